What follows belongs to an exercise in optimizing a design on an open flow for small area and a short achievable clock period; a production flow would make more cautious choices. RTL that was checked went through simulation tests only; none was proved equivalent to the original. Order is by start time. A run may have started before the one above it ended, and the first run may already hold edits. Not every run is shown, and edits may drop behaviour that the tests do not exercise. Function not checked in runs 2 and 5: the RTL went through the layout flow alone. Power is estimated from default activity; no workload was simulated.

--- design/flow/run.sh ---
#!/bin/bash
# synth_recipe.tcl (not shown) runs the flow's synth.tcl, then flattens the netlist and writes it again
# the make line also repeats each setting of config.mk as NAME=value (left out here)
make -C /OpenROAD-flow-scripts/flow DESIGN_CONFIG=/design/flow/config.mk WORK_HOME=/design/flow/orfs CLKGATE_MAP_FILE= SYNTH_SCRIPT=/design/flow/synth_recipe.tcl finish
--- design/flow/config.mk ---
export PLATFORM = sky130hd
export DESIGN_NAME = mips_instr_sequencer
export DESIGN_NICKNAME = mips_instr_sequencer
export VERILOG_FILES = /design/flow/design.v
export SDC_FILE = /design/flow/constraint.sdc
export NUM_CORES = 4
export LEC_CHECK = 0
export CAP_MARGIN = 20
export CORE_MARGIN = 2
export CORE_UTILIZATION = 45
export PLACE_DENSITY = 0.6
export SLEW_MARGIN = 20
--- design/flow/constraint.sdc ---
create_clock -name core_clock -period 4.5 [get_ports {clk}]
set_input_delay 0.9000 -clock core_clock [delete_from_list [all_inputs] [get_ports {clk}]]
set_output_delay 0.9000 -clock core_clock [all_outputs]
set_load 0.01 [all_outputs]
--- design/flow/design.v ---
`default_nettype none
module mips_instr_sequencer #(
  parameter int                DATA_W       = 32,
  parameter int                DEPTH        = 64,
  parameter int                ADDR_W       = $clog2(DEPTH),
  parameter logic [DATA_W-1:0] NOP_WORD     = '0,
  parameter int                DRAIN_CYCLES = 12
) (
  input  logic              clk,
  input  logic              reset,
  input  logic              load_en,
  input  logic [ADDR_W-1:0] load_addr,
  input  logic [DATA_W-1:0] load_data,
  input  logic [ADDR_W:0]   prog_len,
  input  logic              start,
  input  logic              step_mode,
  input  logic              step,
  input  logic              loop_en,
  input  logic              stall,
  input  logic              abort,
  output logic [DATA_W-1:0] instr,
  output logic              instr_valid,
  output logic [ADDR_W-1:0] pc_idx,
  output logic              busy,
  output logic              done,
  output logic [15:0]       issued_cnt
);
  localparam logic [ADDR_W:0] c_DEPTH = (ADDR_W+1)'(DEPTH);
  localparam logic [7:0]      c_DRAIN = 8'(DRAIN_CYCLES);
  typedef enum logic [2:0] {
    S_IDLE  = 3'd0,
    S_RUN   = 3'd1,
    S_STEP  = 3'd2,
    S_DRAIN = 3'd3,
    S_DONE  = 3'd4
  } state_t;
  logic [DATA_W-1:0] mem [DEPTH];
  state_t            state_q, state_d;
  logic [ADDR_W-1:0] idx_q, idx_d;
  logic [ADDR_W:0]   len_q, len_d;
  logic              loop_q, loop_d;
  logic [7:0]        drain_q, drain_d;
  logic [DATA_W-1:0] instr_q, instr_d;
  logic              valid_q, valid_d;
  logic [ADDR_W-1:0] pc_q, pc_d;
  logic [15:0]       cnt_q, cnt_d;
  logic              done_q, done_d;
  logic              w_load_ok;
  logic [ADDR_W:0]   w_eff_len;
  logic              w_issue;
  logic [ADDR_W-1:0] w_issue_idx;
  logic [ADDR_W:0]   w_issue_len;
  logic              w_issue_loop;
  logic              w_go_drain;
  assign w_load_ok = load_en && ((state_q == S_IDLE) || (state_q == S_DONE));
  assign w_eff_len = (prog_len > c_DEPTH) ? c_DEPTH : prog_len;
  always_ff @(posedge clk) begin
    if (w_load_ok) begin
      mem[load_addr] <= load_data;
    end
  end
  always_comb begin
    state_d      = state_q;
    idx_d        = idx_q;
    len_d        = len_q;
    loop_d       = loop_q;
    drain_d      = drain_q;
    instr_d      = instr_q;
    valid_d      = valid_q;
    pc_d         = pc_q;
    cnt_d        = cnt_q;
    done_d       = 1'b0;
    w_issue      = 1'b0;
    w_issue_idx  = idx_q;
    w_issue_len  = len_q;
    w_issue_loop = loop_q;
    w_go_drain   = 1'b0;
    case (state_q)
      S_IDLE, S_DONE: begin
        if (start) begin
          len_d   = w_eff_len;
          loop_d  = loop_en;
          idx_d   = '0;
          cnt_d   = '0;
          instr_d = NOP_WORD;
          valid_d = 1'b0;
          if (w_eff_len == '0) begin
            w_go_drain = 1'b1;
          end else if (step_mode) begin
            state_d = S_STEP;
          end else begin
            state_d      = S_RUN;
            w_issue      = 1'b1;
            w_issue_idx  = '0;
            w_issue_len  = w_eff_len;
            w_issue_loop = loop_en;
          end
        end
      end
      S_RUN: begin
        if (abort) begin
          w_go_drain = 1'b1;
        end else if (!stall) begin
          w_issue = 1'b1;
        end
      end
      S_STEP: begin
        if (abort) begin
          w_go_drain = 1'b1;
        end else if (!stall) begin
          if (step) begin
            w_issue = 1'b1;
          end else begin
            instr_d = NOP_WORD;
            valid_d = 1'b0;
          end
        end
      end
      S_DRAIN: begin
        instr_d = NOP_WORD;
        valid_d = 1'b0;
        if (drain_q == 8'd0) begin
          state_d = S_DONE;
          done_d  = 1'b1;
        end else begin
          drain_d = drain_q - 8'd1;
        end
      end
      default: begin
        state_d = S_IDLE;
      end
    endcase
    if (w_issue) begin
      if (w_load_ok && (load_addr == w_issue_idx)) begin
        instr_d = load_data;
      end else begin
        instr_d = mem[w_issue_idx];
      end
      valid_d = 1'b1;
      pc_d    = w_issue_idx;
      if (cnt_d != 16'hFFFF) begin
        cnt_d = cnt_d + 16'd1;
      end
      if ({1'b0, w_issue_idx} == (w_issue_len - (ADDR_W+1)'(1))) begin
        idx_d = '0;
        if (!w_issue_loop) begin
          w_go_drain = 1'b1;
        end
      end else begin
        idx_d = w_issue_idx + ADDR_W'(1);
      end
    end
    if (w_go_drain) begin
      state_d = S_DRAIN;
      drain_d = c_DRAIN;
      if (!w_issue) begin
        instr_d = NOP_WORD;
        valid_d = 1'b0;
      end
    end
  end
  always_ff @(posedge clk) begin
    if (reset) begin
      state_q <= S_IDLE;
      idx_q   <= '0;
      len_q   <= '0;
      loop_q  <= 1'b0;
      drain_q <= '0;
      instr_q <= NOP_WORD;
      valid_q <= 1'b0;
      pc_q    <= '0;
      cnt_q   <= '0;
      done_q  <= 1'b0;
    end else begin
      state_q <= state_d;
      idx_q   <= idx_d;
      len_q   <= len_d;
      loop_q  <= loop_d;
      drain_q <= drain_d;
      instr_q <= instr_d;
      valid_q <= valid_d;
      pc_q    <= pc_d;
      cnt_q   <= cnt_d;
      done_q  <= done_d;
    end
  end
  assign instr       = instr_q;
  assign instr_valid = valid_q;
  assign pc_idx      = pc_q;
  assign busy        = (state_q == S_RUN) || (state_q == S_STEP) || (state_q == S_DRAIN);
  assign done        = done_q;
  assign issued_cnt  = cnt_q;
endmodule
`default_nettype wire
==> notes.md, run 1 <==
- The run finished with no timing, DRC or antenna violations.
- The leading register cell type out of synthesis is edfxtp_1.
- The time the worst path needs with I/O delays and setup is 4.169 ns.
- The fraction of layout instances using a drive strength above 1 is 18.26%.
- Along the worst hold path, the cell count comes to 2.
- In the routed layout, each cell is associated on average with a via count of 6.766.
- The total detailed-routing wirelength is 332600 um.
- The number of distinct standard cells referenced by the synthesized netlist is 85.
- In the post-route analysis, the smallest setup slack over all paths is 0.3309 ns.
- The count of nets left with antenna violations once routing finished came out at 0.
- The class of the most critical setup path is in -> reg.
- The CTS buffer count is 215.
- The via count is 59802.
- Setup violations remaining at the end of the flow were counted as 0.
- For this configuration, the core starts out at a cell density of 45.36%.
- The number of enable-type register cells in the synthesized netlist is 2048.
- Synthesis produced 5657 cells.
- For this run, the total global-route usage over all layers was measured as 34.25%.
- The setup slack after placement is -0.3150 ns.
- The initial antenna violation count came to 26.
- In this run the deepest clock path goes through 3 buffers.
- In this run the number of H-tree levels came out at 4.
- The die covers 0.1908 mm^2.
- The final clock skew is 0.04618 ns.
- The worst min-delay path category is reg -> reg.
- The number of pins with negative max-slew slack in the final report is 0.
- The area of the mapped netlist is 0.08430 mm^2.
- The die height is 436.8 um.
- Ranked by instance count, the synthesized netlist is headed by edfxtp_1, nand2_1, a21oi_1.
- The area of the placeable core is 0.1858 mm^2.
- In this run the biggest area consumer among cell types represents 72.96% of the synthesized area.
- The proportion of synthesized flip-flops having asynchronous set or reset is 0%.
- At the later pin of the worst-skew pair, clock insertion delay measures 0.87 ns.
- The number of failing hold endpoints at the final stage is 0.
- At the end of the flow, the number of nets in the layout was 6218.
- The static power due to leakage is 31.68 nW.
- The worst-margin pin slew is 1.170 ns.
- STA classifies the critical path endpoint as a flop.
- The wire-length estimate of the detail-placed layout is 201800 um.
- Each instance of the synthesized netlist takes up on average 14.90 um^2.
- The clock net in this run drives a total of 2129 sinks.
- The placer's final routability congestion estimate is 0.9446.
- The ratio of final minimum period to clock period is 92.65%.
- For this design, the CTS-stage hold fixing added 0 buffers.
- The proportion of synthesized chip area in sequential cells is 74.88%.
- The number of gates resized after CTS was 0.
- The number of inserted filler cells in the final layout is 15034.
- The via count of the first global-routing pass was 55875.
- Data on the critical path is required at its endpoint by 5.22 ns.
- The power density over the cells is 463.8 mW/mm^2.
- The port buffer count is 110.
- The number of violations of the max-capacitance limit is 0.
- The largest net degree at the start of global routing is 66.
- The first-iteration detailed-routing DRC count is 10706.
- The average routed wire per standard cell is 37.63 um.
- Including well taps, the total number of placed cells is 8421.
- The post-CTS setup-driven buffer insertion count is 0.
- In the post-synthesis netlist, the cell with the most instances is edfxtp_1.
- The depth of the worst register-to-register path is 10.
- Clock tree synthesis selected as its root buffer the cell clkbuf_16.
- In the post-synthesis netlist, the biggest area contributors are edfxtp_1, mux2i_1, a21oi_1, o21ai_0, dfxtp_1.
- Setup repair after global routing left no endpoint under its margin.
- The tightest hold path in the finished design has a slack of 0.4523 ns.
- The top achievable clock speed is 239.9 MHz.
- Across the VDD grid, the largest voltage drop is 0.0003617 V.
- The final routed DRC violation total is 0.
- The signal arrival time at the worst endpoint is 4.89 ns.
- The synthesized net count is 5716.
- The worst setup path is launched from a primary input.
- The highest net fanout along the worst path is 21.
- After floorplanning, the core was divided into 158 placement rows.
- The headroom to the max-slew limit is 22.01%.
- The synthesized design spends more area on one cell type than any other, namely edfxtp_1.
- For this run, the share of the core covered by cells in the final layout is 53.98%.
- The clock-pin slew on the worst setup and hold paths is 0.06 ns.
- For this run, the number of Yosys warnings is 1.
- Measured along the x axis, the die boundary spans 436.8 um.
- The synthesis-to-layout area growth is 19.00%.
- The finished layout holds 8839 standard cells, fillers aside.
- The total iterations of the first detailed-routing run is 6.
- The residual overflow from global routing is 0.
- 111 I/O pins were placed.
- The synthesized design contains 2129 register bits.
- The first-pass GRT wire length is 455100 um.
- The CTS tree is done.
[registers in the layout (all words and copies together), names as in the netlist]
register / count
idx_q: 6
drain_q: 8
valid_q: 1
cnt_q: 16
mem: 2048
state_q: 3
pc_q: 6
done_q: 1
len_q: 7
instr_q: 32
loop_q: 1
[worst max-delay path, cell delays in order]
cell,delay [ns]
clkdlybuf4s50_1,0.44
or4_1,0.69
o21ai_4,0.25
buf_12,0.22
buf_4,0.20
nand2_4,0.11
buf_12,0.20
buf_12,0.17
o22ai_1,0.15
o21ai_0,0.16
nor4_1,0.34
a31oi_1,0.10
a21oi_1,0.82
nor2_1,0.07
[report_power, final]
group / total [mW] / internal [mW] / switching, mW
logic: 6.63 / 2.09 / 4.53
registers: 22.3 / 21.9 / 0.339
clock network: 17.6 / 9.86 / 7.76
[placed cells by master, fill, tap and decap left out, types with 44 or more instances in the layout]
cell type	netlist	final
edfxtp_1	2048	2048
buf_4	3	426
nand2_1	418	413
a21oi_1	365	365
o21ai_0	348	348
nor2_1	341	267
clkbuf_16	0	219
mux2i_1	214	214
o22ai_1	187	187
o221ai_1	165	165
nor3_1	154	153
buf_12	0	147
a31oi_1	120	120
nand3_1	101	101
mux2_2	92	92
dfxtp_1	81	77
clkdlybuf4s50_1	0	77
nor2_4	0	69
o211ai_1	62	62
clkbuf_1	226	61
or3_1	50	50
a211oi_1	44	44
[routing by layer]
layer | track usage (%) | up-vias | share of wire [%]
met1 | 46.00 | 30213 | 36
met4 | 18.31 | 18 | 6.4
li1 | - | 23504 | -
met5 | 0 | - | 0.035
met2 | 50.70 | 4965 | 43
met3 | 9.553 | 1102 | 14
[stage by stage]
step | power (mW) | TNS (ns) | area, um^2
after CTS | 46.28 | 0 | 100200
after global placement | 28.99 | -1.399 | 93410
after global routing | 47.41 | 0 | 100300
after detailed placement | 29.03 | -1.931 | 93410
final | 46.52 | 0 | 100300
after floorplan | 25.41 | 0 | 84300
[cell families (layout without fill, tap and decap cells)]
| group | after synthesis | count (layout) | synth area share (%) |
|---|---|---|---|
| other cells | 0 | 23 | 0 |
| simple gates | 1216 | 1216 | 6.504 |
| fa+ha+maj | 5 | 5 | 0.07421 |
| buf+inv | 414 | 1093 | 2.069 |
| flops | 2129 | 2129 | 74.88 |
| compound gates | 1524 | 1524 | 11.54 |
| mux | 336 | 336 | 4.572 |
| xor+xnor | 33 | 33 | 0.3592 |
[layout make-up]
class	count	area, um^2	share of cell area (%)
diodes	23	57.56	0.05738
clock buffers	294	5902	5.883
clock inverters	100	924.6	0.9217
inverters	16	68.82	0.06860
multi-input cells	3114	20050	19.99
flip-flops and latches	2129	63130	62.93
well taps	2480	3103	3.093
repair buffers	683	7077	7.055
[worst paths after layout]
path                                  start     endpoint  slack [ns]
worst max-delay path            prog_len[5]  instr_q[22]        0.33
worst min-delay path                pc_q[0]      pc_q[0]        0.45
worst max register to register     idx_q[2]  instr_q[22]        0.44
worst min register to register      pc_q[0]      pc_q[0]        0.45
==> inputs of run 2 (changes only) <==
==> design/flow/design.v (replaced) <==
`default_nettype none
module mips_instr_sequencer #(
  parameter int                DATA_W       = 32,
  parameter int                DEPTH        = 64,
  parameter int                ADDR_W       = $clog2(DEPTH),
  parameter logic [DATA_W-1:0] NOP_WORD     = '0,
  parameter int                DRAIN_CYCLES = 12
) (
  input  logic              clk,
  input  logic              reset,
  input  logic              load_en,
  input  logic [ADDR_W-1:0] load_addr,
  input  logic [DATA_W-1:0] load_data,
  input  logic [ADDR_W:0]   prog_len,
  input  logic              start,
  input  logic              step_mode,
  input  logic              step,
  input  logic              loop_en,
  input  logic              stall,
  input  logic              abort,
  output logic [DATA_W-1:0] instr,
  output logic              instr_valid,
  output logic [ADDR_W-1:0] pc_idx,
  output logic              busy,
  output logic              done,
  output logic [15:0]       issued_cnt
);
  localparam logic [3:0] c_DRAIN = 4'(DRAIN_CYCLES);
  logic [DATA_W-1:0] mem [DEPTH];
  logic              run_q, step_q, drain_q, busy_q;
  logic [3:0]        dcnt_q;
  logic [ADDR_W-1:0] idx_q;       
  logic [ADDR_W-1:0] last_q;      
  logic              loop_q;
  logic [DATA_W-1:0] instr_q;
  logic              valid_q;
  logic [ADDR_W-1:0] pc_q;
  logic [15:0]       cnt_q;
  logic              done_q;
  logic idle;
  assign idle = !(run_q || step_q || drain_q);
  logic load_ok;
  assign load_ok = load_en && idle;
  always_ff @(posedge clk) begin
    if (load_ok) begin
      mem[load_addr] <= load_data;
    end
  end
  logic [DEPTH-1:0]  rsel;
  logic [DATA_W-1:0] rdata;
  always_comb begin
    rsel = '0;
    rsel[idx_q] = 1'b1;
    rdata = '0;
    for (int w = 0; w < DEPTH; w++) begin
      rdata = rdata | ({DATA_W{rsel[w]}} & mem[w]);
    end
  end
  logic len_nz, len_one;
  logic [ADDR_W-1:0] len_last;
  assign len_nz   = |prog_len;
  assign len_one  = (prog_len == (ADDR_W+1)'(1));
  assign len_last = prog_len[ADDR_W] ? {ADDR_W{1'b1}} : (prog_len[ADDR_W-1:0] - ADDR_W'(1));
  logic start_ok, issue_st, issue_rs, issue, hold, at_last, wrap_loop;
  logic go_drain, byp;
  assign start_ok = idle && start;
  assign issue_st = start_ok && len_nz && !step_mode;
  assign issue_rs = ((run_q && !stall) || (step_q && !stall && step)) && !abort;
  assign issue    = issue_st || issue_rs;
  assign hold     = (run_q || step_q) && !abort && stall;
  assign at_last  = issue_st ? len_one : (idx_q == last_q);
  assign wrap_loop = issue_st ? loop_en : loop_q;
  assign byp      = load_en && (load_addr == '0);
  assign go_drain = (start_ok && !len_nz)
                 || ((run_q || step_q) && abort)
                 || (issue && at_last && !wrap_loop);
  logic run_n, step_n, drain_n, dend;
  assign dend = drain_q && (dcnt_q == 4'd0);
  always_comb begin
    run_n   = run_q;
    step_n  = step_q;
    drain_n = drain_q && !dend;
    if (start_ok && len_nz) begin
      run_n  = !step_mode;
      step_n = step_mode;
    end
    if (go_drain) begin
      run_n   = 1'b0;
      step_n  = 1'b0;
      drain_n = 1'b1;
    end
  end
  logic [15:0] cnt_inc;
  assign cnt_inc = (cnt_q == 16'hFFFF) ? cnt_q : cnt_q + 16'd1;
  always_ff @(posedge clk) begin
    if (reset) begin
      run_q   <= 1'b0;
      step_q  <= 1'b0;
      drain_q <= 1'b0;
      busy_q  <= 1'b0;
      dcnt_q  <= '0;
      idx_q   <= '0;
      last_q  <= '0;
      loop_q  <= 1'b0;
      instr_q <= NOP_WORD;
      valid_q <= 1'b0;
      pc_q    <= '0;
      cnt_q   <= '0;
      done_q  <= 1'b0;
    end else begin
      run_q   <= run_n;
      step_q  <= step_n;
      drain_q <= drain_n;
      busy_q  <= run_n || step_n || drain_n;
      done_q  <= dend;
      if (go_drain) begin
        dcnt_q <= c_DRAIN;
      end else if (drain_q && !dend) begin
        dcnt_q <= dcnt_q - 4'd1;
      end
      if (start_ok) begin
        last_q <= len_last;
        loop_q <= loop_en;
      end
      if (issue) begin
        idx_q <= at_last ? '0 : idx_q + ADDR_W'(1);
      end else if (go_drain) begin
        idx_q <= '0;
      end
      if (issue) begin
        instr_q <= (issue_st && byp) ? load_data : rdata;
      end else if (!hold) begin
        instr_q <= NOP_WORD;
      end
      valid_q <= issue || (hold && valid_q);
      if (issue) begin
        pc_q <= idx_q;
      end
      if (start_ok) begin
        cnt_q <= issue ? 16'd1 : 16'd0;
      end else if (issue) begin
        cnt_q <= cnt_inc;
      end
    end
  end
  assign instr       = instr_q;
  assign instr_valid = valid_q;
  assign pc_idx      = pc_q;
  assign busy        = busy_q;
  assign done        = done_q;
  assign issued_cnt  = cnt_q;
endmodule
`default_nettype wire
--- a/design/flow/config.mk
+++ b/design/flow/config.mk
@@ -6,7 +6,9 @@
 export NUM_CORES = 4
 export LEC_CHECK = 0
+export ABC_CLOCK_PERIOD_IN_PS = 2000
 export CAP_MARGIN = 20
 export CORE_MARGIN = 2
-export CORE_UTILIZATION = 45
-export PLACE_DENSITY = 0.6
+export CORE_UTILIZATION = 55
+export PLACE_DENSITY = 0.65
+export SETUP_SLACK_MARGIN = 2.2
 export SLEW_MARGIN = 20
==> run 2 against run 1 <==
Compared with the run above: core utilization rose by 16 points; routed wire length rose by 3.7%; highest routed layer unchanged; global-route usage up 12 points; via count is 6.2% lower; sequential power down 2%; total power decreased by 8.0%; final cell count decreased by 16%; critical path type is now reg -> reg; combinational power is 39% lower; register-to-register slack improved by 0.11 ns; first-iteration DRC count up 17%; synthesized cell count down 21%; largest cell class unchanged; clock skew is 0.011 ns higher.
==> notes.md, run 2 <==
- The initial core utilization was 55.23% (was 45.36%).
- The data required time of the critical path is 5.24 ns (was 5.22 ns).
- The area of the multi-input gates is 0.01765 mm^2 (was 0.02005 mm^2).
- The top achievable clock speed is 253.4 MHz (was 239.9 MHz).
- The power density over the cells was 428.5 mW/mm^2 (was 463.8 mW/mm^2).
- The number of flip-flops under the largest register name was 2048 (unchanged).
- The horizontal extent of the die was 383.1 um (was 436.8 um).
- Unrepaired setup endpoints after global routing: yes (was no).
- The launch instance of the worst min-delay path is pc_q[4] (was pc_q[0]).
- The count of non-filler cells in the finished layout is 7435 (was 8839).
- The cell chosen for the clock root is clkbuf_16 (unchanged).
- The CTS buffer count is 202 (was 215).
- The endpoint type of the worst setup path is a flop (unchanged).
- The number of pins with negative max-slew slack in the final report is 0 (unchanged).
- The number of failing hold endpoints at the final stage is 0 (unchanged).
- The final routed DRC violation total is 0 (unchanged).
- The placer's final routability congestion estimate came to 0.9965 (was 0.9446).
- The area occupied by registers is 0.06318 mm^2 (was 0.06313 mm^2).
- The area of the mapped netlist was 0.07905 mm^2 (was 0.08430 mm^2).
- The number of distinct standard cells referenced by the synthesized netlist is 96 (was 85).
- The flip-flop and latch count after synthesis was 2125 (was 2129).
- The sink count of the clock tree is 2125 (was 2129).
- The final clock skew was 0.05703 ns (was 0.04618 ns).
- The count of yosys warnings during synthesis is 1 (unchanged).
- The number of cells on the worst hold path is 2 (unchanged).
- The final instance area is 0.09986 mm^2 (was 0.1003 mm^2).
- The synthesis-to-layout area growth came to 26.33% (was 19.00%).
- The sum of net half-perimeters after detailed placement is 194300 um (was 201800 um).
- Commonest cells after routing, fill and taps aside: edfxtp_1, buf_4, a22oi_1 (was edfxtp_1, buf_4, nand2_1).
- The total detailed-routing wirelength came to 344900 um (was 332600 um).
- The most used standard cell by instance count after synthesis is edfxtp_1 (unchanged).
- The proportion of synthesized flip-flops having asynchronous set or reset came to 0% (unchanged).
- The top-level I/O count came to 111 (unchanged).
- The number of levels the H-tree was split into is 4 (unchanged).
- Biggest registers after layout: mem x2048, instr_q x32, cnt_q x16 (unchanged).
- The number of inserted filler cells in the final layout came to 8965 (was 15034).
- The most common cell after layout, fill and taps aside is edfxtp_1 (unchanged).
- The total of endpoints with negative setup slack in the final report is 0 (unchanged).
- The maximum ir drop on the vdd rail is 0.0003828 V (was 0.0003617 V).
- List of most frequent post-synthesis cells: edfxtp_1, a22oi_1, nand2_1 (was edfxtp_1, nand2_1, a21oi_1).
- The total iterations of the first detailed-routing run is 10 (was 6).
- The total power draw is 42.80 mW (was 46.52 mW).
- The worst hold endpoint is pc_q[4] (was pc_q[0]).
- The static power due to leakage is 32.72 nW (was 31.68 nW).
- The area of the placeable core is 0.1431 mm^2 (was 0.1858 mm^2).
- The CTS tree is done (unchanged).
- The depth of the worst register-to-register path was 12 (was 10).
- The number of placement rows was 139 (was 158).
- The overall die area was 0.1468 mm^2 (was 0.1908 mm^2).
- The leading register cell type out of synthesis is edfxtp_1 (unchanged).
- The clock-pin slew on the worst setup and hold paths is 0.06 ns (about the same).
- The largest net degree at the start of global routing is 66 (unchanged).
- The first-pass GRT wire length is 445800 um (was 455100 um).
- The residual overflow from global routing is 0 (unchanged).
- The highest net fanout along the worst path is 8 (was 21).
- The register with the most flip-flops is mem (unchanged).
- The synthesized net count is 4558 (was 5716).
- The initial antenna violation count is 27 (was 26).
- The launching point of the worst reg2reg path is idx_q[1] (was idx_q[2]).
- The proportion of synthesized chip area in sequential cells is 79.74% (was 74.88%).
- The global-route usage over all layers is 45.86% (was 34.25%).
- The number of violations of the max-capacitance limit came to 0 (unchanged).
- The time the worst path needs with I/O delays and setup was 3.947 ns (was 4.169 ns).
- The total instance count after detailed placement is 6639 (was 8421).
- The average cell area after synthesis is 17.59 um^2 (was 14.90 um^2).
- The detail-routed via count per cell is 7.549 (was 6.766).
- The cell taking the most area after synthesis is edfxtp_1 (unchanged).
- The later-pin clock latency in the skew report is 0.86 ns (was 0.87 ns).
- The number of nets in the layout is 5413 (was 6218).
- The number of enable-type register cells in the synthesized netlist is 2048 (unchanged).
- The reg-to-reg setup timing slack is 0.55 ns (was 0.44 ns).
- The endpoint of the worst-slack reg-to-reg timing path is instr_q[9] (was instr_q[22]).
- The average routed wire per standard cell is 46.39 um (was 37.63 um).
- The via count of the first global-routing pass is 50251 (was 55875).
- The worst-margin pin slew is 1.234 ns (was 1.170 ns).
- The startpoint class of the critical path is a flop (was primary input).
- The signal arrival time at the worst endpoint is 4.69 ns (was 4.89 ns).
- Status: timing/DRC/antenna clean (unchanged).
- The hold slack is 0.4546 ns (was 0.4523 ns).
- The die height came to 383.1 um (was 436.8 um).
- The proportion of netlist area held by the largest area contributor was 77.79% (was 72.96%).
- The worst min-delay path category was reg -> reg (unchanged).
- The ratio of final minimum period to clock period is 87.71% (was 92.65%).
- The post-detailed-placement cell area is 0.08669 mm^2 (was 0.09341 mm^2).
- The number of buffers inserted for hold repair after clock tree synthesis came to 0 (unchanged).
- The via count is 56124 (was 59802).
- The number of instances in the synthesized netlist is 4495 (was 5657).
- Ranking of synthesized cells by area: edfxtp_1, a22oi_1, dfxtp_1, a22o_1, a221oi_1 (was edfxtp_1, mux2i_1, a21oi_1, o21ai_0, dfxtp_1).
- The class of the most critical setup path is reg -> reg (was in -> reg).
- The maximum root-to-sink buffer count was 3 (unchanged).
- The port buffer count is 110 (unchanged).
- The first-iteration detailed-routing DRC count was 12503 (was 10706).
- The headroom to the max-slew limit is 17.72% (was 22.01%).
- The number of antenna-violating nets in the routed design is 0 (unchanged).
- The fraction of layout instances using a drive strength above 1 is 29.81% (was 18.26%).
==> run 2: cells by family after synthesis <==
group                      count (synthesis)  share of synthesized area, %
AOI/OAI and AO/OA                       1269                         12.83
xor gates and xnor gates                  26                        0.3118
adders and majority gates                  9                        0.1424
buffers and inverters                    274                         1.687
DFF                                     2125                         79.74
muxes                                     35                        0.4732
and+or+nand+nor                          757                         4.808
==> run 2: repair_timing <==
action | 4_1_cts | 5_1_grt
pin swaps | 115 | 149
setup buffers | 231 | 155
endpoints found under the setup margin | 2167 | 2168
gates cloned | 11 | 12
gates resized for setup | 292 | 465
==> run 2: cell type report <==
cell class | instances | share of cell area [%]
clock buffers | 266 | 5.416
inverters | 12 | 0.05513
multi-input cells | 2097 | 17.67
flip-flops and latches | 2125 | 63.27
clock inverters | 110 | 1.042
diodes | 10 | 0.02506
well taps | 1903 | 2.384
repair buffers | 912 | 10.14
==> run 2: worst max-delay path, stage by stage, from the launching register on <==
cell and delay (ns):
dfxtp_4 0.36, inv_4 0.07, ha_4 0.17, or3b_4 0.50
nand3_4 0.19, buf_6 0.14, a211oi_4 0.11, buf_12 0.16
a22o_1 0.18, a221o_2 0.39, nor4_4 0.60, nand4_1 0.52
o41a_1 0.46
==> run 2: worst max-delay path by stage <==
stage / from / to / slack [ns] / depth (start not counted)
floorplan: idx_q[1] / instr_q[9] / 1.53 / 14
global placement: prog_len[2] / instr_q[18] / -0.80 / 10
detailed placement: prog_len[2] / instr_q[18] / -0.45 / 10
CTS: idx_q[0] / instr_q[9] / 0.90 / 14
global route: idx_q[0] / instr_q[31] / 0.68 / 13
finish: idx_q[1] / instr_q[9] / 0.55 / 12
==> run 2: per-stage QoR <==
step | TNS, ns | utilization (%) | worst slack [ns]
2_1_floorplan | 0 | - | 1.530
3_3_place_gp | -2.121 | 60.51 | -0.8028
3_5_place_dp | -1.586 | 60.57 | -0.4535
4_1_cts | 0 | 67.85 | 0.8983
5_1_grt | 0 | 69.76 | 0.6796
6_report | 0 | 69.77 | 0.5529
==> run 2: per-layer routing <==
| metal | track usage [%] | up-vias | share of wire [%] |
|---|---|---|---|
| met3 | 20.20 | 1422 | 19 |
| met4 | 28.22 | 22 | 7.8 |
| met2 | 62.67 | 6178 | 41 |
| li1 | - | 20689 | - |
| met5 | 0 | - | 0.12 |
| met1 | 60.22 | 27813 | 32 |
==> run 2: where the power goes <==
part | internal [mW] | switching [mW] | leakage [nW] | total (mW)
Combinational | 1.41 | 2.65 | 10.5 | 4.06
Clock | 9.39 | 7.44 | 3.16 | 16.8
Sequential | 21.8 | 0.105 | 19.1 | 21.9
==> inputs of run 3 (changes only) <==
--- a/design/flow/design.v
+++ b/design/flow/design.v
@@ -27,8 +27,8 @@
 );
   localparam logic [3:0] c_DRAIN = 4'(DRAIN_CYCLES);
-  logic [DATA_W-1:0] mem [DEPTH];
   logic              run_q, step_q, drain_q, busy_q;
   logic [3:0]        dcnt_q;
   logic [ADDR_W-1:0] idx_q;       
+  logic [DEPTH-1:0]  oh_q;        
   logic [ADDR_W-1:0] last_q;      
   logic              loop_q;
@@ -40,20 +40,53 @@
   logic idle;
   assign idle = !(run_q || step_q || drain_q);
-  logic load_ok;
+  logic [DATA_W-1:0] mem_q [DEPTH];
+  logic [DATA_W-1:0] mem_d [DEPTH];
+  logic [DEPTH-1:0]  wr_en, keep;
+  logic              load_ok;
   assign load_ok = load_en && idle;
+  always_comb begin
+    for (int w = 0; w < DEPTH; w++) begin
+      wr_en[w] =  (load_ok && (load_addr == ADDR_W'(w)));
+      keep[w]  = !(load_ok && (load_addr == ADDR_W'(w)));
+    end
+  end
+  for (genvar w = 0; w < DEPTH; w++) begin : g_w
+    for (genvar b = 0; b < DATA_W; b++) begin : g_b
+      mips_seq_a22o u_wr (
+        .a1(wr_en[w]), .a2(load_data[b]), .b1(keep[w]), .b2(mem_q[w][b]), .x(mem_d[w][b])
+      );
+    end
+  end
   always_ff @(posedge clk) begin
-    if (load_ok) begin
-      mem[load_addr] <= load_data;
-    end
-  end
-  logic [DEPTH-1:0]  rsel;
-  logic [DATA_W-1:0] rdata;
-  always_comb begin
-    rsel = '0;
-    rsel[idx_q] = 1'b1;
-    rdata = '0;
     for (int w = 0; w < DEPTH; w++) begin
-      rdata = rdata | ({DATA_W{rsel[w]}} & mem[w]);
-    end
+      mem_q[w] <= mem_d[w];
+    end
+  end
+  logic [1:0] rd_n [DATA_W];
+  for (genvar b = 0; b < DATA_W; b++) begin : g_rd
+    logic [21:0] l1_n;
+    logic [5:0]  l2;
+    for (genvar k = 0; k < 20; k++) begin : g_l1
+      mips_seq_a222oi u_l1 (
+        .a1(oh_q[3*k]),   .a2(mem_q[3*k][b]),
+        .b1(oh_q[3*k+1]), .b2(mem_q[3*k+1][b]),
+        .c1(oh_q[3*k+2]), .c2(mem_q[3*k+2][b]),
+        .y(l1_n[k])
+      );
+    end
+    mips_seq_a22oi u_l1a (
+      .a1(oh_q[60]), .a2(mem_q[60][b]), .b1(oh_q[61]), .b2(mem_q[61][b]), .y(l1_n[20])
+    );
+    mips_seq_a22oi u_l1b (
+      .a1(oh_q[62]), .a2(mem_q[62][b]), .b1(oh_q[63]), .b2(mem_q[63][b]), .y(l1_n[21])
+    );
+    for (genvar k = 0; k < 5; k++) begin : g_l2
+      mips_seq_nand4 u_l2 (
+        .a(l1_n[4*k]), .b(l1_n[4*k+1]), .c(l1_n[4*k+2]), .d(l1_n[4*k+3]), .y(l2[k])
+      );
+    end
+    mips_seq_nand2 u_l2b (.a(l1_n[20]), .b(l1_n[21]), .y(l2[5]));
+    mips_seq_nor3 u_l3a (.a(l2[0]), .b(l2[1]), .c(l2[2]), .y(rd_n[b][0]));
+    mips_seq_nor3 u_l3b (.a(l2[3]), .b(l2[4]), .c(l2[5]), .y(rd_n[b][1]));
   end
   logic len_nz, len_one;
@@ -63,5 +96,5 @@
   assign len_last = prog_len[ADDR_W] ? {ADDR_W{1'b1}} : (prog_len[ADDR_W-1:0] - ADDR_W'(1));
   logic start_ok, issue_st, issue_rs, issue, hold, at_last, wrap_loop;
-  logic go_drain, byp;
+  logic go_drain, byp, to_zero;
   assign start_ok = idle && start;
   assign issue_st = start_ok && len_nz && !step_mode;
@@ -75,4 +108,16 @@
                  || ((run_q || step_q) && abort)
                  || (issue && at_last && !wrap_loop);
+  assign to_zero  = (issue && at_last) || (!issue && go_drain);
+  logic s_rd, s_ld, s_hold;
+  assign s_rd   = issue && !(issue_st && byp);
+  assign s_ld   = issue_st && byp;
+  assign s_hold = hold;
+  logic [DATA_W-1:0] instr_d;
+  for (genvar b = 0; b < DATA_W; b++) begin : g_out
+    mips_seq_omux_n u_o (
+      .s_rd(s_rd), .r0(rd_n[b][0]), .r1(rd_n[b][1]),
+      .s_ld(s_ld), .ld(load_data[b]), .s_hold(s_hold), .q(instr_q[b]), .x(instr_d[b])
+    );
+  end
   logic run_n, step_n, drain_n, dend;
   assign dend = drain_q && (dcnt_q == 4'd0);
@@ -101,4 +146,5 @@
       dcnt_q  <= '0;
       idx_q   <= '0;
+      oh_q    <= DEPTH'(1);
       last_q  <= '0;
       loop_q  <= 1'b0;
@@ -123,14 +169,12 @@
         loop_q <= loop_en;
       end
-      if (issue) begin
-        idx_q <= at_last ? '0 : idx_q + ADDR_W'(1);
-      end else if (go_drain) begin
+      if (to_zero) begin
         idx_q <= '0;
-      end
-      if (issue) begin
-        instr_q <= (issue_st && byp) ? load_data : rdata;
-      end else if (!hold) begin
-        instr_q <= NOP_WORD;
-      end
+        oh_q  <= DEPTH'(1);
+      end else if (issue) begin
+        idx_q <= idx_q + ADDR_W'(1);
+        oh_q  <= {oh_q[DEPTH-2:0], oh_q[DEPTH-1]};
+      end
+      instr_q <= instr_d;
       valid_q <= issue || (hold && valid_q);
       if (issue) begin
@@ -151,3 +195,57 @@
   assign issued_cnt  = cnt_q;
 endmodule
+module mips_seq_a22o (
+  input  logic a1, a2, b1, b2,
+  output logic x
+);
+  assign x = (a1 & a2) | (b1 & b2);
+endmodule
+module mips_seq_a22oi (
+  input  logic a1, a2, b1, b2,
+  output logic y
+);
+  assign y = !((a1 & a2) | (b1 & b2));
+endmodule
+module mips_seq_a222oi (
+  input  logic a1, a2, b1, b2, c1, c2,
+  output logic y
+);
+  assign y = !((a1 & a2) | (b1 & b2) | (c1 & c2));
+endmodule
+module mips_seq_nand4 (
+  input  logic a, b, c, d,
+  output logic y
+);
+  assign y = !(a & b & c & d);
+endmodule
+module mips_seq_nand2 (
+  input  logic a, b,
+  output logic y
+);
+  assign y = !(a & b);
+endmodule
+module mips_seq_nor3 (
+  input  logic a, b, c,
+  output logic y
+);
+  assign y = !(a | b | c);
+endmodule
+module mips_seq_nor2 (
+  input  logic a, b,
+  output logic y
+);
+  assign y = !(a | b);
+endmodule
+module mips_seq_omux_n (
+  input  logic s_rd, r0, r1, s_ld, ld, s_hold, q,
+  output logic x
+);
+  assign x = (s_rd & !(r0 & r1)) | (s_ld & ld) | (s_hold & q);
+endmodule
+module mips_seq_omux_p (
+  input  logic s_rd, r0, r1, s_ld, ld, s_hold, q,
+  output logic x
+);
+  assign x = (s_rd & (r0 | r1)) | (s_ld & ld) | (s_hold & q);
+endmodule
 `default_nettype wire
==> design/flow/config.mk (replaced) <==
export PLATFORM = sky130hd
export DESIGN_NAME = mips_instr_sequencer
export DESIGN_NICKNAME = mips_instr_sequencer
export VERILOG_FILES = /design/flow/design.v
export SDC_FILE = /design/flow/constraint.sdc
export NUM_CORES = 4
export LEC_CHECK = 0
export CAP_MARGIN = 20
export CORE_MARGIN = 2
export CORE_UTILIZATION = 70
export CTS_CLUSTER_DIAMETER = 100
export CTS_CLUSTER_SIZE = 25
export PLACE_DENSITY = 0.8
export SETUP_SLACK_MARGIN = 1.9
export SLEW_MARGIN = 20
export SYNTH_HIERARCHICAL = 1
export SYNTH_MINIMUM_KEEP_SIZE = 0
==> run 3 against run 2 <==
Compared with the run above: die area down 25%; non-clock buffer count down 476; worst setup slack better by 0.71 ns; via count up 19%; critical endpoint is now instr_q[28]; combinational power down 5.2%; routed wire length down 16%.
==> notes.md, run 3 <==
- The static power due to leakage came to 33.32 nW (was 32.72 nW).
- The sum of net half-perimeters after detailed placement came to 158300 um (was 194300 um).
- Status: timing/DRC/antenna clean (unchanged).
- List of most frequent post-synthesis cells: dfxtp_1, a22o_1, a222oi_1 (was edfxtp_1, a22oi_1, nand2_1).
- The number of antenna-violating nets in the routed design is 0 (unchanged).
- The launching point of the worst reg2reg path was oh_q[0] (was idx_q[1]).
- The initial core utilization came to 70.52% (was 55.23%).
- The share of total power consumed by net switching is 25.14% (was 23.83%).
- The number of flip-flops under the largest register name is 2048 (unchanged).
- The cell taking the most area after synthesis is dfxtp_1 (was edfxtp_1).
- The global-route usage over all layers was 49.41% (was 45.86%).
- The data required time of the critical path is 5.11 ns (was 5.24 ns).
- The area of the mapped netlist is 0.07550 mm^2 (was 0.07905 mm^2).
- The total detailed-routing wirelength is 288900 um (was 344900 um).
- The count of yosys warnings during synthesis is 11 (was 1).
- The CTS buffer count came to 97 (was 202).
- The average routed wire per standard cell was 36.57 um (was 46.39 um).
- The number of enable-type register cells in the synthesized netlist is 0 (was 2048).
- The detail-routed via count per cell is 8.464 (was 7.549).
- The number of buffers inserted for hold repair after clock tree synthesis is 0 (unchanged).
- The residual overflow from global routing is 0 (unchanged).
- The endpoint of the worst-slack reg-to-reg timing path was instr_q[28] (was instr_q[9]).
- The leading register cell type out of synthesis is dfxtp_1 (was edfxtp_1).
- The horizontal extent of the die is 332.4 um (was 383.1 um).
- The flip-flop and latch count after synthesis came to 2189 (was 2125).
- The die height is 332.4 um (was 383.1 um).
- The post-detailed-placement cell area is 0.08035 mm^2 (was 0.08669 mm^2).
- The clock network fraction of design power is 26.8% (was 39.3%).
- The reg-to-reg setup timing slack came to 1.26 ns (was 0.55 ns).
- The beginning of the critical path is oh_q[0] (was idx_q[1]).
- The proportion of netlist area held by the largest area contributor is 58.04% (was 77.79%).
- The worst min-delay path category is reg -> reg (unchanged).
- The sink count of the clock tree is 2189 (was 2125).
- The power dissipated by switching net loads is 9.394 mW (was 10.20 mW).
- The final clock skew came to 0.04041 ns (was 0.05703 ns).
- The via count came to 66864 (was 56124).
- The fraction of layout instances using a drive strength above 1 is 14.54% (was 29.81%).
- The area of the placeable core is 0.1071 mm^2 (was 0.1431 mm^2).
- The proportion of synthesized chip area in sequential cells came to 58.04% (was 79.74%).
- The most common cell after layout, fill and taps aside is dfxtp_1 (was edfxtp_1).
- The maximum root-to-sink buffer count is 3 (unchanged).
- The number of placement rows is 120 (was 139).
- The initial antenna violation count is 19 (was 27).
- The fraction of power consumed by sequential logic came to 62.9% (was 51.2%).
- The number of pins with negative max-slew slack in the final report is 0 (unchanged).
- The time the worst path needs with I/O delays and setup is 3.239 ns (was 3.947 ns).
- The final routed DRC violation total is 0 (unchanged).
- The via count of the first global-routing pass was 62971 (was 50251).
- The placer's final routability congestion estimate is 1.005 (was 0.9965).
- The startpoint class of the critical path is a flop (unchanged).
- The total of endpoints with negative setup slack in the final report came to 0 (unchanged).
- The later-pin clock latency in the skew report is 0.76 ns (was 0.86 ns).
- Biggest registers after layout: mem_q x2048, oh_q x64, instr_q x32 (was mem x2048, instr_q x32, cnt_q x16).
- The capture point of the worst path was instr_q[28] (was instr_q[9]).
- The worst-margin pin slew is 1.194 ns (was 1.234 ns).
- The most used standard cell by instance count after synthesis was dfxtp_1 (was edfxtp_1).
- The first-pass GRT wire length is 415600 um (was 445800 um).
- The overall die area was 0.1105 mm^2 (was 0.1468 mm^2).
- The largest net degree at the start of global routing is 74 (was 66).
- The number of nets in the layout came to 6546 (was 5413).
- The signal arrival time at the worst endpoint was 3.85 ns (was 4.69 ns).
- The cell chosen for the clock root is clkbuf_16 (unchanged).
- The register with the most flip-flops is mem_q (was mem).
- The proportion of synthesized flip-flops having asynchronous set or reset was 0% (unchanged).
- Ranking of synthesized cells by area: dfxtp_1, a22o_1, a222oi_1, nand4_1, a22oi_2 (was edfxtp_1, a22oi_1, dfxtp_1, a22o_1, a221oi_1).
- The headroom to the max-slew limit is 20.39% (was 17.72%).
- The combinational group share of total power is 10.3% (was 9.5%).
- The port buffer count is 110 (unchanged).
- The class of the most critical setup path was reg -> reg (unchanged).
- The highest net fanout along the worst path came to 7 (was 8).
- The final total negative setup slack was 0 ns (unchanged).
- The share of the core filled with cells in the final layout came to 79.98% (was 69.77%).
- The synthesis-to-layout area growth came to 13.41% (was 26.33%).
- The CTS tree is done (unchanged).
- The number of violations of the max-capacitance limit was 0 (unchanged).
- The clock-pin slew on the worst setup and hold paths was 0.11 ns (was 0.06 ns).
- The endpoint type of the worst setup path is a flop (unchanged).
- Commonest cells after routing, fill and taps aside: dfxtp_1, a22o_1, a222oi_1 (was edfxtp_1, buf_4, a22oi_1).
- Unrepaired setup endpoints after global routing: yes (unchanged).
- The number of failing hold endpoints at the final stage was 0 (unchanged).
- The final instance area is 0.08562 mm^2 (was 0.09986 mm^2).
- The number of distinct standard cells referenced by the synthesized netlist is 60 (was 96).
- The number of instances in the synthesized netlist is 5979 (was 4495).
- The synthesized net count was 6039 (was 4558).
- The ratio of final minimum period to clock period is 71.98% (was 87.71%).
- The power density over the cells is 436.3 mW/mm^2 (was 428.5 mW/mm^2).
- The number of levels the H-tree was split into came to 3 (was 4).
- The maximum ir drop on the vdd rail is 0.0003737 V (was 0.0003828 V).
- The internal power summed over all cells is 27.97 mW (was 32.60 mW).
- The total iterations of the first detailed-routing run was 12 (was 10).
- The average cell area after synthesis is 12.63 um^2 (was 17.59 um^2).
- The top achievable clock speed came to 308.7 MHz (was 253.4 MHz).
- The depth of the worst register-to-register path came to 8 (was 12).
- The top-level I/O count is 111 (unchanged).
- The first-iteration detailed-routing DRC count is 14694 (was 12503).
[run 3: cell types whose count changed after synthesis, moves of 60 or more]
cell | before | now
edfxtp_1 | 2048 | 0
a222oi_1 | 83 | 640
a22oi_2 | 4 | 64
nand4_1 | 96 | 168
a221oi_1 | 123 | 0
nor3_2 | 2 | 64
a22o_1 | 148 | 2048
nor2_1 | 164 | 40
nand2_1 | 199 | 132
a21oi_1 | 103 | 25
buf_2 | 118 | 6
dfxtp_1 | 77 | 2189
a22oi_1 | 480 | 0
[run 3: worst max-delay path, stage by stage, from the launching register on]
cell and delay [ns]:
dfxtp_4 0.40, buf_6 0.15, buf_6 0.12, a222oi_1 0.73, nand4_1 0.60, nor3_4 0.57, a21boi_1 0.13, a221o_1 0.28
nor2b_1 0.13
[run 3: layer usage]
metal	wire length [um]	vias to the layer above	GRT usage (%)
met5	273	-	0
met2	116100	6269	68.16
met1	100800	32490	64.79
met3	51160	1189	19.58
li1	-	26890	-
met4	20610	26	30.48
[run 3: power groups by stage]
stage	clock, mW	combinational, mW	sequential [mW]
after floorplan	0	2.38	23.4
after global placement	0	3.30	23.7
after detailed placement	0	3.48	23.8
after CTS	9.92	3.61	23.4
after global routing	10.6	4.02	23.7
final	10.0	3.85	23.5
[run 3: how the worst min path moves through the flow]
| stage | startpoint | end | slack [ns] | cells after the start |
|---|---|---|---|---|
| floorplan | mem_q[9][0] | mem_q[9][0] | 0.44 | 1 |
| global route | mem_q[55][26] | mem_q[55][26] | 0.48 | 1 |
| global placement | valid_q | valid_q | 0.45 | 2 |
| detailed placement | mem_q[6][13] | mem_q[6][13] | 0.45 | 1 |
| CTS | valid_q | valid_q | 0.47 | 2 |
| finish | mem_q[58][1] | mem_q[58][1] | 0.48 | 1 |
[run 3: what timing repair did]
| item | CTS | global route |
|---|---|---|
| cloned | 42 | 6 |
| endpoints found under the setup margin | 2219 | 1643 |
| pin swaps | 93 | 77 |
| setup buffers | 73 | 57 |
| resized for setup | 243 | 90 |
[run 3: final cells by class]
cell class              count  area, um^2
diodes                      6       15.01
clock buffers             101        2527
clock inverters             3       33.78
fillers                  6577       21430
inverters                  57       394.1
multi-input cells        3663       32250
flip-flops and latches   2189       44060
well taps                1403        1755
repair buffers            436        4272
repair inverters           42       315.3
[run 3: metrics by stage]
step                setup slack, ns  instances  hold slack, ns  power, mW
floorplan                     1.579       5979          0.4381      25.77
global placement            0.03999       7611          0.4453      27.01
detailed placement          0.02762       7611          0.4512      27.26
CTS                           1.584       7830          0.4727      36.91
global route                  1.337       7898          0.4844      38.30
finish                        1.261       7900          0.4772      37.36
[run 3: kinds of logic (layout without fill, tap and decap cells)]
family | count (synthesis) | after routing | synth area share, %
AO/OA/AOI/OAI | 3036 | 3036 | 36.28
XOR/XNOR | 11 | 11 | 0.1276
adder cells (fa/ha/maj) | 6 | 6 | 0.09943
buffers and inverters | 130 | 639 | 0.7259
flip-flops | 2189 | 2189 | 58.04
multiplexers | 8 | 8 | 0.1061
other | 0 | 6 | 0
AND/OR/NAND/NOR | 599 | 602 | 4.614
[run 3: modules after synthesis (local to each module, per instance), a selection]
module | times used | area [um^2] | flops+latches
mips_seq_omux_n | 32 | 17.52 | 0
mips_seq_a22oi | 64 | 12.51 | 0
mips_seq_nor3 | 64 | 10.01 | 0
mips_seq_a222oi | 640 | 10.01 | 0
mips_seq_nand4 | 160 | 6.256 | 0
mips_seq_nand2 | 32 | 3.754 | 0
==> inputs of run 4 (changes only) <==
--- a/design/flow/design.v
+++ b/design/flow/design.v
@@ -33,11 +33,12 @@
   logic [ADDR_W-1:0] last_q;      
   logic              loop_q;
-  logic [DATA_W-1:0] instr_q;
+  logic [DATA_W-1:0] instr_q;     
   logic              valid_q;
   logic [ADDR_W-1:0] pc_q;
   logic [15:0]       cnt_q;
   logic              done_q;
+  logic idle_q;                   
   logic idle;
-  assign idle = !(run_q || step_q || drain_q);
+  assign idle = idle_q;
   logic [DATA_W-1:0] mem_q [DEPTH];
   logic [DATA_W-1:0] mem_d [DEPTH];
@@ -63,5 +64,5 @@
     end
   end
-  logic [1:0] rd_n [DATA_W];
+  logic [2:0] rd_n [DATA_W];
   for (genvar b = 0; b < DATA_W; b++) begin : g_rd
     logic [21:0] l1_n;
@@ -87,6 +88,7 @@
     end
     mips_seq_nand2 u_l2b (.a(l1_n[20]), .b(l1_n[21]), .y(l2[5]));
-    mips_seq_nor3 u_l3a (.a(l2[0]), .b(l2[1]), .c(l2[2]), .y(rd_n[b][0]));
-    mips_seq_nor3 u_l3b (.a(l2[3]), .b(l2[4]), .c(l2[5]), .y(rd_n[b][1]));
+    for (genvar k = 0; k < 3; k++) begin : g_l3
+      mips_seq_nor2 u_l3 (.a(l2[2*k]), .b(l2[2*k+1]), .y(rd_n[b][k]));
+    end
   end
   logic len_nz, len_one;
@@ -109,14 +111,17 @@
                  || (issue && at_last && !wrap_loop);
   assign to_zero  = (issue && at_last) || (!issue && go_drain);
-  logic s_rd, s_ld, s_hold;
-  assign s_rd   = issue && !(issue_st && byp);
-  assign s_ld   = issue_st && byp;
-  assign s_hold = hold;
+  logic s_rd_n, s_ld, s_hold;
+  assign s_rd_n = reset || !issue || (issue_st && byp);
+  assign s_ld   = !reset && issue_st && byp;
+  assign s_hold = !reset && hold;
   logic [DATA_W-1:0] instr_d;
   for (genvar b = 0; b < DATA_W; b++) begin : g_out
-    mips_seq_omux_n u_o (
-      .s_rd(s_rd), .r0(rd_n[b][0]), .r1(rd_n[b][1]),
-      .s_ld(s_ld), .ld(load_data[b]), .s_hold(s_hold), .q(instr_q[b]), .x(instr_d[b])
-    );
+    logic keep_n, rd_u;
+    mips_seq_a22oi u_k (.a1(s_ld), .a2(load_data[b]), .b1(s_hold), .b2(instr_q[b]), .y(keep_n));
+    mips_seq_a31o u_m (.a1(rd_n[b][0]), .a2(rd_n[b][1]), .a3(rd_n[b][2]), .b1(s_rd_n), .x(rd_u));
+    mips_seq_nand2 u_o (.a(keep_n), .b(rd_u), .y(instr_d[b]));
+  end
+  always_ff @(posedge clk) begin
+    instr_q <= instr_d;
   end
   logic run_n, step_n, drain_n, dend;
@@ -144,4 +149,5 @@
       drain_q <= 1'b0;
       busy_q  <= 1'b0;
+      idle_q  <= 1'b1;
       dcnt_q  <= '0;
       idx_q   <= '0;
@@ -149,5 +155,4 @@
       last_q  <= '0;
       loop_q  <= 1'b0;
-      instr_q <= NOP_WORD;
       valid_q <= 1'b0;
       pc_q    <= '0;
@@ -159,4 +164,5 @@
       drain_q <= drain_n;
       busy_q  <= run_n || step_n || drain_n;
+      idle_q  <= !(run_n || step_n || drain_n);
       done_q  <= dend;
       if (go_drain) begin
@@ -176,5 +182,4 @@
         oh_q  <= {oh_q[DEPTH-2:0], oh_q[DEPTH-1]};
       end
-      instr_q <= instr_d;
       valid_q <= issue || (hold && valid_q);
       if (issue) begin
@@ -237,15 +242,9 @@
   assign y = !(a | b);
 endmodule
-module mips_seq_omux_n (
-  input  logic s_rd, r0, r1, s_ld, ld, s_hold, q,
+module mips_seq_a31o (
+  input  logic a1, a2, a3, b1,
   output logic x
 );
-  assign x = (s_rd & !(r0 & r1)) | (s_ld & ld) | (s_hold & q);
-endmodule
-module mips_seq_omux_p (
-  input  logic s_rd, r0, r1, s_ld, ld, s_hold, q,
-  output logic x
-);
-  assign x = (s_rd & (r0 | r1)) | (s_ld & ld) | (s_hold & q);
+  assign x = (a1 & a2 & a3) | b1;
 endmodule
 `default_nettype wire
==> design/flow/flow/run.sh (new file) <==
#!/bin/bash
# Standard layout (standard.sh, all steps) with one change: the port
# buffers that global placement inserts are buf_4 cells instead of the
# resizer's default pick (a clkdlybuf4s50_1 delay cell).
set -euo pipefail
export BUFFER_PORTS_ARGS="-buffer_cell sky130_fd_sc_hd__buf_4"
bash standard.sh finish > standard_make.log 2>&1
==> design/flow/standard.sh (new file) <==
#!/bin/bash
# synth_recipe.tcl (not shown) runs the flow's synth.tcl, then flattens the netlist and writes it again
# the make line also repeats each setting of config.mk as NAME=value (left out here)
make -C /OpenROAD-flow-scripts/flow DESIGN_CONFIG=/design/flow/config.mk WORK_HOME=/design/flow/orfs CLKGATE_MAP_FILE= SYNTH_SCRIPT=/design/flow/synth_recipe.tcl "${@:-finish}"
removed: design/flow/run.sh
==> run 4 against run 3 <==
Compared with the run above: largest power group unchanged; fmax increased by 21%; core utilization decreased by 2.7 points; clock power about the same; critical path type unchanged; critical path depth decreased by 2; worst setup slack improved by 0.55 ns; non-clock buffer count decreased by 139; register-to-register slack improved by 0.55 ns; combinational power decreased by 25%; worst hold slack got worse by 0.099 ns; synthesized area decreased by 1.3%; clock skew decreased by 0.0095 ns; still clean.
==> notes.md, run 4 <==
- The highest net fanout along the worst path is 18 (was 7).
- The global-route layer with the greatest usage is met2 (unchanged).
- The proportion of synthesized chip area in sequential cells is 58.84% (was 58.04%).
- The largest net degree at the start of global routing is 76 (was 74).
- The number of violations of the max-capacitance limit is 0 (unchanged).
- The top achievable clock speed was 372.1 MHz (was 308.7 MHz).
- The combinational group share of total power is 8.1% (was 10.3%).
- The headroom to the max-slew limit was 20.77% (was 20.39%).
- The internal power summed over all cells is 27.29 mW (was 27.97 mW).
- The first-iteration detailed-routing DRC count came to 11979 (was 14694).
- The worst min-delay path category is in -> reg (was reg -> reg).
- The class of the most critical setup path was reg -> reg (unchanged).
- The ratio of final minimum period to clock period is 59.73% (was 71.98%).
- Biggest registers after layout: mem_q x2048, oh_q x64, instr_q x32 (unchanged).
- Status: timing/DRC/antenna clean (unchanged).
- The register with the most flip-flops is mem_q (unchanged).
- The fraction of layout instances using a drive strength above 1 is 9.777% (was 14.54%).
- The total iterations of the first detailed-routing run is 22 (was 12).
- The met2 track demand over resource is 62.02% (was 68.16%).
- The via count was 63191 (was 66864).
- The global routing met1 resource utilization came to 61.73% (was 64.79%).
- The number of distinct standard cells referenced by the synthesized netlist is 54 (was 60).
- The cell chosen for the clock root is clkbuf_16 (unchanged).
- The time the worst path needs with I/O delays and setup was 2.688 ns (was 3.239 ns).
- The met3 demand-to-capacity share in global routing is 15.94% (was 19.58%).
- The adder-cell share of the synthesized area is 0.1008% (was 0.09944%).
- The final total negative setup slack came to 0 ns (unchanged).
- The area of the placeable core was 0.1054 mm^2 (was 0.1071 mm^2).
- The number of antenna-violating nets in the routed design is 0 (unchanged).
- The proportion of netlist area held by the largest area contributor came to 58.84% (was 58.04%).
- The synthesis-to-layout area growth is 9.366% (was 13.41%).
- The CTS buffer count is 97 (unchanged).
- The later-pin clock latency in the skew report is 0.75 ns (was 0.76 ns).
- The sink count of the clock tree is 2190 (was 2189).
- List of most frequent post-synthesis cells: dfxtp_1, a22o_1, a222oi_1 (unchanged).
- The number of inserted filler cells in the final layout came to 6998 (was 6577).
- The static power due to leakage was 31.95 nW (was 33.32 nW).
- The via count of the first global-routing pass is 59258 (was 62971).
- The number of enable-type register cells in the synthesized netlist is 0 (unchanged).
- The global-route usage over all layers was 45.26% (was 49.41%).
- The data required time of the critical path is 5.13 ns (was 5.11 ns).
- The total instance count after detailed placement came to 7583 (was 7611).
- The leading register cell type out of synthesis is dfxtp_1 (unchanged).
- The fraction of power consumed by sequential logic was 63.9% (was 62.9%).
- Series of cell instances along the critical path: buf_4 > a222oi_1 > nand4_1 > nor2_2 > a31o_1 > nand2_1 (was buf_6 > buf_6 > a222oi_1 > nand4_1 > nor3_4 > a21boi_1 > a221o_1 > nor2b_1).
- The number of instances in the synthesized netlist was 5954 (was 5979).
- The share of total power consumed by net switching was 23.85% (was 25.14%).
- The overall die area was 0.1091 mm^2 (was 0.1105 mm^2).
- The area fraction in compound gates after synthesis came to 36.31% (was 36.28%).
- The number of nets in the layout is 6365 (was 6546).
- The cell taking the most area after synthesis is dfxtp_1 (unchanged).
- The count of yosys warnings during synthesis is 11 (unchanged).
- The total of endpoints with negative setup slack in the final report was 0 (unchanged).
- The number of placement rows was 119 (was 120).
- The port buffer count is 110 (unchanged).
- The proportion of synthesized flip-flops having asynchronous set or reset is 0% (unchanged).
- The average routed wire per standard cell is 33.56 um (was 36.57 um).
- The mux contribution to synthesized area is 0.04198% (was 0.1061%).
- The flip-flop and latch count after synthesis was 2190 (was 2189).
- The number of levels the H-tree was split into is 3 (unchanged).
- The total detailed-routing wirelength is 258500 um (was 288900 um).
- The residual overflow from global routing came to 0 (unchanged).
- Unrepaired setup endpoints after global routing: yes (unchanged).
- The most common cell after layout, fill and taps aside is dfxtp_1 (unchanged).
- The synthesized net count came to 6014 (was 6039).
- The final routed DRC violation total is 0 (unchanged).
- The area of the mapped netlist is 0.07451 mm^2 (was 0.07550 mm^2).
- The number of failing hold endpoints at the final stage is 0 (unchanged).
- Commonest cells after routing, fill and taps aside: dfxtp_1, a22o_1, a222oi_1 (unchanged).
- The detail-routed via count per cell is 8.202 (was 8.464).
- The combinational family with the most area after synthesis is compound AO/OA/AOI/OAI gates (unchanged).
- Ranking of synthesized cells by area: dfxtp_1, a22o_1, a222oi_1, a22oi_2, nand4_1 (was dfxtp_1, a22o_1, a222oi_1, nand4_1, a22oi_2).
- The worst-margin pin slew is 1.188 ns (was 1.194 ns).
- The placer's final routability congestion estimate is 0.9092 (was 1.005).
- The sum of net half-perimeters after detailed placement is 147200 um (was 158300 um).
- The initial antenna violation count was 8 (was 19).
- The die height was 330.2 um (was 332.4 um).
- The initial core utilization is 70.68% (was 70.52%).
- The average cell area after synthesis came to 12.51 um^2 (was 12.63 um^2).
- The number of pins with negative max-slew slack in the final report was 0 (unchanged).
- The endpoint type of the worst setup path was a flop (unchanged).
- The count of non-filler cells in the finished layout is 7704 (was 7900).
- The CTS tree is done (unchanged).
- The xor and xnor area share after synthesis is 0.1411% (was 0.1276%).
- The signal arrival time at the worst endpoint is 3.32 ns (was 3.85 ns).
- The cell with the largest stage delay on the worst path is a222oi_1 (unchanged).
- The maximum root-to-sink buffer count is 3 (unchanged).
- The power density over the cells is 439.8 mW/mm^2 (was 436.3 mW/mm^2).
- The final clock skew came to 0.03089 ns (was 0.04041 ns).
- The number of flip-flops under the largest register name came to 2048 (unchanged).
- The maximum ir drop on the vdd rail came to 0.0003659 V (was 0.0003737 V).
- The power dissipated by switching net loads is 8.549 mW (was 9.394 mW).
- The startpoint class of the critical path was a flop (unchanged).
- The top-level I/O count is 111 (unchanged).
- The first-pass GRT wire length is 378300 um (was 415600 um).
- The clock network fraction of design power was 28.0% (was 26.8%).
- The post-synthesis simple-gate area fraction is 3.873% (was 4.614%).
- The most used standard cell by instance count after synthesis is dfxtp_1 (unchanged).
- The delay of the slowest cell on the worst path is 0.71 ns (was 0.73 ns).
- The horizontal extent of the die is 330.2 um (was 332.4 um).
- The clock-pin slew on the worst setup and hold paths is 0.10 ns (was 0.11 ns).
run 4: cell count changes after synthesis, moves of 52 or more:
cell	previous run	this run
a21oi_1	25	90
o21ai_0	25	77
nor2_1	40	123
a211oi_2	54	0
o21ai_1	54	2
nor3_2	64	0
run 4: final cells by class:
cell class	count	area, um^2	area share, %
antenna	2	5.005	0.006142
timing repair buffer	297	2416	2.965
tap	1391	1740	2.136
clock buffer	103	2577	3.163
clock inverter	2	20.02	0.02457
inverter	77	375.4	0.4607
timing repair inverter	8	60.06	0.07371
sequential	2190	43890	53.86
multi-input combinational	3634	30400	37.31
run 4: logic make-up (layout without fill, tap and decap cells):
logic type | after synthesis | in the layout
buffers and inverters | 130 | 487
other | 0 | 2
multiplexers | 3 | 3
XOR/XNOR | 12 | 12
adder cells (fa/ha/maj) | 6 | 6
AO/OA/AOI/OAI | 3033 | 3033
flip-flops | 2190 | 2190
AND/OR/NAND/NOR | 580 | 580
run 4: metrics by stage:
stage                     instance area (um^2)  setup WS, ns  utilization [%]  total power, mW  hold WS [ns]
final                                    81480         1.812            77.30            35.84        0.3786
after CTS                                81270         1.819            77.09            35.65        0.3567
after detailed placement                 78600         1.073            74.56            26.05        0.4515
after global routing                     81480         1.851            77.29            36.83        0.3786
after global placement                   78600         1.102            74.56            25.83        0.4366
after floorplan                          74680         1.510                -            24.86        0.4383
run 4: repair_timing:
action	in CTS	in global routing
setup endpoints to repair	247	668
pin swaps	2	12
gates resized for setup	19	39
gates cloned	2	6
setup buffers	2	3
hold buffers	0	0
run 4: worst max-delay path, delay by kind of cell, from the launching register on:
kind	cells	cell delay, ns
buffers and inverters	1	0.27
AND/OR/NAND/NOR	3	0.92
AO/OA/AOI/OAI	2	0.91
flip-flops	1	0.45
run 4: layer usage:
| metal | up-vias | wire length (um) | share of wire [%] |
|---|---|---|---|
| li1 | 26292 | - | - |
| met1 | 31091 | 96490 | 37 |
| met2 | 5002 | 105200 | 41 |
| met3 | 796 | 40090 | 16 |
| met4 | 10 | 16670 | 6.4 |
| met5 | - | 62 | 0.024 |
run 4: power groups by stage:
| stage | combinational [mW] | clock (mW) | sequential, mW |
|---|---|---|---|
| 2_1_floorplan | 1.93 | 0 | 22.9 |
| 3_3_place_gp | 2.65 | 0 | 23.2 |
| 3_5_place_dp | 2.80 | 0 | 23.2 |
| 4_1_cts | 2.83 | 9.98 | 22.9 |
| 5_1_grt | 3.09 | 10.6 | 23.1 |
| 6_report | 2.90 | 10.0 | 22.9 |
run 4: path summary, 6_finish.rpt:
path | from | endpoint | slack [ns] | depth (start not counted)
setup / recovery | oh_q[30] | instr_q[20] | 1.81 | 6
hold / removal | prog_len[0] | last_q[0] | 0.38 | 2
setup reg to reg | oh_q[30] | instr_q[20] | 1.81 | 6
hold reg to reg | valid_q | valid_q | 0.47 | 2
run 4: per-module statistics from Yosys, one instance, submodules excluded, excerpt:
module	copies in the design	cells	cell area, um^2	flops+latches
mips_instr_sequencer	1	2818	47080	2190
mips_seq_a22oi	96	1	12.51	0
mips_seq_a222oi	640	1	10.01	0
mips_seq_a31o	32	1	8.758	0
mips_seq_a22o	2048	1	8.758	0
mips_seq_nor2	96	1	3.754	0
mips_seq_nand2	64	1	3.754	0
==> inputs of run 5 (changes only) <==
--- a/design/flow/design.v
+++ b/design/flow/design.v
@@ -46,9 +46,14 @@
   logic              load_ok;
   assign load_ok = load_en && idle;
+  logic [7:0] wa_hi, wa_lo;
   always_comb begin
-    for (int w = 0; w < DEPTH; w++) begin
-      wr_en[w] =  (load_ok && (load_addr == ADDR_W'(w)));
-      keep[w]  = !(load_ok && (load_addr == ADDR_W'(w)));
-    end
+    for (int j = 0; j < 8; j++) begin
+      wa_hi[j] = load_ok && (load_addr[5:3] == 3'(j));
+      wa_lo[j] = (load_addr[2:0] == 3'(j));
+    end
+  end
+  for (genvar w = 0; w < DEPTH; w++) begin : g_dec
+    mips_seq_and2  u_we (.a(wa_hi[w/8]), .b(wa_lo[w%8]), .x(wr_en[w]));
+    mips_seq_nand2 u_kp (.a(wa_hi[w/8]), .b(wa_lo[w%8]), .y(keep[w]));
   end
   for (genvar w = 0; w < DEPTH; w++) begin : g_w
@@ -248,3 +253,9 @@
   assign x = (a1 & a2 & a3) | b1;
 endmodule
+module mips_seq_and2 (
+  input  logic a, b,
+  output logic x
+);
+  assign x = a & b;
+endmodule
 `default_nettype wire
--- a/design/flow/config.mk
+++ b/design/flow/config.mk
@@ -8,9 +8,9 @@
 export CAP_MARGIN = 20
 export CORE_MARGIN = 2
-export CORE_UTILIZATION = 70
+export CORE_UTILIZATION = 60
 export CTS_CLUSTER_DIAMETER = 100
 export CTS_CLUSTER_SIZE = 25
-export PLACE_DENSITY = 0.8
-export SETUP_SLACK_MARGIN = 1.9
+export PLACE_DENSITY = 0.7
+export SETUP_SLACK_MARGIN = 2.1
 export SLEW_MARGIN = 20
 export SYNTH_HIERARCHICAL = 1
==> run 5 against run 4 <==
Compared with the run above: first-iteration DRC count down 5.0%; critical path type unchanged; non-clock buffer count increased by 28; critical path depth rose by 2; critical endpoint is now instr_q[30]; still clean.
==> notes.md, run 5 <==
- Status: timing/DRC/antenna clean (unchanged).
- The average routed wire per standard cell is 33.56 um (about the same).
- The number of distinct standard cells referenced by the synthesized netlist was 46 (was 54).
- The number of enable-type register cells in the synthesized netlist was 0 (unchanged).
- The headroom to the max-slew limit came to 20.91% (was 20.77%).
- The data required time of the critical path was 5.13 ns (about the same).
- The power density over the cells came to 437.3 mW/mm^2 (was 439.8 mW/mm^2).
- The final clock skew is 0.02025 ns (was 0.03089 ns).
- The class of the most critical setup path is reg -> reg (unchanged).
- The maximum root-to-sink buffer count is 3 (unchanged).
- The number of nets in the layout is 6364 (was 6365).
- The initial antenna violation count is 11 (was 8).
- The total power draw is 35.97 mW (was 35.84 mW).
- The number of flip-flops under the largest register name was 2048 (unchanged).
- The average cell area after synthesis is 12.56 um^2 (was 12.51 um^2).
- The port buffer count came to 110 (unchanged).
- The time the worst path needs with I/O delays and setup is 2.742 ns (was 2.688 ns).
- The number of inserted filler cells in the final layout is 9470 (was 6998).
- The proportion of netlist area held by the largest area contributor is 58.95% (was 58.84%).
- The final total negative setup slack came to 0 ns (unchanged).
- The synthesis-to-layout area growth is 10.58% (was 9.366%).
- The launch instance of the worst min-delay path is prog_len[0] (unchanged).
- The maximum ir drop on the vdd rail is 0.0004008 V (was 0.0003659 V).
- The worst min-delay path category is in -> reg (unchanged).
- The worst setup margin is 1.758 ns (was 1.812 ns).
- The area of the mapped netlist is 0.07438 mm^2 (was 0.07451 mm^2).
- The number of instances in the synthesized netlist is 5920 (was 5954).
- The later-pin clock latency in the skew report was 0.74 ns (was 0.75 ns).
- The cell taking the most area after synthesis is dfxtp_1 (unchanged).
- The total of endpoints with negative setup slack in the final report was 0 (unchanged).
- The cell with the largest stage delay on the worst path was a222oi_1 (unchanged).
- The highest net fanout along the worst path came to 7 (was 18).
- The depth of the worst register-to-register path came to 8 (was 6).
- The via count was 61504 (was 63191).
- The most used standard cell by instance count after synthesis is dfxtp_1 (unchanged).
- The CTS buffer count is 97 (unchanged).
- The total iterations of the first detailed-routing run is 10 (was 22).
- The number of pins with negative max-slew slack in the final report was 0 (unchanged).
- Biggest registers after layout: mem_q x2048, oh_q x64, instr_q x32 (unchanged).
- The launching point of the worst reg2reg path is oh_q[30] (unchanged).
- The register with the most flip-flops is mem_q (unchanged).
- The flip-flop and latch count after synthesis came to 2190 (unchanged).
- The delay of the slowest cell on the worst path is 0.67 ns (was 0.71 ns).
- Commonest cells after routing, fill and taps aside: dfxtp_1, a22o_1, a222oi_1 (unchanged).
- The endpoint type of the worst setup path is a flop (unchanged).
- The worst hold endpoint is last_q[0] (unchanged).
- The startpoint class of the critical path is a flop (unchanged).
- The CTS tree is done (unchanged).
- The cell chosen for the clock root is clkbuf_16 (unchanged).
- The number of failing hold endpoints at the final stage is 0 (unchanged).
- The clock-pin slew on the worst setup and hold paths is 0.10 ns (about the same).
- The sink count of the clock tree came to 2190 (unchanged).
- The number of cells on the worst hold path is 2 (unchanged).
- The number of placement rows is 129 (was 119).
- The count of yosys warnings during synthesis is 11 (unchanged).
- The via count of the first global-routing pass was 57585 (was 59258).
- The sum of net half-perimeters after detailed placement came to 148600 um (was 147200 um).
- The top-level I/O count was 111 (unchanged).
- The top achievable clock speed was 364.7 MHz (was 372.1 MHz).
- The initial core utilization is 60.31% (was 70.68%).
- Unrepaired setup endpoints after global routing: yes (unchanged).
- The fraction of layout instances using a drive strength above 1 is 10.89% (was 9.777%).
- Ranking of synthesized cells by area: dfxtp_1, a22o_1, a222oi_1, a22oi_2, nand4_1 (unchanged).
- The static power due to leakage was 32.10 nW (was 31.95 nW).
- The number of antenna-violating nets in the routed design is 0 (unchanged).
- The cell that appears most often on the critical path is buf_4.
- Series of cell instances along the critical path: buf_12 > buf_4 > buf_4 > a222oi_1 > nand4_1 > nor2_4 > a31o_1 > nand2_1 (was buf_4 > a222oi_1 > nand4_1 > nor2_2 > a31o_1 > nand2_1).
- The proportion of synthesized flip-flops having asynchronous set or reset is 0% (unchanged).
- The final routed DRC violation total is 0 (unchanged).
- The area of the placeable core is 0.1233 mm^2 (was 0.1054 mm^2).
- The reg-to-reg setup timing slack was 1.76 ns (was 1.81 ns).
- The synthesized net count is 5980 (was 6014).
- The detail-routed via count per cell is 7.733 (was 8.202).
- The total detailed-routing wirelength is 266900 um (was 258500 um).
- The proportion of synthesized chip area in sequential cells was 58.95% (was 58.84%).
- The total instance count after detailed placement came to 7805 (was 7583).
- The first-pass GRT wire length was 386000 um (was 378300 um).
- The number of levels the H-tree was split into came to 3 (unchanged).
- The placer's final routability congestion estimate is 0.9150 (was 0.9092).
- The signal arrival time at the worst endpoint came to 3.37 ns (was 3.32 ns).
- The count of non-filler cells in the finished layout came to 7953 (was 7704).
- The overall die area was 0.1268 mm^2 (was 0.1091 mm^2).
- The ratio of final minimum period to clock period is 60.93% (was 59.73%).
- The global-route usage over all layers is 39.99% (was 45.26%).
- The die height is 356.1 um (was 330.2 um).
- The endpoint of the worst-slack reg-to-reg timing path is instr_q[30] (was instr_q[20]).
- The number of buffers inserted for hold repair after clock tree synthesis was 0 (unchanged).
- The largest net degree at the start of global routing is 66 (was 76).
- The horizontal extent of the die was 356.1 um (was 330.2 um).
- List of most frequent post-synthesis cells: dfxtp_1, a22o_1, a222oi_1 (unchanged).
- The leading register cell type out of synthesis is dfxtp_1 (unchanged).
- The residual overflow from global routing is 0 (unchanged).
- The most common cell after layout, fill and taps aside is dfxtp_1 (unchanged).
- The number of violations of the max-capacitance limit came to 0 (unchanged).
- The setup slack after placement is 0.9285 ns (was 1.073 ns).
- The first-iteration detailed-routing DRC count came to 11383 (was 11979).
- The worst-margin pin slew came to 1.186 ns (was 1.188 ns).
==> run 5: changes by cell type after synthesis, sizes merged, moves of 12 or more <==
cell,delta
xnor2,+12
nand2,+78
nor2,+14
o21ai,-74
clkbuf,-21
inv,-66
and2,+63
==> run 5: kinds of logic (layout without fill, tap and decap cells) <==
logic type | count (synthesis) | in the layout | synth area share (%)
other cells | 0 | 6 | 0
simple gates | 717 | 719 | 4.729
flops | 2190 | 2190 | 58.95
fa+ha+maj | 6 | 6 | 0.1009
mux | 1 | 1 | 0.01346
buf+inv | 54 | 441 | 0.3213
xor+xnor | 25 | 25 | 0.2944
compound gates | 2927 | 2928 | 35.59
==> run 5: Yosys stat by module, one instance, submodules excluded <==
module                flops+latches  cell area (um^2)
mips_instr_sequencer           2190             46310
mips_seq_a222oi                   0             10.01
mips_seq_a22o                     0             8.758
mips_seq_a22oi                    0             12.51
mips_seq_a31o                     0             8.758
mips_seq_and2                     0             6.256
mips_seq_nand2                    0             3.754
mips_seq_nand4                    0             6.256
mips_seq_nor2                     0             3.754
==> run 5: timing repair <==
action / 4_1_cts / 5_1_grt
setup endpoints to repair: 1158 / 290
setup buffers: 16 / 15
hold endpoints to repair: 0 / 0
gates cloned: 4 / 2
gates resized for setup: 116 / 56
pin swaps: 45 / 58
==> run 5: where the power goes <==
part / switching [mW] / leakage (nW) / internal, mW
Sequential: 1.27 / 18.0 / 21.6
Clock: 6.03 / 1.28 / 4.09
Combinational: 1.34 / 12.8 / 1.61
Total: 8.64 / 32.1 / 27.3
==> run 5: layout make-up <==
class                           count  area, um^2  share of cell area (%)
Sequential cell                  2190       43930                   53.42
Multi-Input combinational cell   3679       30950                   37.63
Timing Repair Buffer              325        2661                   3.236
Clock buffer                      103        2577                   3.134
Tap cell                         1637        2048                   2.490
Inverter                           11       41.29                 0.05020
Clock inverter                      2       20.02                 0.02434
Antenna cell                        6       15.01                 0.01826
==> run 5: worst max-delay path: cells and delay by family (launching register included) <==
kind | cells | cell delay, ns
simple gates | 3 | 0.97
compound gates | 2 | 0.85
buf+inv | 3 | 0.40
flops | 1 | 0.39
==> run 5: metal layers <==
layer / track usage, % / vias to the layer above / part of all wire [%]
li1: - / 26175 / -
met1: 56.49 / 30774 / 40
met2: 55.71 / 3997 / 41
met3: 11.12 / 556 / 13
met4: 20.51 / 2 / 5.4
met5: 0 / - / 0.0030
==> run 5: through the flow <==
stage	instance area (um^2)	util, %	hold slack, ns
CTS	81870	66.39	0.3872
detailed placement	78670	63.79	0.4503
finish	82240	66.69	0.4125
global route	82240	66.69	0.4041
floorplan	74560	-	0.4363
global placement	78660	63.79	0.4499
==> run 5: how the worst max path moves through the flow <==
stage                       from          end  slack, ns
global route            oh_q[30]   instr_q[9]       1.82
finish                  oh_q[30]  instr_q[30]       1.76
CTS                     oh_q[17]   instr_q[4]       1.89
floorplan           load_addr[5]   instr_q[0]       0.93
detailed placement   prog_len[1]   instr_q[9]       0.93
global placement     prog_len[1]   instr_q[4]       0.98
==> inputs of run 6 (changes only) <==
--- a/design/flow/design.v
+++ b/design/flow/design.v
@@ -30,5 +30,7 @@
   logic [3:0]        dcnt_q;
   logic [ADDR_W-1:0] idx_q;       
-  logic [DEPTH-1:0]  oh_q;        
+  logic [7:0]        row_q;       
+  logic [7:0]        col_q;       
+  logic [DEPTH-1:0]  rsel;        
   logic [ADDR_W-1:0] last_q;      
   logic              loop_q;
@@ -69,4 +71,7 @@
     end
   end
+  for (genvar w = 0; w < DEPTH; w++) begin : g_sel
+    mips_seq_and2 u_sel (.a(row_q[w/8]), .b(col_q[w%8]), .x(rsel[w]));
+  end
   logic [2:0] rd_n [DATA_W];
   for (genvar b = 0; b < DATA_W; b++) begin : g_rd
@@ -75,15 +80,15 @@
     for (genvar k = 0; k < 20; k++) begin : g_l1
       mips_seq_a222oi u_l1 (
-        .a1(oh_q[3*k]),   .a2(mem_q[3*k][b]),
-        .b1(oh_q[3*k+1]), .b2(mem_q[3*k+1][b]),
-        .c1(oh_q[3*k+2]), .c2(mem_q[3*k+2][b]),
+        .a1(rsel[3*k]),   .a2(mem_q[3*k][b]),
+        .b1(rsel[3*k+1]), .b2(mem_q[3*k+1][b]),
+        .c1(rsel[3*k+2]), .c2(mem_q[3*k+2][b]),
         .y(l1_n[k])
       );
     end
     mips_seq_a22oi u_l1a (
-      .a1(oh_q[60]), .a2(mem_q[60][b]), .b1(oh_q[61]), .b2(mem_q[61][b]), .y(l1_n[20])
+      .a1(rsel[60]), .a2(mem_q[60][b]), .b1(rsel[61]), .b2(mem_q[61][b]), .y(l1_n[20])
     );
     mips_seq_a22oi u_l1b (
-      .a1(oh_q[62]), .a2(mem_q[62][b]), .b1(oh_q[63]), .b2(mem_q[63][b]), .y(l1_n[21])
+      .a1(rsel[62]), .a2(mem_q[62][b]), .b1(rsel[63]), .b2(mem_q[63][b]), .y(l1_n[21])
     );
     for (genvar k = 0; k < 5; k++) begin : g_l2
@@ -157,5 +162,6 @@
       dcnt_q  <= '0;
       idx_q   <= '0;
-      oh_q    <= DEPTH'(1);
+      row_q   <= 8'd1;
+      col_q   <= 8'd1;
       last_q  <= '0;
       loop_q  <= 1'b0;
@@ -182,8 +188,12 @@
       if (to_zero) begin
         idx_q <= '0;
-        oh_q  <= DEPTH'(1);
+        row_q <= 8'd1;
+        col_q <= 8'd1;
       end else if (issue) begin
         idx_q <= idx_q + ADDR_W'(1);
-        oh_q  <= {oh_q[DEPTH-2:0], oh_q[DEPTH-1]};
+        col_q <= {col_q[6:0], col_q[7]};
+        if (col_q[7]) begin
+          row_q <= {row_q[6:0], row_q[7]};
+        end
       end
       valid_q <= issue || (hold && valid_q);
==> design/flow/flow/run.sh (replaced) <==
#!/bin/bash
# Standard layout (standard.sh, all steps, standard synthesis) with two
# changes made through ORFS's own hooks:
#  - the port buffers that global placement inserts are buf_4 cells instead of
#    the resizer's default pick (a clkdlybuf4s50_1 delay cell);
#  - the 64 x 32 buffer flip-flops are pre-placed as a regular array (bit b in
#    column b, word w in a row) before global placement and released after it,
#    so each bit's read tree is placed compactly around its column.
set -euo pipefail
here="$(cd "$(dirname "${BASH_SOURCE[0]}")" && pwd)"
export BUFFER_PORTS_ARGS="-buffer_cell sky130_fd_sc_hd__buf_4"
export PRE_GLOBAL_PLACE_SKIP_IO_TCL="$here/place_array.tcl"
export POST_GLOBAL_PLACE_TCL="$here/release_array.tcl"
bash standard.sh finish > standard_make.log 2>&1
==> design/flow/flow/place_array.tcl (new file) <==
# Pre-places the 64 x 32 buffer flip-flops mem_q[w][b] as a regular array before
# global placement: bit b in column b, word w in a row, a spare row after every
# 4 words. Each column starts one site right of a tap-cell x position, so no
# flop overlaps a tap cell. The flops are FIRM during global placement (the
# placer then puts the write muxes and read-tree gates around them) and are
# released again after it (release_array.tcl).
set block [ord::get_db_block]
set core  [$block getCoreArea]
set site_w 460
set taps {}
foreach inst [$block getInsts] {
  if {[string match "*tapvpwrvgnd*" [[$inst getMaster] getName]]} {
    lappend taps [lindex [$inst getLocation] 0]
  }
}
set xs [lsort -integer -unique $taps]
set rows {}
foreach row [$block getRows] {
  lappend rows [list [lindex [$row getOrigin] 1] [$row getOrient]]
}
set rows [lsort -integer -index 0 $rows]
set nbits 32
set nwords 64
set nrows_arr [expr {$nwords + $nwords / 4}]
set k0 [expr {([llength $xs] - $nbits) / 2}]
set r0 [expr {([llength $rows] - $nrows_arr) / 2}]
if {$k0 < 0 || $r0 < 0} { error "place_array: core too small for the array" }
set placed 0
for {set w 0} {$w < $nwords} {incr w} {
  set r [lindex $rows [expr {$r0 + $w + $w / 4}]]
  set y [lindex $r 0]
  set orient [lindex $r 1]
  for {set b 0} {$b < $nbits} {incr b} {
    set x [expr {[lindex $xs [expr {$k0 + $b}]] + $site_w}]
    set inst [$block findInst "mem_q\\\[$w\\\]\\\[$b\\\]\$_DFF_P_"]
    if {$inst eq "NULL"} { error "place_array: no flop for word $w bit $b" }
    $inst setOrient $orient
    $inst setLocation $x $y
    $inst setPlacementStatus FIRM
    incr placed
  }
}
puts "place_array: placed $placed flip-flops, columns from x=[lindex $xs $k0], rows from [lindex [lindex $rows $r0] 0]"
==> design/flow/flow/release_array.tcl (new file) <==
# Releases the pre-placed buffer flip-flops (see place_array.tcl) so that the
# resizer and detailed placement may resize and legalize them like any cell.
set n 0
foreach inst [[ord::get_db_block] getInsts] {
  if {[$inst getPlacementStatus] eq "FIRM"} {
    $inst setPlacementStatus PLACED
    incr n
  }
}
puts "release_array: released $n cells"
--- a/design/flow/config.mk
+++ b/design/flow/config.mk
@@ -7,10 +7,11 @@
 export LEC_CHECK = 0
 export CAP_MARGIN = 20
+export CORE_ASPECT_RATIO = 0.62
 export CORE_MARGIN = 2
-export CORE_UTILIZATION = 60
+export CORE_UTILIZATION = 55
 export CTS_CLUSTER_DIAMETER = 100
 export CTS_CLUSTER_SIZE = 25
-export PLACE_DENSITY = 0.7
-export SETUP_SLACK_MARGIN = 2.1
+export PLACE_DENSITY = 0.85
+export SETUP_SLACK_MARGIN = 2.5
 export SLEW_MARGIN = 20
 export SYNTH_HIERARCHICAL = 1
==> run 6 against run 5 <==
Compared with the run above: worst setup slack improved by 0.44 ns; register-to-register slack improved by 0.44 ns; total power down 2.8%; routed wire length shrank 9.7%; sequential cell count fell by 48; sequential power down 2%; clock power shrank 6%; first-iteration DRC count grew 27%; global-route usage decreased by 8.2 points.
==> notes.md, run 6 <==
- The number of failing hold endpoints at the final stage is 0 (unchanged).
- The CTS tree is done (unchanged).
- The detail-routed via count per cell came to 7.739 (was 7.733).
- The share of total power consumed by net switching is 23.60% (was 24.02%).
- The launching point of the worst reg2reg path is row_q[4] (was oh_q[30]).
- The maximum ir drop on the vdd rail is 0.0003546 V (was 0.0004008 V).
- The top-level I/O count is 111 (unchanged).
- The horizontal extent of the die is 467.1 um (was 356.1 um).
- The proportion of synthesized chip area in sequential cells is 58.64% (was 58.95%).
- The port buffer count was 110 (unchanged).
- The endpoint type of the worst setup path is a flop (unchanged).
- The initial core utilization came to 55.33% (was 60.31%).
- The first-iteration detailed-routing DRC count came to 14422 (was 11383).
- The synthesized net count was 5836 (was 5980).
- The headroom to the max-slew limit is 40.13% (was 20.91%).
- The cell with the largest stage delay on the worst path was a222oi_1 (unchanged).
- The length of routed met3 wiring is 49050 um (was 34680 um).
- The depth of the worst register-to-register path is 7 (was 8).
- The internal power summed over all cells is 26.72 mW (was 27.33 mW).
- The number of nets in the layout is 6325 (was 6364).
- The class of the most critical setup path is reg -> reg (unchanged).
- The number of placement rows is 105 (was 129).
- The reg-to-reg setup timing slack is 2.19 ns (was 1.76 ns).
- The most common cell after layout, fill and taps aside was dfxtp_1 (unchanged).
- The number of pins with negative max-slew slack in the final report is 0 (unchanged).
- The highest routing layer actually used is met5 (unchanged).
- The ratio of final minimum period to clock period is 51.26% (was 60.93%).
- The combinational group share of total power is 8.3% (was 8.2%).
- List of most frequent post-synthesis cells: dfxtp_1, a22o_1, a222oi_1 (unchanged).
- The worst path buffer plus inverter count was 1 (was 3).
- The overall die area was 0.1360 mm^2 (was 0.1268 mm^2).
- The total of endpoints with negative setup slack in the final report came to 0 (unchanged).
- The number of flip-flops under the largest register name is 2048 (unchanged).
- The beginning of the critical path is row_q[4] (was oh_q[30]).
- The kind of cell adding the most delay to the critical path is compound AO/OA/AOI/OAI gates (was simple AND/OR/NAND/NOR gates).
- The delay of the slowest cell on the worst path is 0.63 ns (was 0.67 ns).
- The signal arrival time at the worst endpoint is 2.95 ns (was 3.37 ns).
- The depth of the critical timing path with buffers and inverters included came to 7 (was 8).
- The static power due to leakage came to 32.36 nW (was 32.10 nW).
- The average routed wire per standard cell is 29.99 um (was 33.56 um).
- The clock network fraction of design power is 27.2% (was 28.1%).
- The number of enable-type register cells in the synthesized netlist was 0 (unchanged).
- Biggest registers after layout: mem_q x2048, instr_q x32, cnt_q x16 (was mem_q x2048, oh_q x64, instr_q x32).
- The proportion of synthesized flip-flops having asynchronous set or reset is 0% (unchanged).
- The most used standard cell by instance count after synthesis is dfxtp_1 (unchanged).
- The area of the placeable core is 0.1322 mm^2 (was 0.1233 mm^2).
- The top achievable clock speed came to 433.6 MHz (was 364.7 MHz).
- The worst-margin pin slew is 0.8981 ns (was 1.186 ns).
- The largest net degree at the start of global routing is 66 (unchanged).
- The worst min-delay path category is in -> reg (unchanged).
- Ranking of synthesized cells by area: dfxtp_1, a22o_1, a222oi_1, a22oi_2, nand4_1 (unchanged).
- The number of violations of the max-capacitance limit is 0 (unchanged).
- Unrepaired setup endpoints after global routing: yes (unchanged).
- The number of cells on the worst hold path is 2 (unchanged).
- The data required time of the critical path is 5.14 ns (was 5.13 ns).
- The power dissipated by switching net loads is 8.256 mW (was 8.638 mW).
- The area of the mapped netlist is 0.07313 mm^2 (was 0.07438 mm^2).
- The final total negative setup slack is 0 ns (unchanged).
- Series of cell instances along the critical path: and2_1 > buf_6 > a222oi_1 > nand4_1 > nor2_1 > a31o_1 > nand2_1 (was buf_12 > buf_4 > buf_4 > a222oi_1 > nand4_1 > nor2_4 > a31o_1 > nand2_1).
- The startpoint class of the critical path is a flop (unchanged).
- The total iterations of the first detailed-routing run came to 14 (was 10).
- The detailed-route wire length on metal 1 is 100700 um (was 107500 um).
- Commonest cells after routing, fill and taps aside: dfxtp_1, a22o_1, a222oi_1 (unchanged).
- The die height is 291.1 um (was 356.1 um).
- Status: timing/DRC/antenna clean (unchanged).
- The later-pin clock latency in the skew report was 0.75 ns (was 0.74 ns).
- The register with the most flip-flops is mem_q (unchanged).
- The residual overflow from global routing is 0 (unchanged).
- The fraction of layout instances using a drive strength above 1 is 12.68% (was 10.89%).
- The via count of the first global-routing pass is 54658 (was 57585).
- The capture point of the worst path is instr_q[1] (was instr_q[30]).
- The number of antenna-violating nets in the routed design is 0 (unchanged).
- The synthesis-to-layout area growth is 12.94% (was 10.58%).
- The flip-flop and latch count after synthesis is 2142 (was 2190).
- The average cell area after synthesis came to 12.66 um^2 (was 12.56 um^2).
- The leading register cell type out of synthesis is dfxtp_1 (unchanged).
- The final routed DRC violation total is 0 (unchanged).
- The final clock skew is 0.03221 ns (was 0.02025 ns).
- The fraction of power consumed by sequential logic was 64.4% (was 63.7%).
- The highest net fanout along the worst path is 32 (was 7).
- The sink count of the clock tree is 2142 (was 2190).
- The proportion of netlist area held by the largest area contributor is 58.64% (was 58.95%).
- The amount of wire on met2 after detailed routing is 82040 um (was 110300 um).
- The clock-pin slew on the worst setup and hold paths is 0.10 ns (about the same).
- The total detailed-routing wirelength is 241100 um (was 266900 um).
- The cell chosen for the clock root was clkbuf_16 (unchanged).
- The first-pass GRT wire length was 344200 um (was 386000 um).
- The via count was 62208 (was 61504).
- The number of levels the H-tree was split into is 3 (unchanged).
- The cell taking the most area after synthesis is dfxtp_1 (unchanged).
- The initial antenna violation count is 4 (was 11).
- The global-route usage over all layers came to 31.79% (was 39.99%).
- The total power draw is 34.98 mW (was 35.97 mW).
- The power density over the cells was 423.5 mW/mm^2 (was 437.3 mW/mm^2).
- The count of yosys warnings during synthesis is 11 (unchanged).
- The time the worst path needs with I/O delays and setup is 2.307 ns (was 2.742 ns).
- The CTS buffer count is 95 (was 97).
- The number of distinct standard cells referenced by the synthesized netlist came to 50 (was 46).
- The maximum root-to-sink buffer count is 3 (unchanged).
- The endpoint of the worst-slack reg-to-reg timing path is instr_q[1] (was instr_q[30]).
- The sum of net half-perimeters after detailed placement is 160200 um (was 148600 um).
- The number of instances in the synthesized netlist came to 5776 (was 5920).
## run 6: cell count changes after synthesis, moves of 9 or more
cell | before | now
and2_1 | 67 | 132
nand3_1 | 74 | 23
nand2_1 | 225 | 176
dfxtp_1 | 2190 | 2142
a21oi_1 | 81 | 35
buf_2 | 23 | 6
clkbuf_1 | 19 | 10
## run 6: power groups by stage
stage,clock network [mW],registers (mW),logic [mW]
after floorplan,0,22.5,1.94
after global placement,0,22.8,2.59
after detailed placement,0,22.8,2.67
after CTS,9.51,22.4,2.79
after global routing,10.1,22.7,3.10
final,9.53,22.5,2.92
## run 6: per-stage QoR
step	std cells	hold slack [ns]	util [%]	setup WS, ns	instance area (um^2)
floorplan	5776	0.4370	-	1.401	73310
CTS	7988	0.3527	61.68	2.298	81520
global placement	7813	0.4440	58.72	1.378	77610
finish	8038	0.3814	62.49	2.194	82590
detailed placement	7813	0.4512	58.72	1.268	77610
global route	8037	0.3633	62.49	2.076	82590
## run 6: layout make-up
type | count | area [um^2]
well taps | 1765 | 2208
repair buffers | 408 | 4187
inverters | 9 | 38.79
clock inverters | 5 | 51.30
clock buffers | 96 | 2402
diodes | 4 | 10.01
fillers | 9238 | 49570
multi-input cells | 3609 | 30670
flip-flops and latches | 2142 | 43030
## run 6: layer usage
layer  track usage [%]  vias up
met5                 0        -
met4             10.65        2
met3             9.181      620
met2             37.39     6468
met1             52.78    29155
li1                  -    25963
## run 6: cell families after synthesis
group           share of synthesized area (%)
buf+inv                                0.1694
compound gates                          35.90
simple gates                            4.808
fa+ha+maj                              0.1027
flops                                   58.64
xor+xnor                               0.3473
mux                                   0.02909
## run 6: what timing repair did
item / in CTS / in global routing
resized for setup: 255 / 170
setup buffers: 67 / 34
endpoints found under the setup margin: 2176 / 996
pin swaps: 44 / 105
gates cloned: 7 / 12
hold buffers: 0 / 0
## run 6: how the worst min path moves through the flow
stage,startpoint,end,slack (ns)
final,prog_len[0],last_q[0],0.38
after CTS,prog_len[0],last_q[0],0.35
after detailed placement,loop_q,loop_q,0.45
after floorplan,loop_q,loop_q,0.44
after global placement,pc_q[5],pc_q[5],0.44
after global routing,prog_len[0],last_q[0],0.36
## run 6: per-module statistics from Yosys (local to each module, per instance)
| module | times used | flip-flops and latches |
|---|---|---|
| mips_instr_sequencer | 1 | 2142 |
| mips_seq_a22oi | 96 | 0 |
| mips_seq_a222oi | 640 | 0 |
| mips_seq_a22o | 2048 | 0 |
| mips_seq_a31o | 32 | 0 |
| mips_seq_and2 | 128 | 0 |
| mips_seq_nand4 | 160 | 0 |
| mips_seq_nand2 | 128 | 0 |
| mips_seq_nor2 | 96 | 0 |
==> inputs of run 7 (changes only) <==
--- a/design/flow/flow/run.sh
+++ b/design/flow/flow/run.sh
@@ -5,5 +5,5 @@
 #    the resizer's default pick (a clkdlybuf4s50_1 delay cell);
 #  - the 64 x 32 buffer flip-flops are pre-placed as a regular array (bit b in
-#    column b, word w in a row) before global placement and released after it,
+#    column b, word w in a row, a spare row after every two words) before global placement and released after it,
 #    so each bit's read tree is placed compactly around its column.
 set -euo pipefail
@@ -12,3 +12,4 @@
 export PRE_GLOBAL_PLACE_SKIP_IO_TCL="$here/place_array.tcl"
 export POST_GLOBAL_PLACE_TCL="$here/release_array.tcl"
+export ARRAY_GAP_EVERY=2
 bash standard.sh finish > standard_make.log 2>&1
--- a/design/flow/flow/place_array.tcl
+++ b/design/flow/flow/place_array.tcl
@@ -1,5 +1,5 @@
 # Pre-places the 64 x 32 buffer flip-flops mem_q[w][b] as a regular array before
 # global placement: bit b in column b, word w in a row, a spare row after every
-# 4 words. Each column starts one site right of a tap-cell x position, so no
+# ARRAY_GAP_EVERY words (default 4). Each column starts one site right of a tap-cell x position, so no
 # flop overlaps a tap cell. The flops are FIRM during global placement (the
 # placer then puts the write muxes and read-tree gates around them) and are
@@ -22,5 +22,7 @@
 set nbits 32
 set nwords 64
-set nrows_arr [expr {$nwords + $nwords / 4}]
+set gap 4
+if {[info exists ::env(ARRAY_GAP_EVERY)]} { set gap $::env(ARRAY_GAP_EVERY) }
+set nrows_arr [expr {$nwords + $nwords / $gap}]
 set k0 [expr {([llength $xs] - $nbits) / 2}]
 set r0 [expr {([llength $rows] - $nrows_arr) / 2}]
@@ -28,5 +30,5 @@
 set placed 0
 for {set w 0} {$w < $nwords} {incr w} {
-  set r [lindex $rows [expr {$r0 + $w + $w / 4}]]
+  set r [lindex $rows [expr {$r0 + $w + $w / $gap}]]
   set y [lindex $r 0]
   set orient [lindex $r 1]
--- a/design/flow/config.mk
+++ b/design/flow/config.mk
@@ -7,7 +7,7 @@
 export LEC_CHECK = 0
 export CAP_MARGIN = 20
-export CORE_ASPECT_RATIO = 0.62
+export CORE_ASPECT_RATIO = 0.6
 export CORE_MARGIN = 2
-export CORE_UTILIZATION = 55
+export CORE_UTILIZATION = 50
 export CTS_CLUSTER_DIAMETER = 100
 export CTS_CLUSTER_SIZE = 25
==> run 7 against run 6 <==
Compared with the run above: non-clock buffer count is 25 lower; final cell count is 1.7% higher; fmax rose by 8.0%; clock-buffer cell count up 1; global-route usage fell by 3.1 points; worst hold slack better by 0.081 ns; sequential share of layout area up 0.11 points; sequential power hardly changed; worst setup slack improved by 0.17 ns; sequential cell count unchanged; core utilization fell by 5.6 points; synthesized area unchanged; critical path type is now reg -> out; largest power group unchanged.
==> notes.md, run 7 <==
- The number of antenna-violating nets in the routed design is 0 (unchanged).
- The area occupied by registers was 0.04301 mm^2 (was 0.04303 mm^2).
- The average cell area after synthesis was 12.66 um^2 (unchanged).
- The cell with the largest stage delay on the worst path is dfxtp_2 (was a222oi_1).
- The proportion of synthesized chip area in sequential cells is 58.64% (unchanged).
- The most used standard cell by instance count after synthesis is dfxtp_1 (unchanged).
- The area of the mapped netlist is 0.07313 mm^2 (unchanged).
- The average routed wire per standard cell is 28.16 um (was 29.99 um).
- The final total negative setup slack came to 0 ns (unchanged).
- The cell chosen for the clock root is clkbuf_16 (unchanged).
- The number of failing hold endpoints at the final stage is 0 (unchanged).
- The time the worst path needs with I/O delays and setup is 2.136 ns (was 2.307 ns).
- The sink count of the clock tree came to 2142 (unchanged).
- The later-pin clock latency in the skew report is 0.74 ns (was 0.75 ns).
- Ranking of synthesized cells by area: dfxtp_1, a22o_1, a222oi_1, a22oi_2, nand4_1 (unchanged).
- The fraction of layout instances using a drive strength above 1 is 12.78% (was 12.68%).
- The proportion of netlist area held by the largest area contributor is 58.64% (unchanged).
- The CTS tree is done (unchanged).
- The endpoint type of the worst setup path is an output port (was flop).
- The proportion of synthesized flip-flops having asynchronous set or reset was 0% (unchanged).
- The synthesized net count was 5836 (unchanged).
- The port buffer count is 110 (unchanged).
- The static power due to leakage is 32.15 nW (was 32.36 nW).
- The initial core utilization was 50.48% (was 55.33%).
- The startpoint class of the critical path is a flop (unchanged).
- The CTS buffer count is 95 (unchanged).
- The count of non-filler cells in the finished layout is 8174 (was 8038).
- The via count came to 59491 (was 62208).
- The overall die area is 0.1494 mm^2 (was 0.1360 mm^2).
- The sum of net half-perimeters after detailed placement is 167100 um (was 160200 um).
- The leading register cell type out of synthesis is dfxtp_1 (unchanged).
- The number of flip-flops under the largest register name is 2048 (unchanged).
- The area of the multi-input gates was 0.03083 mm^2 (was 0.03067 mm^2).
- The flip-flop and latch count after synthesis came to 2142 (unchanged).
- The top achievable clock speed is 468.3 MHz (was 433.6 MHz).
- The number of distinct standard cells referenced by the synthesized netlist is 50 (unchanged).
- Commonest cells after routing, fill and taps aside: dfxtp_1, a22o_1, a222oi_1 (unchanged).
- The most common cell after layout, fill and taps aside is dfxtp_1 (unchanged).
- The first-pass GRT wire length was 341100 um (was 344200 um).
- The number of pins with negative max-slew slack in the final report is 0 (unchanged).
- List of most frequent post-synthesis cells: dfxtp_1, a22o_1, a222oi_1 (unchanged).
- The number of inserted filler cells in the final layout is 11297 (was 9238).
- The clock network fraction of design power is 27.3% (was 27.2%).
- The power density over the cells is 424.2 mW/mm^2 (was 423.5 mW/mm^2).
- The delay of the slowest cell on the worst path is 0.38 ns (was 0.63 ns).
- The number of enable-type register cells in the synthesized netlist is 0 (unchanged).
- The total power draw was 34.95 mW (was 34.98 mW).
- The internal power summed over all cells came to 26.75 mW (was 26.72 mW).
- The share of total power consumed by net switching is 23.46% (was 23.60%).
- The number of nets in the layout was 6302 (was 6325).
- The initial antenna violation count is 7 (was 4).
- The register with the most flip-flops is mem_q (unchanged).
- The hold slack came to 0.4624 ns (was 0.3814 ns).
- The die height is 300.2 um (was 291.1 um).
- The via count of the first global-routing pass is 51938 (was 54658).
- The number of placement rows is 108 (was 105).
- The cell taking the most area after synthesis is dfxtp_1 (unchanged).
- The total iterations of the first detailed-routing run is 10 (was 14).
- The share of the core filled with cells in the final layout is 56.88% (was 62.49%).
- The power dissipated by switching net loads is 8.198 mW (was 8.256 mW).
- The synthesis-to-layout area growth is 12.68% (was 12.94%).
- The worst min-delay path category was reg -> reg (was in -> reg).
- The signal arrival time at the worst endpoint is 1.24 ns (was 2.95 ns).
- The largest net degree at the start of global routing is 66 (unchanged).
- The number of instances in the synthesized netlist is 5776 (unchanged).
- The highest net fanout along the worst path is 2 (was 32).
- The class of the most critical setup path is reg -> out (was reg -> reg).
- The worst path buffer plus inverter count is 1 (unchanged).
- The first-iteration detailed-routing DRC count came to 13184 (was 14422).
- The kind of cell adding the most delay to the critical path is flip-flops (was compound AO/OA/AOI/OAI gates).
- The residual overflow from global routing is 0 (unchanged).
- The top-level I/O count was 111 (unchanged).
- The area of the placeable core is 0.1449 mm^2 (was 0.1322 mm^2).
- The final clock skew is 0.02339 ns (was 0.03221 ns).
- The ratio of final minimum period to clock period is 47.46% (was 51.26%).
- The number of violations of the max-capacitance limit is 0 (unchanged).
- The headroom to the max-slew limit was 44.08% (was 40.13%).
- The fraction of power consumed by sequential logic came to 64.4% (about the same).
- The combinational group share of total power is 8.4% (was 8.3%).
- Biggest registers after layout: mem_q x2048, instr_q x32, cnt_q x16 (unchanged).
- The global-route usage over all layers is 28.71% (was 31.79%).
- The clock-pin slew on the worst setup and hold paths is 0.10 ns (about the same).
- The detail-routed via count per cell is 7.278 (was 7.739).
- Series of cell instances along the critical path: buf_6 (was and2_1 > buf_6 > a222oi_1 > nand4_1 > nor2_1 > a31o_1 > nand2_1).
- The worst-margin pin slew was 0.8388 ns (was 0.8981 ns).
- The maximum root-to-sink buffer count is 3 (unchanged).
- The final routed DRC violation total is 0 (unchanged).
- The data required time of the critical path is 3.60 ns (was 5.14 ns).
- The number of levels the H-tree was split into was 3 (unchanged).
- The maximum ir drop on the vdd rail is 0.0003155 V (was 0.0003546 V).
- The total instance count after detailed placement is 7978 (was 7813).
- The count of yosys warnings during synthesis came to 11 (unchanged).
- The total of endpoints with negative setup slack in the final report came to 0 (unchanged).
- The total detailed-routing wirelength was 230200 um (was 241100 um).
- The horizontal extent of the die is 497.7 um (was 467.1 um).
- Unrepaired setup endpoints after global routing: yes (unchanged).
- Status: timing/DRC/antenna clean (unchanged).
## run 7: cell counts after synthesis
No cell type changed its count.
## run 7: metrics by stage
stage          instance area (um^2)  setup WS (ns)
2_1_floorplan                 73310          1.401
3_3_place_gp                  77860         0.3789
3_5_place_dp                  77890         0.7273
4_1_cts                       81980          2.323
5_1_grt                       82400          2.330
6_report                      82400          2.364
## run 7: final timing paths
check	startpoint	to	slack, ns	cells after the start
worst max-delay path	instr_q[23]	instr[23]	2.36	1
worst min-delay path	pc_q[1]	pc_q[1]	0.46	2
worst min register to register	pc_q[1]	pc_q[1]	0.46	2
worst max register to register	col_q[0]	instr_q[22]	2.41	7
## run 7: final cells by class
type / instances / share of cell area [%]
flip-flops and latches: 2142 / 52.20
multi-input cells: 3611 / 37.41
repair buffers: 383 / 4.429
clock buffers: 97 / 2.946
well taps: 1925 / 2.923
inverters: 9 / 0.05922
diodes: 6 / 0.01822
clock inverters: 1 / 0.01063
## run 7: logic make-up (layout without fill, tap and decap cells)
logic type	after synthesis	count (layout)	share of synthesized area, %
AOI/OAI and AO/OA	2884	2885	35.90
xor gates and xnor gates	29	29	0.3473
adders and majority gates	6	6	0.1027
buffers and inverters	27	490	0.1694
DFF	2142	2142	58.64
muxes	2	2	0.02909
other	0	6	0
and+or+nand+nor	686	689	4.808
## run 7: metal layers
metal	share of wire, %	track usage [%]	wire (um)	vias up
li1	-	-	-	25873
met1	47	48.63	107800	28588
met2	35	34.93	80820	4690
met3	15	5.245	33830	340
met4	3.4	9.328	7769	0
met5	0	0	0	-
## run 7: power groups by stage
stage               clock network, mW  registers, mW  logic [mW]
floorplan                           0           22.5        1.94
global placement                    0           22.8        2.63
detailed placement                  0           22.8        2.72
CTS                              9.66           22.4        2.86
global route                     10.2           22.7        3.12
finish                           9.53           22.5        2.93
## run 7: what timing repair did
item / 4_1_cts / 5_1_grt
pin swaps: 86 / 58
gates resized for setup: 321 / 72
gates cloned: 5 / 2
hold buffers: 0 / 0
setup buffers: 72 / 13
endpoints found under the setup margin: 2189 / 771
## run 7: modules after synthesis, one instance, submodules excluded
module,cells,flops+latches
mips_instr_sequencer,2448,2142
mips_seq_a222oi,1,0
mips_seq_a22o,1,0
mips_seq_a22oi,1,0
mips_seq_a31o,1,0
mips_seq_and2,1,0
mips_seq_nand2,1,0
mips_seq_nand4,1,0
mips_seq_nor2,1,0
==> inputs of run 8 (changes only) <==
--- a/design/flow/design.v
+++ b/design/flow/design.v
@@ -104,6 +104,5 @@
   logic len_nz, len_one;
   logic [ADDR_W-1:0] len_last;
-  assign len_nz   = |prog_len;
-  assign len_one  = (prog_len == (ADDR_W+1)'(1));
+  mips_seq_lenchk #(.W(ADDR_W+1)) u_lenchk (.len(prog_len), .nz(len_nz), .one(len_one));
   assign len_last = prog_len[ADDR_W] ? {ADDR_W{1'b1}} : (prog_len[ADDR_W-1:0] - ADDR_W'(1));
   logic start_ok, issue_st, issue_rs, issue, hold, at_last, wrap_loop;
@@ -269,3 +268,13 @@
   assign x = a & b;
 endmodule
+module mips_seq_lenchk #(
+  parameter int W = 7
+) (
+  input  logic [W-1:0] len,
+  output logic         nz,
+  output logic         one
+);
+  assign nz  = |len;
+  assign one = (len == W'(1));
+endmodule
 `default_nettype wire
==> run 8 against run 7 <==
Compared with the run above: fmax is 4.5% lower; critical path type is now reg -> reg; first-iteration DRC count hardly changed; die area hardly changed; total power is 0.92% higher; via count is 0.41% lower; critical path depth is 6 higher; worst hold slack worse by 0.044 ns; synthesized area hardly changed; still clean on timing, DRC and antenna; non-clock buffer count is 23 higher; largest power group unchanged; final cell count is 0.33% higher.
==> notes.md, run 8 <==
- Commonest cells after routing, fill and taps aside: dfxtp_1, a22o_1, a222oi_1 (unchanged).
- The initial antenna violation count is 0 (was 7).
- The number of inserted filler cells in the final layout is 11073 (was 11297).
- The count of yosys warnings during synthesis is 11 (unchanged).
- The depth of the worst register-to-register path is 7 (unchanged).
- Biggest registers after layout: mem_q x2048, instr_q x32, cnt_q x16 (unchanged).
- The startpoint class of the critical path is a flop (unchanged).
- The number of distinct standard cells referenced by the synthesized netlist is 51 (was 50).
- Ranking of synthesized cells by area: dfxtp_1, a22o_1, a222oi_1, a22oi_2, nand4_1 (unchanged).
- The final clock skew is 0.03037 ns (was 0.02339 ns).
- List of most frequent post-synthesis cells: dfxtp_1, a22o_1, a222oi_1 (unchanged).
- The proportion of synthesized flip-flops having asynchronous set or reset is 0% (unchanged).
- The signal arrival time at the worst endpoint is 2.89 ns (was 1.24 ns).
- The largest net degree at the start of global routing is 66 (unchanged).
- The endpoint type of the worst setup path is a flop (was output port).
- The flip-flop and latch count after synthesis is 2142 (unchanged).
- The number of flip-flops under the largest register name is 2048 (unchanged).
- The number of violations of the max-capacitance limit is 0 (unchanged).
- The class of the most critical setup path is reg -> reg (was reg -> out).
- The proportion of netlist area held by the largest area contributor came to 58.68% (was 58.64%).
- The share of the core filled with cells in the final layout is 57.39% (was 56.88%).
- The number of levels the H-tree was split into was 3 (unchanged).
- The worst-margin pin slew was 0.9214 ns (was 0.8388 ns).
- The area of the mapped netlist is 0.07307 mm^2 (was 0.07313 mm^2).
- The total detailed-routing wirelength was 233200 um (was 230200 um).
- The maximum root-to-sink buffer count came to 3 (unchanged).
- The cell taking the most area after synthesis is dfxtp_1 (unchanged).
- The top-level I/O count is 111 (unchanged).
- The static power due to leakage is 32.51 nW (was 32.15 nW).
- The number of instances in the synthesized netlist is 5778 (was 5776).
- The most used standard cell by instance count after synthesis is dfxtp_1 (unchanged).
- The launching point of the worst reg2reg path is col_q[1] (was col_q[0]).
- The later-pin clock latency in the skew report came to 0.76 ns (was 0.74 ns).
- The clock-pin slew on the worst setup and hold paths is 0.10 ns (about the same).
- The register with the most flip-flops is mem_q (unchanged).
- The global-route usage over all layers is 29.00% (was 28.71%).
- The number of cells on the worst hold path is 3 (was 2).
- The total of endpoints with negative setup slack in the final report is 0 (unchanged).
- The area of the multi-input gates is 0.03110 mm^2 (was 0.03083 mm^2).
- The power density over the cells is 424.3 mW/mm^2 (was 424.2 mW/mm^2).
- The area of the placeable core is 0.1449 mm^2 (unchanged).
- The worst hold endpoint is loop_q (was pc_q[1]).
- The launch instance of the worst min-delay path is loop_en (was pc_q[1]).
- The reg-to-reg setup timing slack was 2.26 ns (was 2.41 ns).
- The detail-routed via count per cell was 7.225 (was 7.278).
- The final antenna diode count is 0 (was 6).
- The horizontal extent of the die is 497.5 um (was 497.7 um).
- The port buffer count was 110 (unchanged).
- The number of pins with negative max-slew slack in the final report was 0 (unchanged).
- The initial core utilization is 50.44% (was 50.48%).
- The final routed DRC violation total is 0 (unchanged).
- The number of failing hold endpoints at the final stage is 0 (unchanged).
- The number of placement rows is 108 (unchanged).
- The via count is 59249 (was 59491).
- Unrepaired setup endpoints after global routing: yes (unchanged).
- The endpoint of the worst-slack reg-to-reg timing path was instr_q[18] (was instr_q[22]).
- The overall die area is 0.1493 mm^2 (was 0.1494 mm^2).
- The average cell area after synthesis is 12.65 um^2 (was 12.66 um^2).
- The area occupied by registers came to 0.04303 mm^2 (was 0.04301 mm^2).
- The first-iteration detailed-routing DRC count came to 13182 (was 13184).
- The CTS buffer count came to 95 (unchanged).
- The average routed wire per standard cell is 28.44 um (was 28.16 um).
- The first-pass GRT wire length was 341500 um (was 341100 um).
- The time the worst path needs with I/O delays and setup is 2.237 ns (was 2.136 ns).
- The CTS tree is done (unchanged).
- The data required time of the critical path came to 5.15 ns (was 3.60 ns).
- The total iterations of the first detailed-routing run came to 10 (unchanged).
- The headroom to the max-slew limit was 38.57% (was 44.08%).
- The synthesis-to-layout area growth is 13.77% (was 12.68%).
- The sum of net half-perimeters after detailed placement came to 164900 um (was 167100 um).
- The synthesized net count was 5836 (unchanged).
- The top achievable clock speed came to 447.0 MHz (was 468.3 MHz).
- The number of buffers inserted for hold repair after clock tree synthesis came to 0 (unchanged).
- The ratio of final minimum period to clock period came to 49.72% (was 47.46%).
- The sink count of the clock tree is 2142 (unchanged).
- The maximum ir drop on the vdd rail is 0.0003322 V (was 0.0003155 V).
- The worst min-delay path category is in -> reg (was reg -> reg).
- The number of antenna-violating nets in the routed design came to 0 (unchanged).
- The most common cell after layout, fill and taps aside is dfxtp_1 (unchanged).
- Status: timing/DRC/antenna clean (unchanged).
- The die height was 300.1 um (was 300.2 um).
- The final total negative setup slack is 0 ns (unchanged).
- The number of enable-type register cells in the synthesized netlist is 0 (unchanged).
- The via count of the first global-routing pass is 51355 (was 51938).
- The proportion of synthesized chip area in sequential cells is 58.68% (was 58.64%).
- The highest net fanout along the worst path is 32 (was 2).
- The cell chosen for the clock root is clkbuf_16 (unchanged).
- The leading register cell type out of synthesis is dfxtp_1 (unchanged).
- The number of nets in the layout is 6329 (was 6302).
- The fraction of layout instances using a drive strength above 1 was 13.89% (was 12.78%).
- The residual overflow from global routing is 0 (unchanged).
[run 8: worst max path at each step]
| stage | start | end | slack (ns) | depth (start not counted) |
|---|---|---|---|---|
| after global placement | prog_len[6] | idx_q[5] | 0.69 | 9 |
| after floorplan | load_addr[5] | mem_q[15][0] | 1.68 | 4 |
| final | col_q[1] | instr_q[18] | 2.26 | 7 |
| after CTS | prog_len[5] | instr_q[5] | 2.26 | 11 |
| after detailed placement | prog_len[6] | idx_q[5] | 0.77 | 9 |
| after global routing | row_q[7] | instr_q[18] | 2.21 | 7 |
[run 8: layer usage]
layer  wire length [um]  up-vias  global-route usage, %  share of wire [%]
li1                   -    25927                      -                  -
met1             108800    28222                  48.97                 47
met2              80000     4742                  34.59                 34
met3              35990      358                  6.373                 15
met4               8426        0                  9.502                3.6
met5                  0        -                      0                  0
[run 8: cells by family after synthesis]
logic type               share of synthesized area [%]
AO/OA/AOI/OAI                                    35.75
flip-flops                                       58.68
AND/OR/NAND/NOR                                  4.986
buffers and inverters                           0.1678
XOR/XNOR                                        0.3236
adder cells (fa/ha/maj)                        0.06850
multiplexers                                   0.01541
[run 8: timing repair]
action	4_1_cts	5_1_grt
setup buffers	85	34
cloned	19	2
endpoints found under the setup margin	2158	921
gates resized for setup	343	102
pin swaps	72	71
[run 8: cell type report]
type	instances	share of cell area, %
Timing Repair Buffer	406	4.894
Multi-Input combinational cell	3618	37.41
Tap cell	1925	2.897
Sequential cell	2142	51.76
Clock buffer	98	2.950
Inverter	8	0.03612
Clock inverter	4	0.05117
[run 8: modules after synthesis, one instance, submodules excluded, a selection]
module                flip-flops and latches  times used  cell area (um^2)
mips_seq_a22o                              0        2048             8.758
mips_seq_a22oi                             0          96             12.51
mips_seq_nor2                              0          96             3.754
mips_seq_nand2                             0         128             3.754
mips_seq_a31o                              0          32             8.758
mips_seq_and2                              0         128             6.256
mips_instr_sequencer                    2142           1             44570
mips_seq_a222oi                            0         640             10.01
mips_seq_nand4                             0         160             6.256
[run 8: power breakdown]
part | total, mW | internal, mW | switching, mW
combinational | 3.04 | 1.75 | 1.30
sequential | 22.5 | 21.2 | 1.32
clock | 9.68 | 3.91 | 5.77
total | 35.3 | 26.9 | 8.39
[run 8: stage by stage]
step / power [mW] / std cells / cell area [um^2] / hold WS (ns) / setup slack (ns)
3_3_place_gp: 25.43 / 7959 / 77680 / 0.4428 / 0.6873
4_1_cts: 35.19 / 8165 / 82360 / 0.3723 / 2.258
6_report: 35.27 / 8201 / 83130 / 0.4188 / 2.263
3_5_place_dp: 25.60 / 7959 / 77680 / 0.4522 / 0.7724
2_1_floorplan: 24.49 / 5778 / 73280 / 0.4365 / 1.677
5_1_grt: 36.29 / 8201 / 83130 / 0.4050 / 2.213
[run 8: worst max-delay path, stage by stage (launching register included)]
cell	delay, ns
dfxtp_4	0.44
and2_1	0.16
buf_4	0.27
a222oi_1	0.56
nand4_1	0.17
nor2_2	0.27
a31o_1	0.19
nand2_1	0.05
==> inputs of run 9 (changes only) <==
--- a/design/flow/design.v
+++ b/design/flow/design.v
@@ -104,5 +104,6 @@
   logic len_nz, len_one;
   logic [ADDR_W-1:0] len_last;
-  mips_seq_lenchk #(.W(ADDR_W+1)) u_lenchk (.len(prog_len), .nz(len_nz), .one(len_one));
+  assign len_nz   = |prog_len;
+  assign len_one  = (prog_len == (ADDR_W+1)'(1));
   assign len_last = prog_len[ADDR_W] ? {ADDR_W{1'b1}} : (prog_len[ADDR_W-1:0] - ADDR_W'(1));
   logic start_ok, issue_st, issue_rs, issue, hold, at_last, wrap_loop;
@@ -268,13 +269,3 @@
   assign x = a & b;
 endmodule
-module mips_seq_lenchk #(
-  parameter int W = 7
-) (
-  input  logic [W-1:0] len,
-  output logic         nz,
-  output logic         one
-);
-  assign nz  = |len;
-  assign one = (len == W'(1));
-endmodule
 `default_nettype wire
==> design/flow/flow/run.sh (replaced) <==
#!/bin/bash
# Standard layout (standard.sh, all steps, standard synthesis) with
# three changes made through ORFS's own hooks:
#  - the port buffers that global placement inserts are buf_4 cells instead of
#    the resizer's default pick (a clkdlybuf4s50_1 delay cell);
#  - the 64 x 32 buffer flip-flops are pre-placed as a regular array (bit b in
#    column b, word w in a row, a spare row after every two words) before
#    global placement and released after it, so each bit's read tree is placed
#    compactly around its column (place_array.tcl, release_array.tcl);
#  - instr[b] and load_data[b] pins are placed on the bottom and top edges at
#    column b before the pin placer places the rest (place_io.tcl).
set -euo pipefail
here="$(cd "$(dirname "${BASH_SOURCE[0]}")" && pwd)"
export BUFFER_PORTS_ARGS="-buffer_cell sky130_fd_sc_hd__buf_4"
export PRE_GLOBAL_PLACE_SKIP_IO_TCL="$here/place_array.tcl"
export POST_GLOBAL_PLACE_TCL="$here/release_array.tcl"
export PRE_IO_PLACEMENT_TCL="$here/place_io.tcl"
export ARRAY_GAP_EVERY=2
bash standard.sh finish > standard_make.log 2>&1
==> design/flow/flow/place_io.tcl (new file) <==
# Puts each data pin next to its bit column of the pre-placed buffer array
# (see place_array.tcl): instr[b] on the bottom edge and load_data[b] on the
# top edge, at the x of column b. place_pins then places the other pins.
set block [ord::get_db_block]
set die   [$block getDieArea]
set taps {}
foreach inst [$block getInsts] {
  if {[string match "*tapvpwrvgnd*" [[$inst getMaster] getName]]} {
    lappend taps [lindex [$inst getLocation] 0]
  }
}
set xs [lsort -integer -unique $taps]
set k0 [expr {([llength $xs] - 32) / 2}]
set dbu [$block getDbUnitsPerMicron]
for {set b 0} {$b < 32} {incr b} {
  # middle of the column's flip-flop, snapped to the met2 track pitch (0.46 um)
  set x [expr {[lindex $xs [expr {$k0 + $b}]] + 460 + 3680}]
  set x [expr {(($x - 230) / 460) * 460 + 230}]
  set xu [expr {double($x) / $dbu}]
  place_pin -pin_name "instr\[$b\]" -layer met2 -location [list $xu 0] -pin_size {0.28 1.0} -force_to_die_boundary
  place_pin -pin_name "load_data\[$b\]" -layer met2 -location [list $xu [expr {double([$die yMax]) / $dbu}]] -pin_size {0.28 1.0} -force_to_die_boundary
}
puts "place_io: placed instr and load_data pins by column"
==> run 9 against run 8 <==
Compared with the run above: routed wire length grew 0.61%; sequential share of layout area grew 0.17 points; sequential power is essentially flat; first-iteration DRC count rose by 1.4%; die area hardly changed; register-to-register slack better by 0.097 ns; total power is 0.74% lower; fmax grew 3.4%; final area decreased by 0.36%; global-route usage up 0.13 points; largest power group unchanged.
==> notes.md, run 9 <==
- The class of the most critical setup path is in -> reg (was reg -> reg).
- The first-pass GRT wire length is 343700 um (was 341500 um).
- The initial antenna violation count is 5 (was 0).
- Biggest registers after layout: mem_q x2048, instr_q x32, cnt_q x16 (unchanged).
- The register with the most flip-flops was mem_q (unchanged).
- The launch instance of the worst min-delay path is loop_en (unchanged).
- The number of buffers inserted for hold repair after clock tree synthesis was 0 (unchanged).
- The first-iteration detailed-routing DRC count came to 13371 (was 13182).
- The setup slack after placement is 0.8469 ns (was 0.7724 ns).
- The number of enable-type register cells in the synthesized netlist is 0 (unchanged).
- The overall die area was 0.1494 mm^2 (was 0.1493 mm^2).
- The initial core utilization is 50.48% (was 50.44%).
- The number of violations of the max-capacitance limit is 0 (unchanged).
- The residual overflow from global routing was 0 (unchanged).
- The worst min-delay path category is in -> reg (unchanged).
- The total power draw is 35.01 mW (was 35.27 mW).
- The highest net fanout along the worst path was 5 (was 32).
- The worst-margin pin slew is 0.8340 ns (was 0.9214 ns).
- Commonest cells after routing, fill and taps aside: dfxtp_1, a22o_1, a222oi_1 (unchanged).
- The hold slack was 0.4165 ns (was 0.4188 ns).
- The detail-routed via count per cell is 7.286 (was 7.225).
- The endpoint type of the worst setup path is a flop (unchanged).
- The most used standard cell by instance count after synthesis is dfxtp_1 (unchanged).
- The total detailed-routing wirelength is 234600 um (was 233200 um).
- The headroom to the max-slew limit is 44.40% (was 38.57%).
- The CTS buffer count came to 95 (unchanged).
- The final clock skew was 0.02433 ns (was 0.03037 ns).
- The global-route usage over all layers is 29.13% (was 29.00%).
- The data required time of the critical path is 5.13 ns (was 5.15 ns).
- The ratio of final minimum period to clock period is 48.08% (was 49.72%).
- The fraction of layout instances using a drive strength above 1 is 13.40% (was 13.89%).
- The count of yosys warnings during synthesis is 11 (unchanged).
- The final routed DRC violation total is 0 (unchanged).
- The synthesized net count is 5836 (unchanged).
- The later-pin clock latency in the skew report is 0.75 ns (was 0.76 ns).
- The total of endpoints with negative setup slack in the final report came to 0 (unchanged).
- The startpoint class of the critical path is a primary input (was flop).
- The number of placement rows is 108 (unchanged).
- The average cell area after synthesis is 12.66 um^2 (was 12.65 um^2).
- The final total negative setup slack is 0 ns (unchanged).
- The horizontal extent of the die is 497.7 um (was 497.5 um).
- The die height is 300.2 um (was 300.1 um).
- The beginning of the critical path is prog_len[0] (was col_q[1]).
- The static power due to leakage came to 32.39 nW (was 32.51 nW).
- The CTS tree is done (unchanged).
- The number of instances in the synthesized netlist is 5776 (was 5778).
- The leading register cell type out of synthesis is dfxtp_1 (unchanged).
- The signal arrival time at the worst endpoint came to 2.79 ns (was 2.89 ns).
- The area of the placeable core is 0.1449 mm^2 (unchanged).
- The number of distinct standard cells referenced by the synthesized netlist is 50 (was 51).
- The largest net degree at the start of global routing is 66 (unchanged).
- The launching point of the worst reg2reg path is col_q[1] (unchanged).
- The top achievable clock speed is 462.2 MHz (was 447.0 MHz).
- The area of the mapped netlist was 0.07313 mm^2 (was 0.07307 mm^2).
- The via count is 59823 (was 59249).
- The proportion of synthesized chip area in sequential cells is 58.64% (was 58.68%).
- The number of flip-flops under the largest register name is 2048 (unchanged).
- The port buffer count is 110 (unchanged).
- The via count of the first global-routing pass was 52583 (was 51355).
- The sink count of the clock tree is 2142 (unchanged).
- The most common cell after layout, fill and taps aside is dfxtp_1 (unchanged).
- List of most frequent post-synthesis cells: dfxtp_1, a22o_1, a222oi_1 (unchanged).
- The number of pins with negative max-slew slack in the final report is 0 (unchanged).
- The reg-to-reg setup timing slack was 2.36 ns (was 2.26 ns).
- The cell chosen for the clock root was clkbuf_16 (unchanged).
- The number of levels the H-tree was split into is 3 (unchanged).
- The clock-pin slew on the worst setup and hold paths is 0.10 ns (about the same).
- The worst setup margin came to 2.336 ns (was 2.263 ns).
- The flip-flop and latch count after synthesis is 2142 (unchanged).
- The number of nets in the layout is 6341 (was 6329).
- Status: timing/DRC/antenna clean (unchanged).
- Unrepaired setup endpoints after global routing: yes (unchanged).
- The synthesis-to-layout area growth is 13.28% (was 13.77%).
- The count of non-filler cells in the finished layout is 8211 (was 8201).
- The power density over the cells is 422.6 mW/mm^2 (was 424.3 mW/mm^2).
- The time the worst path needs with I/O delays and setup is 2.164 ns (was 2.237 ns).
- The number of antenna-violating nets in the routed design is 0 (unchanged).
- The average routed wire per standard cell is 28.58 um (was 28.44 um).
- The top-level I/O count is 111 (unchanged).
- The sum of net half-perimeters after detailed placement is 168000 um (was 164900 um).
- The total iterations of the first detailed-routing run is 8 (was 10).
- The cell taking the most area after synthesis is dfxtp_1 (unchanged).
- Ranking of synthesized cells by area: dfxtp_1, a22o_1, a222oi_1, a22oi_2, nand4_1 (unchanged).
- The total instance count after detailed placement was 7978 (was 7959).
- The proportion of synthesized flip-flops having asynchronous set or reset was 0% (unchanged).
- The maximum root-to-sink buffer count came to 3 (unchanged).
- The proportion of netlist area held by the largest area contributor is 58.64% (was 58.68%).
- The number of failing hold endpoints at the final stage is 0 (unchanged).
- The maximum ir drop on the vdd rail was 0.0003126 V (was 0.0003322 V).
-- run 9: cell types whose count changed after synthesis, moves of 3 or more --
cell	delta
nor3_1	-16
nand2_1	-9
a311oi_1	+7
a21oi_1	+3
nand3_1	+3
nand4_2	-3
o21ai_0	+3
xnor2_1	+3
-- run 9: cells by family after synthesis --
logic type                 Yosys count  synth area share, %
AOI/OAI and AO/OA                 2884                35.90
and+or+nand+nor                    686                4.808
xor gates and xnor gates            29               0.3473
buffers and inverters               27               0.1694
DFF                               2142                58.64
muxes                                2              0.02909
adders and majority gates            6               0.1027
-- run 9: routing by layer --
metal,track usage [%],part of all wire [%]
met1,48.69,46
met2,37.06,36
met3,5.117,15
met4,7.970,3.0
met5,0,0.020
-- run 9: report_power, final --
group          internal, mW  total [mW]  switching, mW
sequential             21.2        22.5           1.30
combinational          1.69        2.92           1.23
clock                  3.86        9.57           5.71
-- run 9: what timing repair did --
action                     in CTS  in global routing
setup endpoints to repair    2190                960
setup buffers                  83                 33
cloned                         14                  1
gates resized for setup       330                 81
pin swaps                      60                 99
-- run 9: final cells by class --
cell class	instances	area, um^2
Clock buffer	97	2427
Inverter	9	43.79
Multi-Input combinational cell	3616	30970
Timing Repair Buffer	417	3940
Tap cell	1925	2409
Sequential cell	2142	43020
Antenna cell	4	10.01
Fill cell	11213	62030
Clock inverter	1	8.758
-- run 9: critical path, stage by stage --
cell,delay (ns)
buf_8,0.11
inv_6,0.05
ha_4,0.12
or4b_4,0.49
buf_6,0.14
o31a_4,0.36
o221ai_4,0.20
buf_6,0.15
a21o_4,0.23
a21oi_2,0.05
-- run 9: stage by stage --
| stage | utilization, % | area, um^2 |
|---|---|---|
| detailed placement | 53.76 | 77880 |
| finish | 57.18 | 82830 |
| floorplan | - | 73310 |
| CTS | 56.77 | 82240 |
| global route | 57.18 | 82830 |
| global placement | 53.74 | 77850 |
-- run 9: path summary, 6_finish.rpt --
| path | endpoint | cells after the start |
|---|---|---|
| worst max-delay path | row_q[5] | 10 |
| worst min-delay path | loop_q | 3 |
| worst max register to register | instr_q[1] | 8 |
| worst min register to register | pc_q[5] | 2 |
-- run 9: per-module statistics from Yosys (local to each module, per instance) --
module | cells inside | cell area [um^2] | flip-flops and latches
mips_seq_nor2 | 1 | 3.754 | 0
mips_seq_and2 | 1 | 6.256 | 0
mips_seq_a222oi | 1 | 10.01 | 0
mips_seq_nand4 | 1 | 6.256 | 0
mips_seq_a31o | 1 | 8.758 | 0
mips_seq_a22oi | 1 | 12.51 | 0
mips_instr_sequencer | 2448 | 44660 | 2142
mips_seq_nand2 | 1 | 3.754 | 0
mips_seq_a22o | 1 | 8.758 | 0
==> inputs of run 10 (changes only) <==
--- a/design/flow/design.v
+++ b/design/flow/design.v
@@ -78,5 +78,5 @@
     logic [21:0] l1_n;
     logic [5:0]  l2;
-    for (genvar k = 0; k < 20; k++) begin : g_l1
+    for (genvar k = 0; k < 21; k++) begin : g_l1
       mips_seq_a222oi u_l1 (
         .a1(rsel[3*k]),   .a2(mem_q[3*k][b]),
@@ -86,10 +86,5 @@
       );
     end
-    mips_seq_a22oi u_l1a (
-      .a1(rsel[60]), .a2(mem_q[60][b]), .b1(rsel[61]), .b2(mem_q[61][b]), .y(l1_n[20])
-    );
-    mips_seq_a22oi u_l1b (
-      .a1(rsel[62]), .a2(mem_q[62][b]), .b1(rsel[63]), .b2(mem_q[63][b]), .y(l1_n[21])
-    );
+    mips_seq_nand2 u_l1a (.a(rsel[63]), .b(mem_q[63][b]), .y(l1_n[21]));
     for (genvar k = 0; k < 5; k++) begin : g_l2
       mips_seq_nand4 u_l2 (
==> run 10 against run 9 <==
Compared with the run above: sequential cell count unchanged; highest routed layer unchanged; clock skew increased by 0.0091 ns; final area decreased by 0.43%; routed wire length about the same; still clean on timing, DRC and antenna; first-iteration DRC count increased by 7.0%; sequential power about the same; core utilization decreased by 0.084 points.
==> notes.md, run 10 <==
- Status: timing/DRC/antenna clean (unchanged).
- Ranking of synthesized cells by area: dfxtp_1, a22o_1, a222oi_1, nand4_1, and2_1 (was dfxtp_1, a22o_1, a222oi_1, a22oi_2, nand4_1).
- The total iterations of the first detailed-routing run was 13 (was 8).
- The leading register cell type out of synthesis is dfxtp_1 (unchanged).
- The number of flip-flops under the largest register name is 2048 (unchanged).
- The horizontal extent of the die is 496.5 um (was 497.7 um).
- The register with the most flip-flops is mem_q (unchanged).
- The reg-to-reg setup timing slack is 2.37 ns (was 2.36 ns).
- The later-pin clock latency in the skew report is 0.75 ns (about the same).
- The power density over the cells came to 425.8 mW/mm^2 (was 422.6 mW/mm^2).
- The post-synthesis simple-gate area fraction came to 4.997% (was 4.808%).
- The initial core utilization is 50.37% (was 50.48%).
- The number of enable-type register cells in the synthesized netlist came to 0 (unchanged).
- The number of placement rows was 108 (unchanged).
- The number of distinct standard cells referenced by the synthesized netlist is 50 (unchanged).
- The setup slack after placement is 0.7639 ns (was 0.8469 ns).
- The static power due to leakage was 32.41 nW (was 32.39 nW).
- The worst setup margin is 2.347 ns (was 2.336 ns).
- The signal arrival time at the worst endpoint was 2.78 ns (was 2.79 ns).
- The number of instances in the synthesized netlist is 5776 (unchanged).
- The number of violations of the max-capacitance limit is 0 (unchanged).
- The combinational family with the most area after synthesis is compound AO/OA/AOI/OAI gates (unchanged).
- The number of levels the H-tree was split into is 3 (unchanged).
- The average routed wire per standard cell is 28.55 um (was 28.58 um).
- The startpoint class of the critical path is a primary input (unchanged).
- The clock-pin slew on the worst setup and hold paths came to 0.09 ns (was 0.10 ns).
- The adder-cell share of the synthesized area came to 0.1032% (was 0.1027%).
- The final total negative setup slack is 0 ns (unchanged).
- The overall die area is 0.1487 mm^2 (was 0.1494 mm^2).
- The delay of the slowest cell on the worst path is 0.50 ns (was 0.49 ns).
- The count of yosys warnings during synthesis is 11 (unchanged).
- The proportion of synthesized flip-flops having asynchronous set or reset is 0% (unchanged).
- List of most frequent post-synthesis cells: dfxtp_1, a22o_1, a222oi_1 (unchanged).
- The kind of cell adding the most delay to the critical path is simple AND/OR/NAND/NOR gates (was compound AO/OA/AOI/OAI gates).
- The worst min-delay path category was in -> reg (unchanged).
- The total of endpoints with negative setup slack in the final report is 0 (unchanged).
- The number of failing hold endpoints at the final stage is 0 (unchanged).
- The final routed DRC violation total is 0 (unchanged).
- The via count of the first global-routing pass is 53515 (was 52583).
- The time the worst path needs with I/O delays and setup is 2.153 ns (was 2.164 ns).
- The largest net degree at the start of global routing is 66 (unchanged).
- The area of the placeable core is 0.1445 mm^2 (was 0.1449 mm^2).
- The mux contribution to synthesized area is 0.02923% (was 0.02909%).
- The number of nets in the layout came to 6339 (was 6341).
- The synthesis-to-layout area growth is 13.35% (was 13.28%).
- The ratio of final minimum period to clock period is 47.84% (was 48.08%).
- The average cell area after synthesis was 12.60 um^2 (was 12.66 um^2).
- The cell repeated most along the worst path is buf_6 (unchanged).
- The number of inserted filler cells in the final layout is 11000 (was 11213).
- The first-pass GRT wire length is 346400 um (was 343700 um).
- The fraction of layout instances using a drive strength above 1 came to 12.22% (was 13.40%).
- The cell with the largest stage delay on the worst path was or4b_4 (unchanged).
- The flip-flop and latch count after synthesis is 2142 (unchanged).
- The cell chosen for the clock root is clkbuf_16 (unchanged).
- The first-iteration detailed-routing DRC count is 14305 (was 13371).
- The initial antenna violation count came to 4 (was 5).
- The via count was 60342 (was 59823).
- The xor and xnor area share after synthesis is 0.3491% (was 0.3473%).
- The detail-routed via count per cell is 7.347 (was 7.286).
- The count of non-filler cells in the finished layout is 8213 (was 8211).
- The residual overflow from global routing is 0 (unchanged).
- The area of the mapped netlist is 0.07276 mm^2 (was 0.07313 mm^2).
- The class of the most critical setup path is in -> reg (unchanged).
- The proportion of netlist area held by the largest area contributor is 58.93% (was 58.64%).
- The number of pins with negative max-slew slack in the final report was 0 (unchanged).
- The synthesized net count is 5836 (unchanged).
- The most common cell after layout, fill and taps aside is dfxtp_1 (unchanged).
- The number of antenna-violating nets in the routed design was 0 (unchanged).
- Series of cell instances along the critical path: buf_6 > inv_4 > ha_4 > or4b_4 > o21ai_4 > buf_6 > buf_6 > o221ai_4 > a21o_4 > nand3b_1 (was buf_8 > inv_6 > ha_4 > or4b_4 > buf_6 > o31a_4 > o221ai_4 > buf_6 > a21o_4 > a21oi_2).
- The total power draw is 35.12 mW (was 35.01 mW).
- The sum of net half-perimeters after detailed placement was 167700 um (was 168000 um).
- The area fraction in compound gates after synthesis is 35.42% (was 35.90%).
- The headroom to the max-slew limit is 41.07% (was 44.40%).
- The proportion of synthesized chip area in sequential cells is 58.93% (was 58.64%).
- Commonest cells after routing, fill and taps aside: dfxtp_1, a22o_1, a222oi_1 (unchanged).
- The die height was 299.5 um (was 300.2 um).
- The hold slack is 0.4207 ns (was 0.4165 ns).
- The top-level I/O count is 111 (unchanged).
- The CTS buffer count was 95 (unchanged).
- Biggest registers after layout: mem_q x2048, instr_q x32, cnt_q x16 (unchanged).
- The cell taking the most area after synthesis is dfxtp_1 (unchanged).
- The maximum ir drop on the vdd rail is 0.0003454 V (was 0.0003126 V).
- The most used standard cell by instance count after synthesis is dfxtp_1 (unchanged).
- The final clock skew is 0.03346 ns (was 0.02433 ns).
- The endpoint type of the worst setup path is a flop (unchanged).
- The data required time of the critical path is 5.12 ns (was 5.13 ns).
- The sink count of the clock tree is 2142 (unchanged).
- The global-route usage over all layers is 29.46% (was 29.13%).
- Unrepaired setup endpoints after global routing: yes (unchanged).
- The port buffer count is 110 (unchanged).
- The total instance count after detailed placement came to 7984 (was 7978).
- The highest net fanout along the worst path is 6 (was 5).
- The worst path buffer plus inverter count is 4 (unchanged).
- The worst-margin pin slew is 0.8839 ns (was 0.8340 ns).
- The maximum root-to-sink buffer count came to 3 (unchanged).
- The total detailed-routing wirelength is 234500 um (was 234600 um).
- The CTS tree was done (unchanged).
- The top achievable clock speed came to 464.5 MHz (was 462.2 MHz).
[run 10: path summary, 6_finish.rpt]
path,startpoint,endpoint,depth (start not counted)
worst min register to register,instr_q[23],instr_q[23],2
worst min-delay path,prog_len[0],last_q[0],2
worst max-delay path,prog_len[1],row_q[0],10
worst max register to register,col_q[3],instr_q[16],8
[run 10: cell type report]
class | instances | area (um^2) | area share [%]
sequential | 2142 | 43010 | 52.15
inverter | 9 | 38.79 | 0.04703
clock inverter | 4 | 35.03 | 0.04248
tap | 1925 | 2409 | 2.920
timing repair buffer | 419 | 4001 | 4.851
antenna | 3 | 7.507 | 0.009102
multi-input combinational | 3612 | 30500 | 36.98
clock buffer | 99 | 2477 | 3.004
[run 10: what timing repair did]
| item | 4_1_cts | 5_1_grt |
|---|---|---|
| pin swaps | 70 | 77 |
| resized for setup | 311 | 90 |
| cloned | 8 | 2 |
| setup buffers | 82 | 31 |
| hold buffers | 0 | 0 |
| endpoints found under the setup margin | 2179 | 951 |
[run 10: logic make-up (layout without fill, tap and decap cells)]
family | count (synthesis) | in the layout
AOI/OAI and AO/OA | 2852 | 2854
xor gates and xnor gates | 29 | 29
adders and majority gates | 6 | 6
buffers and inverters | 27 | 531
DFF | 2142 | 2142
muxes | 2 | 2
other | 0 | 3
and+or+nand+nor | 718 | 721
[run 10: stage by stage]
step	util (%)	instance area, um^2
finish	57.10	82480
CTS	56.65	81840
global route	57.10	82480
detailed placement	53.68	77540
floorplan	-	72950
global placement	53.67	77520
[run 10: worst register-to-register path, delay by kind of cell (launching register included)]
| kind | cells | cell delay, ns |
|---|---|---|
| simple gates | 4 | 0.63 |
| compound gates | 2 | 0.56 |
| buf+inv | 2 | 0.42 |
| flops | 1 | 0.42 |
[run 10: report_power, final]
part	leakage [nW]	switching, mW	total [mW]	internal [mW]
clock network	1.24	5.75	9.69	3.94
registers	17.6	1.27	22.5	21.2
logic	13.6	1.25	2.94	1.69
total	32.4	8.27	35.1	26.9
[run 10: layer usage]
| metal | vias to the layer above | GRT usage (%) | part of all wire, % |
|---|---|---|---|
| li1 | 25963 | - | - |
| met1 | 28937 | 49.10 | 45 |
| met2 | 5004 | 36.62 | 36 |
| met3 | 434 | 5.784 | 15 |
| met4 | 4 | 9.343 | 3.6 |
| met5 | - | 0 | 0.026 |
[run 10: per-module statistics from Yosys (local to each module, per instance), excerpt]
module,flip-flops and latches,copies in the design,area (um^2)
mips_instr_sequencer,2142,1,44660
mips_seq_a22oi,0,32,12.51
mips_seq_a222oi,0,672,10.01
mips_seq_a31o,0,32,8.758
mips_seq_and2,0,128,6.256
mips_seq_nand4,0,160,6.256
mips_seq_nor2,0,96,3.754
==> inputs of run 11 (changes only) <==
--- a/design/flow/config.mk
+++ b/design/flow/config.mk
@@ -17,2 +17,3 @@
 export SYNTH_HIERARCHICAL = 1
 export SYNTH_MINIMUM_KEEP_SIZE = 0
+export TNS_END_PERCENT = 20
==> run 11 against run 10 <==
Compared with the run above: total power fell by 0.14%; sequential share of layout area rose by 0.38 points; clock-buffer cell count did not move; clock power is essentially flat; non-clock buffer count is 34 lower; global-route usage shrank 0.22 points.
==> notes.md, run 11 <==
- The most used standard cell by instance count after synthesis was dfxtp_1 (unchanged).
- The sink count of the clock tree is 2142 (unchanged).
- The total of endpoints with negative setup slack in the final report is 0 (unchanged).
- The CTS buffer count was 95 (unchanged).
- The cell taking the most area after synthesis is dfxtp_1 (unchanged).
- The number of pins with negative max-slew slack in the final report is 0 (unchanged).
- The area of the placeable core is 0.1445 mm^2 (unchanged).
- The final routed DRC violation total is 0 (unchanged).
- The port buffer count is 110 (unchanged).
- The worst-margin pin slew is 0.8901 ns (was 0.8839 ns).
- The worst min-delay path category is in -> reg (unchanged).
- The initial core utilization is 50.37% (unchanged).
- The launching point of the worst reg2reg path is step_q (was col_q[3]).
- The first-iteration detailed-routing DRC count came to 13250 (was 14305).
- The final clock skew came to 0.02743 ns (was 0.03346 ns).
- The largest net degree at the start of global routing is 66 (unchanged).
- The hold slack was 0.4222 ns (was 0.4207 ns).
- The later-pin clock latency in the skew report is 0.75 ns (about the same).
- The capture point of the worst path is instr_q[27] (was row_q[0]).
- The data required time of the critical path is 5.17 ns (was 5.12 ns).
- The proportion of synthesized flip-flops having asynchronous set or reset was 0% (unchanged).
- The register with the most flip-flops was mem_q (unchanged).
- The number of instances in the synthesized netlist was 5776 (unchanged).
- The number of placement rows is 108 (unchanged).
- The signal arrival time at the worst endpoint is 2.83 ns (was 2.78 ns).
- The fraction of layout instances using a drive strength above 1 was 11.36% (was 12.22%).
- The highest net fanout along the worst path is 16 (was 6).
- The flip-flop and latch count after synthesis is 2142 (unchanged).
- The cell repeated most along the worst path is nand2_1 (was buf_6).
- Commonest cells after routing, fill and taps aside: dfxtp_1, a22o_1, a222oi_1 (unchanged).
- The average routed wire per standard cell is 28.40 um (was 28.55 um).
- The initial antenna violation count came to 4 (unchanged).
- The residual overflow from global routing was 0 (unchanged).
- The number of enable-type register cells in the synthesized netlist came to 0 (unchanged).
- The synthesized net count is 5836 (unchanged).
- The number of buffers inserted for hold repair after clock tree synthesis is 0 (unchanged).
- The final total negative setup slack is 0 ns (unchanged).
- The area of the mapped netlist is 0.07276 mm^2 (unchanged).
- The proportion of netlist area held by the largest area contributor is 58.93% (unchanged).
- List of most frequent post-synthesis cells: dfxtp_1, a22o_1, a222oi_1 (unchanged).
- The proportion of synthesized chip area in sequential cells is 58.93% (unchanged).
- The number of antenna-violating nets in the routed design is 0 (unchanged).
- The number of distinct standard cells referenced by the synthesized netlist is 50 (unchanged).
- The detail-routed via count per cell is 7.313 (was 7.347).
- The class of the most critical setup path was reg -> reg (was in -> reg).
- The endpoint type of the worst setup path is a flop (unchanged).
- The time the worst path needs with I/O delays and setup was 2.162 ns (was 2.153 ns).
- The headroom to the max-slew limit is 40.66% (was 41.07%).
- The synthesis-to-layout area growth came to 12.55% (was 13.35%).
- The cell chosen for the clock root is clkbuf_16 (unchanged).
- The endpoint of the worst-slack reg-to-reg timing path is instr_q[27] (was instr_q[16]).
- The delay of the slowest cell on the worst path is 0.47 ns (was 0.50 ns).
- The most common cell after layout, fill and taps aside is dfxtp_1 (unchanged).
- The number of failing hold endpoints at the final stage is 0 (unchanged).
- The sum of net half-perimeters after detailed placement was 167700 um (unchanged).
- Status: timing/DRC/antenna clean (unchanged).
- The via count is 59807 (was 60342).
- Unrepaired setup endpoints after global routing: yes (unchanged).
- The average cell area after synthesis is 12.60 um^2 (unchanged).
- The overall die area is 0.1487 mm^2 (unchanged).
- The number of flip-flops under the largest register name came to 2048 (unchanged).
- The ratio of final minimum period to clock period is 48.03% (was 47.84%).
- The maximum ir drop on the vdd rail is 0.0003450 V (was 0.0003454 V).
- The via count of the first global-routing pass is 53175 (was 53515).
- The horizontal extent of the die came to 496.5 um (unchanged).
- The reg-to-reg setup timing slack is 2.34 ns (was 2.37 ns).
- The global-route usage over all layers is 29.24% (was 29.46%).
- The top achievable clock speed was 462.6 MHz (was 464.5 MHz).
- The cell with the largest stage delay on the worst path is dfxtp_1 (was or4b_4).
- The depth of the worst register-to-register path is 7 (was 8).
- The count of yosys warnings during synthesis came to 11 (unchanged).
- The top-level I/O count came to 111 (unchanged).
- The power density over the cells is 428.2 mW/mm^2 (was 425.8 mW/mm^2).
- The number of nets in the layout was 6303 (was 6339).
- Series of cell instances along the critical path: a21o_1 > and2_4 > nand2_1 > a21o_4 > buf_12 > a31o_1 > nand2_1 (was buf_6 > inv_4 > ha_4 > or4b_4 > o21ai_4 > buf_6 > buf_6 > o221ai_4 > a21o_4 > nand3b_1).
- The maximum root-to-sink buffer count came to 3 (unchanged).
- The beginning of the critical path is step_q (was prog_len[1]).
- Ranking of synthesized cells by area: dfxtp_1, a22o_1, a222oi_1, nand4_1, and2_1 (unchanged).
- The number of violations of the max-capacitance limit is 0 (unchanged).
- The leading register cell type out of synthesis was dfxtp_1 (unchanged).
- The static power due to leakage is 32.14 nW (was 32.41 nW).
- The die height is 299.5 um (unchanged).
- The total iterations of the first detailed-routing run is 10 (was 13).
- The clock-pin slew on the worst setup and hold paths is 0.10 ns (was 0.09 ns).
- The startpoint class of the critical path is a flop (was primary input).
- The CTS tree is done (unchanged).
- The total detailed-routing wirelength is 232200 um (was 234500 um).
- The first-pass GRT wire length is 344100 um (was 346400 um).
- Biggest registers after layout: mem_q x2048, instr_q x32, cnt_q x16 (unchanged).
- The number of levels the H-tree was split into is 3 (unchanged).
==> run 11: cell counts after synthesis <==
No cell type changed its count.
==> run 11: stage by stage <==
step           utilization, %  setup WS [ns]  cells  instance area, um^2  power [mW]
2_1_floorplan               -          1.401   5776                72950       24.42
3_3_place_gp            53.67         0.6656   7984                77520       25.38
3_5_place_dp            53.68         0.7639   7984                77540       25.52
4_1_cts                 56.33          2.321   8138                81370       35.01
5_1_grt                 56.69          2.297   8178                81900       36.10
6_report                56.69          2.338   8178                81900       35.07
==> run 11: worst min-delay path by stage <==
| stage | start | end | slack [ns] | cells past startpoint |
|---|---|---|---|---|
| after floorplan | loop_q | loop_q | 0.44 | 2 |
| after global placement | pc_q[3] | pc_q[3] | 0.44 | 2 |
| after detailed placement | mem_q[36][1] | mem_q[36][1] | 0.45 | 1 |
| after CTS | prog_len[0] | last_q[0] | 0.39 | 2 |
| after global routing | prog_len[0] | last_q[0] | 0.40 | 2 |
| final | prog_len[0] | last_q[0] | 0.42 | 2 |
==> run 11: cells by family (layout without fill, tap and decap cells) <==
kind of cell               count (synthesis)  after routing  share of synthesized area [%]
AOI/OAI and AO/OA                       2852           2854                          35.42
buffers and inverters                     27            497                         0.1702
adders and majority gates                  6              6                         0.1032
and+or+nand+nor                          718            719                          4.997
other                                      0              4                              0
muxes                                      2              2                        0.02923
xor gates and xnor gates                  29             29                         0.3491
DFF                                     2142           2142                          58.93
==> run 11: worst max-delay path: cells and delay by family, from the launching register on <==
family	cells	cell delay, ns
compound gates	3	0.78
simple gates	3	0.61
flops	1	0.47
buf+inv	1	0.19
==> run 11: area by class of cell <==
class | count | area (um^2)
fillers | 11087 | 62560
multi-input cells | 3610 | 30380
clock buffers | 99 | 2477
repair buffers | 385 | 3530
diodes | 4 | 10.01
inverters | 9 | 38.79
well taps | 1925 | 2409
clock inverters | 4 | 35.03
flip-flops and latches | 2142 | 43020
==> run 11: Yosys stat by module (local to each module, per instance) <==
module                flops+latches  area [um^2]  times used
mips_seq_a22oi                    0        12.51          32
mips_instr_sequencer           2142        44660           1
mips_seq_a222oi                   0        10.01         672
mips_seq_a31o                     0        8.758          32
mips_seq_nor2                     0        3.754          96
mips_seq_a22o                     0        8.758        2048
mips_seq_nand4                    0        6.256         160
mips_seq_and2                     0        6.256         128
mips_seq_nand2                    0        3.754         160
==> run 11: metal layers <==
layer | wire length (um) | track usage [%]
met2 | 84230 | 36.42
met5 | 0 | 0
met3 | 34960 | 5.766
met1 | 105600 | 48.80
met4 | 7380 | 8.947
==> run 11: power by group <==
| part | switching (mW) | total (mW) | internal, mW |
|---|---|---|---|
| Combinational | 1.23 | 2.90 | 1.67 |
| Clock | 5.74 | 9.68 | 3.94 |
| Sequential | 1.27 | 22.5 | 21.2 |
| Total | 8.24 | 35.1 | 26.8 |
==> run 11: timing repair <==
| action | CTS | global route |
|---|---|---|
| setup endpoints to repair | 2179 | 1816 |
| setup buffers | 44 | 36 |
| resized for setup | 270 | 64 |
| hold endpoints to repair | 0 | 0 |
| gates cloned | 7 | 0 |
| pin swaps | 67 | 3 |

## afterwards: timing with drivers on the ports
No port has a modelled driver above. Below, the same layouts with a new extraction and two added sets of constraints.
Step 1, drivers: a clkbuf_16 drives clk and a buf_2 each remaining input, both assumed.
Step 2 adds t to the input delays and takes it off the output delays; t is the mean of the earliest and latest rising clock arrival at the registers after step 1. Input paths then give back, and output paths get back, about the clock's delay inside the block.
Three values: ideal, step 1, step 2; two values: the first two.
| run | t (ns) | setup WS [ns] | hold WS [ns] |
|---|---|---|---|
| run 1 | 0.941 | 0.331 / 0.395 / -0.545 | 0.452 / 0.438 / 0.452 |
| run 2 | 0.916 | 0.553 / 0.553 / 0.059 | 0.455 / 0.418 / 0.455 |
| run 3 | 0.828 | 1.261 / 1.261 / 0.946 | 0.477 / 0.468 / 0.477 |
| run 4 | 0.815 | 1.812 / 1.812 / 1.033 | 0.379 / 0.324 / 0.468 |
| run 5 | 0.812 | 1.758 / 1.758 / 1.280 | 0.413 / 0.355 / 0.470 |
| run 6 | 0.812 | 2.193 / 2.174 / 1.362 | 0.381 / 0.368 / 0.477 |
| run 7 | 0.802 | 2.364 / 2.293 / 1.591 | 0.462 / 0.462 / 0.462 |
| run 8 | 0.816 | 2.263 / 2.246 / 1.484 | 0.419 / 0.366 / 0.471 |
| run 9 | 0.810 | 2.336 / 2.266 / 1.507 | 0.416 / 0.468 / 0.468 |
| run 10 | 0.813 | 2.347 / 2.267 / 1.454 | 0.421 / 0.475 / 0.475 |
| run 11 | 0.817 | 2.338 / 2.277 / 1.490 | 0.422 / 0.469 / 0.469 |
Met with ideal ports but missed after step 2: setup timing in run 1. For run 10, which loses most, drivers alone change the setup slack by -0.080 ns; drivers and shift together by -0.893 ns.
